This is an optimization exercise on Yosys and OpenROAD, whose aim is a short achievable clock period and few clock cycles, not a production implementation.
Where RTL was checked, it was by simulation tests only, not by an equivalence proof against the original.
The runs stand in the order in which they began. Some may have run side by side, so a run need not build on the results above it, and the first need not be the original design.
The series may have gaps, and a smaller design here may also do less where the tests do not look.
No functional check of the RTL was part of runs 1, 2, 4 and 5.
Power is estimated from default activity; no workload was simulated.

<file path="flow/run.sh">
#!/bin/bash
# synth_recipe.tcl (not shown) runs the flow's synth.tcl, then flattens the netlist and writes it again
# the make line also repeats each setting of config.mk as NAME=value (left out here)
make -C /OpenROAD-flow-scripts/flow DESIGN_CONFIG=/design/flow/config.mk WORK_HOME=/design/flow/orfs CLKGATE_MAP_FILE= SYNTH_SCRIPT=/design/flow/synth_recipe.tcl finish
</file>
<file path="flow/config.mk">
export PLATFORM = sky130hd
export DESIGN_NAME = dcache
export DESIGN_NICKNAME = dcache
export VERILOG_FILES = /design/flow/design.v
export SDC_FILE = /design/flow/constraint.sdc
export NUM_CORES = 4
export LEC_CHECK = 0
export ABC_CLOCK_PERIOD_IN_PS = 3000
export CAP_MARGIN = 20
export CORE_MARGIN = 2
export CORE_UTILIZATION = 35
export PLACE_DENSITY = 0.45
export SLEW_MARGIN = 20
</file>
<file path="flow/constraint.sdc">
create_clock -name core_clock -period 12.0 [get_ports {clk_i}]
set_input_delay 2.4000 -clock core_clock [delete_from_list [all_inputs] [get_ports {clk_i}]]
set_output_delay 2.4000 -clock core_clock [all_outputs]
set_load 0.01 [all_outputs]
</file>
<file path="flow/design.v">
`default_nettype none
package dcache_pkg;
    localparam int XLEN           = 32;                      
    localparam int WORDS_PER_LINE = 4;
    localparam int LINE_BITS      = XLEN * WORDS_PER_LINE;   
    localparam int N_WAYS         = 2;                       
    typedef logic [XLEN-1:0]                   word_t;      
    typedef logic [LINE_BITS-1:0]              line_t;      
    typedef logic [XLEN/8-1:0]                 byte_en_t;   
    typedef logic [$clog2(WORDS_PER_LINE)-1:0] offset_t;    
    typedef enum logic [2:0] {
        IDLE,          
        LOOKUP,        
        WRITE_BACK,    
        REFILL,        
        REFILL_DONE    
    } cache_state_t;
    typedef struct packed {
        logic     rw;        
        byte_en_t byte_en;
        word_t    addr;
        word_t    wdata;
    } cpu_req_t;
    typedef struct packed {
        logic  rw;           
        word_t addr;         
        line_t line;         
    } mem_req_t;
endpackage
`default_nettype wire
`timescale 1ns/1ps
`default_nettype none
module dcache (
    input  logic         clk_i,
    input  logic         rst_i,
    input  logic         p_strobe_i,
    input  logic         p_rw_i,
    input  logic [3:0]   p_byte_en_i,
    input  logic [31:0]  p_addr_i,
    input  logic [31:0]  p_wdata_i,
    output logic         p_ready_o,
    output logic [31:0]  p_rdata_o,
    output logic         m_strobe_o,
    output logic         m_rw_o,
    output logic [31:0]  m_addr_o,
    output logic [127:0] m_data_o,
    input  logic         m_ready_i,
    input  logic [127:0] m_data_i
);
    logic [15:0][127:0] line_q;                   
    logic [15:0][24:0]  tag_q;
    logic [7:0][1:0]    valid_q;
    logic [7:0][1:0]    dirty_q;
    logic [7:0]         lru_q;                    
    logic        in_rw_q;
    logic [3:0]  in_be_q;
    logic [31:2] in_addr_q;
    logic [31:0] in_wdata_q;
    logic [127:0] fill_q;
    always_ff @(posedge clk_i)
    begin
        in_rw_q    <= p_rw_i;
        in_be_q    <= p_byte_en_i;
        in_addr_q  <= p_addr_i[31:2];
        in_wdata_q <= p_wdata_i;
        fill_q     <= m_data_i;
    end
    logic idle_q;                                 
    logic lk_q;                                   
    logic ready_q;
    logic mstb_q;
    logic mrw_q;
    logic        req_rw_q;
    logic [3:0]  req_be_q;
    logic [31:2] req_addr_q;
    logic [31:0] req_wdata_q;
    logic        umiss_q;                         
    logic        uway_q;                          
    logic [2:0]  lk_idx;
    logic [1:0]  lk_off;
    logic [24:0] lk_tag;
    logic [1:0]  hit_w;
    logic        hit;
    logic        victim;
    logic        vdirty;
    logic [127:0] hit_line;
    logic [127:0] vic_line;
    logic [24:0]  vic_tag;
    logic [31:0]  hit_word;
    assign lk_idx = in_addr_q[6:4];
    assign lk_off = in_addr_q[3:2];
    assign lk_tag = in_addr_q[31:7];
    always_comb
    begin
        hit_w = '0;
        for (int s = 0; s < 8; s++)
            for (int w = 0; w < 2; w++)
                if (lk_idx == 3'(s) && valid_q[s][w] && tag_q[s*2+w] == lk_tag)
                    hit_w[w] = 1'b1;
    end
    assign hit      = |hit_w;
    assign victim   = lru_q[lk_idx];
    assign vdirty   = valid_q[lk_idx][victim] && dirty_q[lk_idx][victim];
    assign hit_line = line_q[{lk_idx, hit_w[1]}];
    assign vic_line = line_q[{lk_idx, victim}];
    assign vic_tag  = tag_q[{lk_idx, victim}];
    assign hit_word = hit_line[lk_off*32 +: 32];
    always_ff @(posedge clk_i)
    begin
        if (rst_i)
        begin
            idle_q  <= 1'b1;
            lk_q    <= 1'b0;
            ready_q <= 1'b0;
            mstb_q  <= 1'b0;
        end
        else
        begin
            idle_q  <= ready_q || (idle_q && !p_strobe_i);
            lk_q    <= idle_q && p_strobe_i;
            ready_q <= (lk_q && hit) || (mstb_q && !mrw_q && m_ready_i);
            if (lk_q)
                mstb_q <= !hit;
            else if (m_ready_i && !mrw_q)
                mstb_q <= 1'b0;                   
        end
    end
    always_ff @(posedge clk_i)
    begin
        if (lk_q)
        begin
            mrw_q            <= vdirty;
            m_addr_o[31:7]   <= vdirty ? vic_tag : lk_tag;
            m_addr_o[6:4]    <= lk_idx;
            m_data_o         <= vic_line;
            req_rw_q         <= in_rw_q;
            req_be_q         <= in_be_q;
            req_addr_q       <= in_addr_q;
            req_wdata_q      <= in_wdata_q;
            umiss_q          <= !hit;
            uway_q           <= hit ? hit_w[1] : victim;
        end
        else if (m_ready_i)
        begin
            mrw_q            <= 1'b0;             
            m_addr_o[31:7]   <= req_addr_q[31:7];
        end
    end
    assign m_addr_o[3:0] = 4'h0;
    always_ff @(posedge clk_i)
    begin
        if (lk_q)
            p_rdata_o <= hit_word;
        else
            p_rdata_o <= m_data_i[req_addr_q[3:2]*32 +: 32];
    end
    assign p_ready_o  = ready_q;
    assign m_strobe_o = mstb_q;
    assign m_rw_o     = mrw_q;
    logic [2:0] u_idx;
    logic [1:0] u_off;
    assign u_idx = req_addr_q[6:4];
    assign u_off = req_addr_q[3:2];
    always_ff @(posedge clk_i)
    begin
        if (ready_q)
        begin
            for (int k = 0; k < 4; k++)
                for (int b = 0; b < 4; b++)
                begin
                    if (req_rw_q && u_off == 2'(k) && req_be_q[b])
                        line_q[{u_idx, uway_q}][k*32+b*8 +: 8] <= req_wdata_q[b*8 +: 8];
                    else if (umiss_q)
                        line_q[{u_idx, uway_q}][k*32+b*8 +: 8] <= fill_q[k*32+b*8 +: 8];
                end
            if (umiss_q)
                tag_q[{u_idx, uway_q}] <= req_addr_q[31:7];
        end
    end
    always_ff @(posedge clk_i)
    begin
        if (rst_i)
        begin
            valid_q <= '0;
            dirty_q <= '0;
            lru_q   <= '0;
        end
        else if (ready_q)
        begin
            valid_q[u_idx][uway_q] <= 1'b1;
            dirty_q[u_idx][uway_q] <= req_rw_q || (!umiss_q && dirty_q[u_idx][uway_q]);
            lru_q[u_idx]           <= !uway_q;
        end
    end
endmodule
`default_nettype wire
</file>
==> results of run 1 <==
power breakdown:
part | internal [W] | total (W) | switching, W
Sequential | 0.0113 | 0.0115 | 0.000179
Combinational | 0.000694 | 0.00227 | 0.00158
Clock | 0.00658 | 0.0114 | 0.00484
flip-flops by register name (all words and copies together) (netlist names), 25 cells and up:
| register | flops |
|---|---|
| in_wdata_q | 32 |
| req_wdata_q | 32 |
| req_addr_q | 30 |
| fill_q | 128 |
| m_data_o | 128 |
| line_q | 2048 |
| p_rdata_o | 32 |
| in_addr_q | 30 |
| m_addr_o | 25 |
| tag_q | 400 |
cells by family (layout without fill, tap and decap cells):
kind of cell	Yosys count	after routing
DFF	2942	2942
and+or+nand+nor	4099	4099
muxes	1147	1147
buffers and inverters	1431	1479
other	1	104
AOI/OAI and AO/OA	4192	4192
adders and majority gates	11	11
xor gates and xnor gates	402	402
worst paths after layout:
check                         to  slack, ns
setup / recovery    m_addr_o[12]       5.88
hold / removal    req_wdata_q[7]       0.40
setup reg to reg    m_addr_o[12]       5.88
hold reg to reg   req_wdata_q[7]       0.40
metrics by stage:
stage	hold WS [ns]	setup WS, ns
after floorplan	0.386	0.966
after global placement	0.387	5.91
after detailed placement	0.389	5.87
after CTS	0.402	5.85
after global routing	0.413	5.81
final	0.401	5.88
per-layer routing:
layer	vias to the layer above	track usage [%]	wire length [µm]
li1	53900	-	-
met1	68900	44.0	302000
met2	9800	52.1	357000
met3	2065	7.61	88300
met4	54	20.0	55800
met5	-	0	394
area by class of cell:
class | count | area [µm²]
diodes | 100 | 250
clock buffers | 485 | 10100
clock inverters | 187 | 1830
fillers | 42800 | 269000
inverters | 22 | 97.6
multi-input cells | 9855 | 67400
flip-flops and latches | 2942 | 85700
well taps | 5952 | 7450
repair buffers | 785 | 7170
cells in the final DEF, fill, tap and decap left out, types with 27 or more instances in the layout:
cell,netlist,layout
a211oi_1,30,30
and3_1,27,27
dfxtp_1,271,265
nor2_4,0,34
bufinv_16,0,30
clkbuf_8,0,37
xnor2_1,296,296
o22ai_1,375,375
a222oi_1,87,87
nand2b_1,34,32
a31oi_1,43,38
mux2i_1,427,424
clkdlybuf4s50_1,0,388
diode_2,0,100
clkinv_1,3,52
nand2_1,1334,1291
a22oi_1,1488,1488
nor4_1,65,65
or3_1,32,31
clkinv_2,0,76
xor2_1,106,106
nand4_1,140,140
buf_4,38,367
mux2_2,125,125
o21ai_0,861,861
clkbuf_1,1104,74
mux4_2,593,593
clkbuf_16,0,374
nor3_1,79,68
o221ai_1,34,34
a21oi_1,1136,1135
nor2_1,1884,1839
nand3_1,125,114
and2_1,312,309
edfxtp_1,2671,2671
==> results.sh, run 1 <==
export IMPL_postRouteAntennaNets=0
export IMPL_p_per_area_nw_per_um2=140
export IMPL_cp_arrival_ns=6.73
export IMPL_initial_utilization_pct=35.2
export IMPL_r2r_cells=11
export IMPL_gp_congestion=0.977
export IMPL_cts_resized_gates=0
export IMPL_die_area_um2=456000
export IMPL_critical_path_depth=11
export IMPL_ys_top_cells_by_area="edfxtp_1 51%, mux4_2 8.5%, a22oi_1 7.1%"
export IMPL_syn_area_um2=158000
export IMPL_clockRootBuffer="clkbuf_16"
export IMPL_num_rows=246
export IMPL_clkTransAtPathRegs_ns=0.05
export IMPL_layout_nets=14200
export IMPL_drive_above_1_share_pct=12.9
export IMPL_route_detailed_drc=0
export IMPL_path_class="reg2reg"
export IMPL_numPortBuffers=389
export IMPL_h_tree_depth=5
export IMPL_hold_start="in_wdata_q[7]"
export IMPL_peakVddDrop_mv=0.114
export IMPL_core_um2=449000
export IMPL_yosys_top_cells_count="2671 x edfxtp_1, 1884 x nor2_1, 1488 x a22oi_1, 1334 x nand2_1, 1136 x a21oi_1"
export IMPL_syn_area_per_cell_um2=11.1
export IMPL_synth_xor_area_share_pct=2.23
export IMPL_syn_instance_count=14200
export IMPL_hold_depth=0
export IMPL_hold_buffers=0
export IMPL_synth_simple_area_share_pct=11.0
export IMPL_drt_wl_total_mm=804
export IMPL_die_h_um=676
export IMPL_drt_first_pass_iters=7
export IMPL_crit_path_start="in_addr_q[4]"
export IMPL_rsz0062_at_grt="no"
export IMPL_finalCritPeriodShare_pct=51.0
export IMPL_antenna_found_initial=101
export IMPL_crit_family="buffers and inverters"
export IMPL_worst_slew_pin_slew_ns=1.29
export IMPL_start_kind="flop"
export IMPL_ios=396
export IMPL_grt_pass1_vias=127000
export IMPL_crit_fanout=106
export IMPL_path_cells="mux4_2 > buf_4 > mux2_8 > buf_12 > nand2_1 > a21oi_1 > nor4_1 > o31ai_4 > buf_4 > mux2i_1 > a21oi_1"
export IMPL_yosys_area_top_type_share_pct=50.8
export IMPL_ys_flop_type="edfxtp_1"
export IMPL_ys_types=69
export IMPL_placed_cell_area_um2=168000
export IMPL_cp_slowest_cell="a21oi_1"
export IMPL_hold_path_class="reg2reg"
export IMPL_final_util_pct=40.1
export IMPL_max_cap_viol_count=0
export IMPL_grt_max_degree=181
export IMPL_synth_comb_area_leader="compound AO/OA/AOI/OAI gates"
export IMPL_fmax_mhz=163
export IMPL_track_usage_pct=33.9
export IMPL_cts_sinks=2942
export IMPL_synth_area_mux_share_pct=12.1
export IMPL_r2r_start="in_addr_q[4]"
export IMPL_vias=135000
export IMPL_stdcell_area_um2=180000
export IMPL_synthArstFlopShare_pct=0
export IMPL_synth_adder_area_share_pct=0.0872
export IMPL_setup_viol=0
export IMPL_slew_viol_final=0
export IMPL_grt_pass1_wl_mm=1080
export IMPL_cts_tree="built"
export IMPL_synth_compound_area_share_pct=16.7
export IMPL_finalSetupTns_ns=0
export IMPL_drtIter0Drc=20500
export IMPL_cts_buffer_depth=4
export IMPL_cp_slowest_stage_delay_ns=0.89
export IMPL_clock_latency_ns=1.00
export IMPL_fin_crit_ns=6.12
export IMPL_yosysSeqAreaShare_pct=54.2
export IMPL_end_kind="flop"
export IMPL_hold_viol_final=0
export IMPL_status="complete, no violations"
export IMPL_crit_required_ns=12.60
export IMPL_static_leakage_power_nw=61.4
export IMPL_synth_edf_count=2671
export IMPL_stdcell_count=20300
export IMPL_fin_skew_ns=0.0441
export IMPL_wire_per_inst_um=39.6
export IMPL_post_cts_buffers=0
export IMPL_critPathBufInv=3
export IMPL_slew_headroom_pct=13.5
export IMPL_total_power_w=0.0252
export IMPL_cts_buffers=361
export IMPL_yosysMostFrequentCell="edfxtp_1"
export IMPL_ys_seq_elements=2942
export IMPL_vias_per_cell=6.63
export IMPL_grt_ovfl_total=0
export IMPL_hpwl_mm=490
export IMPL_syn_to_final_growth_pct=14.0
export IMPL_die_w_um=676
export IMPL_dpl_cell_count=19600
export IMPL_synth_warnings=2
export IMPL_yosys_area_top_type="edfxtp_1"
==> run 2: changes to the inputs <==
--- a/flow/design.v
+++ b/flow/design.v
@@ -52,21 +52,10 @@
     logic [7:0][1:0]    valid_q;
     logic [7:0][1:0]    dirty_q;
     logic [7:0]         lru_q;                    
-    logic        in_rw_q;
-    logic [3:0]  in_be_q;
-    logic [31:2] in_addr_q;
-    logic [31:0] in_wdata_q;
     logic [127:0] fill_q;
     always_ff @(posedge clk_i)
-    begin
-        in_rw_q    <= p_rw_i;
-        in_be_q    <= p_byte_en_i;
-        in_addr_q  <= p_addr_i[31:2];
-        in_wdata_q <= p_wdata_i;
-        fill_q     <= m_data_i;
-    end
+        fill_q <= m_data_i;
     logic idle_q;                                 
-    logic lk_q;                                   
     logic ready_q;
     logic mstb_q;
     logic mrw_q;
@@ -87,9 +76,9 @@
     logic [127:0] vic_line;
     logic [24:0]  vic_tag;
     logic [31:0]  hit_word;
-    assign lk_idx = in_addr_q[6:4];
-    assign lk_off = in_addr_q[3:2];
-    assign lk_tag = in_addr_q[31:7];
+    assign lk_idx = p_addr_i[6:4];
+    assign lk_off = p_addr_i[3:2];
+    assign lk_tag = p_addr_i[31:7];
     always_comb
     begin
         hit_w = '0;
@@ -110,33 +99,31 @@
         if (rst_i)
         begin
             idle_q  <= 1'b1;
-            lk_q    <= 1'b0;
             ready_q <= 1'b0;
             mstb_q  <= 1'b0;
         end
         else
         begin
             idle_q  <= ready_q || (idle_q && !p_strobe_i);
-            lk_q    <= idle_q && p_strobe_i;
-            ready_q <= (lk_q && hit) || (mstb_q && !mrw_q && m_ready_i);
-            if (lk_q)
-                mstb_q <= !hit;
+            ready_q <= (idle_q && p_strobe_i && hit) || (mstb_q && !mrw_q && m_ready_i);
+            if (idle_q)
+                mstb_q <= p_strobe_i && !hit;
             else if (m_ready_i && !mrw_q)
                 mstb_q <= 1'b0;                   
         end
     end
     always_ff @(posedge clk_i)
     begin
-        if (lk_q)
+        if (idle_q)                               
         begin
             mrw_q            <= vdirty;
             m_addr_o[31:7]   <= vdirty ? vic_tag : lk_tag;
             m_addr_o[6:4]    <= lk_idx;
             m_data_o         <= vic_line;
-            req_rw_q         <= in_rw_q;
-            req_be_q         <= in_be_q;
-            req_addr_q       <= in_addr_q;
-            req_wdata_q      <= in_wdata_q;
+            req_rw_q         <= p_rw_i;
+            req_be_q         <= p_byte_en_i;
+            req_addr_q       <= p_addr_i[31:2];
+            req_wdata_q      <= p_wdata_i;
             umiss_q          <= !hit;
             uway_q           <= hit ? hit_w[1] : victim;
         end
@@ -149,7 +136,7 @@
     assign m_addr_o[3:0] = 4'h0;
     always_ff @(posedge clk_i)
     begin
-        if (lk_q)
+        if (idle_q)
             p_rdata_o <= hit_word;
         else
             p_rdata_o <= m_data_i[req_addr_q[3:2]*32 +: 32];
--- a/flow/config.mk
+++ b/flow/config.mk
@@ -5,9 +5,10 @@
 export SDC_FILE = /design/flow/constraint.sdc
 export NUM_CORES = 4
 export LEC_CHECK = 0
-export ABC_CLOCK_PERIOD_IN_PS = 3000
+export ABC_CLOCK_PERIOD_IN_PS = 2500
 export CAP_MARGIN = 20
 export CORE_MARGIN = 2
 export CORE_UTILIZATION = 35
 export PLACE_DENSITY = 0.45
+export SETUP_SLACK_MARGIN = 5
 export SLEW_MARGIN = 20
==> run 2 against run 1 <==
  * Still clean
  * Global-route usage decreased by 0.52 points
  * Hold slack better by 0.097 ns
  * Critical path depth up 1
  * Synthesized cell count shrank 6.8%
  * Total power grew 1.9%
  * Sequential share of layout area grew 0.34 points
  * Register-to-register slack better by 0.48 ns
==> results.sh, run 2 <==
export IMPL_synth_xor_area_share_pct=2.29
export IMPL_p_per_area_nw_per_um2=146
export IMPL_rsz0062_at_grt="no"
export IMPL_cts_sinks=2874
export IMPL_end_kind="flop"
export IMPL_max_cap_viol_count=0
export IMPL_path_class="in2reg"
export IMPL_postRouteAntennaNets=0
export IMPL_slew_headroom_pct=15.0
export IMPL_r2r_cells=9
export IMPL_rrSetupSlack_ns=6.36
export IMPL_crit_path_start="p_addr_i[5]"
export IMPL_finalCritPeriodShare_pct=55.6
export IMPL_grt_max_degree=144
export IMPL_die_area_um2=445000
export IMPL_synth_warnings=2
export IMPL_wire_per_inst_um=40.0
export IMPL_drtIter0Drc=19800
export IMPL_hpwl_mm=459
export IMPL_grt_pass1_vias=122000
export IMPL_syn_area_um2=154000
export IMPL_hold_path_class="reg2reg"
export IMPL_core_um2=438000
export IMPL_layout_nets=13300
export IMPL_critical_path_depth=12
export IMPL_syn_instance_count=13300
export IMPL_yosys_area_top_type="edfxtp_1"
export IMPL_clkTransAtPathRegs_ns=0.06
export IMPL_synth_edf_count=2671
export IMPL_drt_wl_total_mm=772
export IMPL_synth_compound_area_share_pct=16.1
export IMPL_synthArstFlopShare_pct=0
export IMPL_final_common_cell="edfxtp_1"
export IMPL_cts_buffer_depth=4
export IMPL_synth_area_mux_share_pct=13.0
export IMPL_top_regs="line_q x2048, tag_q x400"
export IMPL_grt_pass1_wl_mm=1040
export IMPL_synth_simple_area_share_pct=10.3
export IMPL_yosys_area_top_type_share_pct=52.1
export IMPL_drive_above_1_share_pct=14.0
export IMPL_cp_slowest_cell="buf_4"
export IMPL_vias_per_cell=6.65
export IMPL_r2r_start="uway_q"
export IMPL_num_rows=243
export IMPL_vias=128000
export IMPL_syn_to_final_growth_pct=14.2
export IMPL_endpoint="p_rdata_o[8]"
export IMPL_post_cts_buffers=0
export IMPL_die_h_um=667
export IMPL_fin_crit_ns=6.67
export IMPL_track_usage_pct=33.4
export IMPL_yosys_top_cells_count="2671 x edfxtp_1, 1907 x nor2_1, 1462 x a22oi_1, 1026 x clkbuf_1, 940 x a21oi_1"
export IMPL_peakVddDrop_mv=0.106
export IMPL_path_cells="buf_8 > buf_4 > and3_1 > nand4_1 > nor4_1 > a22oi_1 > nand4_1 > buf_4 > buf_4 > mux2i_1 > a22oi_1 > a31oi_1"
export IMPL_top_register="line_q"
export IMPL_crit_fanout=53
export IMPL_worst_slew_pin_slew_ns=1.27
export IMPL_cts_resized_gates=0
export IMPL_critPathBufInv=4
export IMPL_h_tree_depth=5
export IMPL_fmax_mhz=150
export IMPL_hold_buffers=0
export IMPL_clockRootBuffer="clkbuf_16"
export IMPL_cts_tree="built"
export IMPL_antenna_found_initial=60
export IMPL_crit_family="buffers and inverters"
export IMPL_synth_adder_area_share_pct=0.0975
export IMPL_cp_arrival_ns=7.54
export IMPL_slew_viol_final=0
export IMPL_total_power_w=0.0256
export IMPL_drt_first_pass_iters=12
export IMPL_fin_skew_ns=0.0587
export IMPL_cts_buffers=351
export IMPL_crit_required_ns=12.87
export IMPL_grt_ovfl_total=0
export IMPL_syn_area_per_cell_um2=11.6
export IMPL_start_kind="input port"
export IMPL_ys_seq_elements=2874
export IMPL_static_leakage_power_nw=59.6
export IMPL_ios=396
export IMPL_die_w_um=667
export IMPL_initial_utilization_pct=35.1
export IMPL_status="complete, no violations"
export IMPL_synth_comb_area_leader="compound AO/OA/AOI/OAI gates"
export IMPL_largest_reg_flops=2048
export IMPL_clock_latency_ns=1.00
export IMPL_yosysSeqAreaShare_pct=54.7
export IMPL_route_detailed_drc=0
export IMPL_reg2reg_to="line_q[1192]"
export IMPL_setup_viol=0
export IMPL_cp_slowest_stage_delay_ns=0.71
export IMPL_gp_congestion=0.968
export IMPL_finalSetupTns_ns=0
export IMPL_numPortBuffers=389
export IMPL_cp_common_cell="buf_4"
export IMPL_hold_viol_final=0
export IMPL_ys_flop_type="edfxtp_1"
export IMPL_final_cell_mix="2671 x edfxtp_1, 1854 x nor2_1, 1462 x a22oi_1, 940 x a21oi_1, 833 x nand2_1"
export IMPL_ys_types=65
export IMPL_ys_top_cells_by_area="edfxtp_1 52%, mux4_2 9.3%, a22oi_1 7.1%"
export IMPL_yosysMostFrequentCell="edfxtp_1"
-- run 2: kinds of logic (layout without fill, tap and decap cells) --
group,Yosys count,count (layout)
buffers and inverters,1348,1463
DFF,2874,2874
muxes,1184,1184
adders and majority gates,12,12
other,1,36
AOI/OAI and AO/OA,3746,3746
xor gates and xnor gates,402,402
and+or+nand+nor,3687,3687
-- run 2: worst register-to-register path: stages (launching register included) --
cell and delay (ns):
edfxtp_1 0.32, buf_4 0.53, inv_2 0.50, nor2_2 0.83, nand2_1 0.60, buf_4 0.48, nor2_4 0.86, buf_4 0.98
a21oi_1 0.20, a21oi_1 0.17
-- run 2: per-stage QoR --
step           util (%)  cell area [µm²]  hold slack (ns)  std cells  worst slack (ns)
6_report           40.1           176000            0.497      19300              5.33
5_1_grt            40.1           176000            0.518      19300              5.46
3_3_place_gp       37.5           164000            0.469      18600              4.51
3_5_place_dp       37.5           164000            0.484      18600              4.50
2_1_floorplan         -           154000            0.438      13300              5.25
4_1_cts            40.1           176000            0.502      19200              5.49
-- run 2: area by class of cell --
class / count / area (µm²)
inverter: 27 / 113
antenna: 32 / 80.1
sequential: 2874 / 84300
fill: 41400 / 262000
tap: 5880 / 7360
timing repair buffer: 781 / 7260
multi-input combinational: 9035 / 65400
clock inverter: 169 / 1580
clock buffer: 486 / 9800
-- run 2: metal layers --
layer	part of all wire, %	global-route usage [%]
met1	38	43.6
met2	44	51.4
met3	11	7.52
met4	6.7	18.8
met5	0.033	0
-- run 2: how the worst min path moves through the flow --
stage,to,from,slack [ns],cells after the start
floorplan,valid_q[10],valid_q[10],0.44,2
global placement,lru_q[1],lru_q[1],0.47,2
detailed placement,lru_q[5],lru_q[5],0.48,2
CTS,valid_q[14],valid_q[14],0.50,2
global route,ready_q,mstb_q,0.52,2
finish,ready_q,mstb_q,0.50,2
-- run 2: report_power, final --
group          leakage (nW)  internal, W  total [W]  switching (W)
Clock                  5.56      0.00625     0.0109        0.00466
Sequential             26.1       0.0112     0.0115       0.000300
Combinational          27.9     0.000986    0.00317        0.00219
Total                  59.6       0.0185     0.0256        0.00715
==> run 3: changes to the inputs <==
==> flow/design.v (replaced) <==
`default_nettype none
package dcache_pkg;
    localparam int XLEN           = 32;                      
    localparam int WORDS_PER_LINE = 4;
    localparam int LINE_BITS      = XLEN * WORDS_PER_LINE;   
    localparam int N_WAYS         = 2;                       
    typedef logic [XLEN-1:0]                   word_t;      
    typedef logic [LINE_BITS-1:0]              line_t;      
    typedef logic [XLEN/8-1:0]                 byte_en_t;   
    typedef logic [$clog2(WORDS_PER_LINE)-1:0] offset_t;    
    typedef enum logic [2:0] {
        IDLE,          
        LOOKUP,        
        WRITE_BACK,    
        REFILL,        
        REFILL_DONE    
    } cache_state_t;
    typedef struct packed {
        logic     rw;        
        byte_en_t byte_en;
        word_t    addr;
        word_t    wdata;
    } cpu_req_t;
    typedef struct packed {
        logic  rw;           
        word_t addr;         
        line_t line;         
    } mem_req_t;
endpackage
`default_nettype wire
`timescale 1ns/1ps
`default_nettype none
module dcache (
    input  logic         clk_i,
    input  logic         rst_i,
    input  logic         p_strobe_i,
    input  logic         p_rw_i,
    input  logic [3:0]   p_byte_en_i,
    input  logic [31:0]  p_addr_i,
    input  logic [31:0]  p_wdata_i,
    output logic         p_ready_o,
    output logic [31:0]  p_rdata_o,
    output logic         m_strobe_o,
    output logic         m_rw_o,
    output logic [31:0]  m_addr_o,
    output logic [127:0] m_data_o,
    input  logic         m_ready_i,
    input  logic [127:0] m_data_i
);
    logic [7:0][127:0] line0_q, line1_q;
    logic [7:0][24:0]  tag0_q, tag1_q;
    logic [7:0]        val0_q, val1_q;
    logic [7:0]        dty0_q, dty1_q;            
    logic [127:0] fill_q;
    always_ff @(posedge clk_i)
        fill_q <= m_data_i;
    logic idle_q;                                 
    logic ready_q;
    logic mstb_q;
    logic mrw_q;
    logic        req_rw_q;
    logic [3:0]  req_be_q;
    logic [31:2] req_addr_q;
    logic [31:0] req_wdata_q;
    logic        umiss_q;                         
    logic        uslot_q;                         
    logic [7:0]   usel_q;                         
    logic [15:0]  umask_q;                        
    logic [127:0] wb_line_q;
    logic [24:0]  wb_tag_q;
    logic [2:0]   lk_idx;
    logic [1:0]   lk_off;
    logic [24:0]  lk_tag;
    logic [7:0]   match0, match1;
    logic         hit0, hit1, hit;
    logic         vdirty;
    logic [31:0]  word0, word1, hit_word;
    assign lk_idx = p_addr_i[6:4];
    assign lk_off = p_addr_i[3:2];
    assign lk_tag = p_addr_i[31:7];
    always_comb
    begin
        for (int s = 0; s < 8; s++)
        begin
            match0[s] = val0_q[s] && tag0_q[s] == lk_tag;
            match1[s] = val1_q[s] && tag1_q[s] == lk_tag;
        end
    end
    assign hit0     = match0[lk_idx];
    assign hit1     = match1[lk_idx];
    assign hit      = hit0 || hit1;
    assign vdirty   = dty1_q[lk_idx];
    assign word0    = line0_q[lk_idx][lk_off*32 +: 32];
    assign word1    = line1_q[lk_idx][lk_off*32 +: 32];
    assign hit_word = hit1 ? word1 : word0;
    always_ff @(posedge clk_i)
    begin
        if (rst_i)
        begin
            idle_q  <= 1'b1;
            ready_q <= 1'b0;
            mstb_q  <= 1'b0;
        end
        else
        begin
            idle_q  <= ready_q || (idle_q && !p_strobe_i);
            ready_q <= (idle_q && p_strobe_i && hit) || (mstb_q && !mrw_q && m_ready_i);
            if (idle_q)
                mstb_q <= p_strobe_i && !hit;
            else if (m_ready_i && !mrw_q)
                mstb_q <= 1'b0;                   
        end
    end
    always_ff @(posedge clk_i)
    begin
        if (idle_q && p_strobe_i)
        begin
            req_rw_q    <= p_rw_i;
            req_be_q    <= p_byte_en_i;
            req_addr_q  <= p_addr_i[31:2];
            req_wdata_q <= p_wdata_i;
            umiss_q     <= !hit;
            uslot_q     <= hit1;
            wb_line_q   <= line1_q[lk_idx];
            wb_tag_q    <= tag1_q[lk_idx];
            for (int s = 0; s < 8; s++)
                usel_q[s] <= lk_idx == 3'(s);
            for (int k = 0; k < 4; k++)
                for (int b = 0; b < 4; b++)
                    umask_q[k*4+b] <= p_rw_i && p_byte_en_i[b] && lk_off == 2'(k);
        end
    end
    always_ff @(posedge clk_i)
    begin
        if (idle_q)
        begin
            mrw_q          <= vdirty;
            m_addr_o[31:7] <= vdirty ? tag1_q[lk_idx] : lk_tag;
            m_addr_o[6:4]  <= lk_idx;
            m_data_o       <= line1_q[lk_idx];
        end
        else
        begin
            mrw_q          <= mrw_q && !m_ready_i;               
            m_addr_o[31:7] <= (mrw_q && !m_ready_i) ? wb_tag_q : req_addr_q[31:7];
            m_addr_o[6:4]  <= req_addr_q[6:4];
            m_data_o       <= wb_line_q;
        end
    end
    assign m_addr_o[3:0] = 4'h0;
    always_ff @(posedge clk_i)
    begin
        if (idle_q)
            p_rdata_o <= hit_word;
        else
            p_rdata_o <= m_data_i[req_addr_q[3:2]*32 +: 32];
    end
    assign p_ready_o  = ready_q;
    assign m_strobe_o = mstb_q;
    assign m_rw_o     = mrw_q;
    always_ff @(posedge clk_i)
    begin
        for (int s = 0; s < 8; s++)
            if (ready_q && usel_q[s])
            begin
                for (int i = 0; i < 16; i++)
                    if (umask_q[i])
                        line0_q[s][i*8 +: 8] <= req_wdata_q[(i%4)*8 +: 8];
                    else if (umiss_q)
                        line0_q[s][i*8 +: 8] <= fill_q[i*8 +: 8];
                    else if (uslot_q)
                        line0_q[s][i*8 +: 8] <= line1_q[s][i*8 +: 8];
                if (umiss_q || uslot_q)
                begin
                    line1_q[s] <= line0_q[s];
                    tag1_q[s]  <= tag0_q[s];
                    tag0_q[s]  <= umiss_q ? req_addr_q[31:7] : tag1_q[s];
                end
            end
    end
    always_ff @(posedge clk_i)
    begin
        if (rst_i)
        begin
            val0_q <= '0;
            val1_q <= '0;
            dty0_q <= '0;
            dty1_q <= '0;
        end
        else
        begin
            for (int s = 0; s < 8; s++)
                if (ready_q && usel_q[s])
                begin
                    val0_q[s] <= 1'b1;
                    dty0_q[s] <= req_rw_q || (!umiss_q && (uslot_q ? dty1_q[s] : dty0_q[s]));
                    if (umiss_q || uslot_q)
                    begin
                        val1_q[s] <= val0_q[s];
                        dty1_q[s] <= dty0_q[s];
                    end
                end
        end
    end
endmodule
`default_nettype wire
==> flow/flow/run.sh (new file) <==
#!/bin/bash
set -euo pipefail
MARGIN=$(cat flow/setup_margin.txt)
bash standard.sh SETUP_SLACK_MARGIN="$MARGIN" finish > standard_make.log 2>&1
==> flow/flow/setup_margin.txt (new file) <==
8.5
==> flow/standard.sh (new file) <==
#!/bin/bash
# synth_recipe.tcl (not shown) runs the flow's synth.tcl, then flattens the netlist and writes it again
# the make line also repeats each setting of config.mk as NAME=value (left out here)
make -C /OpenROAD-flow-scripts/flow DESIGN_CONFIG=/design/flow/config.mk WORK_HOME=/design/flow/orfs CLKGATE_MAP_FILE= SYNTH_SCRIPT=/design/flow/synth_recipe.tcl "${@:-finish}"
--- a/flow/config.mk
+++ b/flow/config.mk
@@ -10,5 +10,4 @@
 export CORE_MARGIN = 2
 export CORE_UTILIZATION = 35
 export PLACE_DENSITY = 0.45
-export SETUP_SLACK_MARGIN = 5
 export SLEW_MARGIN = 20
removed: flow/run.sh
==> run 3 against run 2 <==
  * Sequential share of layout area grew 7.2 points
  * Worst setup slack better by 2.3 ns
  * Critical path depth is 1 higher
  * Global-route usage shrank 6.3 points
  * Still clean
==> results.sh, run 3 <==
export IMPL_rsz0062_at_grt="yes"
export IMPL_drive_above_1_share_pct=25.8
export IMPL_multi_input_area_um2=42300
export IMPL_h_tree_depth=5
export IMPL_synth_compound_area_share_pct=6.18
export IMPL_p_comb_share_pct=10.4
export IMPL_top_layer="met5"
export IMPL_static_leakage_power_nw=53.3
export IMPL_cp_slowest_cell="or4_4"
export IMPL_synth_adder_area_share_pct=0
export IMPL_final_common_cell="edfxtp_1"
export IMPL_fmax_mhz=230
export IMPL_wire_per_inst_um=36.0
export IMPL_drt_first_pass_iters=7
export IMPL_crit_required_ns=12.85
export IMPL_ys_types=53
export IMPL_yosys_top_cells_count="2690 x edfxtp_1, 1234 x a21oi_1, 1029 x nand2b_1, 686 x mux4_2, 577 x nor2_1"
export IMPL_ios=396
export IMPL_vias_per_cell=5.71
export IMPL_final_util_pct=42.6
export IMPL_track_usage_pct=27.1
export IMPL_cp_slowest_stage_delay_ns=0.61
export IMPL_p_seq_share_pct=47.0
export IMPL_stdcell_count=14700
export IMPL_p_switching_w=0.00642
export IMPL_p_int_w=0.0194
export IMPL_dpl_cell_count=13800
export IMPL_final_cell_mix="2690 x edfxtp_1, 1197 x a21oi_1, 1027 x nand2b_1, 686 x mux4_2, 536 x nor2_1"
export IMPL_syn_to_final_growth_pct=21.2
export IMPL_core_um2=375000
export IMPL_regArea_um2=88100
export IMPL_synth_comb_area_leader="multiplexers"
export IMPL_cp_common_cell="buf_12"
export IMPL_layout_nets=9619
export IMPL_p_per_area_nw_per_um2=162
export IMPL_die_w_um=618
export IMPL_hpwl_mm=323
export IMPL_grt_max_degree=200
export IMPL_gp_congestion=0.888
export IMPL_synth_warnings=2
export IMPL_cts_sinks=3042
export IMPL_cp_arrival_ns=5.20
export IMPL_max_cap_viol_count=0
export IMPL_initial_utilization_pct=35.1
export IMPL_synth_xor_area_share_pct=2.65
export IMPL_peakVddDrop_mv=0.106
export IMPL_synth_area_mux_share_pct=13.4
export IMPL_slew_headroom_pct=22.1
export IMPL_fin_crit_ns=4.35
export IMPL_setup_viol=0
export IMPL_critPathBufInv=6
export IMPL_m1WireLength_mm=221
export IMPL_syn_area_per_cell_um2=15.0
export IMPL_finalCritPeriodShare_pct=36.3
export IMPL_fin_skew_ns=0.0341
export IMPL_hold_viol_final=0
export IMPL_cts_buffers=349
export IMPL_synth_simple_area_share_pct=8.40
export IMPL_finalWorstSetupSlack_ns=7.65
export IMPL_cts_buffer_depth=4
export IMPL_total_power_w=0.0258
export IMPL_cts_tree="built"
export IMPL_path_cells="buf_6 > buf_12 > xnor2_4 > nand4_1 > or4_4 > o32a_1 > a211oi_4 > buf_12 > buf_16 > buf_12 > buf_16 > nor3_4 > o31ai_2"
export IMPL_ys_top_cells_by_area="edfxtp_1 61%, mux4_2 12%, dfxtp_1 5.3%"
export IMPL_grt_ovfl_total=0
export IMPL_syn_area_um2=132000
export IMPL_vias=84100
export IMPL_ys_flop_type="edfxtp_1"
export IMPL_syn_instance_count=8773
export IMPL_route_detailed_drc=0
export IMPL_slew_viol_final=0
export IMPL_crit_family="simple AND/OR/NAND/NOR gates"
export IMPL_yosys_area_top_type_share_pct=61.3
export IMPL_ys_seq_elements=3042
export IMPL_crit_fanout=6
export IMPL_start_kind="input port"
export IMPL_status="complete, no violations"
export IMPL_antenna_found_initial=22
export IMPL_die_h_um=618
export IMPL_synthArstFlopShare_pct=0
export IMPL_numPortBuffers=389
export IMPL_clockRootBuffer="clkbuf_16"
export IMPL_dr_wl_met2_mm=248
export IMPL_num_rows=225
export IMPL_hold_buffers=0
export IMPL_route_met3_wl_mm=41.4
export IMPL_yosysSeqAreaShare_pct=66.6
export IMPL_drtIter0Drc=10800
export IMPL_die_area_um2=382000
export IMPL_pre_cts_ws_ns=4.98
export IMPL_swShare_pct=24.9
export IMPL_synth_edf_count=2690
export IMPL_clkPwrFrac_pct=42.6
export IMPL_clkTransAtPathRegs_ns=0.07
export IMPL_top_regs="line0_q x1024, line1_q x1024"
export IMPL_postRouteAntennaNets=0
export IMPL_drt_wl_total_mm=530
export IMPL_end_kind="flop"
export IMPL_grt_pass1_vias=83400
export IMPL_finalSetupTns_ns=0
export IMPL_yosys_area_top_type="edfxtp_1"
export IMPL_yosysMostFrequentCell="edfxtp_1"
export IMPL_hold_path_class="reg2reg"
export IMPL_clock_latency_ns=0.95
export IMPL_worst_slew_pin_slew_ns=1.17
export IMPL_grt_pass1_wl_mm=717
export IMPL_path_class="in2reg"
export IMPL_fillers=33800
-- run 3: changes by cell type after synthesis, sizes merged, moves of 200 or more --
cell / delta
nand2: -772
mux2i: -322
a21oi: +294
nor2: -1330
o22ai: -200
clkbuf: -719
nand2b: +1024
and2: -378
o21ai: -340
a22oi: -1458
-- run 3: area by class of cell --
| class | instances | share of cell area, % |
|---|---|---|
| Multi-Input combinational cell | 4901 | 26.5 |
| Sequential cell | 3042 | 55.2 |
| Clock inverter | 156 | 0.969 |
| Timing Repair Buffer | 903 | 6.67 |
| Clock buffer | 489 | 6.24 |
| Inverter | 220 | 0.537 |
| Antenna cell | 12 | 0.0188 |
| Tap cell | 4994 | 3.91 |
| Timing Repair inverter | 1 | 0.00548 |
-- run 3: final timing paths --
kind / start / end / slack [ns] / depth (start not counted)
worst max-delay path: p_addr_i[26] / p_rdata_o[11] / 7.65 / 13
worst min-delay path: line0_q[277] / line1_q[277] / 0.43 / 0
worst max register to register: ready_q / line1_q[397] / 8.49 / 8
worst min register to register: line0_q[277] / line1_q[277] / 0.43 / 0
-- run 3: through the flow --
step | hold WS [ns] | instance area [µm²]
3_5_place_dp | 0.430 | 143000
4_1_cts | 0.429 | 159000
6_report | 0.430 | 160000
2_1_floorplan | 0.421 | 134000
5_1_grt | 0.445 | 160000
3_3_place_gp | 0.425 | 142000
-- run 3: kinds of logic (layout without fill, tap and decap cells) --
logic type	Yosys count	after routing
AND/OR/NAND/NOR	2050	2051
flip-flops	3042	3042
AO/OA/AOI/OAI	1553	1554
buffers and inverters	835	1769
XOR/XNOR	399	399
other	1	16
multiplexers	893	893
-- run 3: power groups by stage --
stage,Clock (W),Sequential (W),Combinational (W)
after floorplan,0,0.0123,0.00139
after global placement,0,0.0123,0.00241
after detailed placement,0,0.0123,0.00242
after CTS,0.0112,0.0121,0.00265
after global routing,0.0116,0.0121,0.00283
final,0.0110,0.0121,0.00269
-- run 3: per-layer routing --
metal,vias to the layer above,global-route usage (%)
met5,-,0
met4,4,8.58
met3,787,4.41
met2,4307,43.5
met1,44600,37.7
li1,34300,-
-- run 3: what timing repair did --
| action | in CTS | in global routing |
|---|---|---|
| setup endpoints to repair | 2212 | 657 |
| pin swaps | 118 | 28 |
| setup buffers | 175 | 14 |
| cloned | 43 | 4 |
| gates resized for setup | 1549 | 140 |
Testbench counts for the RTL of run 3, summed over its fixed seeds: cycles 140,813.
==> run 4: changes to the inputs <==
--- a/flow/design.v
+++ b/flow/design.v
@@ -62,7 +62,7 @@
     logic [3:0]  req_be_q;
     logic [31:2] req_addr_q;
     logic [31:0] req_wdata_q;
-    logic        umiss_q;                         
+    logic        first_q;                         
     logic        uslot_q;                         
     logic [7:0]   usel_q;                         
     logic [15:0]  umask_q;                        
@@ -98,12 +98,14 @@
         if (rst_i)
         begin
             idle_q  <= 1'b1;
+            first_q <= 1'b0;
             ready_q <= 1'b0;
             mstb_q  <= 1'b0;
         end
         else
         begin
             idle_q  <= ready_q || (idle_q && !p_strobe_i);
+            first_q <= idle_q && p_strobe_i;
             ready_q <= (idle_q && p_strobe_i && hit) || (mstb_q && !mrw_q && m_ready_i);
             if (idle_q)
                 mstb_q <= p_strobe_i && !hit;
@@ -119,7 +121,6 @@
             req_be_q    <= p_byte_en_i;
             req_addr_q  <= p_addr_i[31:2];
             req_wdata_q <= p_wdata_i;
-            umiss_q     <= !hit;
             uslot_q     <= hit1;
             wb_line_q   <= line1_q[lk_idx];
             wb_tag_q    <= tag1_q[lk_idx];
@@ -158,6 +159,8 @@
     assign p_ready_o  = ready_q;
     assign m_strobe_o = mstb_q;
     assign m_rw_o     = mrw_q;
+    logic umiss;
+    assign umiss = !first_q;
     always_ff @(posedge clk_i)
     begin
         for (int s = 0; s < 8; s++)
@@ -166,15 +169,15 @@
                 for (int i = 0; i < 16; i++)
                     if (umask_q[i])
                         line0_q[s][i*8 +: 8] <= req_wdata_q[(i%4)*8 +: 8];
-                    else if (umiss_q)
+                    else if (umiss)
                         line0_q[s][i*8 +: 8] <= fill_q[i*8 +: 8];
                     else if (uslot_q)
                         line0_q[s][i*8 +: 8] <= line1_q[s][i*8 +: 8];
-                if (umiss_q || uslot_q)
+                if (umiss || uslot_q)
                 begin
                     line1_q[s] <= line0_q[s];
                     tag1_q[s]  <= tag0_q[s];
-                    tag0_q[s]  <= umiss_q ? req_addr_q[31:7] : tag1_q[s];
+                    tag0_q[s]  <= umiss ? req_addr_q[31:7] : tag1_q[s];
                 end
             end
     end
@@ -193,8 +196,8 @@
                 if (ready_q && usel_q[s])
                 begin
                     val0_q[s] <= 1'b1;
-                    dty0_q[s] <= req_rw_q || (!umiss_q && (uslot_q ? dty1_q[s] : dty0_q[s]));
-                    if (umiss_q || uslot_q)
+                    dty0_q[s] <= req_rw_q || (!umiss && (uslot_q ? dty1_q[s] : dty0_q[s]));
+                    if (umiss || uslot_q)
                     begin
                         val1_q[s] <= val0_q[s];
                         dty1_q[s] <= dty0_q[s];
--- a/flow/config.mk
+++ b/flow/config.mk
@@ -8,6 +8,6 @@
 export ABC_CLOCK_PERIOD_IN_PS = 2500
 export CAP_MARGIN = 20
 export CORE_MARGIN = 2
-export CORE_UTILIZATION = 35
-export PLACE_DENSITY = 0.45
+export CORE_UTILIZATION = 60
+export PLACE_DENSITY = 0.7
 export SLEW_MARGIN = 20
==> run 4 against run 3 <==
  * Sequential share of layout area rose by 2.7 points
  * Critical path type unchanged
  * Fmax fell by 0.72%
  * Die area fell by 42%
  * Non-clock buffer count fell by 130
  * Largest cell class unchanged
  * Highest routed layer unchanged
  * Worst setup slack got worse by 0.032 ns
  * Clock power fell by 9%
  * Total power fell by 4.4%
==> results.sh, run 4 <==
export IMPL_status="complete, no violations"
export IMPL_cp_slowest_stage_delay_ns=0.30
export IMPL_syn_area_um2=130000
export IMPL_die_w_um=469
export IMPL_crit_required_ns=12.86
export IMPL_antenna_found_initial=24
export IMPL_ys_flop_type="edfxtp_1"
export IMPL_swShare_pct=24.1
export IMPL_syn_area_per_cell_um2=14.9
export IMPL_cts_sinks=3042
export IMPL_hold_path_class="reg2reg"
export IMPL_max_cap_viol_count=0
export IMPL_synth_simple_area_share_pct=7.78
export IMPL_ios=396
export IMPL_worst_slew_pin_slew_ns=1.31
export IMPL_die_h_um=469
export IMPL_yosys_area_top_type="edfxtp_1"
export IMPL_hold_viol_final=0
export IMPL_initial_utilization_pct=60.4
export IMPL_numPortBuffers=389
export IMPL_final_cell_mix="2689 x edfxtp_1, 1476 x nand2_1, 1204 x a21oi_1, 690 x mux4_2, 427 x nor2_1"
export IMPL_syn_to_final_growth_pct=17.3
export IMPL_track_usage_pct=40.8
export IMPL_fin_crit_ns=4.39
export IMPL_p_per_area_nw_per_um2=162
export IMPL_top_regs="line0_q x1024, line1_q x1024"
export IMPL_gp_congestion=0.971
export IMPL_hold_buffers=0
export IMPL_grt_pass1_wl_mm=624
export IMPL_yosys_top_cells_count="2689 x edfxtp_1, 1483 x nand2_1, 1211 x a21oi_1, 566 x nor2_1, 544 x mux4_2"
export IMPL_clkTransAtPathRegs_ns=0.06
export IMPL_num_rows=170
export IMPL_grt_ovfl_total=0
export IMPL_cp_common_cell="buf_12"
export IMPL_crit_family="buffers and inverters"
export IMPL_cts_buffers=323
export IMPL_peakVddDrop_mv=0.165
export IMPL_slew_viol_final=0
export IMPL_drive_above_1_share_pct=24.5
export IMPL_yosys_area_top_type_share_pct=62.2
export IMPL_final_common_cell="edfxtp_1"
export IMPL_fillers=13800
export IMPL_cp_slowest_cell="a211oi_4"
export IMPL_finalCritPeriodShare_pct=36.5
export IMPL_fmax_mhz=228
export IMPL_rsz0062_at_grt="yes"
export IMPL_syn_instance_count=8731
export IMPL_p_int_w=0.0187
export IMPL_synth_warnings=2
export IMPL_synth_edf_count=2689
export IMPL_p_switching_w=0.00595
export IMPL_core_um2=215000
export IMPL_synth_adder_area_share_pct=0
export IMPL_cts_tree="built"
export IMPL_vias_per_cell=6.98
export IMPL_path_cells="buf_8 > bufbuf_16 > buf_4 > xnor2_4 > nand4_1 > nor3_2 > a22oi_2 > a211oi_4 > buf_6 > buf_12 > or2_4 > buf_12 > buf_16 > a311o_1"
export IMPL_cts_buffer_depth=4
export IMPL_ys_top_cells_by_area="edfxtp_1 62%, mux4_2 9.4%, dfxtp_1 5.4%"
export IMPL_clock_latency_ns=0.96
export IMPL_grt_max_degree=185
export IMPL_ys_types=51
export IMPL_p_comb_share_pct=10.3
export IMPL_wire_per_inst_um=36.8
export IMPL_hpwl_mm=255
export IMPL_clockRootBuffer="clkbuf_16"
export IMPL_die_area_um2=220000
export IMPL_total_power_w=0.0247
export IMPL_synthArstFlopShare_pct=0
export IMPL_grt_pass1_vias=82800
export IMPL_crit_fanout=5
export IMPL_finalWorstSetupSlack_ns=7.61
export IMPL_fin_skew_ns=0.0476
export IMPL_drt_wl_total_mm=452
export IMPL_yosysMostFrequentCell="edfxtp_1"
export IMPL_finalSetupTns_ns=0
export IMPL_drt_first_pass_iters=8
export IMPL_pre_cts_ws_ns=4.30
export IMPL_setup_viol=0
export IMPL_route_detailed_drc=0
export IMPL_h_tree_depth=5
export IMPL_clkPwrFrac_pct=40.4
export IMPL_final_util_pct=70.8
export IMPL_end_kind="flop"
export IMPL_vias=85900
export IMPL_synth_comb_area_leader="multiplexers"
export IMPL_p_seq_share_pct=49.3
export IMPL_path_class="in2reg"
export IMPL_synth_area_mux_share_pct=14.3
export IMPL_critPathBufInv=7
export IMPL_static_leakage_power_nw=50.7
export IMPL_slew_headroom_pct=12.6
export IMPL_yosysSeqAreaShare_pct=67.7
export IMPL_postRouteAntennaNets=0
export IMPL_layout_nets=9412
export IMPL_synth_xor_area_share_pct=2.70
export IMPL_ys_seq_elements=3042
export IMPL_cp_arrival_ns=5.25
export IMPL_drtIter0Drc=14800
export IMPL_start_kind="input port"
export IMPL_synth_compound_area_share_pct=5.31
run 4: cell types whose count changed in the layout (fill, tap and decap cells not counted), sizes merged, moves of 29 or more:
cell / delta
inv: -227
buf: -138
nand2b: -1023
o21ai: -205
nand2: +1384
clkbuf: -43
and2: +30
o31ai: -29
a311o: +30
run 4: layout make-up:
cell class | count | area (µm²) | area share, %
Timing Repair Buffer | 773 | 9770 | 6.42
Tap cell | 2838 | 3550 | 2.33
Sequential cell | 3042 | 88100 | 57.9
Clock inverter | 115 | 1020 | 0.668
Multi-Input combinational cell | 5068 | 40500 | 26.6
Clock buffer | 451 | 9270 | 6.09
Antenna cell | 7 | 17.5 | 0.0115
Inverter | 3 | 35.0 | 0.0230
run 4: final timing paths:
kind / end / slack [ns] / start / cells after the start
worst max-delay path: p_rdata_o[2] / 7.61 / p_addr_i[29] / 14
worst min-delay path: line1_q[748] / 0.43 / line0_q[748] / 0
worst max register to register: line1_q[18] / 8.31 / first_q / 6
worst min register to register: line1_q[748] / 0.43 / line0_q[748] / 0
run 4: power groups by stage:
stage / registers [W] / clock network [W] / logic (W)
2_1_floorplan: 0.0123 / 0 / 0.00132
3_3_place_gp: 0.0123 / 0 / 0.00217
3_5_place_dp: 0.0123 / 0 / 0.00220
4_1_cts: 0.0121 / 0.00996 / 0.00243
5_1_grt: 0.0122 / 0.0103 / 0.00264
6_report: 0.0122 / 0.00996 / 0.00255
run 4: what timing repair did:
item / CTS / global route
setup buffers: 154 / 27
gates cloned: 64 / 3
pin swaps: 80 / 43
gates resized for setup: 1440 / 171
endpoints found under the setup margin: 1661 / 893
run 4: layer usage:
layer	global-route usage (%)	vias up	routed length (µm)
met3	12.5	1501	68000
li1	-	33900	-
met2	59.0	7899	196000
met1	54.6	42600	153000
met4	25.3	6	34800
met5	0	-	146
run 4: metrics by stage:
stage,cell area [µm²],std cells,hold WS [ns]
2_1_floorplan,131000,8734,0.421
3_3_place_gp,136000,11500,0.423
3_5_place_dp,136000,11500,0.430
4_1_cts,151000,12300,0.434
5_1_grt,152000,12300,0.444
6_report,152000,12300,0.433
run 4: cell families after synthesis:
| family | after synthesis |
|---|---|
| AOI/OAI and AO/OA | 1318 |
| and+or+nand+nor | 2438 |
| muxes | 905 |
| other | 1 |
| DFF | 3042 |
| xor gates and xnor gates | 400 |
| buffers and inverters | 627 |
==> run 5: changes to the inputs <==
--- a/flow/design.v
+++ b/flow/design.v
@@ -30,6 +30,132 @@
 `default_nettype wire
 `timescale 1ns/1ps
 `default_nettype none
+module tag_match (
+    input  logic [24:0]       tag_i,
+    input  logic [2:0]        idx_i,
+    input  logic [7:0][24:0]  tag0_i,
+    input  logic [7:0][24:0]  tag1_i,
+    input  logic [7:0]        val0_i,
+    input  logic [7:0]        val1_i,
+    output logic [1:0]        hit0_o,
+    output logic [1:0]        hit1_o
+);
+    logic [7:0]      sel;
+    logic [7:0]      miss0_n, miss1_n;            
+    set_decode u_dec (
+        .idx_i (idx_i),
+        .sel_o (sel)
+    );
+    for (genvar s = 0; s < 8; s++)
+    begin : g_set
+        tag_eq u_eq0 (
+            .a_i   (tag_i),
+            .b_i   (tag0_i[s]),
+            .en_i  ({val0_i[s], sel[s]}),
+            .ne_o  (miss0_n[s])
+        );
+        tag_eq u_eq1 (
+            .a_i   (tag_i),
+            .b_i   (tag1_i[s]),
+            .en_i  ({val1_i[s], sel[s]}),
+            .ne_o  (miss1_n[s])
+        );
+    end
+    nand4_bank #(.N(4)) u_or (
+        .a_i ({miss1_n, miss0_n}),
+        .y_o ({hit1_o, hit0_o})
+    );
+endmodule
+module set_decode (
+    input  logic [2:0] idx_i,
+    output logic [7:0] sel_o
+);
+    always_comb
+        for (int s = 0; s < 8; s++)
+            sel_o[s] = idx_i == 3'(s);
+endmodule
+module tag_eq (
+    input  logic [24:0] a_i,
+    input  logic [24:0] b_i,
+    input  logic [1:0]  en_i,
+    output logic        ne_o
+);
+    logic [26:0] same;
+    logic [8:0]  part_n;
+    logic [2:0]  part;
+    xnor_bank #(.N(25)) u_x (
+        .a_i (a_i),
+        .b_i (b_i),
+        .y_o (same[24:0])
+    );
+    assign same[26:25] = en_i;
+    nand3_bank #(.N(9)) u_l1 (
+        .a_i (same),
+        .y_o (part_n)
+    );
+    nor3_bank #(.N(3)) u_l2 (
+        .a_i (part_n),
+        .y_o (part)
+    );
+    nand3_bank #(.N(1)) u_l3 (
+        .a_i (part),
+        .y_o (ne_o)
+    );
+endmodule
+module xnor_bank #(
+    parameter int N = 1
+) (
+    input  logic [N-1:0] a_i,
+    input  logic [N-1:0] b_i,
+    output logic [N-1:0] y_o
+);
+    assign y_o = ~(a_i ^ b_i);
+endmodule
+module nand3_bank #(
+    parameter int N = 1
+) (
+    input  logic [3*N-1:0] a_i,
+    output logic [N-1:0]   y_o
+);
+    always_comb
+        for (int j = 0; j < N; j++)
+            y_o[j] = ~&a_i[3*j +: 3];
+endmodule
+module nor3_bank #(
+    parameter int N = 1
+) (
+    input  logic [3*N-1:0] a_i,
+    output logic [N-1:0]   y_o
+);
+    always_comb
+        for (int j = 0; j < N; j++)
+            y_o[j] = ~|a_i[3*j +: 3];
+endmodule
+module nand4_bank #(
+    parameter int N = 1
+) (
+    input  logic [4*N-1:0] a_i,
+    output logic [N-1:0]   y_o
+);
+    always_comb
+        for (int j = 0; j < N; j++)
+            y_o[j] = ~&a_i[4*j +: 4];
+endmodule
+`default_nettype wire
+`timescale 1ns/1ps
+`default_nettype none
+module word_pick (
+    input  logic        lookup_i,
+    input  logic [1:0]  hit1_i,
+    input  logic [31:0] word1_i,
+    input  logic [31:0] other_i,
+    output logic [31:0] word_o
+);
+    assign word_o = (lookup_i && |hit1_i) ? word1_i : other_i;
+endmodule
+`default_nettype wire
+`timescale 1ns/1ps
+`default_nettype none
 module dcache (
     input  logic         clk_i,
     input  logic         rst_i,
@@ -71,28 +197,39 @@
     logic [2:0]   lk_idx;
     logic [1:0]   lk_off;
     logic [24:0]  lk_tag;
-    logic [7:0]   match0, match1;
     logic         hit0, hit1, hit;
     logic         vdirty;
-    logic [31:0]  word0, word1, hit_word;
+    logic [31:0]  word0, word1;
     assign lk_idx = p_addr_i[6:4];
     assign lk_off = p_addr_i[3:2];
     assign lk_tag = p_addr_i[31:7];
-    always_comb
-    begin
-        for (int s = 0; s < 8; s++)
-        begin
-            match0[s] = val0_q[s] && tag0_q[s] == lk_tag;
-            match1[s] = val1_q[s] && tag1_q[s] == lk_tag;
-        end
-    end
-    assign hit0     = match0[lk_idx];
-    assign hit1     = match1[lk_idx];
+    logic [1:0]  hit0_h, hit1_h;                 
+    logic [31:0] rd_other;
+    logic [31:0] rd_word;
+    tag_match u_match (
+        .tag_i  (lk_tag),
+        .idx_i  (lk_idx),
+        .tag0_i (tag0_q),
+        .tag1_i (tag1_q),
+        .val0_i (val0_q),
+        .val1_i (val1_q),
+        .hit0_o (hit0_h),
+        .hit1_o (hit1_h)
+    );
+    assign rd_other = idle_q ? word0 : m_data_i[req_addr_q[3:2]*32 +: 32];
+    word_pick u_pick (
+        .lookup_i (idle_q),
+        .hit1_i   (hit1_h),
+        .word1_i  (word1),
+        .other_i  (rd_other),
+        .word_o   (rd_word)
+    );
+    assign hit0     = |hit0_h;
+    assign hit1     = |hit1_h;
     assign hit      = hit0 || hit1;
     assign vdirty   = dty1_q[lk_idx];
     assign word0    = line0_q[lk_idx][lk_off*32 +: 32];
     assign word1    = line1_q[lk_idx][lk_off*32 +: 32];
-    assign hit_word = hit1 ? word1 : word0;
     always_ff @(posedge clk_i)
     begin
         if (rst_i)
@@ -150,12 +287,7 @@
     end
     assign m_addr_o[3:0] = 4'h0;
     always_ff @(posedge clk_i)
-    begin
-        if (idle_q)
-            p_rdata_o <= hit_word;
-        else
-            p_rdata_o <= m_data_i[req_addr_q[3:2]*32 +: 32];
-    end
+        p_rdata_o <= rd_word;
     assign p_ready_o  = ready_q;
     assign m_strobe_o = mstb_q;
     assign m_rw_o     = mrw_q;
--- a/flow/config.mk
+++ b/flow/config.mk
@@ -5,9 +5,10 @@
 export SDC_FILE = /design/flow/constraint.sdc
 export NUM_CORES = 4
 export LEC_CHECK = 0
-export ABC_CLOCK_PERIOD_IN_PS = 2500
+export ABC_CLOCK_PERIOD_IN_PS = 300
 export CAP_MARGIN = 20
 export CORE_MARGIN = 2
 export CORE_UTILIZATION = 60
 export PLACE_DENSITY = 0.7
 export SLEW_MARGIN = 20
+export SYNTH_HIERARCHICAL = 1
==> run 5 against run 4 <==
  * Clock power is essentially flat
  * Sequential cell count is the same
  * Synthesized cell count grew 6.2%
  * Sequential share of layout area shrank 0.39 points
  * Count of clock-buffer cells in the layout grew 11
  * Die area shrank 0.37%
  * Largest cell class unchanged
  * Fmax grew 11%
  * Synthesized area shrank 0.37%
  * Largest power group unchanged
==> results.sh, run 5 <==
export IMPL_status="complete, no violations"
export IMPL_endpoint="m_data_o[115]"
export IMPL_clock_latency_ns=0.99
export IMPL_ys_seq_elements=3042
export IMPL_crit_fanout=1
export IMPL_drive_above_1_share_pct=20.8
export IMPL_ys_types=38
export IMPL_p_per_area_nw_per_um2=158
export IMPL_worst_slew_pin_slew_ns=1.30
export IMPL_syn_area_per_cell_um2=13.9
export IMPL_top_regs="line0_q x1024, line1_q x1024"
export IMPL_cp_arrival_ns=1.56
export IMPL_whs_ns=0.425
export IMPL_gp_congestion=0.927
export IMPL_critical_path_depth=1
export IMPL_syn_area_um2=129000
export IMPL_rrSetupSlack_ns=8.46
export IMPL_vias=89800
export IMPL_route_detailed_drc=0
export IMPL_final_common_cell="edfxtp_1"
export IMPL_initial_utilization_pct=60.3
export IMPL_fmax_mhz=252
export IMPL_drt_wl_total_mm=472
export IMPL_fin_crit_ns=3.96
export IMPL_crit_path_start="m_data_o[115]"
export IMPL_path_cells="buf_6"
export IMPL_critPathBufInv=1
export IMPL_cts_buffers=322
export IMPL_crit_required_ns=9.60
export IMPL_reg2reg_to="line1_q[893]"
export IMPL_yosys_area_top_type_share_pct=62.5
export IMPL_die_area_um2=219000
export IMPL_final_cell_mix="2689 x edfxtp_1, 1502 x nand2_1, 1248 x a21oi_1, 537 x mux2i_1, 532 x nor2_1"
export IMPL_core_um2=214000
export IMPL_grt_ovfl_total=0
export IMPL_hpwl_mm=268
export IMPL_h_tree_depth=5
export IMPL_num_rows=170
export IMPL_clockRootBuffer="clkbuf_16"
export IMPL_finalSetupTns_ns=0
export IMPL_finalCritPeriodShare_pct=33.0
export IMPL_fin_skew_ns=0.0710
export IMPL_layout_nets=10000
export IMPL_numPortBuffers=389
export IMPL_grt_max_degree=164
export IMPL_ys_flop_type="edfxtp_1"
export IMPL_die_w_um=468
export IMPL_ys_top_cells_by_area="edfxtp_1 62%, mux4_2 6.5%, dfxtp_1 5.5%"
export IMPL_ios=396
export IMPL_r2r_cells=6
export IMPL_hold_viol_final=0
export IMPL_track_usage_pct=42.2
export IMPL_r2r_start="first_q"
export IMPL_total_power_w=0.0243
export IMPL_wire_per_inst_um=36.5
export IMPL_max_cap_viol_count=0
export IMPL_die_h_um=468
export IMPL_slew_headroom_pct=13.6
export IMPL_cts_sinks=3042
export IMPL_synthArstFlopShare_pct=0
export IMPL_yosys_top_cells_count="2689 x edfxtp_1, 1513 x nand2_1, 1249 x a21oi_1, 571 x nor2_1, 538 x mux2i_1"
export IMPL_postRouteAntennaNets=0
export IMPL_vias_per_cell=6.94
export IMPL_path_class="reg2out"
export IMPL_slew_viol_final=0
export IMPL_cp_slowest_stage_delay_ns=0.47
export IMPL_cts_buffer_depth=4
export IMPL_synth_edf_count=2689
export IMPL_yosysMostFrequentCell="edfxtp_1"
export IMPL_cts_tree="built"
export IMPL_fillers=13900
export IMPL_antenna_found_initial=41
export IMPL_clkTransAtPathRegs_ns=0.06
export IMPL_cp_slowest_cell="dfxtp_4"
export IMPL_start_kind="flop"
export IMPL_crit_family="flip-flops"
export IMPL_yosysSeqAreaShare_pct=67.9
export IMPL_setup_viol=0
export IMPL_hold_path_class="reg2reg"
export IMPL_yosys_area_top_type="edfxtp_1"
export IMPL_rsz0062_at_grt="yes"
export IMPL_synth_warnings=13
export IMPL_drtIter0Drc=15400
export IMPL_drt_first_pass_iters=6
export IMPL_end_kind="primary output"
export IMPL_peakVddDrop_mv=0.167
export IMPL_grt_pass1_wl_mm=644
export IMPL_syn_instance_count=9272
export IMPL_static_leakage_power_nw=52.4
export IMPL_grt_pass1_vias=85500
export IMPL_syn_to_final_growth_pct=18.6
==> run 5: cell count changes after synthesis, moves of 146 or more <==
cell     previous run  this run
mux2i_1            58       538
mux4_2            544       372
a22oi_1             4       153
nand3_1            14       161
mux4_1            146         0
==> run 5: power by group <==
part / switching (W) / internal [W] / total (W)
combinational: 0.00143 / 0.000926 / 0.00236
sequential: 0.000194 / 0.0118 / 0.0120
clock: 0.00416 / 0.00582 / 0.00998
==> run 5: how the worst min path moves through the flow <==
stage	endpoint	cells after the start	slack (ns)	start
after floorplan	line1_q[0]	0	0.43	line0_q[0]
after global placement	line1_q[868]	0	0.43	line0_q[868]
after detailed placement	line1_q[544]	0	0.43	line0_q[544]
after CTS	line1_q[921]	0	0.41	line0_q[921]
after global routing	line1_q[921]	0	0.43	line0_q[921]
final	line1_q[921]	0	0.43	line0_q[921]
==> run 5: repair_timing <==
action                     in CTS  in global routing
setup endpoints to repair    2101                655
cloned                         80                 10
pin swaps                      60                 36
hold buffers                    0                  0
setup buffers                 102                 51
resized for setup            1622                186
hold endpoints to repair        0                  0
==> run 5: cells by family after synthesis <==
| group | share of synthesized area [%] |
|---|---|
| AND/OR/NAND/NOR | 7.86 |
| XOR/XNOR | 2.71 |
| buffers and inverters | 2.01 |
| flip-flops | 67.9 |
| multiplexers | 12.3 |
| AO/OA/AOI/OAI | 7.21 |
| other | 0.00290 |
==> run 5: area by class of cell <==
type | instances | area (µm²) | area share [%]
flip-flops and latches | 3042 | 88200 | 57.5
multi-input cells | 5619 | 40600 | 26.4
repair buffers | 840 | 10700 | 6.98
clock buffers | 462 | 9140 | 5.96
well taps | 2838 | 3550 | 2.32
clock inverters | 105 | 1130 | 0.739
diodes | 27 | 67.6 | 0.0441
inverters | 5 | 37.5 | 0.0245
==> run 5: per-stage QoR <==
step	setup slack (ns)	area, µm²	cells	utilization (%)
global placement	4.88	136000	12100	63.6
CTS	8.01	152000	12800	70.8
global route	8.03	153000	12900	71.5
floorplan	5.55	130000	9275	-
detailed placement	4.87	136000	12100	63.6
finish	8.04	153000	12900	71.5
==> run 5: metal layers <==
metal	wire length [µm]	vias to the layer above	track usage (%)
met3	81300	1579	17.5
met4	33700	30	24.5
li1	-	35800	-
met2	198000	8239	58.5
met5	299	-	0.549
met1	159000	44100	56.1
==> run 5: per-module statistics from Yosys (local to each module, per instance), a selection <==
module      flops+latches  cell area [µm²]  copies in the design  cells
word_pick               0              410                     1     36
set_decode              0             65.1                     1      8
dcache               3042           124000                     1   8616
==> run 6: changes to the inputs <==
--- a/flow/design.v
+++ b/flow/design.v
@@ -154,6 +154,84 @@
     assign word_o = (lookup_i && |hit1_i) ? word1_i : other_i;
 endmodule
 `default_nettype wire
+`default_nettype none
+module word_sel (
+    input  logic [4:0]         addr_i,            
+    input  logic [7:0][127:0]  line0_i,
+    input  logic [7:0][127:0]  line1_i,
+    output logic [31:0]        word0_o,
+    output logic [31:0]        word1_o
+);
+    logic [31:0] sel;
+    word_decode u_dec (
+        .addr_i (addr_i),
+        .sel_o  (sel)
+    );
+    for (genvar b = 0; b < 32; b++)
+    begin : g_bit
+        logic [31:0] d0, d1;
+        for (genvar i = 0; i < 32; i++)
+        begin : g_word
+            assign d0[i] = line0_i[i/4][(i%4)*32 + b];
+            assign d1[i] = line1_i[i/4][(i%4)*32 + b];
+        end
+        or32_sel u_or0 (.sel_i (sel), .d_i (d0), .y_o (word0_o[b]));
+        or32_sel u_or1 (.sel_i (sel), .d_i (d1), .y_o (word1_o[b]));
+    end
+endmodule
+module word_decode (
+    input  logic [4:0]  addr_i,
+    output logic [31:0] sel_o
+);
+    always_comb
+        for (int i = 0; i < 32; i++)
+            sel_o[i] = addr_i == 5'(i);
+endmodule
+module or32_sel (
+    input  logic [31:0] sel_i,
+    input  logic [31:0] d_i,
+    output logic        y_o
+);
+    logic [15:0] pair_n;
+    logic [3:0]  quad;
+    logic [1:0]  half_n;
+    ao22_bank #(.N(16)) u_l1 (.sel_i (sel_i), .d_i (d_i), .y_o (pair_n));
+    nand4_bank #(.N(4)) u_l2 (.a_i (pair_n), .y_o (quad));
+    nor2_bank  #(.N(2)) u_l3 (.a_i (quad), .y_o (half_n));
+    nand2_bank #(.N(1)) u_l4 (.a_i (half_n), .y_o (y_o));
+endmodule
+module ao22_bank #(
+    parameter int N = 1
+) (
+    input  logic [2*N-1:0] sel_i,
+    input  logic [2*N-1:0] d_i,
+    output logic [N-1:0]   y_o
+);
+    always_comb
+        for (int j = 0; j < N; j++)
+            y_o[j] = ~((sel_i[2*j] & d_i[2*j]) | (sel_i[2*j+1] & d_i[2*j+1]));
+endmodule
+module nor2_bank #(
+    parameter int N = 1
+) (
+    input  logic [2*N-1:0] a_i,
+    output logic [N-1:0]   y_o
+);
+    always_comb
+        for (int j = 0; j < N; j++)
+            y_o[j] = ~|a_i[2*j +: 2];
+endmodule
+module nand2_bank #(
+    parameter int N = 1
+) (
+    input  logic [2*N-1:0] a_i,
+    output logic [N-1:0]   y_o
+);
+    always_comb
+        for (int j = 0; j < N; j++)
+            y_o[j] = ~&a_i[2*j +: 2];
+endmodule
+`default_nettype wire
 `timescale 1ns/1ps
 `default_nettype none
 module dcache (
@@ -228,8 +306,13 @@
     assign hit1     = |hit1_h;
     assign hit      = hit0 || hit1;
     assign vdirty   = dty1_q[lk_idx];
-    assign word0    = line0_q[lk_idx][lk_off*32 +: 32];
-    assign word1    = line1_q[lk_idx][lk_off*32 +: 32];
+    word_sel u_words (
+        .addr_i  (p_addr_i[6:2]),
+        .line0_i (line0_q),
+        .line1_i (line1_q),
+        .word0_o (word0),
+        .word1_o (word1)
+    );
     always_ff @(posedge clk_i)
     begin
         if (rst_i)
==> run 6 against run 5 <==
  * Still clean on timing, DRC and antenna
  * Core utilization is 0.32 points higher
  * Clock power hardly changed
  * Non-clock buffer count is 34 higher
  * Fmax is 0.90% lower
  * Sequential power hardly changed
  * Die area is 4.9% higher
  * Largest power group unchanged
  * Highest routed layer unchanged
==> results.sh, run 6 <==
export IMPL_status="complete, no violations"
export IMPL_gp_congestion=0.947
export IMPL_synthArstFlopShare_pct=0
export IMPL_cp_slowest_cell="dfxtp_4"
export IMPL_core_um2=225000
export IMPL_ys_types=42
export IMPL_cts_sinks=3042
export IMPL_r2r_cells=4
export IMPL_route_detailed_drc=0
export IMPL_top_layer="met5"
export IMPL_synth_edf_count=2689
export IMPL_yosys_area_top_type_share_pct=59.5
export IMPL_top_regs="line0_q x1024, line1_q x1024"
export IMPL_antenna_found_initial=16
export IMPL_cts_buffers=326
export IMPL_finalSetupTns_ns=0
export IMPL_synth_warnings=17
export IMPL_drt_wl_total_mm=538
export IMPL_die_h_um=479
export IMPL_critical_path_depth=1
export IMPL_setup_viol=0
export IMPL_final_cell_mix="2689 x edfxtp_1, 1681 x nand2_1, 1210 x a21oi_1, 1024 x a22oi_2, 557 x nor2_1"
export IMPL_dpl_cell_count=12900
export IMPL_grt_pass1_wl_mm=714
export IMPL_end_kind="primary output"
export IMPL_hpwl_mm=286
export IMPL_ys_flop_type="edfxtp_1"
export IMPL_vias_per_cell=7.32
export IMPL_fmax_mhz=250
export IMPL_stdcell_count=13800
export IMPL_die_area_um2=230000
export IMPL_clkTransAtPathRegs_ns=0.06
export IMPL_worst_slew_pin_slew_ns=1.36
export IMPL_critPathBufInv=1
export IMPL_drive_above_1_share_pct=29.0
export IMPL_yosysSeqAreaShare_pct=64.7
export IMPL_syn_to_final_growth_pct=19.0
export IMPL_postRouteAntennaNets=0
export IMPL_grt_pass1_vias=95800
export IMPL_hold_depth=0
export IMPL_numPortBuffers=389
export IMPL_initial_utilization_pct=60.4
export IMPL_path_class="reg2out"
export IMPL_cp_arrival_ns=1.60
export IMPL_syn_area_um2=136000
export IMPL_clock_latency_ns=1.02
export IMPL_hold_buffers=0
export IMPL_cp_slowest_stage_delay_ns=0.45
export IMPL_peakVddDrop_mv=0.195
export IMPL_crit_required_ns=9.60
export IMPL_drt_first_pass_iters=8
export IMPL_fin_skew_ns=0.0859
export IMPL_hold_viol_final=0
export IMPL_yosys_top_cells_count="2689 x edfxtp_1, 1688 x nand2_1, 1210 x a21oi_1, 1024 x a22oi_2, 716 x nor2_1"
export IMPL_grt_ovfl_total=0
export IMPL_dr_wl_met2_mm=227
export IMPL_route_met3_wl_mm=90.9
export IMPL_path_cells="buf_6"
export IMPL_wire_per_inst_um=39.0
export IMPL_final_common_cell="edfxtp_1"
export IMPL_max_cap_viol_count=0
export IMPL_yosysMostFrequentCell="edfxtp_1"
export IMPL_vias=101000
export IMPL_ys_seq_elements=3042
export IMPL_rsz0062_at_grt="yes"
export IMPL_yosys_area_top_type="edfxtp_1"
export IMPL_clockRootBuffer="clkbuf_16"
export IMPL_syn_instance_count=9815
export IMPL_crit_family="flip-flops"
export IMPL_ios=396
export IMPL_ys_top_cells_by_area="edfxtp_1 60%, a22oi_2 9.4%, mux4_2 5.6%"
export IMPL_static_leakage_power_nw=51.8
export IMPL_crit_fanout=1
export IMPL_grt_max_degree=149
export IMPL_h_tree_depth=5
export IMPL_start_kind="flop"
export IMPL_cts_buffer_depth=4
export IMPL_slew_headroom_pct=9.05
export IMPL_m1WireLength_mm=171
export IMPL_die_w_um=479
export IMPL_p_per_area_nw_per_um2=151
export IMPL_drtIter0Drc=18900
export IMPL_track_usage_pct=44.4
export IMPL_fin_crit_ns=4.00
export IMPL_hold_path_class="reg2reg"
export IMPL_slew_viol_final=0
export IMPL_num_rows=174
export IMPL_layout_nets=10700
export IMPL_syn_area_per_cell_um2=13.8
export IMPL_cts_tree="built"
export IMPL_finalCritPeriodShare_pct=33.3
run 6: cell types whose count changed in the layout (fill, tap and decap cells not counted), moves of 78 or more:
cell and delta:
a22oi_2 +987, mux2i_1 -536, nand4_1 +256, nand2_1 +179, a22oi_1 -116, nor2_2 +78
run 6: worst paths after layout:
kind                        to  slack (ns)          from
setup / recovery  m_data_o[23]        8.00  m_data_o[23]
hold / removal     line1_q[70]        0.43   line0_q[70]
hold reg to reg    line1_q[70]        0.43   line0_q[70]
setup reg to reg  line1_q[578]        8.48       uslot_q
run 6: power breakdown:
part           leakage, nW  internal [W]  switching [W]
logic                 19.3      0.000834        0.00136
registers             27.3        0.0118       0.000151
clock network         5.17       0.00591        0.00430
total                 51.8        0.0185        0.00581
run 6: layout make-up:
cell class	instances	area, µm²
flip-flops and latches	3042	88000
inverters	6	43.8
multi-input cells	6291	47300
clock buffers	467	9520
well taps	2992	3740
diodes	20	50.0
repair buffers	874	11600
clock inverters	115	1080
fillers	14800	63300
run 6: routing by layer:
layer  up-vias  global-route usage (%)
met5         -                   0.891
met4        16                    32.4
met3      2503                    15.9
met2     10000                    63.4
met1     49400                    56.0
li1      39100                       -
run 6: worst reg2reg max path: stages (launching register included):
cell and delay, ns:
edfxtp_1 0.76, nor2b_4 0.11, nor2_4 0.62, buf_6 0.67, buf_12 0.67
run 6: repair_timing:
item	in CTS	in global routing
endpoints found under the setup margin	1230	741
setup buffers	93	71
gates resized for setup	1517	248
pin swaps	98	113
gates cloned	69	30
run 6: cell families after synthesis:
| kind of cell | synth area share (%) |
|---|---|
| multiplexers | 7.21 |
| other | 0.00276 |
| AO/OA/AOI/OAI | 14.3 |
| AND/OR/NAND/NOR | 9.68 |
| XOR/XNOR | 2.58 |
| flip-flops | 64.7 |
| buffers and inverters | 1.52 |
run 6: per-stage QoR:
step | hold WS [ns] | setup slack, ns | instance area (µm²) | total power [W] | util [%]
after floorplan | 0.442 | 5.55 | 137000 | 0.0132 | -
after global placement | 0.446 | 5.44 | 144000 | 0.0140 | 64.0
after detailed placement | 0.450 | 5.44 | 144000 | 0.0140 | 64.0
after CTS | 0.447 | 8.04 | 159000 | 0.0240 | 70.7
after global routing | 0.448 | 7.99 | 161000 | 0.0248 | 71.8
final | 0.432 | 8.00 | 161000 | 0.0243 | 71.8
run 6: Yosys stat by module, one instance, submodules excluded, excerpt:
module,flip-flops and latches,area (µm²),cells
set_decode,0,65.1,8
word_pick,0,410,36
word_decode,0,221,47
dcache,3042,115000,7640
Testbench counts for the RTL of run 6, summed over its fixed seeds: cycles 140,813.
==> run 7: changes to the inputs <==
--- a/flow/config.mk
+++ b/flow/config.mk
@@ -5,10 +5,11 @@
 export SDC_FILE = /design/flow/constraint.sdc
 export NUM_CORES = 4
 export LEC_CHECK = 0
-export ABC_CLOCK_PERIOD_IN_PS = 300
 export CAP_MARGIN = 20
 export CORE_MARGIN = 2
 export CORE_UTILIZATION = 60
+export CTS_CLUSTER_DIAMETER = 80
+export CTS_CLUSTER_SIZE = 20
 export PLACE_DENSITY = 0.7
 export SLEW_MARGIN = 20
 export SYNTH_HIERARCHICAL = 1
==> run 7 against run 6 <==
  * Still clean
  * Hold slack improved by 0.026 ns
  * Critical path depth is 12 higher
  * Critical endpoint is now p_rdata_o[14]
  * Sequential power is essentially flat
  * Final cell count is 1.9% lower
  * Wire length shrank 1.2%
==> results.sh, run 7 <==
export IMPL_status="complete, no violations"
export IMPL_vias_per_cell=7.35
export IMPL_fmax_mhz=255
export IMPL_cp_arrival_ns=4.69
export IMPL_clkPwrFrac_pct=31.4
export IMPL_cts_buffers=173
export IMPL_stdcell_area_um2=156000
export IMPL_fin_crit_ns=3.92
export IMPL_cts_sinks=3042
export IMPL_clockRootBuffer="clkbuf_16"
export IMPL_crit_required_ns=12.77
export IMPL_cp_common_cell="nand2_1"
export IMPL_hold_buffers=0
export IMPL_setup_viol=0
export IMPL_slew_viol_final=0
export IMPL_hold_viol_final=0
export IMPL_peakVddDrop_mv=0.133
export IMPL_p_comb_share_pct=10.7
export IMPL_drt_wl_total_mm=532
export IMPL_initial_utilization_pct=60.4
export IMPL_p_int_w=0.0155
export IMPL_hpwl_mm=286
export IMPL_critPathBufInv=4
export IMPL_synthArstFlopShare_pct=0
export IMPL_synth_xor_area_share_pct=2.58
export IMPL_path_cells="buf_16 > buf_12 > nand3b_1 > buf_4 > nor2_4 > buf_12 > a22oi_2 > nand4_1 > nor2_1 > nand2_1 > nand2_1 > nand2_1 > mux2_4"
export IMPL_die_area_um2=230000
export IMPL_crit_fanout=38
export IMPL_synth_warnings=17
export IMPL_hold_path_class="reg2reg"
export IMPL_route_detailed_drc=0
export IMPL_met2_usage_pct=63.2
export IMPL_yosysMostFrequentCell="edfxtp_1"
export IMPL_grt_pass1_wl_mm=711
export IMPL_p_seq_share_pct=57.9
export IMPL_die_h_um=479
export IMPL_slew_headroom_pct=6.93
export IMPL_num_rows=174
export IMPL_worst_slew_pin_slew_ns=1.39
export IMPL_syn_area_per_cell_um2=13.8
export IMPL_yosys_top_cells_count="2689 x edfxtp_1, 1688 x nand2_1, 1210 x a21oi_1, 1024 x a22oi_2, 716 x nor2_1"
export IMPL_rrSetupSlack_ns=8.46
export IMPL_met3_usage_pct=15.8
export IMPL_yosys_area_top_type_share_pct=59.5
export IMPL_final_cell_mix="2689 x edfxtp_1, 1682 x nand2_1, 1209 x a21oi_1, 1024 x a22oi_2, 562 x nor2_1"
export IMPL_wire_per_inst_um=39.3
export IMPL_total_power_w=0.0205
export IMPL_clock_latency_ns=0.90
export IMPL_drtIter0Drc=18400
export IMPL_cp_slowest_stage_delay_ns=0.33
export IMPL_gp_congestion=0.947
export IMPL_track_usage_pct=44.4
export IMPL_end_kind="flop"
export IMPL_antenna_found_initial=11
export IMPL_h_tree_depth=4
export IMPL_p_per_area_nw_per_um2=132
export IMPL_ys_top_cells_by_area="edfxtp_1 60%, a22oi_2 9.4%, mux4_2 5.6%"
export IMPL_top_regs="line0_q x1024, line1_q x1024"
export IMPL_numPortBuffers=389
export IMPL_placed_cell_area_um2=144000
export IMPL_grt_max_degree=149
export IMPL_finalCritPeriodShare_pct=32.6
export IMPL_ys_types=42
export IMPL_yosysSeqAreaShare_pct=64.7
export IMPL_grt_ovfl_total=0
export IMPL_core_um2=225000
export IMPL_synth_simple_area_share_pct=9.68
export IMPL_stdcell_count=13500
export IMPL_path_class="in2reg"
export IMPL_fillers=15400
export IMPL_fin_skew_ns=0.0332
export IMPL_vias=99500
export IMPL_swShare_pct=24.8
export IMPL_clkTransAtPathRegs_ns=0.09
export IMPL_synth_area_mux_share_pct=7.21
export IMPL_crit_family="simple AND/OR/NAND/NOR gates"
export IMPL_rsz0062_at_grt="yes"
export IMPL_synth_comb_area_leader="compound AO/OA/AOI/OAI gates"
export IMPL_drt_first_pass_iters=7
export IMPL_yosys_area_top_type="edfxtp_1"
export IMPL_synth_compound_area_share_pct=14.3
export IMPL_final_common_cell="edfxtp_1"
export IMPL_grt_pass1_vias=94300
export IMPL_dpl_cell_count=12900
export IMPL_static_leakage_power_nw=49.1
export IMPL_p_switching_w=0.00508
export IMPL_cts_tree="built"
export IMPL_finalSetupTns_ns=0
export IMPL_cp_slowest_cell="a22oi_2"
export IMPL_use_met1_pct=56.4
export IMPL_synth_edf_count=2689
export IMPL_synth_adder_area_share_pct=0
export IMPL_cts_buffer_depth=3
export IMPL_syn_to_final_growth_pct=15.0
export IMPL_start_kind="input port"
export IMPL_syn_area_um2=136000
export IMPL_syn_instance_count=9815
export IMPL_ys_seq_elements=3042
export IMPL_layout_nets=10600
export IMPL_ys_flop_type="edfxtp_1"
export IMPL_die_w_um=479
export IMPL_ios=396
export IMPL_postRouteAntennaNets=0
export IMPL_max_cap_viol_count=0
export IMPL_top_usage_layer="met2"
export IMPL_drive_above_1_share_pct=27.2
run 7: layout make-up:
cell class / count / area [µm²] / area share, %
multi-input combinational: 6291 / 47300 / 30.3
antenna: 10 / 25.0 / 0.0160
inverter: 6 / 43.8 / 0.0281
clock buffer: 305 / 5030 / 3.23
sequential: 3042 / 88000 / 56.4
tap: 2992 / 3740 / 2.40
timing repair buffer: 879 / 11600 / 7.47
clock inverter: 15 / 141 / 0.0906
run 7: metrics by stage:
stage,hold WS [ns],setup slack (ns),utilization (%)
5_1_grt,0.475,8.14,69.4
6_report,0.459,8.08,69.4
4_1_cts,0.457,8.13,68.6
3_3_place_gp,0.446,5.44,64.0
3_5_place_dp,0.450,5.44,64.0
2_1_floorplan,0.442,5.55,-
run 7: final timing paths:
path                startpoint       endpoint  depth (start not counted)
hold / removal    line0_q[629]   line1_q[629]                          0
hold reg to reg   line0_q[629]   line1_q[629]                          0
setup / recovery   p_addr_i[5]  p_rdata_o[14]                         13
setup reg to reg       uslot_q   line1_q[493]                          5
run 7: per-layer routing:
layer  up-vias  share of wire [%]
met4         6                9.6
met3      2404                 16
met1     48900                 32
li1      38600                  -
met5         -              0.028
met2      9627                 42
run 7: Yosys stat by module, one instance, submodules excluded, excerpt:
module       cells  area [µm²]  flops+latches
set_decode       8        65.1              0
dcache        7640      115000           3042
word_decode     47         221              0
word_pick       36         410              0
run 7: power groups by stage:
stage / clock (W) / combinational (W) / sequential (W)
after floorplan: 0 / 0.00108 / 0.0121
after global placement: 0 / 0.00187 / 0.0121
after detailed placement: 0 / 0.00190 / 0.0121
after CTS: 0.00642 / 0.00203 / 0.0119
after global routing: 0.00676 / 0.00226 / 0.0119
final: 0.00646 / 0.00219 / 0.0119
run 7: kinds of logic (layout without fill, tap and decap cells):
| logic type | Yosys count | after routing |
|---|---|---|
| DFF | 3042 | 3042 |
| other | 1 | 14 |
| muxes | 530 | 530 |
| xor gates and xnor gates | 400 | 400 |
| and+or+nand+nor | 3059 | 3059 |
| buffers and inverters | 485 | 1205 |
| AOI/OAI and AO/OA | 2298 | 2298 |
run 7: what timing repair did:
item	in CTS	in global routing
setup buffers	126	39
hold endpoints to repair	0	0
pin swaps	117	101
cloned	77	28
endpoints found under the setup margin	1287	767
gates resized for setup	1525	231
==> run 8: changes to the inputs <==
--- a/flow/design.v
+++ b/flow/design.v
@@ -144,28 +144,43 @@
 `default_nettype wire
 `timescale 1ns/1ps
 `default_nettype none
-module word_pick (
-    input  logic        lookup_i,
-    input  logic [1:0]  hit1_i,
-    input  logic [31:0] word1_i,
-    input  logic [31:0] other_i,
-    output logic [31:0] word_o
+module word_pick #(
+    parameter int W = 32
+) (
+    input  logic [1:0]    hit1_i,
+    input  logic [W-1:0]  word1_i,
+    input  logic [W-1:0]  other_i,
+    output logic [W-1:0]  word_o
 );
-    assign word_o = (lookup_i && |hit1_i) ? word1_i : other_i;
+    assign word_o = |hit1_i ? word1_i : other_i;
 endmodule
 `default_nettype wire
 `default_nettype none
 module word_sel (
+    input  logic               lookup_i,
     input  logic [4:0]         addr_i,            
     input  logic [7:0][127:0]  line0_i,
     input  logic [7:0][127:0]  line1_i,
+    input  logic [31:0]        fill_i,
     output logic [31:0]        word0_o,
     output logic [31:0]        word1_o
 );
-    logic [31:0] sel;
-    word_decode u_dec (
+    logic [31:0] sel0, sel1;                      
+    logic [31:0] fill_n;
+    word_decode u_dec0 (
+        .en_i   (lookup_i),
         .addr_i (addr_i),
-        .sel_o  (sel)
+        .sel_o  (sel0)
+    );
+    word_decode u_dec1 (
+        .en_i   (lookup_i),
+        .addr_i (addr_i),
+        .sel_o  (sel1)
+    );
+    fill_gate u_fill (
+        .lookup_i (lookup_i),
+        .fill_i   (fill_i),
+        .fill_n_o (fill_n)
     );
     for (genvar b = 0; b < 32; b++)
     begin : g_bit
@@ -175,21 +190,51 @@
             assign d0[i] = line0_i[i/4][(i%4)*32 + b];
             assign d1[i] = line1_i[i/4][(i%4)*32 + b];
         end
-        or32_sel u_or0 (.sel_i (sel), .d_i (d0), .y_o (word0_o[b]));
-        or32_sel u_or1 (.sel_i (sel), .d_i (d1), .y_o (word1_o[b]));
+        or32_sel u_or0 (.sel_i (sel0), .d_i (d0), .x_n_i (fill_n[b]), .y_o (word0_o[b]));
+        or32_sel u_or1 (.sel_i (sel1), .d_i (d1), .x_n_i (fill_n[b]), .y_o (word1_o[b]));
     end
 endmodule
+module fill_gate (
+    input  logic        lookup_i,
+    input  logic [31:0] fill_i,
+    output logic [31:0] fill_n_o
+);
+    assign fill_n_o = ~(fill_i & {32{!lookup_i}});
+endmodule
 module word_decode (
+    input  logic        en_i,
     input  logic [4:0]  addr_i,
     output logic [31:0] sel_o
 );
+    logic [3:0] off_n;
+    logic [7:0] set_n;
+    predec_off u_off (.en_i (en_i), .a_i (addr_i[1:0]), .y_n_o (off_n));
+    predec_set u_set (.a_i (addr_i[4:2]), .y_n_o (set_n));
     always_comb
         for (int i = 0; i < 32; i++)
-            sel_o[i] = addr_i == 5'(i);
+            sel_o[i] = !(off_n[i%4] || set_n[i/4]);
+endmodule
+module predec_off (
+    input  logic       en_i,
+    input  logic [1:0] a_i,
+    output logic [3:0] y_n_o
+);
+    always_comb
+        for (int j = 0; j < 4; j++)
+            y_n_o[j] = !(en_i && a_i == 2'(j));
+endmodule
+module predec_set (
+    input  logic [2:0] a_i,
+    output logic [7:0] y_n_o
+);
+    always_comb
+        for (int k = 0; k < 8; k++)
+            y_n_o[k] = a_i != 3'(k);
 endmodule
 module or32_sel (
     input  logic [31:0] sel_i,
     input  logic [31:0] d_i,
+    input  logic        x_n_i,
     output logic        y_o
 );
     logic [15:0] pair_n;
@@ -198,7 +243,7 @@
     ao22_bank #(.N(16)) u_l1 (.sel_i (sel_i), .d_i (d_i), .y_o (pair_n));
     nand4_bank #(.N(4)) u_l2 (.a_i (pair_n), .y_o (quad));
     nor2_bank  #(.N(2)) u_l3 (.a_i (quad), .y_o (half_n));
-    nand2_bank #(.N(1)) u_l4 (.a_i (half_n), .y_o (y_o));
+    nand3_bank #(.N(1)) u_l4 (.a_i ({x_n_i, half_n}), .y_o (y_o));
 endmodule
 module ao22_bank #(
     parameter int N = 1
@@ -282,7 +327,6 @@
     assign lk_off = p_addr_i[3:2];
     assign lk_tag = p_addr_i[31:7];
     logic [1:0]  hit0_h, hit1_h;                 
-    logic [31:0] rd_other;
     logic [31:0] rd_word;
     tag_match u_match (
         .tag_i  (lk_tag),
@@ -294,19 +338,22 @@
         .hit0_o (hit0_h),
         .hit1_o (hit1_h)
     );
-    assign rd_other = idle_q ? word0 : m_data_i[req_addr_q[3:2]*32 +: 32];
-    word_pick u_pick (
-        .lookup_i (idle_q),
-        .hit1_i   (hit1_h),
-        .word1_i  (word1),
-        .other_i  (rd_other),
-        .word_o   (rd_word)
-    );
+    for (genvar k = 0; k < 4; k++)
+    begin : g_pick
+        word_pick #(.W(8)) u_pick (
+            .hit1_i   (hit1_h),
+            .word1_i  (word1[k*8 +: 8]),
+            .other_i  (word0[k*8 +: 8]),
+            .word_o   (rd_word[k*8 +: 8])
+        );
+    end
     assign hit0     = |hit0_h;
     assign hit1     = |hit1_h;
     assign hit      = hit0 || hit1;
     assign vdirty   = dty1_q[lk_idx];
     word_sel u_words (
+        .lookup_i (idle_q),
+        .fill_i  (m_data_i[req_addr_q[3:2]*32 +: 32]),
         .addr_i  (p_addr_i[6:2]),
         .line0_i (line0_q),
         .line1_i (line1_q),
==> run 8 against run 7 <==
  * Combinational power is 4% higher
  * Non-clock buffer count grew 93
  * Largest power group unchanged
  * Count of clock-buffer cells in the layout is 4 higher
  * Hold slack worse by 0.0048 ns
  * Final cell count is 0.68% higher
==> results.sh, run 8 <==
export IMPL_status="complete, no violations"
export IMPL_start_kind="flop"
export IMPL_synth_edf_count=2689
export IMPL_grt_ovfl_total=0
export IMPL_finalCritPeriodShare_pct=32.6
export IMPL_ys_top_cells_by_area="edfxtp_1 59%, a22oi_2 9.4%, mux4_2 5.6%"
export IMPL_finalWorstSetupSlack_ns=8.09
export IMPL_path_class="reg2out"
export IMPL_die_h_um=480
export IMPL_cts_sinks=3042
export IMPL_hold_viol_final=0
export IMPL_yosys_top_cells_count="2689 x edfxtp_1, 1527 x nand2_1, 1210 x a21oi_1, 1024 x a22oi_2, 748 x nor2_1"
export IMPL_dpl_cell_count=12900
export IMPL_total_power_w=0.0207
export IMPL_cp_slowest_cell="dfxtp_4"
export IMPL_crit_path_start="m_data_o[126]"
export IMPL_gp_congestion=0.982
export IMPL_cp_slowest_stage_delay_ns=0.48
export IMPL_static_leakage_power_nw=49.6
export IMPL_hpwl_mm=336
export IMPL_fmax_mhz=256
export IMPL_rsz0062_at_grt="yes"
export IMPL_crit_fanout=1
export IMPL_cp_arrival_ns=1.51
export IMPL_num_rows=174
export IMPL_crit_required_ns=9.60
export IMPL_clkTransAtPathRegs_ns=0.10
export IMPL_pre_cts_ws_ns=5.15
export IMPL_ys_seq_elements=3042
export IMPL_critPathBufInv=1
export IMPL_hold_path_class="reg2reg"
export IMPL_antenna_found_initial=23
export IMPL_cts_tree="built"
export IMPL_fillers=15100
export IMPL_initial_utilization_pct=60.4
export IMPL_fin_crit_ns=3.91
export IMPL_yosys_area_top_type="edfxtp_1"
export IMPL_track_usage_pct=48.6
export IMPL_clockRootBuffer="clkbuf_16"
export IMPL_wire_per_inst_um=42.8
export IMPL_final_cell_mix="2689 x edfxtp_1, 1523 x nand2_1, 1167 x a21oi_1, 1024 x a22oi_2, 525 x nor2_1"
export IMPL_drive_above_1_share_pct=29.3
export IMPL_route_detailed_drc=0
export IMPL_final_common_cell="edfxtp_1"
export IMPL_core_um2=225000
export IMPL_syn_area_um2=136000
export IMPL_die_area_um2=230000
export IMPL_stdcell_count=13600
export IMPL_finalSetupTns_ns=0
export IMPL_cts_buffers=173
export IMPL_yosys_area_top_type_share_pct=59.5
export IMPL_die_w_um=480
export IMPL_slew_headroom_pct=9.43
export IMPL_setup_viol=0
export IMPL_ys_flop_type="edfxtp_1"
export IMPL_postRouteAntennaNets=0
export IMPL_end_kind="primary output"
export IMPL_final_util_pct=70.1
export IMPL_syn_area_per_cell_um2=13.9
export IMPL_p_per_area_nw_per_um2=131
export IMPL_yosysSeqAreaShare_pct=64.7
export IMPL_numPortBuffers=389
export IMPL_grt_pass1_wl_mm=765
export IMPL_ios=396
export IMPL_grt_max_degree=202
export IMPL_cts_buffer_depth=3
export IMPL_max_cap_viol_count=0
export IMPL_clock_latency_ns=0.91
export IMPL_layout_nets=10700
export IMPL_worst_slew_pin_slew_ns=1.36
export IMPL_vias=103000
export IMPL_drt_wl_total_mm=583
export IMPL_yosysMostFrequentCell="edfxtp_1"
export IMPL_fin_skew_ns=0.0588
export IMPL_drtIter0Drc=20600
export IMPL_syn_instance_count=9797
export IMPL_synth_warnings=18
export IMPL_vias_per_cell=7.58
export IMPL_ys_types=42
export IMPL_top_regs="line0_q x1024, line1_q x1024"
export IMPL_syn_to_final_growth_pct=16.2
export IMPL_synthArstFlopShare_pct=0
export IMPL_hold_start="line0_q[628]"
export IMPL_crit_family="flip-flops"
export IMPL_drt_first_pass_iters=13
export IMPL_r2r_start="idle_q"
export IMPL_h_tree_depth=4
export IMPL_path_cells="buf_6"
export IMPL_slew_viol_final=0
export IMPL_grt_pass1_vias=95500
export IMPL_peakVddDrop_mv=0.142
## run 8: logic make-up after synthesis
| family | share of synthesized area (%) |
|---|---|
| flops | 64.7 |
| compound gates | 14.2 |
| buf+inv | 1.48 |
| mux | 7.20 |
| simple gates | 9.80 |
| xor+xnor | 2.58 |
| other cells | 0.00276 |
## run 8: path summary, 6_finish.rpt
kind                    to  slack (ns)  cells past startpoint
min reg2reg   line1_q[628]        0.45                      0
min           line1_q[628]        0.45                      0
max          m_data_o[126]        8.09                      1
max reg2reg  p_rdata_o[15]        8.42                      9
## run 8: repair_timing
item / in CTS / in global routing
pin swaps: 146 / 119
gates cloned: 60 / 25
endpoints found under the setup margin: 2237 / 1005
setup buffers: 184 / 80
resized for setup: 1692 / 257
hold buffers: 0 / 0
## run 8: metrics by stage
stage	hold WS [ns]	instance area (µm²)
5_1_grt	0.461	158000
4_1_cts	0.451	155000
6_report	0.454	158000
3_5_place_dp	0.454	144000
3_3_place_gp	0.445	144000
2_1_floorplan	0.442	137000
## run 8: Yosys stat by module (local to each module, per instance), excerpt
| module | area [µm²] | flops+latches | cells inside |
|---|---|---|---|
| set_decode | 65.1 | 0 | 8 |
| dcache | 115000 | 3042 | 7538 |
| fill_gate | 215 | 0 | 35 |
| predec_off | 28.8 | 0 | 4 |
| predec_set | 60.1 | 0 | 8 |
| word_decode | 165 | 0 | 36 |
## run 8: routing by layer
| layer | GRT usage [%] | part of all wire (%) | vias to the layer above |
|---|---|---|---|
| li1 | - | - | 38900 |
| met1 | 59.4 | 31 | 50300 |
| met2 | 66.1 | 40 | 11000 |
| met3 | 21.4 | 18 | 3091 |
| met4 | 40.1 | 11 | 22 |
| met5 | 2.09 | 0.16 | - |
## run 8: power breakdown
| part | switching, W | total, W | internal (W) |
|---|---|---|---|
| clock | 0.00362 | 0.00654 | 0.00292 |
| sequential | 0.000168 | 0.0119 | 0.0117 |
| combinational | 0.00140 | 0.00228 | 0.000878 |
## run 8: cell type report
class / count / area [µm²] / area share [%]
clock buffer: 309 / 5080 / 3.22
tap: 2992 / 3740 / 2.37
multi-input combinational: 6275 / 48200 / 30.6
sequential: 3042 / 88100 / 55.8
timing repair buffer: 972 / 12300 / 7.82
timing repair inverter: 1 / 5.00 / 0.00317
inverter: 6 / 36.3 / 0.0230
clock inverter: 16 / 168 / 0.106
antenna: 19 / 47.5 / 0.0301
Testbench counts for the RTL of run 8, summed over its fixed seeds: cycles 140,813.
==> run 9: changes to the inputs <==
--- a/flow/design.v
+++ b/flow/design.v
@@ -165,18 +165,21 @@
     output logic [31:0]        word0_o,
     output logic [31:0]        word1_o
 );
-    logic [31:0] sel0, sel1;                      
+    logic [1:0][31:0] sel0, sel1;                 
+    for (genvar h = 0; h < 2; h++)
+    begin : g_dec
+        word_decode u_dec0 (
+            .en_i   (lookup_i),
+            .addr_i (addr_i),
+            .sel_o  (sel0[h])
+        );
+        word_decode u_dec1 (
+            .en_i   (lookup_i),
+            .addr_i (addr_i),
+            .sel_o  (sel1[h])
+        );
+    end
     logic [31:0] fill_n;
-    word_decode u_dec0 (
-        .en_i   (lookup_i),
-        .addr_i (addr_i),
-        .sel_o  (sel0)
-    );
-    word_decode u_dec1 (
-        .en_i   (lookup_i),
-        .addr_i (addr_i),
-        .sel_o  (sel1)
-    );
     fill_gate u_fill (
         .lookup_i (lookup_i),
         .fill_i   (fill_i),
@@ -190,8 +193,8 @@
             assign d0[i] = line0_i[i/4][(i%4)*32 + b];
             assign d1[i] = line1_i[i/4][(i%4)*32 + b];
         end
-        or32_sel u_or0 (.sel_i (sel0), .d_i (d0), .x_n_i (fill_n[b]), .y_o (word0_o[b]));
-        or32_sel u_or1 (.sel_i (sel1), .d_i (d1), .x_n_i (fill_n[b]), .y_o (word1_o[b]));
+        or32_sel u_or0 (.sel_i (sel0[b/16]), .d_i (d0), .x_n_i (fill_n[b]), .y_o (word0_o[b]));
+        or32_sel u_or1 (.sel_i (sel1[b/16]), .d_i (d1), .x_n_i (fill_n[b]), .y_o (word1_o[b]));
     end
 endmodule
 module fill_gate (
==> flow/flow/run.sh (replaced) <==
#!/bin/bash
set -euo pipefail
MARGIN=$(cat flow/setup_margin.txt)
R=orfs/results/sky130hd/dcache/base
bash standard.sh SETUP_SLACK_MARGIN="$MARGIN" place > standard_place.log 2>&1
ODB_IN=$R/3_place.odb ODB_OUT=$R/3_place.odb openroad -no_init -exit flow/move_outbufs.tcl > move_outbufs.log 2>&1
bash standard.sh SETUP_SLACK_MARGIN="$MARGIN" finish > standard_finish.log 2>&1
==> flow/flow/move_outbufs.tcl (new file) <==
# Move each output port's buffer next to the flip-flop that drives it, so the
# flip-flop drives a short wire and the buffer drives the long one to the pin.
read_db $::env(ODB_IN)
set block [ord::get_db_block]
set moved 0
foreach bterm [$block getBTerms] {
  if {[$bterm getIoType] != "OUTPUT"} { continue }
  set net [$bterm getNet]
  if {$net == "NULL"} { continue }
  set buf ""
  foreach it [$net getITerms] { if {[$it isOutputSignal]} { set buf [$it getInst] } }
  if {$buf == ""} { continue }
  if {![string match "*buf*" [[$buf getMaster] getName]]} { continue }
  set innet ""
  foreach it [$buf getITerms] { if {[$it isInputSignal]} { set innet [$it getNet] } }
  if {$innet == "" || $innet == "NULL"} { continue }
  set drv ""
  set nload 0
  foreach it [$innet getITerms] {
    if {[$it isOutputSignal]} { set drv [$it getInst] } else { incr nload }
  }
  if {$drv == "" || $nload != 1} { continue }
  if {![string match "*__df*" [[$drv getMaster] getName]]} { continue }
  set loc [$drv getLocation]
  $buf setLocation [lindex $loc 0] [lindex $loc 1]
  incr moved
}
puts "moved $moved output buffers"
detailed_placement
check_placement -verbose
write_db $::env(ODB_OUT)
==> run 9 against run 8 <==
  * Cell area grew 3.3%
  * Non-clock buffer count grew 348
  * Global-route usage grew 0.71 points
  * Worst setup slack lost 0.47 ns
  * Hold slack gained 0.010 ns
  * Wire length grew 0.82%
  * Combinational power grew 8%
  * Via count grew 0.66%
  * Final cell count grew 3.1%
  * Total power grew 0.92%
  * Sequential cell count is the same
  * Sequential share of layout area shrank 1.8 points
  * Critical endpoint is now p_rdata_o[13]
  * Largest cell class unchanged
  * Largest power group unchanged
==> results.sh, run 9 <==
export IMPL_drt_first_pass_iters=9
export IMPL_num_rows=174
export IMPL_dr_wl_met2_mm=244
export IMPL_hold_start="line0_q[960]"
export IMPL_crit_fanout=11
export IMPL_cts_buffer_depth=3
export IMPL_finalCritPeriodShare_pct=36.5
export IMPL_syn_to_final_growth_pct=19.5
export IMPL_final_cell_mix="2689 x edfxtp_1, 1518 x nand2_1, 1209 x a21oi_1, 1024 x a22oi_2, 608 x nor2_1"
export IMPL_grt_pass1_vias=98900
export IMPL_h_tree_depth=4
export IMPL_cts_buffers=173
export IMPL_synth_edf_count=2689
export IMPL_drtIter0Drc=18400
export IMPL_vias=104000
export IMPL_ys_types=42
export IMPL_r2r_cells=5
export IMPL_p_per_area_nw_per_um2=128
export IMPL_r2r_start="first_q"
export IMPL_worst_slew_pin_slew_ns=1.33
export IMPL_fin_crit_ns=4.39
export IMPL_gp_congestion=1.01
export IMPL_clkPwrFrac_pct=31.3
export IMPL_pre_cts_ws_ns=5.03
export IMPL_hold_path_class="reg2reg"
export IMPL_syn_area_um2=136000
export IMPL_peakVddDrop_mv=0.182
export IMPL_top_regs="line0_q x1024, line1_q x1024"
export IMPL_hpwl_mm=358
export IMPL_hold_buffers=0
export IMPL_ys_flop_type="edfxtp_1"
export IMPL_final_common_cell="edfxtp_1"
export IMPL_cts_sinks=3042
export IMPL_yosys_area_top_type_share_pct=59.3
export IMPL_whs_endpoint="line1_q[960]"
export IMPL_yosys_area_top_type="edfxtp_1"
export IMPL_rsz0062_at_grt="yes"
export IMPL_ios=396
export IMPL_clockRootBuffer="clkbuf_16"
export IMPL_route_detailed_drc=0
export IMPL_initial_utilization_pct=60.5
export IMPL_core_um2=225000
export IMPL_numPortBuffers=389
export IMPL_grt_max_degree=213
export IMPL_antenna_found_initial=19
export IMPL_drt_wl_total_mm=588
export IMPL_syn_area_per_cell_um2=13.8
export IMPL_placed_cell_area_um2=145000
export IMPL_p_comb_share_pct=11.7
export IMPL_finalSetupTns_ns=0
export IMPL_total_power_w=0.0209
export IMPL_end_kind="flop"
export IMPL_track_usage_pct=49.3
export IMPL_max_cap_viol_count=0
export IMPL_cts_tree="built"
export IMPL_die_area_um2=231000
export IMPL_yosysMostFrequentCell="edfxtp_1"
export IMPL_fin_skew_ns=0.0331
export IMPL_hold_depth=0
export IMPL_status="complete, no violations"
export IMPL_clock_latency_ns=0.90
export IMPL_p_int_w=0.0157
export IMPL_vias_per_cell=7.40
export IMPL_reg2reg_to="line0_q[814]"
export IMPL_top_layer="met5"
export IMPL_m1WireLength_mm=186
export IMPL_ys_top_cells_by_area="edfxtp_1 59%, a22oi_2 9.4%, mux4_2 5.6%"
export IMPL_cp_arrival_ns=5.14
export IMPL_p_switching_w=0.00522
export IMPL_static_leakage_power_nw=52.3
export IMPL_finalWorstSetupSlack_ns=7.61
export IMPL_grt_ovfl_total=0
export IMPL_ys_seq_elements=3042
export IMPL_path_class="in2reg"
export IMPL_yosysSeqAreaShare_pct=64.5
export IMPL_layout_nets=11100
export IMPL_yosys_top_cells_count="2689 x edfxtp_1, 1527 x nand2_1, 1210 x a21oi_1, 1024 x a22oi_2, 812 x nor2_1"
export IMPL_fmax_mhz=228
export IMPL_stdcell_count=14100
export IMPL_setup_viol=0
export IMPL_p_seq_share_pct=57.0
export IMPL_grt_pass1_wl_mm=780
export IMPL_synth_warnings=18
export IMPL_slew_headroom_pct=11.1
export IMPL_die_h_um=481
export IMPL_syn_instance_count=9893
export IMPL_slew_viol_final=0
export IMPL_die_w_um=481
export IMPL_rrSetupSlack_ns=8.52
export IMPL_route_met3_wl_mm=90.1
export IMPL_synthArstFlopShare_pct=0
export IMPL_start_kind="input port"
export IMPL_stdcell_area_um2=163000
export IMPL_postRouteAntennaNets=0
export IMPL_wire_per_inst_um=41.8
export IMPL_drive_above_1_share_pct=31.6
export IMPL_hold_viol_final=0
export IMPL_clkTransAtPathRegs_ns=0.10
export IMPL_swShare_pct=25.0
export IMPL_crit_required_ns=12.76
export IMPL_dpl_cell_count=13000
==> run 9: Yosys stat by module, one instance, submodules excluded, a selection <==
module | times used | area, µm² | flops+latches | cells
word_decode | 4 | 165 | 0 | 36
dcache | 1 | 115000 | 3042 | 7538
set_decode | 1 | 65.1 | 0 | 8
fill_gate | 1 | 215 | 0 | 35
predec_set | 4 | 60.1 | 0 | 8
predec_off | 4 | 28.8 | 0 | 4
==> run 9: per-layer routing <==
metal	global-route usage, %	vias up
met2	70.0	10200
li1	-	39800
met1	60.6	51200
met3	16.3	2757
met5	0.290	-
met4	42.7	18
==> run 9: layout make-up <==
| class | count | area, µm² |
|---|---|---|
| Clock inverter | 16 | 178 |
| Clock buffer | 308 | 5140 |
| Fill cell | 14700 | 62500 |
| Antenna cell | 11 | 27.5 |
| Sequential cell | 3042 | 88000 |
| Timing Repair Buffer | 1320 | 16600 |
| Tap cell | 2992 | 3740 |
| Inverter | 6 | 36.3 |
| Multi-Input combinational cell | 6363 | 49100 |
==> run 9: timing repair <==
action,4_1_cts,5_1_grt
gates cloned,53,23
setup endpoints to repair,1135,824
pin swaps,255,215
setup buffers,492,118
resized for setup,1601,266
==> run 9: power by group through the flow <==
stage	Clock [W]	Combinational [W]	Sequential (W)
final	0.00655	0.00246	0.0119
after global placement	0	0.00192	0.0121
after detailed placement	0	0.00195	0.0121
after floorplan	0	0.00110	0.0121
after CTS	0.00650	0.00225	0.0119
after global routing	0.00685	0.00251	0.0119
==> run 9: worst max-delay path: stages <==
cell and delay, ns:
buf_4 0.24, buf_12 0.22, nand3b_1 0.17, buf_4 0.20, nor2_4 0.06, buf_12 0.17
a22oi_2 0.69, nand4_1 0.29, nor2_1 0.21, nand3_1 0.12, mux2_4 0.33
==> run 9: worst max path at each step <==
| stage | cells past startpoint | start | end | slack [ns] |
|---|---|---|---|---|
| 2_1_floorplan | 2 | p_strobe_i | req_addr_q[10] | 5.55 |
| 3_3_place_gp | 11 | p_addr_i[4] | p_rdata_o[5] | 5.07 |
| 3_5_place_dp | 10 | p_addr_i[4] | p_rdata_o[5] | 5.03 |
| 4_1_cts | 1 | m_data_o[25] | m_data_o[25] | 8.17 |
| 5_1_grt | 11 | p_addr_i[2] | p_rdata_o[13] | 7.74 |
| 6_report | 11 | p_addr_i[2] | p_rdata_o[13] | 7.61 |
==> run 9: logic make-up after synthesis <==
group	Yosys count	share of synthesized area, %
flip-flops	3042	64.5
buffers and inverters	492	1.54
AND/OR/NAND/NOR	3131	10.1
AO/OA/AOI/OAI	2297	14.2
XOR/XNOR	400	2.57
multiplexers	530	7.17
other	1	0.00275
==> run 9: through the flow <==
step	util [%]	hold WS (ns)
floorplan	-	0.442
global placement	64.4	0.445
detailed placement	64.5	0.454
CTS	71.1	0.450
global route	72.3	0.467
finish	72.3	0.464
Testbench counts for the RTL of run 9, summed over its fixed seeds: cycles 140,813.
==> run 10: changes to the inputs <==
==> flow/flow/run.sh (replaced) <==
#!/bin/bash
set -euo pipefail
MARGIN=$(cat flow/setup_margin.txt)
bash standard.sh SETUP_SLACK_MARGIN="$MARGIN" finish > standard_make.log 2>&1
removed: flow/flow/move_outbufs.tcl
==> run 10 against run 9 <==
  * Clock skew rose by 0.0048 ns
  * Register-to-register slack worse by 0.25 ns
  * Worst setup slack gained 0.13 ns
  * Synthesized area is the same
  * Non-clock buffer count is 26 higher
  * Combinational power shrank 2%
  * Wire length about the same
  * Sequential power is essentially flat
  * Cell area is essentially flat
  * Critical path type unchanged
  * Largest cell class unchanged
  * Highest routed layer unchanged
==> results.sh, run 10 <==
export IMPL_finalSetupTns_ns=0
export IMPL_ys_types=42
export IMPL_cts_sinks=3042
export IMPL_yosys_top_cells_count="2689 x edfxtp_1, 1527 x nand2_1, 1210 x a21oi_1, 1024 x a22oi_2, 812 x nor2_1"
export IMPL_postRouteAntennaNets=0
export IMPL_cp_common_cell="buf_16"
export IMPL_die_area_um2=231000
export IMPL_ios=396
export IMPL_reg2reg_to="p_rdata_o[13]"
export IMPL_rsz0062_at_grt="yes"
export IMPL_final_common_cell="edfxtp_1"
export IMPL_cts_tree="built"
export IMPL_clockRootBuffer="clkbuf_16"
export IMPL_p_seq_share_pct=57.0
export IMPL_finalCritPeriodShare_pct=35.5
export IMPL_syn_area_per_cell_um2=13.8
export IMPL_p_per_area_nw_per_um2=129
export IMPL_path_class="in2reg"
export IMPL_yosys_area_top_type="edfxtp_1"
export IMPL_grt_pass1_vias=98900
export IMPL_synth_edf_count=2689
export IMPL_crit_fanout=16
export IMPL_clkPwrFrac_pct=31.5
export IMPL_drive_above_1_share_pct=31.1
export IMPL_yosysMostFrequentCell="edfxtp_1"
export IMPL_crit_family="buffers and inverters"
export IMPL_core_um2=225000
export IMPL_whs_endpoint="tag1_q[139]"
export IMPL_cp_arrival_ns=5.05
export IMPL_yosysSeqAreaShare_pct=64.5
export IMPL_hold_buffers=0
export IMPL_slew_headroom_pct=11.5
export IMPL_p_comb_share_pct=11.5
export IMPL_critPathBufInv=5
export IMPL_clock_latency_ns=0.92
export IMPL_status="complete, no violations"
export IMPL_hold_depth=0
export IMPL_syn_area_um2=136000
export IMPL_max_cap_viol_count=0
export IMPL_initial_utilization_pct=60.5
export IMPL_clkTransAtPathRegs_ns=0.09
export IMPL_vias_per_cell=7.42
export IMPL_die_w_um=481
export IMPL_start_kind="input port"
export IMPL_hold_path_class="reg2reg"
export IMPL_syn_instance_count=9893
export IMPL_slew_viol_final=0
export IMPL_drtIter0Drc=18800
export IMPL_cp_slowest_stage_delay_ns=0.73
export IMPL_cts_buffer_depth=3
export IMPL_drt_wl_total_mm=587
export IMPL_top_regs="line0_q x1024, line1_q x1024"
export IMPL_final_cell_mix="2689 x edfxtp_1, 1518 x nand2_1, 1209 x a21oi_1, 1024 x a22oi_2, 615 x nor2_1"
export IMPL_setup_viol=0
export IMPL_track_usage_pct=49.4
export IMPL_placed_cell_area_um2=145000
export IMPL_stdcell_area_um2=163000
export IMPL_worst_slew_pin_slew_ns=1.33
export IMPL_ys_top_cells_by_area="edfxtp_1 59%, a22oi_2 9.4%, mux4_2 5.6%"
export IMPL_yosys_area_top_type_share_pct=59.3
export IMPL_route_detailed_drc=0
export IMPL_syn_to_final_growth_pct=19.5
export IMPL_fmax_mhz=235
export IMPL_p_int_w=0.0157
export IMPL_grt_max_degree=213
export IMPL_cp_slowest_cell="a22oi_2"
export IMPL_p_switching_w=0.00525
export IMPL_grt_ovfl_total=0
export IMPL_die_h_um=481
export IMPL_fin_skew_ns=0.0379
export IMPL_drt_first_pass_iters=6
export IMPL_r2r_cells=9
export IMPL_rrSetupSlack_ns=8.27
export IMPL_hpwl_mm=358
export IMPL_hold_start="tag0_q[139]"
export IMPL_vias=105000
export IMPL_synthArstFlopShare_pct=0
export IMPL_synth_warnings=18
export IMPL_hold_viol_final=0
export IMPL_fin_crit_ns=4.26
export IMPL_path_cells="buf_16 > buf_16 > buf_16 > buf_4 > nand3_2 > nor2_2 > buf_6 > a22oi_2 > nand4_1 > nor2_1 > nand3_1 > mux2_4"
export IMPL_swShare_pct=25.1
export IMPL_gp_congestion=1.01
export IMPL_crit_path_start="p_addr_i[4]"
export IMPL_h_tree_depth=4
export IMPL_layout_nets=11100
export IMPL_antenna_found_initial=22
export IMPL_r2r_start="idle_q"
export IMPL_wire_per_inst_um=41.7
export IMPL_cts_buffers=174
export IMPL_ys_flop_type="edfxtp_1"
export IMPL_end_kind="flop"
export IMPL_static_leakage_power_nw=52.3
export IMPL_ys_seq_elements=3042
export IMPL_num_rows=174
export IMPL_numPortBuffers=389
export IMPL_crit_required_ns=12.79
export IMPL_grt_pass1_wl_mm=780
export IMPL_peakVddDrop_mv=0.196
-- run 10: worst max-delay path by stage --
stage	cells past startpoint	slack, ns	end
2_1_floorplan	2	5.55	req_addr_q[10]
3_3_place_gp	11	5.07	p_rdata_o[5]
3_5_place_dp	10	5.03	p_rdata_o[5]
4_1_cts	1	8.12	m_data_o[25]
5_1_grt	13	7.72	p_rdata_o[24]
6_report	12	7.74	p_rdata_o[24]
-- run 10: Yosys stat by module (local to each module, per instance), a selection --
module	cells	times used	cell area [µm²]	flip-flops and latches
dcache	7538	1	115000	3042
fill_gate	35	1	215	0
predec_off	4	4	28.8	0
predec_set	8	4	60.1	0
set_decode	8	1	65.1	0
word_decode	36	4	165	0
-- run 10: per-layer routing --
| metal | global-route usage [%] | vias up | wire [µm] |
|---|---|---|---|
| li1 | - | 39900 | - |
| met1 | 60.4 | 51500 | 185000 |
| met2 | 70.3 | 10400 | 244000 |
| met3 | 17.4 | 2786 | 90400 |
| met4 | 41.9 | 18 | 67200 |
| met5 | 0 | - | 226 |
-- run 10: worst reg2reg max path: stages (launching register included) --
cell     delay [ns]
dfxtp_4        0.57
buf_4          0.76
nand3_2        0.60
nor2_2         0.29
buf_4          0.56
a22oi_2        0.35
nand4_1        0.21
nor2_1         0.06
nand3_1        0.09
mux2_4         0.20
-- run 10: metrics by stage --
| step | total power, W | std cells | hold slack (ns) | setup slack [ns] | util, % |
|---|---|---|---|---|---|
| floorplan | 0.0132 | 9896 | 0.442 | 5.55 | - |
| global placement | 0.0141 | 13000 | 0.445 | 5.07 | 64.4 |
| detailed placement | 0.0141 | 13000 | 0.454 | 5.03 | 64.5 |
| CTS | 0.0207 | 13900 | 0.457 | 8.12 | 71.1 |
| global route | 0.0213 | 14100 | 0.473 | 7.72 | 72.2 |
| finish | 0.0210 | 14100 | 0.459 | 7.74 | 72.3 |
-- run 10: cell families after synthesis --
kind of cell | synth area share [%]
other | 0.00275
AND/OR/NAND/NOR | 10.1
flip-flops | 64.5
AO/OA/AOI/OAI | 14.2
buffers and inverters | 1.54
multiplexers | 7.17
XOR/XNOR | 2.57
-- run 10: layout make-up --
class / count / area, µm²
flip-flops and latches: 3042 / 88100
inverters: 6 / 36.3
clock inverters: 19 / 161
fillers: 14800 / 62500
well taps: 2992 / 3740
diodes: 14 / 35.0
multi-input cells: 6363 / 48900
repair buffers: 1346 / 16700
clock buffers: 309 / 5200
-- run 10: power groups by stage --
| stage | combinational, W | sequential (W) | clock (W) |
|---|---|---|---|
| floorplan | 0.00110 | 0.0121 | 0 |
| global placement | 0.00192 | 0.0121 | 0 |
| detailed placement | 0.00195 | 0.0121 | 0 |
| CTS | 0.00220 | 0.0119 | 0.00655 |
| global route | 0.00247 | 0.0119 | 0.00692 |
| finish | 0.00241 | 0.0119 | 0.00661 |
-- run 10: repair_timing --
item	in CTS	in global routing
gates resized for setup	1499	178
setup buffers	475	156
gates cloned	61	19
endpoints found under the setup margin	1123	686
pin swaps	236	135
==> run 11: changes to the inputs <==
--- a/flow/design.v
+++ b/flow/design.v
@@ -165,21 +165,18 @@
     output logic [31:0]        word0_o,
     output logic [31:0]        word1_o
 );
-    logic [1:0][31:0] sel0, sel1;                 
-    for (genvar h = 0; h < 2; h++)
-    begin : g_dec
-        word_decode u_dec0 (
-            .en_i   (lookup_i),
-            .addr_i (addr_i),
-            .sel_o  (sel0[h])
-        );
-        word_decode u_dec1 (
-            .en_i   (lookup_i),
-            .addr_i (addr_i),
-            .sel_o  (sel1[h])
-        );
-    end
+    logic [31:0] sel0, sel1;                      
     logic [31:0] fill_n;
+    word_decode u_dec0 (
+        .en_i   (lookup_i),
+        .addr_i (addr_i),
+        .sel_o  (sel0)
+    );
+    word_decode u_dec1 (
+        .en_i   (lookup_i),
+        .addr_i (addr_i),
+        .sel_o  (sel1)
+    );
     fill_gate u_fill (
         .lookup_i (lookup_i),
         .fill_i   (fill_i),
@@ -193,8 +190,8 @@
             assign d0[i] = line0_i[i/4][(i%4)*32 + b];
             assign d1[i] = line1_i[i/4][(i%4)*32 + b];
         end
-        or32_sel u_or0 (.sel_i (sel0[b/16]), .d_i (d0), .x_n_i (fill_n[b]), .y_o (word0_o[b]));
-        or32_sel u_or1 (.sel_i (sel1[b/16]), .d_i (d1), .x_n_i (fill_n[b]), .y_o (word1_o[b]));
+        or32_sel u_or0 (.sel_i (sel0), .d_i (d0), .x_n_i (fill_n[b]), .y_o (word0_o[b]));
+        or32_sel u_or1 (.sel_i (sel1), .d_i (d1), .x_n_i (fill_n[b]), .y_o (word1_o[b]));
     end
 endmodule
 module fill_gate (
==> flow/flow/run.sh (replaced) <==
#!/bin/bash
set -euo pipefail
MARGIN=$(cat flow/setup_margin.txt)
R=orfs/results/sky130hd/dcache/base
bash standard.sh SETUP_SLACK_MARGIN="$MARGIN" place > standard_place.log 2>&1
ODB_IN=$R/3_place.odb ODB_OUT=$R/3_place.odb openroad -no_init -exit flow/move_outbufs.tcl > move_outbufs.log 2>&1
bash standard.sh SETUP_SLACK_MARGIN="$MARGIN" finish > standard_finish.log 2>&1
==> flow/flow/move_outbufs.tcl (new file) <==
# Move each output port's buffer next to the flip-flop that drives it, so the
# flip-flop drives a short wire and the buffer drives the long one to the pin.
read_db $::env(ODB_IN)
set block [ord::get_db_block]
set moved 0
foreach bterm [$block getBTerms] {
  if {[$bterm getIoType] != "OUTPUT"} { continue }
  set net [$bterm getNet]
  if {$net == "NULL"} { continue }
  set buf ""
  foreach it [$net getITerms] { if {[$it isOutputSignal]} { set buf [$it getInst] } }
  if {$buf == ""} { continue }
  if {![string match "*buf*" [[$buf getMaster] getName]]} { continue }
  set innet ""
  foreach it [$buf getITerms] { if {[$it isInputSignal]} { set innet [$it getNet] } }
  if {$innet == "" || $innet == "NULL"} { continue }
  set drv ""
  set nload 0
  foreach it [$innet getITerms] {
    if {[$it isOutputSignal]} { set drv [$it getInst] } else { incr nload }
  }
  if {$drv == "" || $nload != 1} { continue }
  if {![string match "*__df*" [[$drv getMaster] getName]]} { continue }
  set loc [$drv getLocation]
  $buf setLocation [lindex $loc 0] [lindex $loc 1]
  incr moved
}
puts "moved $moved output buffers"
detailed_placement
check_placement -verbose
write_db $::env(ODB_OUT)
==> run 11 against run 10 <==
  * Critical path depth grew 1
  * Sequential power is essentially flat
  * Global-route usage shrank 0.24 points
  * Clock power shrank 1%
  * Synthesized area shrank 0.37%
  * Synthesized cell count shrank 0.97%
  * Via count shrank 1.0%
  * Total power shrank 0.85%
  * Register-to-register slack is essentially flat
  * Worst setup slack gained 0.31 ns
  * Combinational power shrank 2%
  * Sequential cell count is the same
==> results.sh, run 11 <==
export IMPL_yosys_area_top_type="edfxtp_1"
export IMPL_slew_viol_final=0
export IMPL_crit_required_ns=12.85
export IMPL_antenna_found_initial=27
export IMPL_route_detailed_drc=0
export IMPL_synth_area_mux_share_pct=7.20
export IMPL_cts_sinks=3042
export IMPL_pre_cts_ws_ns=5.15
export IMPL_clock_latency_ns=0.94
export IMPL_finalWorstSetupSlack_ns=8.05
export IMPL_grt_max_degree=202
export IMPL_synth_adder_area_share_pct=0
export IMPL_worst_slew_pin_slew_ns=1.40
export IMPL_fillers=15000
export IMPL_met3_usage_pct=21.8
export IMPL_synth_warnings=18
export IMPL_yosysMostFrequentCell="edfxtp_1"
export IMPL_yosysSeqAreaShare_pct=64.7
export IMPL_start_kind="input port"
export IMPL_layout_nets=10700
export IMPL_grt_ovfl_total=0
export IMPL_ys_types=42
export IMPL_syn_area_um2=136000
export IMPL_die_h_um=480
export IMPL_max_cap_viol_count=0
export IMPL_die_w_um=480
export IMPL_static_leakage_power_nw=49.8
export IMPL_whs_ns=0.452
export IMPL_syn_to_final_growth_pct=16.7
export IMPL_final_cell_mix="2689 x edfxtp_1, 1523 x nand2_1, 1166 x a21oi_1, 1024 x a22oi_2, 507 x nor2_1"
export IMPL_synthArstFlopShare_pct=0
export IMPL_top_usage_layer="met2"
export IMPL_ys_flop_type="edfxtp_1"
export IMPL_hpwl_mm=336
export IMPL_synth_compound_area_share_pct=14.2
export IMPL_met2_usage_pct=66.4
export IMPL_p_per_area_nw_per_um2=131
export IMPL_status="complete, no violations"
export IMPL_use_met1_pct=60.2
export IMPL_track_usage_pct=49.2
export IMPL_fin_crit_ns=3.95
export IMPL_fin_skew_ns=0.0534
export IMPL_gp_congestion=0.982
export IMPL_cts_buffers=173
export IMPL_drtIter0Drc=19900
export IMPL_peakVddDrop_mv=0.170
export IMPL_slew_headroom_pct=6.30
export IMPL_initial_utilization_pct=60.4
export IMPL_total_power_w=0.0208
export IMPL_ys_seq_elements=3042
export IMPL_vias_per_cell=7.60
export IMPL_drt_first_pass_iters=13
export IMPL_wire_per_inst_um=43.1
export IMPL_top_regs="line0_q x1024, line1_q x1024"
export IMPL_numPortBuffers=389
export IMPL_synth_edf_count=2689
export IMPL_cts_buffer_depth=3
export IMPL_crit_fanout=6
export IMPL_vias=104000
export IMPL_rsz0062_at_grt="yes"
export IMPL_synth_comb_area_leader="compound AO/OA/AOI/OAI gates"
export IMPL_hold_path_class="reg2reg"
export IMPL_syn_area_per_cell_um2=13.9
export IMPL_ys_top_cells_by_area="edfxtp_1 59%, a22oi_2 9.4%, mux4_2 5.6%"
export IMPL_cp_arrival_ns=4.80
export IMPL_clkTransAtPathRegs_ns=0.09
export IMPL_drive_above_1_share_pct=29.8
export IMPL_h_tree_depth=4
export IMPL_grt_pass1_vias=95800
export IMPL_setup_viol=0
export IMPL_fmax_mhz=253
export IMPL_finalCritPeriodShare_pct=32.9
export IMPL_stdcell_count=13600
export IMPL_grt_pass1_wl_mm=773
export IMPL_end_kind="flop"
export IMPL_core_um2=225000
export IMPL_final_common_cell="edfxtp_1"
export IMPL_clockRootBuffer="clkbuf_16"
export IMPL_cts_tree="built"
export IMPL_num_rows=174
export IMPL_path_class="in2reg"
export IMPL_syn_instance_count=9797
export IMPL_postRouteAntennaNets=0
export IMPL_finalSetupTns_ns=0
export IMPL_synth_xor_area_share_pct=2.58
export IMPL_yosys_top_cells_count="2689 x edfxtp_1, 1527 x nand2_1, 1210 x a21oi_1, 1024 x a22oi_2, 748 x nor2_1"
export IMPL_yosys_area_top_type_share_pct=59.5
export IMPL_dpl_cell_count=12900
export IMPL_ios=396
export IMPL_die_area_um2=230000
export IMPL_drt_wl_total_mm=587
export IMPL_synth_simple_area_share_pct=9.80
export IMPL_hold_viol_final=0
## run 11: cell types whose count changed in the layout (fill, tap and decap cells not counted), moves of 29 or more
cell,delta
a21oi_1,-43
a21oi_2,+40
buf_12,-146
buf_2,-50
buf_4,-302
buf_6,+72
buf_8,+41
dfxtp_1,-44
dfxtp_2,+73
dfxtp_4,-29
nor2_1,-108
nor2_2,+69
## run 11: critical path, cell delays in order
cell and delay, ns:
buf_16 0.14, buf_12 0.12, buf_16 0.12, or3b_4 0.45, buf_12 0.16, nor2_4 0.29
buf_4 0.20, buf_6 0.31, a22oi_2 0.10, nand4_1 0.13, nor2_2 0.07, nand3_1 0.08
mux2_4 0.17
## run 11: cells by family (layout without fill, tap and decap cells)
family | after synthesis | after routing
buffers and inverters | 484 | 1300
xor gates and xnor gates | 400 | 400
muxes | 530 | 530
and+or+nand+nor | 3043 | 3045
DFF | 3042 | 3042
other | 1 | 27
AOI/OAI and AO/OA | 2297 | 2297
## run 11: routing by layer
layer | share of wire, % | vias to the layer above
li1 | - | 38800
met1 | 31 | 50600
met2 | 40 | 10900
met3 | 18 | 3156
met4 | 11 | 28
met5 | 0.14 | -
## run 11: final timing paths
kind / startpoint / cells past startpoint / to / slack [ns]
max: p_addr_i[4] / 13 / p_rdata_o[27] / 8.05
min: line0_q[651] / 0 / line1_q[651] / 0.45
max reg2reg: first_q / 4 / line0_q[467] / 8.27
min reg2reg: line0_q[651] / 0 / line1_q[651] / 0.45
## run 11: layout make-up
cell class,count,area [µm²],area share [%]
sequential,3042,88000,55.6
multi-input combinational,6276,48300,30.5
timing repair buffer,970,12900,8.18
clock buffer,307,5140,3.24
tap,2992,3740,2.36
clock inverter,16,144,0.0908
antenna,23,57.6,0.0363
inverter,6,36.3,0.0229
timing repair inverter,1,5.00,0.00316
## run 11: Yosys stat by module (local to each module, per instance), a selection
module,cells inside,flops+latches,cell area (µm²)
dcache,7538,3042,115000
fill_gate,35,0,215
word_decode,36,0,165
set_decode,8,0,65.1
predec_set,8,0,60.1
predec_off,4,0,28.8
## run 11: per-stage QoR
step | utilization, % | cell area (µm²)
after floorplan | - | 137000
after CTS | 69.5 | 156000
final | 70.4 | 158000
after global routing | 70.4 | 158000
after global placement | 64.2 | 144000
after detailed placement | 64.2 | 144000
## run 11: power breakdown
group	internal, W	total (W)	switching, W
Combinational	0.000908	0.00236	0.00145
Clock	0.00295	0.00653	0.00358
Sequential	0.0117	0.0119	0.000147
Total	0.0156	0.0208	0.00517
## run 11: what timing repair did
item,in CTS,in global routing
hold buffers,0,0
pin swaps,176,95
gates resized for setup,1848,282
gates cloned,70,23
setup buffers,203,50
setup endpoints to repair,2242,1117
Testbench counts for the RTL of run 11, summed over its fixed seeds: cycles 140,813.
==> run 12: changes to the inputs <==
--- a/flow/config.mk
+++ b/flow/config.mk
@@ -7,9 +7,9 @@
 export LEC_CHECK = 0
 export CAP_MARGIN = 20
 export CORE_MARGIN = 2
-export CORE_UTILIZATION = 60
+export CORE_UTILIZATION = 50
 export CTS_CLUSTER_DIAMETER = 80
 export CTS_CLUSTER_SIZE = 20
-export PLACE_DENSITY = 0.7
+export PLACE_DENSITY = 0.6
 export SLEW_MARGIN = 20
 export SYNTH_HIERARCHICAL = 1
==> run 12 against run 11 <==
  * Still clean
  * Clock skew rose by 0.034 ns
  * Clock power rose by 3.8%
  * Via count fell by 3.3%
  * Count of clock-buffer cells in the layout fell by 14
  * Hold slack barely moved
  * Wire length rose by 1.2%
  * Die area rose by 20%
  * Critical path depth fell by 1
  * Highest routed layer unchanged
==> results.sh, run 12 <==
export IMPL_status="complete, no violations"
export IMPL_track_usage_pct=41.3
export IMPL_cts_buffer_depth=4
export IMPL_worst_slew_pin_slew_ns=1.37
export IMPL_layout_nets=10700
export IMPL_cts_buffers=181
export IMPL_yosysSeqAreaShare_pct=64.7
export IMPL_setup_viol=0
export IMPL_peakVddDrop_mv=0.122
export IMPL_grt_ovfl_total=0
export IMPL_stdcell_area_um2=158000
export IMPL_crit_fanout=12
export IMPL_multi_input_area_um2=47800
export IMPL_critPathBufInv=5
export IMPL_core_um2=271000
export IMPL_static_leakage_power_nw=49.6
export IMPL_ys_flop_type="edfxtp_1"
export IMPL_finalCritPeriodShare_pct=32.0
export IMPL_start_kind="input port"
export IMPL_synthArstFlopShare_pct=0
export IMPL_r2r_cells=11
export IMPL_syn_area_um2=136000
export IMPL_syn_area_per_cell_um2=13.9
export IMPL_final_cell_mix="2689 x edfxtp_1, 1522 x nand2_1, 1159 x a21oi_1, 1024 x a22oi_2, 555 x nor2_1"
export IMPL_p_per_area_nw_per_um2=132
export IMPL_route_detailed_drc=0
export IMPL_vias=100000
export IMPL_h_tree_depth=4
export IMPL_top_regs="line0_q x1024, line1_q x1024"
export IMPL_syn_to_final_growth_pct=16.7
export IMPL_rsz0062_at_grt="yes"
export IMPL_hold_buffers=0
export IMPL_final_util_pct=58.6
export IMPL_total_power_w=0.0210
export IMPL_numPortBuffers=389
export IMPL_hpwl_mm=351
export IMPL_grt_pass1_wl_mm=785
export IMPL_ys_top_cells_by_area="edfxtp_1 59%, a22oi_2 9.4%, mux4_2 5.6%"
export IMPL_crit_required_ns=12.84
export IMPL_vias_per_cell=7.04
export IMPL_fin_skew_ns=0.0879
export IMPL_clkTransAtPathRegs_ns=0.08
export IMPL_hold_depth=0
export IMPL_slew_viol_final=0
export IMPL_crit_family="buffers and inverters"
export IMPL_end_kind="flop"
export IMPL_hold_path_class="reg2reg"
export IMPL_slew_headroom_pct=8.62
export IMPL_grt_max_degree=129
export IMPL_ys_seq_elements=3042
export IMPL_grt_pass1_vias=95000
export IMPL_regArea_um2=88000
export IMPL_synth_warnings=18
export IMPL_placed_cell_area_um2=145000
export IMPL_wire_per_inst_um=41.8
export IMPL_drt_first_pass_iters=7
export IMPL_crit_path_start="p_addr_i[2]"
export IMPL_endpoint="p_rdata_o[17]"
export IMPL_initial_utilization_pct=50.2
export IMPL_reg2reg_to="p_rdata_o[17]"
export IMPL_cp_arrival_ns=4.69
export IMPL_gp_congestion=0.970
export IMPL_fin_crit_ns=3.85
export IMPL_die_w_um=525
export IMPL_yosys_top_cells_count="2689 x edfxtp_1, 1527 x nand2_1, 1210 x a21oi_1, 1024 x a22oi_2, 748 x nor2_1"
export IMPL_synth_edf_count=2689
export IMPL_drt_wl_total_mm=594
export IMPL_finalSetupTns_ns=0
export IMPL_die_h_um=525
export IMPL_max_cap_viol_count=0
export IMPL_stdcell_count=14200
export IMPL_yosysMostFrequentCell="edfxtp_1"
export IMPL_ios=396
export IMPL_rrSetupSlack_ns=8.38
export IMPL_cp_common_cell="buf_12"
export IMPL_path_cells="buf_12 > buf_12 > nand3b_1 > buf_6 > buf_12 > nor2_4 > buf_4 > a22oi_2 > nand4_1 > nor2_1 > nand3_1 > mux2_2"
export IMPL_clockRootBuffer="clkbuf_16"
export IMPL_fmax_mhz=260
export IMPL_cp_slowest_cell="buf_4"
export IMPL_yosys_area_top_type_share_pct=59.5
export IMPL_ys_types=42
export IMPL_drtIter0Drc=17500
export IMPL_postRouteAntennaNets=0
export IMPL_fillers=21400
export IMPL_dpl_cell_count=13600
export IMPL_clock_latency_ns=0.95
export IMPL_r2r_start="idle_q"
export IMPL_hold_viol_final=0
export IMPL_syn_instance_count=9797
export IMPL_num_rows=191
export IMPL_cp_slowest_stage_delay_ns=0.51
export IMPL_final_common_cell="edfxtp_1"
export IMPL_yosys_area_top_type="edfxtp_1"
export IMPL_path_class="in2reg"
export IMPL_antenna_found_initial=16
export IMPL_critical_path_depth=12
export IMPL_die_area_um2=276000
export IMPL_drive_above_1_share_pct=29.4
export IMPL_cts_tree="built"
export IMPL_cts_sinks=3042
## run 12: cell count changes in the layout (fill, tap and decap cells not counted), moves of 15 or more
cell     change
nor2_1      +48
buf_8       -21
nor2_2      -31
nor2_4      -15
xnor2_1     +22
buf_6       -15
xnor2_2     -16
buf_4       +50
## run 12: where the power goes
part           total, W  internal [W]  switching [W]
Clock           0.00678       0.00305        0.00373
Sequential       0.0119        0.0117       0.000150
Combinational   0.00229      0.000879        0.00141
Total            0.0210        0.0157        0.00529
## run 12: worst min-delay path by stage
stage / start / end
6_report: tag0_q[76] / tag1_q[76]
5_1_grt: tag0_q[113] / tag1_q[113]
4_1_cts: tag0_q[113] / tag1_q[113]
3_5_place_dp: wb_line_q[27] / m_data_o[27]
3_3_place_gp: dty0_q[4] / dty1_q[4]
2_1_floorplan: dty0_q[0] / dty1_q[0]
## run 12: cells by family (layout without fill, tap and decap cells)
| logic type | after synthesis | after routing | share of synthesized area [%] |
|---|---|---|---|
| multiplexers | 530 | 530 | 7.20 |
| XOR/XNOR | 400 | 400 | 2.58 |
| flip-flops | 3042 | 3042 | 64.7 |
| buffers and inverters | 484 | 1312 | 1.48 |
| AO/OA/AOI/OAI | 2297 | 2297 | 14.2 |
| other | 1 | 17 | 0.00276 |
| AND/OR/NAND/NOR | 3043 | 3046 | 9.80 |
## run 12: per-layer routing
metal | global-route usage [%] | wire length [µm]
met1 | 50.8 | 198000
met2 | 59.8 | 251000
met3 | 13.8 | 85200
met4 | 32.5 | 58700
met5 | 0.121 | 199
## run 12: through the flow
stage / setup slack, ns / hold slack (ns)
2_1_floorplan: 5.55 / 0.442
3_3_place_gp: 4.97 / 0.446
3_5_place_dp: 4.98 / 0.453
4_1_cts: 8.15 / 0.453
5_1_grt: 8.17 / 0.458
6_report: 8.15 / 0.452
## run 12: timing repair
item / in CTS / in global routing
resized for setup: 1779 / 258
setup buffers: 176 / 57
endpoints found under the setup margin: 1799 / 966
gates cloned: 62 / 23
pin swaps: 108 / 73
## run 12: modules after synthesis, one instance, submodules excluded, excerpt
module	copies in the design	flip-flops and latches	cell area [µm²]
set_decode	1	0	65.1
fill_gate	1	0	215
word_decode	2	0	165
predec_set	2	0	60.1
predec_off	2	0	28.8
dcache	1	3042	115000
## run 12: cell type report
type / instances / area share, %
Antenna cell: 13 / 0.0205
Clock buffer: 293 / 3.22
Clock inverter: 36 / 0.247
Inverter: 6 / 0.0229
Multi-Input combinational cell: 6277 / 30.1
Sequential cell: 3042 / 55.6
Tap cell: 3570 / 2.82
Timing Repair Buffer: 976 / 7.97
Timing Repair inverter: 1 / 0.00316
==> run 13: changes to the inputs <==
--- a/flow/design.v
+++ b/flow/design.v
@@ -165,18 +165,21 @@
     output logic [31:0]        word0_o,
     output logic [31:0]        word1_o
 );
-    logic [31:0] sel0, sel1;                      
+    logic [1:0][31:0] sel0, sel1;                 
+    for (genvar h = 0; h < 2; h++)
+    begin : g_dec
+        word_decode u_dec0 (
+            .en_i   (lookup_i),
+            .addr_i (addr_i),
+            .sel_o  (sel0[h])
+        );
+        word_decode u_dec1 (
+            .en_i   (lookup_i),
+            .addr_i (addr_i),
+            .sel_o  (sel1[h])
+        );
+    end
     logic [31:0] fill_n;
-    word_decode u_dec0 (
-        .en_i   (lookup_i),
-        .addr_i (addr_i),
-        .sel_o  (sel0)
-    );
-    word_decode u_dec1 (
-        .en_i   (lookup_i),
-        .addr_i (addr_i),
-        .sel_o  (sel1)
-    );
     fill_gate u_fill (
         .lookup_i (lookup_i),
         .fill_i   (fill_i),
@@ -190,8 +193,8 @@
             assign d0[i] = line0_i[i/4][(i%4)*32 + b];
             assign d1[i] = line1_i[i/4][(i%4)*32 + b];
         end
-        or32_sel u_or0 (.sel_i (sel0), .d_i (d0), .x_n_i (fill_n[b]), .y_o (word0_o[b]));
-        or32_sel u_or1 (.sel_i (sel1), .d_i (d1), .x_n_i (fill_n[b]), .y_o (word1_o[b]));
+        or32_sel u_or0 (.sel_i (sel0[b/16]), .d_i (d0), .x_n_i (fill_n[b]), .y_o (word0_o[b]));
+        or32_sel u_or1 (.sel_i (sel1[b/16]), .d_i (d1), .x_n_i (fill_n[b]), .y_o (word1_o[b]));
     end
 endmodule
 module fill_gate (
==> run 13 against run 12 <==
  * Cell area grew 3.3%
  * Critical path type unchanged
  * Critical endpoint is now p_rdata_o[24]
  * Highest routed layer unchanged
  * Hold slack got worse by 0.0041 ns
  * Non-clock buffer count up 332
  * Largest power group unchanged
  * Clock skew is 0.038 ns lower
  * Still clean
==> results.sh, run 13 <==
export IMPL_clkPwrFrac_pct=32.2
export IMPL_h_tree_depth=4
export IMPL_dpl_cell_count=13600
export IMPL_vias_per_cell=6.93
export IMPL_slew_headroom_pct=15.7
export IMPL_ys_top_cells_by_area="edfxtp_1 59%, a22oi_2 9.4%, mux4_2 5.6%"
export IMPL_drtIter0Drc=16400
export IMPL_final_common_cell="edfxtp_1"
export IMPL_max_cap_viol_count=0
export IMPL_grt_max_degree=185
export IMPL_crit_required_ns=12.82
export IMPL_status="complete, no violations"
export IMPL_cts_buffers=182
export IMPL_postRouteAntennaNets=0
export IMPL_p_switching_w=0.00534
export IMPL_setup_viol=0
export IMPL_p_comb_share_pct=11.7
export IMPL_ys_flop_type="edfxtp_1"
export IMPL_die_area_um2=277000
export IMPL_track_usage_pct=41.4
export IMPL_cts_tree="built"
export IMPL_die_h_um=526
export IMPL_fin_skew_ns=0.0494
export IMPL_path_cells="buf_16 > buf_16 > buf_16 > nand3b_1 > buf_4 > nor2_4 > buf_12 > a22oi_2 > nand4_1 > nor2_1 > nand3_1 > mux2_4"
export IMPL_fmax_mhz=255
export IMPL_stdcell_area_um2=164000
export IMPL_slew_viol_final=0
export IMPL_syn_area_um2=136000
export IMPL_hold_viol_final=0
export IMPL_total_power_w=0.0212
export IMPL_synth_xor_area_share_pct=2.57
export IMPL_num_rows=191
export IMPL_cp_common_cell="buf_16"
export IMPL_die_w_um=526
export IMPL_synth_simple_area_share_pct=10.1
export IMPL_antenna_found_initial=18
export IMPL_whs_ns=0.448
export IMPL_hold_path_class="reg2reg"
export IMPL_peakVddDrop_mv=0.119
export IMPL_use_met1_pct=52.3
export IMPL_syn_instance_count=9893
export IMPL_synth_area_mux_share_pct=7.17
export IMPL_drt_wl_total_mm=594
export IMPL_end_kind="flop"
export IMPL_cp_slowest_stage_delay_ns=0.43
export IMPL_synth_warnings=18
export IMPL_swShare_pct=25.2
export IMPL_placed_cell_area_um2=146000
export IMPL_stdcell_count=14600
export IMPL_rsz0062_at_grt="yes"
export IMPL_start_kind="input port"
export IMPL_ys_types=42
export IMPL_cts_sinks=3042
export IMPL_synth_adder_area_share_pct=0
export IMPL_top_usage_layer="met2"
export IMPL_hold_buffers=0
export IMPL_worst_slew_pin_slew_ns=1.26
export IMPL_syn_area_per_cell_um2=13.8
export IMPL_crit_fanout=9
export IMPL_path_class="in2reg"
export IMPL_ios=396
export IMPL_grt_pass1_vias=96800
export IMPL_met3_usage_pct=10.8
export IMPL_clock_latency_ns=0.93
export IMPL_yosys_area_top_type="edfxtp_1"
export IMPL_yosys_top_cells_count="2689 x edfxtp_1, 1527 x nand2_1, 1210 x a21oi_1, 1024 x a22oi_2, 812 x nor2_1"
export IMPL_ys_seq_elements=3042
export IMPL_yosysSeqAreaShare_pct=64.5
export IMPL_cp_slowest_cell="a22oi_2"
export IMPL_top_regs="line0_q x1024, line1_q x1024"
export IMPL_drive_above_1_share_pct=31.9
export IMPL_numPortBuffers=389
export IMPL_synth_edf_count=2689
export IMPL_route_detailed_drc=0
export IMPL_grt_pass1_wl_mm=789
export IMPL_clkTransAtPathRegs_ns=0.09
export IMPL_met2_usage_pct=60.6
export IMPL_synth_comb_area_leader="compound AO/OA/AOI/OAI gates"
export IMPL_core_um2=271000
export IMPL_finalSetupTns_ns=0
export IMPL_clockRootBuffer="clkbuf_16"
export IMPL_p_int_w=0.0159
export IMPL_wire_per_inst_um=40.6
export IMPL_synthArstFlopShare_pct=0
export IMPL_gp_congestion=0.987
export IMPL_drt_first_pass_iters=9
export IMPL_p_per_area_nw_per_um2=130
export IMPL_cts_buffer_depth=4
export IMPL_fin_crit_ns=3.93
export IMPL_finalCritPeriodShare_pct=32.7
export IMPL_synth_compound_area_share_pct=14.2
export IMPL_yosys_area_top_type_share_pct=59.3
export IMPL_grt_ovfl_total=0
export IMPL_static_leakage_power_nw=52.4
export IMPL_p_seq_share_pct=56.1
export IMPL_vias=101000
export IMPL_initial_utilization_pct=50.3
export IMPL_syn_to_final_growth_pct=20.1
export IMPL_final_cell_mix="2689 x edfxtp_1, 1518 x nand2_1, 1208 x a21oi_1, 1024 x a22oi_2, 570 x nor2_1"
export IMPL_yosysMostFrequentCell="edfxtp_1"
export IMPL_hpwl_mm=372
export IMPL_layout_nets=11100
export IMPL_cp_arrival_ns=4.75
## run 13: cell types whose count changed in the layout (fill, tap and decap cells not counted), moves of 14 or more
cell | previous run | this run
buf_4 | 278 | 510
buf_12 | 123 | 242
a21oi_1 | 1159 | 1208
a21oi_2 | 51 | 2
nor2_4 | 89 | 137
buf_6 | 240 | 210
xnor2_1 | 397 | 370
xnor2_2 | 3 | 29
nand3_2 | 15 | 39
nand3_1 | 211 | 190
mux2_2 | 101 | 83
mux2_4 | 90 | 108
nor2_1 | 555 | 570
buf_8 | 32 | 18
## run 13: logic make-up after synthesis
family	after synthesis
AND/OR/NAND/NOR	3131
other	1
flip-flops	3042
buffers and inverters	492
XOR/XNOR	400
AO/OA/AOI/OAI	2297
multiplexers	530
## run 13: final timing paths
path                startpoint             to  slack, ns  cells past startpoint
setup / recovery   p_addr_i[4]  p_rdata_o[24]       8.07                     12
hold / removal    line0_q[687]   line1_q[687]       0.45                      0
setup reg to reg       uslot_q   line1_q[177]       8.46                      5
hold reg to reg   line0_q[687]   line1_q[687]       0.45                      0
## run 13: through the flow
step / utilization [%] / setup WS, ns
after floorplan: - / 5.55
after global placement: 53.9 / 5.21
after detailed placement: 54.0 / 5.22
after CTS: 59.5 / 8.14
after global routing: 60.4 / 7.92
final: 60.4 / 8.07
## run 13: critical path, delay by kind of cell
family / cells / cell delay, ns
buf+inv: 5 / 0.83
simple gates: 5 / 0.78
compound gates: 1 / 0.43
mux: 1 / 0.26
## run 13: power groups by stage
| stage | combinational, W | clock [W] | sequential (W) |
|---|---|---|---|
| global route | 0.00256 | 0.00719 | 0.0119 |
| global placement | 0.00195 | 0 | 0.0121 |
| floorplan | 0.00110 | 0 | 0.0121 |
| detailed placement | 0.00198 | 0 | 0.0121 |
| finish | 0.00248 | 0.00682 | 0.0119 |
| CTS | 0.00229 | 0.00684 | 0.0119 |
## run 13: layout make-up
| type | instances | area (µm²) |
|---|---|---|
| fill | 21000 | 107000 |
| sequential | 3042 | 88000 |
| multi-input combinational | 6364 | 48900 |
| timing repair buffer | 1308 | 16600 |
| clock buffer | 303 | 5300 |
| tap | 3570 | 4470 |
| clock inverter | 29 | 283 |
| inverter | 6 | 36.3 |
| antenna | 8 | 20.0 |
| timing repair inverter | 1 | 5.00 |
## run 13: what timing repair did
| item | in CTS | in global routing |
|---|---|---|
| setup endpoints to repair | 1095 | 610 |
| cloned | 63 | 24 |
| gates resized for setup | 1554 | 302 |
| setup buffers | 505 | 66 |
| pin swaps | 253 | 125 |
## run 13: per-module statistics from Yosys (local to each module, per instance), a selection
module	flops+latches	times used	area [µm²]
fill_gate	0	1	215
predec_off	0	4	28.8
predec_set	0	4	60.1
set_decode	0	1	65.1
dcache	3042	1	115000
word_decode	0	4	165
## run 13: layer usage
layer  vias to the layer above  wire length, µm
met5                         -              351
met4                        14            58900
met3                      2019            74300
met2                      8293           255000
met1                     51300           206000
li1                      39800                -
Testbench counts for the RTL of run 13, summed over its fixed seeds: cycles 140,813.

==> re-timing with driven ports <==
How much do the figures lean on ideal ports? The routed layouts below were timed once more, with nothing changed but the port constraints. Step 1, drivers: a clkbuf_16 drives clk_i and a buf_2 each remaining input, both assumed. Step 2 moves the port delays by t, midway between the first and last clock arrival at a register: inputs arrive t later, outputs are due t later. That takes back most of the time a late clock gives input paths. Three values: ideal ports, drivers, drivers and shift; two values: the first two.
run	shift t [ns]	setup slack, ns	hold slack, ns	worst register clock-pin slew, ns
run 1	1.114	5.876 / 5.876 / 5.876	0.401 / 0.401 / 0.401	0.07 / 0.07
run 2	1.089	5.329 / 5.392 / 4.304	0.497 / 0.497 / 0.497	0.07 / 0.07
run 3	1.043	7.646 / 7.709 / 6.666	0.430 / 0.430 / 0.430	0.08 / 0.08
run 4	1.032	7.614 / 7.656 / 6.623	0.433 / 0.433 / 0.433	0.07 / 0.07
run 5	1.042	8.039 / 7.787 / 6.746	0.425 / 0.425 / 0.425	0.07 / 0.07
run 6	1.075	8.003 / 7.901 / 6.880	0.432 / 0.432 / 0.432	0.07 / 0.07
run 7	0.987	8.084 / 7.903 / 6.916	0.459 / 0.459 / 0.459	0.10 / 0.10
run 8	0.983	8.086 / 7.821 / 6.838	0.454 / 0.454 / 0.454	0.10 / 0.10
run 9	0.991	7.615 / 7.425 / 6.434	0.464 / 0.464 / 0.464	0.10 / 0.10
run 10	1.008	7.742 / 7.489 / 6.481	0.459 / 0.459 / 0.459	0.10 / 0.10
run 11	1.017	8.054 / 7.761 / 6.744	0.452 / 0.452 / 0.452	0.10 / 0.10
run 12	1.014	8.154 / 7.932 / 6.918	0.452 / 0.452 / 0.452	0.10 / 0.10
run 13	1.014	8.072 / 7.818 / 6.804	0.448 / 0.448 / 0.448	0.10 / 0.10
After both steps setup and hold are still met in every run listed. For run 11, which loses most, drivers alone change the setup slack by -0.293 ns; drivers and shift together by -1.310 ns.
